Background: an optimization exercise with open tools, aiming at small area, a short achievable clock period and few clock cycles. Do not read the settings as production practice. Where RTL was checked, it was by simulation tests only, not by an equivalence proof against the original. Order is by start time. A run may have started before the one above it ended, and the first run may already hold edits. Not every run is shown, and edits may drop behaviour that the tests do not exercise. No functional check of the RTL was part of runs 1 and 2. Power is estimated from default activity; no workload was simulated.

[flow/run.sh]
#!/bin/bash
# synth_recipe.tcl (not shown) runs the flow's synth.tcl, then flattens the netlist and writes it again
# the make line also repeats each setting of config.mk as NAME=value (left out here)
make -C /OpenROAD-flow-scripts/flow DESIGN_CONFIG=/design/flow/config.mk WORK_HOME=/design/flow/orfs CLKGATE_MAP_FILE= SYNTH_SCRIPT=/design/flow/synth_recipe.tcl finish
[flow/config.mk]
export PLATFORM = sky130hd
export DESIGN_NAME = cursor_text_buffer_editor_core
export DESIGN_NICKNAME = cursor_text_buffer_editor_core
export VERILOG_FILES = /design/flow/design.v
export SDC_FILE = /design/flow/constraint.sdc
export NUM_CORES = 4
export LEC_CHECK = 0
export CAP_MARGIN = 20
export CORE_MARGIN = 2
export CORE_UTILIZATION = 40
export SLEW_MARGIN = 20
export SYNTH_HIERARCHICAL = 1
[flow/constraint.sdc]
create_clock -name core_clock -period 10.0 [get_ports {clk}]
set_input_delay 2.0000 -clock core_clock [delete_from_list [all_inputs] [get_ports {clk}]]
set_output_delay 2.0000 -clock core_clock [all_outputs]
set_load 0.01 [all_outputs]
[flow/design.v]
package ctbe_pkg;
    localparam int ACTION_W = 3;
    localparam int COUNT_W  = 8;
    localparam int BYTE_W   = 8;
    localparam int PEEK_W   = 10;
    localparam int CURSOR_W = 11;
    localparam logic [BYTE_W-1:0] SPACE_BYTE = 8'h20;
    typedef enum logic [ACTION_W-1:0] {
        ACT_INSERT  = 3'd0,
        ACT_DELETE  = 3'd1,
        ACT_SWAP    = 3'd2,
        ACT_ADVANCE = 3'd3,
        ACT_BACKUP  = 3'd4,
        ACT_READ    = 3'd5
    } action_t;
    typedef struct packed {
        logic load;
        logic clear_wr;
        logic ins_step;
        logic del_step;
        logic move;
        logic swap_chk;
        logic swap_rd;
        logic swap_wr_lo;
        logic swap_wr_hi;
        logic peek_rd;
        logic finish;
    } cmd_t;
    typedef struct packed {
        logic clear_last;
        logic ins_done;
        logic del_done;
        logic swap_ok;
    } status_t;
endpackage
import ctbe_pkg::*;
module ctbe_ctrl #(
    parameter int RW = 18
) (
    input  logic          clk,
    input  logic          rst_n,
    output logic          in_ready,
    output logic          stall,
    input  logic          push,
    input  logic [RW-1:0] push_data,
    output logic          out_valid,
    input  logic          out_ready,
    output logic [RW-1:0] out_data
);
    logic [RW-1:0] q0, q1;
    logic          q0v, q1v;
    logic          q0v_next, q1v_next;
    logic          dlv;
    logic          in_ready_reg;
    assign dlv = q0v && out_ready;
    always_comb
    begin
        if (dlv)
        begin
            q0v_next = q1v || push;
            q1v_next = q1v && push;
        end
        else
        begin
            q0v_next = q0v || push;
            q1v_next = q1v || (q0v && push);
        end
    end
    always_ff @(posedge clk or negedge rst_n)
    begin
        if (!rst_n)
        begin
            q0v          <= 1'b0;
            q1v          <= 1'b0;
            in_ready_reg <= 1'b0;
        end
        else
        begin
            q0v          <= q0v_next;
            q1v          <= q1v_next;
            in_ready_reg <= !q1v_next;
        end
    end
    always_ff @(posedge clk)
    begin
        if (dlv)
        begin
            q0 <= q1v ? q1 : push_data;
            q1 <= push_data;
        end
        else
        begin
            if (!q0v)
            begin
                q0 <= push_data;
            end
            if (!q1v)
            begin
                q1 <= push_data;
            end
        end
    end
    assign in_ready  = in_ready_reg;
    assign stall     = q1v;
    assign out_valid = q0v;
    assign out_data  = q0;
endmodule
import ctbe_pkg::*;
module ctbe_aoi222 (
    input  logic a0,
    input  logic b0,
    input  logic a1,
    input  logic b1,
    input  logic a2,
    input  logic b2,
    output logic y
);
    assign y = !((a0 && b0) || (a1 && b1) || (a2 && b2));
endmodule
module ctbe_rdbit (
    input  logic [127:0] sel,
    input  logic [127:0] d,
    output logic         y
);
    logic [42:0] n;
    for (genvar k = 0; k < 42; k++)
    begin : g_aoi
        ctbe_aoi222 u_aoi (
            .a0 (sel[3 * k]),     .b0 (d[3 * k]),
            .a1 (sel[3 * k + 1]), .b1 (d[3 * k + 1]),
            .a2 (sel[3 * k + 2]), .b2 (d[3 * k + 2]),
            .y  (n[k])
        );
    end
    assign n[42] = !((sel[126] && d[126]) || (sel[127] && d[127]));
    assign y     = !(&n);
endmodule
module ctbe_datapath (
    input  logic        clk,
    input  logic [8:0]  lo,
    input  logic [8:0]  hi,
    input  logic [7:0]  wdata_e,
    input  logic [7:0]  wdata_o,
    input  logic [6:0]  raddr_e,
    input  logic [6:0]  raddr_o,
    output logic [7:0]  rdata_e,
    output logic [7:0]  rdata_o
);
    logic [7:0] mem_e [128];
    logic [7:0] mem_o [128];
    logic [4:0]  lg, hg;
    logic [3:0]  lc, hc;
    logic [15:0] g_full, g_first, g_last;
    logic [15:0] c_first, c_last;
    logic        same_group;
    logic [255:0] wen;
    assign lg = lo[8:4];
    assign lc = lo[3:0];
    assign hg = hi[8:4];
    assign hc = hi[3:0];
    assign same_group = (lg == hg);
    always_comb
    begin
        for (int g = 0; g < 16; g++)
        begin
            g_full[g]  = (lg < 5'(g)) && (5'(g) < hg);
            g_first[g] = (lg == 5'(g));
            g_last[g]  = (hg == 5'(g)) && (lg < 5'(g));
        end
        for (int c = 0; c < 16; c++)
        begin
            c_first[c] = (4'(c) >= lc) && (!same_group || (4'(c) < hc));
            c_last[c]  = (4'(c) < hc);
        end
        for (int i = 0; i < 256; i++)
        begin
            wen[i] = g_full[i / 16] || (g_first[i / 16] && c_first[i % 16]) ||
                     (g_last[i / 16] && c_last[i % 16]);
        end
    end
    always_ff @(posedge clk)
    begin
        for (int j = 0; j < 128; j++)
        begin
            if (wen[2 * j])
            begin
                mem_e[j] <= wdata_e;
            end
            if (wen[2 * j + 1])
            begin
                mem_o[j] <= wdata_o;
            end
        end
    end
    logic [127:0] sel_e, sel_o;
    logic [127:0] col_e [8];
    logic [127:0] col_o [8];
    always_comb
    begin
        for (int j = 0; j < 128; j++)
        begin
            sel_e[j] = (raddr_e == 7'(j));
            sel_o[j] = (raddr_o == 7'(j));
            for (int b = 0; b < 8; b++)
            begin
                col_e[b][j] = mem_e[j][b];
                col_o[b][j] = mem_o[j][b];
            end
        end
    end
    for (genvar b = 0; b < 8; b++)
    begin : g_rd
        ctbe_rdbit u_rd_e (.sel (sel_e), .d (col_e[b]), .y (rdata_e[b]));
        ctbe_rdbit u_rd_o (.sel (sel_o), .d (col_o[b]), .y (rdata_o[b]));
    end
endmodule
import ctbe_pkg::*;
module cursor_text_buffer_editor_core #(
    parameter int BUFFER_BYTES = 256
) (
    input  logic                           clk,
    input  logic                           rst_n,
    input  logic                           in_valid,
    output logic                           in_ready,
    input  logic [ctbe_pkg::ACTION_W-1:0]  action,
    input  logic [ctbe_pkg::COUNT_W-1:0]   count,
    input  logic [ctbe_pkg::BYTE_W-1:0]    value,
    input  logic [ctbe_pkg::PEEK_W-1:0]    peek_index,
    output logic                           out_valid,
    input  logic                           out_ready,
    output logic [ctbe_pkg::CURSOR_W-1:0]  cursor,
    output logic [ctbe_pkg::BYTE_W-1:0]    peek_byte,
    output logic                           error
);
    logic stall;
    logic       v0;
    logic       up0, dn0, ins0, del0, swp0, rd0, bad0;
    logic [7:0] c0, x0;
    logic [7:0] p0;
    always_ff @(posedge clk or negedge rst_n)
    begin
        if (!rst_n)
        begin
            v0 <= 1'b0;
        end
        else if (!stall)
        begin
            v0 <= in_valid && in_ready;
        end
    end
    always_ff @(posedge clk)
    begin
        if (!stall)
        begin
            up0  <= (action == ACT_INSERT) || (action == ACT_ADVANCE);
            dn0  <= (action == ACT_DELETE) || (action == ACT_BACKUP);
            ins0 <= (action == ACT_INSERT);
            del0 <= (action == ACT_DELETE);
            swp0 <= (action == ACT_SWAP);
            rd0  <= (action == ACT_READ) && (peek_index[9:8] == 2'b00);
            bad0 <= (action == ACT_READ) && (peek_index[9:8] != 2'b00);
            c0   <= count;
            x0   <= (action == ACT_DELETE) ? SPACE_BYTE : value;
            p0   <= peek_index[7:0];
        end
    end
    logic [8:0] cur_reg, cur_next;
    logic [6:0] ch1_reg;             
    logic [9:0] sum, dif;
    logic       up_clip, dn_clip, swap_ok;
    logic [8:0] up_val, dn_val;
    logic       err;
    logic [8:0] lo_next, hi_next;
    assign sum     = {1'b0, cur_reg} + {2'b0, c0};
    assign dif     = {1'b0, cur_reg} - {2'b0, c0};
    assign up_clip = sum[9] || (sum[8] && (sum[7:0] != '0));
    assign dn_clip = dif[9];
    assign up_val  = up_clip ? 9'd256 : sum[8:0];
    assign dn_val  = dn_clip ? 9'd0 : dif[8:0];
    assign swap_ok = !(cur_reg[8] || (cur_reg[7:0] == 8'hff));
    always_comb
    begin
        cur_next = cur_reg;
        err      = bad0;
        if (up0)
        begin
            cur_next = up_val;
            err      = up_clip;
        end
        else if (dn0)
        begin
            cur_next = dn_val;
            err      = dn_clip;
        end
        else if (swp0)
        begin
            cur_next = swap_ok ? cur_reg + 9'd1 : cur_reg;
            err      = !swap_ok;
        end
        if (!v0)
        begin
            cur_next = cur_reg;
        end
    end
    always_comb
    begin
        lo_next = 9'd256;
        hi_next = 9'd0;
        if (v0 && ins0)
        begin
            lo_next = cur_reg;
            hi_next = up_val;
        end
        else if (v0 && del0)
        begin
            lo_next = dn_val;
            hi_next = cur_reg;
        end
        else if (v0 && swp0 && swap_ok)
        begin
            lo_next = cur_reg;
            hi_next = cur_reg + 9'd2;
        end
    end
    logic       v1, swp1, rd1, par1, err1;
    logic [8:0] lo1, hi1, res1;
    logic [7:0] x1;
    logic [6:0] ra_e1, ra_o1;
    always_ff @(posedge clk or negedge rst_n)
    begin
        if (!rst_n)
        begin
            cur_reg <= '0;
            ch1_reg <= '0;
            v1      <= 1'b0;
            lo1     <= 9'd256;
            hi1     <= 9'd0;
        end
        else if (!stall)
        begin
            cur_reg <= cur_next;
            ch1_reg <= 7'((cur_next + 9'd1) >> 1);
            v1      <= v0;
            lo1     <= lo_next;
            hi1     <= hi_next;
        end
    end
    always_ff @(posedge clk)
    begin
        if (!stall)
        begin
            swp1  <= swp0;
            rd1   <= rd0;
            par1  <= p0[0];
            err1  <= err;
            res1  <= cur_next;
            x1    <= x0;
            ra_e1 <= swp0 ? ch1_reg : p0[7:1];
            ra_o1 <= swp0 ? cur_reg[7:1] : p0[7:1];
        end
    end
    logic       v2, rd2, err2;
    logic [8:0] lo2, hi2, res2;
    logic [7:0] we2, wo2;
    logic [7:0] mem_e, mem_o, rd_e, rd_o;
    logic [8:0] eb, ob;
    logic       fwd_e, fwd_o;
    ctbe_datapath u_datapath (
        .clk     (clk),
        .lo      (lo2),
        .hi      (hi2),
        .wdata_e (we2),
        .wdata_o (wo2),
        .raddr_e (ra_e1),
        .raddr_o (ra_o1),
        .rdata_e (mem_e),
        .rdata_o (mem_o)
    );
    assign eb    = {1'b0, ra_e1, 1'b0};
    assign ob    = {1'b0, ra_o1, 1'b1};
    assign fwd_e = (eb >= lo2) && (eb < hi2);
    assign fwd_o = (ob >= lo2) && (ob < hi2);
    assign rd_e  = fwd_e ? we2 : mem_e;
    assign rd_o  = fwd_o ? wo2 : mem_o;
    always_ff @(posedge clk or negedge rst_n)
    begin
        if (!rst_n)
        begin
            v2  <= 1'b0;
            lo2 <= 9'd0;
            hi2 <= 9'd256;
            we2 <= 8'h00;
            wo2 <= 8'h00;
        end
        else if (!stall)
        begin
            v2  <= v1;
            lo2 <= lo1;
            hi2 <= hi1;
            if (swp1)
            begin
                we2 <= rd_o;
                wo2 <= rd_e;
            end
            else if (rd1)
            begin
                we2 <= par1 ? rd_o : rd_e;
                wo2 <= x1;
            end
            else
            begin
                we2 <= x1;
                wo2 <= x1;
            end
        end
    end
    always_ff @(posedge clk)
    begin
        if (!stall)
        begin
            rd2  <= rd1;
            err2 <= err1;
            res2 <= res1;
        end
    end
    logic [17:0] res_q;
    ctbe_ctrl #(
        .RW (18)
    ) u_ctrl (
        .clk       (clk),
        .rst_n     (rst_n),
        .in_ready  (in_ready),
        .stall     (stall),
        .push      (v2 && !stall),
        .push_data ({res2, (rd2 ? we2 : 8'h00), err2}),
        .out_valid (out_valid),
        .out_ready (out_ready),
        .out_data  (res_q)
    );
    assign cursor    = {2'b00, res_q[17:9]};
    assign peek_byte = res_q[8:1];
    assign error     = res_q[0];
endmodule
==> results of run 1 <==
==> worst paths after layout <==
| path | startpoint | endpoint | slack, ns | cells past startpoint |
|---|---|---|---|---|
| setup / recovery | ra_e1[2]$_DFFE_PN_ | wo2[7]$_DFFE_PN0N_ | 4.73 | 10 |
| hold / removal | res1[3]$_DFFE_PN_ | res2[3]$_DFFE_PN_ | 0.42 | 0 |
| setup reg to reg | ra_e1[2]$_DFFE_PN_ | wo2[7]$_DFFE_PN0N_ | 4.73 | 10 |
| hold reg to reg | res1[3]$_DFFE_PN_ | res2[3]$_DFFE_PN_ | 0.42 | 0 |
| max in group asynchronous | rst_n | wo2[1]$_DFFE_PN0N_ | 7.84 | 2 |
| min in group asynchronous | rst_n | v2$_DFFE_PN0N_ | 1.04 | 1 |
==> final cells by class <==
type                       instances  area, sq um  area share
sequential                      2235        66600       0.695
multi-input combinational       2259        17400       0.182
clock buffer                     275         5610      0.0586
tap                             2821         3530      0.0368
clock inverter                   118         1290      0.0135
timing repair buffer             134         1150      0.0120
inverter                          52          198     0.00206
antenna                            2         5.00   0.0000522
==> worst max-delay path: stages (launching register included) <==
cell	delay [ns]
sky130_fd_sc_hd__edfxtp_1	0.52
sky130_fd_sc_hd__nor2b_1	0.24
sky130_fd_sc_hd__nand3_1	0.77
sky130_fd_sc_hd__nor2_1	0.40
sky130_fd_sc_hd__a222oi_1	1.04
sky130_fd_sc_hd__nand4_1	0.39
sky130_fd_sc_hd__nor4_1	0.85
sky130_fd_sc_hd__nand4_1	0.30
sky130_fd_sc_hd__mux2i_1	0.33
sky130_fd_sc_hd__a211oi_1	0.12
sky130_fd_sc_hd__a21o_1	0.19
==> per-module statistics from Yosys (local to each module, per instance), a selection <==
module / copies in the design / cell area (sq um) / flip-flops and latches
ctbe_aoi222: 672 / 10.0 / 0
ctbe_datapath: 1 / 66800 / 2048
ctbe_rdbit: 16 / 97.6 / 0
cursor_text_buffer_editor_core: 1 / 8290 / 148
==> power by group <==
| part | internal (mW) | leakage, nW | switching, mW |
|---|---|---|---|
| clock | 4.58 | 3.34 | 3.47 |
| combinational | 1.81 | 5.80 | 7.40 |
| sequential | 16.9 | 21.2 | 2.10 |
==> Yosys cell counts, drive strengths merged (4+ instances only) <==
master | n | area [sq um]
xor2 | 10 | 87.6
xnor2 | 22 | 215
edfxtp | 2143 | 64400
a32oi | 4 | 35.0
mux2 | 67 | 796
or2 | 6 | 37.5
o21bai | 4 | 30.0
nand3b | 9 | 67.6
nor3b | 4 | 30.0
a2111oi | 4 | 53.8
o31ai | 5 | 65.1
o21a | 15 | 113
and3 | 6 | 42.5
a21oi | 39 | 203
a21o | 15 | 113
ha | 46 | 576
inv | 50 | 188
dfxtp | 18 | 360
a22oi | 11 | 87.6
or3 | 5 | 31.3
o211ai | 6 | 68.8
buf | 74 | 472
mux2i | 11 | 110
o21ai | 84 | 503
and2 | 11 | 68.8
o221ai | 229 | 2070
dfrtp | 72 | 1800
nand2b | 20 | 125
nand3 | 58 | 340
nor2b | 26 | 163
a222oi | 672 | 6730
nor4 | 39 | 259
nor3 | 25 | 150
a221o | 4 | 40.0
a31oi | 10 | 83.8
nor2 | 364 | 1380
a211oi | 21 | 170
o22ai | 13 | 114
nand4 | 185 | 1180
nand2 | 149 | 562
a221oi | 16 | 140
clkbuf | 105 | 394
==> cells by family (layout without fill, tap and decap cells) <==
| logic type | Yosys count | in the layout | synth area share |
|---|---|---|---|
| DFF | 2235 | 2235 | 0.784 |
| adders and majority gates | 48 | 48 | 0.00725 |
| xor gates and xnor gates | 32 | 32 | 0.00357 |
| buffers and inverters | 231 | 579 | 0.0125 |
| muxes | 78 | 78 | 0.0107 |
| other | 1 | 4 | 0.0000442 |
| and+or+nand+nor | 918 | 918 | 0.0533 |
| AOI/OAI and AO/OA | 1181 | 1181 | 0.129 |
==> cell usage in the layout (no fill, tap or decap), types with 26 or more instances in the layout <==
master / instances
sky130_fd_sc_hd__nand2_1: 148
sky130_fd_sc_hd__a21oi_1: 37
sky130_fd_sc_hd__inv_1: 49
sky130_fd_sc_hd__clkbuf_1: 58
sky130_fd_sc_hd__nor2_1: 360
sky130_fd_sc_hd__nor4_1: 38
sky130_fd_sc_hd__o21ai_0: 44
sky130_fd_sc_hd__edfxtp_1: 2143
sky130_fd_sc_hd__o221ai_2: 27
sky130_fd_sc_hd__clkbuf_16: 214
sky130_fd_sc_hd__o221ai_1: 202
sky130_fd_sc_hd__clkdlybuf4s50_1: 51
sky130_fd_sc_hd__o21ai_1: 31
sky130_fd_sc_hd__clkinv_2: 28
sky130_fd_sc_hd__mux2_2: 55
sky130_fd_sc_hd__dfrtp_1: 55
sky130_fd_sc_hd__nand3_1: 50
sky130_fd_sc_hd__ha_1: 46
sky130_fd_sc_hd__nand4_1: 183
sky130_fd_sc_hd__a222oi_1: 672
sky130_fd_sc_hd__nor2b_1: 26
sky130_fd_sc_hd__buf_4: 76
sky130_fd_sc_hd__clkinv_1: 38
==> through the flow <==
step                      utilization  setup WS [ns]  cell area [sq um]
after floorplan                     -           6.20              84900
after global placement          0.420           5.15              88800
after detailed placement        0.420           5.09              88800
after CTS                       0.453           5.11              95700
after global routing            0.453           4.81              95900
final                           0.453           4.73              95900
==> per-layer routing <==
layer  share of wire  GRT usage
met5               0          0
met4           0.041     0.0883
met3            0.12     0.0552
met2            0.44      0.343
met1            0.40      0.334
==> summary.txt, run 1 <==
# TYPE chip_impl_metric gauge
chip_impl_metric{name="fin_cells",unit=""} 7896
chip_impl_metric{name="htreeDepth",unit=""} 4
chip_impl_metric{name="syn-instance-count",unit=""} 4724
chip_impl_metric{name="route.antenna.remaining_nets",unit=""} 0
chip_impl_metric{name="report.power.total",unit="mW"} 36.2
chip_impl_metric{name="timing.final.max_slew_violations",unit=""} 0
chip_impl_metric{name="synth_seq_area_share",unit=""} 0.784
chip_impl_metric{name="grt_pass1_vias",unit=""} 49700
chip_impl_metric{name="gp_congestion",unit=""} 0.930
chip_impl_metric{name="cts-hold-fix-buffers",unit=""} 0
chip_impl_metric{name="setup_tns",unit="ns"} 0
chip_impl_metric{name="post_synth.cell_area_avg",unit="sq um"} 18.0
chip_impl_info{name="ctsRootBufferMaster",value="sky130_fd_sc_hd__clkbuf_16"} 1
chip_impl_metric{name="finalHoldWorstSlack",unit="ns"} 0.424
chip_impl_metric{name="synthDistinctLibCells",unit=""} 107
chip_impl_metric{name="antenna_found_initial",unit=""} 4
chip_impl_metric{name="vdd_ir_drop_max",unit="V"} 0.000279
chip_impl_metric{name="n_fill_cell",unit=""} 18100
chip_impl_metric{name="globalRouteOverflowTotal",unit=""} 0
chip_impl_metric{name="grt_max_degree",unit=""} 98
chip_impl_metric{name="grt_pass1_wl",unit="um"} 366000
chip_impl_info{name="worst_setup_path_start_kind",value="flop"} 1
chip_impl_metric{name="crit_path_max_fanout",unit=""} 9
chip_impl_metric{name="worstSkewPairLatency",unit="ns"} 0.86
chip_impl_metric{name="tritoncts.num_buffers",unit=""} 210
chip_impl_metric{name="max-clock-path-buffers",unit=""} 3
chip_impl_metric{name="synth.yosys.warnings",unit=""} 17
chip_impl_metric{name="power_density",unit="nW/um^2"} 378
chip_impl_metric{name="fin_worst_skew",unit="ns"} 0.0269
chip_impl_metric{name="total_via_count_after_detailed_routing",unit=""} 52600
chip_impl_info{name="element_type_at_the_critical_path_end",value="flop"} 1
chip_impl_metric{name="maxCapViolCount",unit=""} 0
chip_impl_metric{name="finish.net_count",unit=""} 4973
chip_impl_metric{name="cp.arrival",unit="ns"} 6.03
chip_impl_metric{name="worstPathRequired",unit="ns"} 10.75
chip_impl_metric{name="highest_clock_rate",unit="MHz"} 190
chip_impl_metric{name="post-place-cells",unit=""} 7493
chip_impl_metric{name="cts_setup_buffers",unit=""} 0
chip_impl_metric{name="dieHeight",unit="um"} 465
chip_impl_info{name="run_status",value="finished clean"} 1
chip_impl_metric{name="asyncSetResetFlopFracSynth",unit=""} 0.0331
chip_impl_metric{name="grt_usage",unit=""} 0.233
chip_impl_info{name="regs_by_ff_count",value="u_datapath.mem_e x1024, u_datapath.mem_o x1024"} 1
chip_impl_metric{name="std_cell_rows",unit=""} 169
chip_impl_metric{name="post_route_cells_drive_above_1_share",unit=""} 0.110
chip_impl_metric{name="netlist_area",unit="sq um"} 84900
chip_impl_info{name="cts_tree",value="done"} 1
chip_impl_metric{name="relative_slew_slack",unit=""} 0.158
chip_impl_metric{name="report.final.hold_viol_count",unit=""} 0
chip_impl_metric{name="route.detailed.wl_per_inst",unit="um"} 32.9
chip_impl_info{name="timing.setup.critical_path_class",value="flop to flop"} 1
chip_impl_metric{name="design.die.area",unit="sq um"} 216000
chip_impl_metric{name="min_period",unit="ns"} 5.27
chip_impl_metric{name="worstMarginPinSlew",unit="ns"} 1.26
chip_impl_metric{name="final.period_utilization",unit=""} 0.527
chip_impl_info{name="synth_flop_cell",value="sky130_fd_sc_hd__edfxtp_1"} 1
chip_impl_metric{name="areaGrowthSynthToFinish",unit="%"} 12.9
chip_impl_metric{name="clock_pin_slew_of_the_registers_on_the_worst_case_setup_and_hold_paths",unit="ns"} 0.07
chip_impl_metric{name="drc_errors",unit=""} 0
chip_impl_info{name="rsz0062_at_grt",value="no"} 1
chip_impl_metric{name="chipWidth",unit="um"} 465
chip_impl_metric{name="setup_viol",unit=""} 0
chip_impl_metric{name="ys_ff_latch",unit=""} 2235
chip_impl_metric{name="detailed_place_hpwl",unit="um"} 163000
chip_impl_metric{name="leakage",unit="nW"} 30.4
chip_impl_metric{name="synth-edff-count",unit=""} 2143
chip_impl_metric{name="pin_count",unit=""} 55
chip_impl_metric{name="drt_iter0_drc",unit=""} 10900
chip_impl_metric{name="core_region_area",unit="sq um"} 211000
chip_impl_metric{name="port_buffers",unit=""} 52
chip_impl_metric{name="vias_per_cell",unit=""} 6.66
chip_impl_metric{name="final_wirelength",unit="um"} 260000
chip_impl_info{name="worst_hold_path_type",value="flop to flop"} 1
chip_impl_metric{name="clock_sink_count",unit=""} 2235
chip_impl_metric{name="cts-resized-gates",unit=""} 0
chip_impl_metric{name="dr.pass1.iters",unit=""} 14
chip_impl_metric{name="floorplan.initialDensity",unit=""} 0.402
==> inputs of run 2 (changes only) <==
--- a/flow/design.v
+++ b/flow/design.v
@@ -119,2 +119,35 @@
 endmodule
+module ctbe_aoi22 (
+    input  logic a0,
+    input  logic b0,
+    input  logic a1,
+    input  logic b1,
+    output logic y
+);
+    assign y = !((a0 && b0) || (a1 && b1));
+endmodule
+module ctbe_nand4 (
+    input  logic a,
+    input  logic b,
+    input  logic c,
+    input  logic d,
+    output logic y
+);
+    assign y = !(a && b && c && d);
+endmodule
+module ctbe_nor2 (
+    input  logic a,
+    input  logic b,
+    output logic y
+);
+    assign y = !(a || b);
+endmodule
+module ctbe_nand3 (
+    input  logic a,
+    input  logic b,
+    input  logic c,
+    output logic y
+);
+    assign y = !(a && b && c);
+endmodule
 module ctbe_rdbit (
@@ -122,16 +155,36 @@
     input  logic [127:0] d,
-    output logic         y
+    output logic         y_n
 );
-    logic [42:0] n;
-    for (genvar k = 0; k < 42; k++)
+    logic [42:0] n;      
+    logic [10:0] g;      
+    logic [5:0]  h;      
+    logic [1:0]  k;      
+    for (genvar i = 0; i < 42; i++)
     begin : g_aoi
         ctbe_aoi222 u_aoi (
-            .a0 (sel[3 * k]),     .b0 (d[3 * k]),
-            .a1 (sel[3 * k + 1]), .b1 (d[3 * k + 1]),
-            .a2 (sel[3 * k + 2]), .b2 (d[3 * k + 2]),
-            .y  (n[k])
+            .a0 (sel[3 * i]),     .b0 (d[3 * i]),
+            .a1 (sel[3 * i + 1]), .b1 (d[3 * i + 1]),
+            .a2 (sel[3 * i + 2]), .b2 (d[3 * i + 2]),
+            .y  (n[i])
         );
     end
-    assign n[42] = !((sel[126] && d[126]) || (sel[127] && d[127]));
-    assign y     = !(&n);
+    ctbe_aoi22 u_aoi_last (
+        .a0 (sel[126]), .b0 (d[126]),
+        .a1 (sel[127]), .b1 (d[127]),
+        .y  (n[42])
+    );
+    for (genvar i = 0; i < 10; i++)
+    begin : g_l1
+        ctbe_nand4 u_g (.a (n[4 * i]), .b (n[4 * i + 1]), .c (n[4 * i + 2]), .d (n[4 * i + 3]),
+                        .y (g[i]));
+    end
+    ctbe_nand3 u_g_last (.a (n[40]), .b (n[41]), .c (n[42]), .y (g[10]));
+    for (genvar i = 0; i < 5; i++)
+    begin : g_l2
+        ctbe_nor2 u_h (.a (g[2 * i]), .b (g[2 * i + 1]), .y (h[i]));
+    end
+    assign h[5] = !g[10];
+    ctbe_nand3 u_k0 (.a (h[0]), .b (h[1]), .c (h[2]), .y (k[0]));
+    ctbe_nand3 u_k1 (.a (h[3]), .b (h[4]), .c (h[5]), .y (k[1]));
+    ctbe_nor2  u_y  (.a (k[0]), .b (k[1]), .y (y_n));
 endmodule
@@ -145,4 +198,4 @@
     input  logic [6:0]  raddr_o,
-    output logic [7:0]  rdata_e,
-    output logic [7:0]  rdata_o
+    output logic [7:0]  rdata_e_n,
+    output logic [7:0]  rdata_o_n
 );
@@ -212,4 +265,4 @@
     begin : g_rd
-        ctbe_rdbit u_rd_e (.sel (sel_e), .d (col_e[b]), .y (rdata_e[b]));
-        ctbe_rdbit u_rd_o (.sel (sel_o), .d (col_o[b]), .y (rdata_o[b]));
+        ctbe_rdbit u_rd_e (.sel (sel_e), .d (col_e[b]), .y_n (rdata_e_n[b]));
+        ctbe_rdbit u_rd_o (.sel (sel_o), .d (col_o[b]), .y_n (rdata_o_n[b]));
     end
@@ -324,3 +377,3 @@
     end
-    logic       v1, swp1, rd1, par1, err1;
+    logic       v1, rd1, par1, err1;
     logic [8:0] lo1, hi1, res1;
@@ -328,2 +381,9 @@
     logic [6:0] ra_e1, ra_o1;
+    logic [6:0] ra_e_next, ra_o_next;
+    logic       fe_next, fo_next;
+    logic       e_mo1, e_me1, e_wo1, e_we1, o_me1, o_mo1, o_we1, o_wo1, x_1;
+    assign ra_e_next = swp0 ? ch1_reg : p0[7:1];
+    assign ra_o_next = swp0 ? cur_reg[7:1] : p0[7:1];
+    assign fe_next   = ({1'b0, ra_e_next, 1'b0} >= lo1) && ({1'b0, ra_e_next, 1'b0} < hi1);
+    assign fo_next   = ({1'b0, ra_o_next, 1'b1} >= lo1) && ({1'b0, ra_o_next, 1'b1} < hi1);
     always_ff @(posedge clk or negedge rst_n)
@@ -351,3 +411,2 @@
         begin
-            swp1  <= swp0;
             rd1   <= rd0;
@@ -357,29 +416,32 @@
             x1    <= x0;
-            ra_e1 <= swp0 ? ch1_reg : p0[7:1];
-            ra_o1 <= swp0 ? cur_reg[7:1] : p0[7:1];
+            ra_e1 <= ra_e_next;
+            ra_o1 <= ra_o_next;
+            e_mo1 <= swp0 && !fo_next;
+            e_wo1 <= swp0 && fo_next;
+            e_me1 <= rd0 && !fe_next;
+            e_we1 <= rd0 && fe_next;
+            o_me1 <= swp0 && !fe_next;
+            o_we1 <= swp0 && fe_next;
+            o_mo1 <= rd0 && !fo_next;
+            o_wo1 <= rd0 && fo_next;
+            x_1   <= !swp0 && !rd0;
         end
     end
-    logic       v2, rd2, err2;
+    logic       v2, rd2, par2, err2;
     logic [8:0] lo2, hi2, res2;
     logic [7:0] we2, wo2;
-    logic [7:0] mem_e, mem_o, rd_e, rd_o;
-    logic [8:0] eb, ob;
-    logic       fwd_e, fwd_o;
+    logic [7:0] mem_e_n, mem_o_n, mem_e, mem_o;
     ctbe_datapath u_datapath (
-        .clk     (clk),
-        .lo      (lo2),
-        .hi      (hi2),
-        .wdata_e (we2),
-        .wdata_o (wo2),
-        .raddr_e (ra_e1),
-        .raddr_o (ra_o1),
-        .rdata_e (mem_e),
-        .rdata_o (mem_o)
+        .clk       (clk),
+        .lo        (lo2),
+        .hi        (hi2),
+        .wdata_e   (we2),
+        .wdata_o   (wo2),
+        .raddr_e   (ra_e1),
+        .raddr_o   (ra_o1),
+        .rdata_e_n (mem_e_n),
+        .rdata_o_n (mem_o_n)
     );
-    assign eb    = {1'b0, ra_e1, 1'b0};
-    assign ob    = {1'b0, ra_o1, 1'b1};
-    assign fwd_e = (eb >= lo2) && (eb < hi2);
-    assign fwd_o = (ob >= lo2) && (ob < hi2);
-    assign rd_e  = fwd_e ? we2 : mem_e;
-    assign rd_o  = fwd_o ? wo2 : mem_o;
+    assign mem_e = ~mem_e_n;
+    assign mem_o = ~mem_o_n;
     always_ff @(posedge clk or negedge rst_n)
@@ -399,17 +461,6 @@
             hi2 <= hi1;
-            if (swp1)
-            begin
-                we2 <= rd_o;
-                wo2 <= rd_e;
-            end
-            else if (rd1)
-            begin
-                we2 <= par1 ? rd_o : rd_e;
-                wo2 <= x1;
-            end
-            else
-            begin
-                we2 <= x1;
-                wo2 <= x1;
-            end
+            we2 <= ({8{e_mo1}} & mem_o) | ({8{e_me1}} & mem_e) | ({8{e_wo1}} & wo2) |
+                   ({8{e_we1}} & we2) | ({8{x_1}} & x1);
+            wo2 <= ({8{o_me1}} & mem_e) | ({8{o_mo1}} & mem_o) | ({8{o_we1}} & we2) |
+                   ({8{o_wo1}} & wo2) | ({8{x_1}} & x1);
         end
@@ -421,2 +472,3 @@
             rd2  <= rd1;
+            par2 <= par1;
             err2 <= err1;
@@ -434,3 +486,3 @@
         .push      (v2 && !stall),
-        .push_data ({res2, (rd2 ? we2 : 8'h00), err2}),
+        .push_data ({res2, (rd2 ? (par2 ? wo2 : we2) : 8'h00), err2}),
         .out_valid (out_valid),
==> run 2 against run 1 <==
  * Still clean on timing, DRC and antenna
  * Cell count rose by 1.7%
  * Worst hold slack lost 0.014 ns
  * Clock skew up 0.0070 ns
  * Register-to-register slack better by 0.65 ns
  * Global-route usage fell by 0.50 points
==> summary.txt, run 2 <==
# TYPE chip_impl_metric gauge
chip_impl_metric{name="synth-compound-area-share",unit=""} 0.130
chip_impl_info{name="timing.rr.start",value="cur_reg[1]$_DFFE_PN0N_"} 1
chip_impl_metric{name="core_region_area",unit="sq um"} 212000
chip_impl_metric{name="worstSkewPairLatency",unit="ns"} 0.88
chip_impl_metric{name="worstMarginPinSlew",unit="ns"} 1.22
chip_impl_metric{name="netlist_area",unit="sq um"} 85300
chip_impl_metric{name="asyncSetResetFlopFracSynth",unit=""} 0.0330
chip_impl_info{name="post_synth_main_area_contributors",value="sky130_fd_sc_hd__edfxtp_1, sky130_fd_sc_hd__a222oi_1, sky130_fd_sc_hd__dfrtp_1, sky130_fd_sc_hd__o221ai_1, sky130_fd_sc_hd__nor2_1"} 1
chip_impl_metric{name="max-clock-path-buffers",unit=""} 3
chip_impl_info{name="mostFrequentLayoutCell",value="sky130_fd_sc_hd__edfxtp_1"} 1
chip_impl_metric{name="setup_viol",unit=""} 0
chip_impl_metric{name="timing.final.max_slew_violations",unit=""} 0
chip_impl_metric{name="highest_clock_rate",unit="MHz"} 216
chip_impl_metric{name="globalRouteOverflowTotal",unit=""} 0
chip_impl_metric{name="htreeDepth",unit=""} 4
chip_impl_info{name="synth_flop_cell",value="sky130_fd_sc_hd__edfxtp_1"} 1
chip_impl_metric{name="syn-instance-count",unit=""} 4834
chip_impl_metric{name="finish.net_count",unit=""} 5108
chip_impl_metric{name="grt_pass1_wl",unit="um"} 360000
chip_impl_metric{name="std_cell_rows",unit=""} 169
chip_impl_metric{name="areaGrowthSynthToFinish",unit="%"} 13.1
chip_impl_metric{name="post_synth_mux_area_share",unit=""} 0.00792
chip_impl_metric{name="floorplan.initialDensity",unit=""} 0.402
chip_impl_metric{name="relative_slew_slack",unit=""} 0.189
chip_impl_metric{name="total_via_count_after_detailed_routing",unit=""} 52800
chip_impl_metric{name="drc_errors",unit=""} 0
chip_impl_info{name="worst_hold_path_type",value="flop to flop"} 1
chip_impl_metric{name="dr.pass1.iters",unit=""} 10
chip_impl_info{name="worst_r2r_endpoint",value="ch1_reg[4]$_DFFE_PN0N_"} 1
chip_impl_info{name="rsz0062_at_grt",value="no"} 1
chip_impl_metric{name="vias_per_cell",unit=""} 6.57
chip_impl_metric{name="n_fill_cell",unit=""} 17900
chip_impl_info{name="final_cell_mix",value="sky130_fd_sc_hd__edfxtp_1, sky130_fd_sc_hd__a222oi_1, sky130_fd_sc_hd__nor2_1, sky130_fd_sc_hd__clkbuf_16, sky130_fd_sc_hd__o221ai_1"} 1
chip_impl_info{name="synth_commonest_cells",value="sky130_fd_sc_hd__edfxtp_1, sky130_fd_sc_hd__a222oi_1, sky130_fd_sc_hd__nor2_1"} 1
chip_impl_metric{name="post-route-cell-area",unit="sq um"} 96500
chip_impl_metric{name="report.final.hold_viol_count",unit=""} 0
chip_impl_metric{name="synth_largest_type_area_fraction",unit=""} 0.757
chip_impl_metric{name="crit_path_max_fanout",unit=""} 11
chip_impl_info{name="holdCritStartpoint",value="x0[6]$_SDFFCE_PP0N_"} 1
chip_impl_metric{name="cts_setup_buffers",unit=""} 0
chip_impl_metric{name="cp.arrival",unit="ns"} 5.42
chip_impl_metric{name="grt_pass1_vias",unit=""} 50100
chip_impl_metric{name="post_synth_fa_ha_maj_area_fraction",unit=""} 0.00721
chip_impl_info{name="library_cell_with_the_highest_instance_count_after_synthesis",value="sky130_fd_sc_hd__edfxtp_1"} 1
chip_impl_metric{name="synth_xor_xnor_area_share",unit=""} 0.00267
chip_impl_metric{name="fin_worst_skew",unit="ns"} 0.0339
chip_impl_metric{name="post_synth.cell_area_avg",unit="sq um"} 17.7
chip_impl_info{name="regs_by_ff_count",value="u_datapath.mem_e x1024, u_datapath.mem_o x1024"} 1
chip_impl_metric{name="detailed_place_hpwl",unit="um"} 156000
chip_impl_metric{name="post-place-cells",unit=""} 7630
chip_impl_info{name="ctsRootBufferMaster",value="sky130_fd_sc_hd__clkbuf_16"} 1
chip_impl_metric{name="post_route_cells_drive_above_1_share",unit=""} 0.111
chip_impl_metric{name="holdPathStages",unit=""} 0
chip_impl_metric{name="cts-resized-gates",unit=""} 0
chip_impl_metric{name="worstPathRequired",unit="ns"} 10.80
chip_impl_metric{name="synth-edff-count",unit=""} 2152
chip_impl_metric{name="min_period",unit="ns"} 4.62
chip_impl_metric{name="tritoncts.num_buffers",unit=""} 211
chip_impl_metric{name="final.period_utilization",unit=""} 0.462
chip_impl_info{name="timing.setup.critical_path_class",value="flop to flop"} 1
chip_impl_info{name="synth_top_cell_by_area",value="sky130_fd_sc_hd__edfxtp_1"} 1
chip_impl_metric{name="placement.cell_area",unit="sq um"} 89500
chip_impl_metric{name="route.antenna.remaining_nets",unit=""} 0
chip_impl_metric{name="clock_pin_slew_of_the_registers_on_the_worst_case_setup_and_hold_paths",unit="ns"} 0.07
chip_impl_metric{name="design.die.area",unit="sq um"} 217000
chip_impl_metric{name="setup_tns",unit="ns"} 0
chip_impl_metric{name="synth.yosys.warnings",unit=""} 17
chip_impl_metric{name="post_synth_and_or_nand_nor_area_fraction",unit=""} 0.0559
chip_impl_metric{name="reg2reg_depth",unit=""} 11
chip_impl_info{name="run_status",value="finished clean"} 1
chip_impl_metric{name="clock_sink_count",unit=""} 2244
chip_impl_metric{name="fin_cells",unit=""} 8034
chip_impl_metric{name="power_density",unit="nW/um^2"} 338
chip_impl_metric{name="vdd_ir_drop_max",unit="V"} 0.000254
chip_impl_metric{name="final_wirelength",unit="um"} 255000
chip_impl_metric{name="dieHeight",unit="um"} 466
chip_impl_metric{name="ys_ff_latch",unit=""} 2244
chip_impl_metric{name="drt_iter0_drc",unit=""} 11000
chip_impl_info{name="synth_comb_area_leader",value="compound AO/OA/AOI/OAI gates"} 1
chip_impl_metric{name="maxCapViolCount",unit=""} 0
chip_impl_metric{name="antenna_found_initial",unit=""} 5
chip_impl_info{name="worst_setup_path_start_kind",value="flop"} 1
chip_impl_metric{name="seqCellArea",unit="sq um"} 66900
chip_impl_metric{name="gp_congestion",unit=""} 0.920
chip_impl_metric{name="pin_count",unit=""} 55
chip_impl_info{name="element_type_at_the_critical_path_end",value="flop"} 1
chip_impl_metric{name="report.power.total",unit="mW"} 32.7
chip_impl_info{name="cts_tree",value="done"} 1
chip_impl_metric{name="worst-r2r-setup-slack",unit="ns"} 5.38
chip_impl_metric{name="synth_seq_area_share",unit=""} 0.783
chip_impl_metric{name="grt_max_degree",unit=""} 95
chip_impl_metric{name="synthDistinctLibCells",unit=""} 108
chip_impl_metric{name="cts-hold-fix-buffers",unit=""} 0
chip_impl_info{name="holdPathEnd",value="x1[6]$_DFFE_PN_"} 1
chip_impl_metric{name="port_buffers",unit=""} 52
chip_impl_metric{name="chipWidth",unit="um"} 466
chip_impl_metric{name="multi_input_comb_area",unit="sq um"} 17600
chip_impl_metric{name="route.detailed.wl_per_inst",unit="um"} 31.7
chip_impl_metric{name="grt_usage",unit=""} 0.228
chip_impl_metric{name="leakage",unit="nW"} 30.1
run 2: critical path, cell delays in order (launching register included):
cell and delay [ns]:
sky130_fd_sc_hd__dfrtp_1 0.61, sky130_fd_sc_hd__inv_1 0.17, sky130_fd_sc_hd__fa_1 0.48, sky130_fd_sc_hd__o21bai_2 0.21
sky130_fd_sc_hd__a21oi_1 0.11, sky130_fd_sc_hd__xnor2_1 0.40, sky130_fd_sc_hd__nand3_1 0.15, sky130_fd_sc_hd__o41a_1 0.50
sky130_fd_sc_hd__o41ai_1 0.95, sky130_fd_sc_hd__nand3_1 0.34, sky130_fd_sc_hd__or4_1 0.54, sky130_fd_sc_hd__nand3_1 0.10
run 2: how the worst max path moves through the flow:
stage,startpoint,endpoint,slack [ns],depth (start not counted)
2_1_floorplan,cur_reg[1]$_DFFE_PN0N_,ch1_reg[6]$_DFFE_PN0N_,6.69,11
3_3_place_gp,cur_reg[1]$_DFFE_PN0N_,ch1_reg[4]$_DFFE_PN0N_,5.47,11
3_5_place_dp,cur_reg[1]$_DFFE_PN0N_,ch1_reg[6]$_DFFE_PN0N_,5.51,11
4_1_cts,cur_reg[1]$_DFFE_PN0N_,ch1_reg[4]$_DFFE_PN0N_,5.50,11
5_1_grt,cur_reg[1]$_DFFE_PN0N_,ch1_reg[4]$_DFFE_PN0N_,5.15,11
6_report,cur_reg[1]$_DFFE_PN0N_,ch1_reg[4]$_DFFE_PN0N_,5.38,11
run 2: cells by family (layout without fill, tap and decap cells):
group | after synthesis | count (layout)
buffers and inverters | 248 | 622
muxes | 58 | 58
and+or+nand+nor | 994 | 994
adders and majority gates | 48 | 48
DFF | 2244 | 2244
AOI/OAI and AO/OA | 1215 | 1215
xor gates and xnor gates | 26 | 26
other | 1 | 6
run 2: Yosys stat by module (local to each module, per instance), a selection:
| module | flops+latches | times used |
|---|---|---|
| ctbe_nor2 | 0 | 96 |
| ctbe_aoi22 | 0 | 16 |
| ctbe_datapath | 2048 | 1 |
| ctbe_rdbit | 0 | 16 |
| ctbe_aoi222 | 0 | 672 |
| ctbe_nand4 | 0 | 160 |
| cursor_text_buffer_editor_core | 157 | 1 |
| ctbe_nand3 | 0 | 48 |
run 2: metal layers:
metal,up-vias,wire [um],track usage
met5,-,80,0.00198
met4,6,10100,0.0855
met3,560,30300,0.0541
met2,3712,116000,0.348
met1,26900,98300,0.317
li1,21600,-,-
run 2: power breakdown:
part	internal, mW	switching [mW]	leakage, nW
Clock	4.59	3.46	3.38
Sequential	15.1	1.72	20.6
Combinational	1.63	6.15	6.11
run 2: stage by stage:
stage / hold slack (ns) / utilization / worst slack (ns)
after floorplan: 0.400 / - / 6.69
after global placement: 0.402 / 0.422 / 5.47
after detailed placement: 0.405 / 0.422 / 5.51
after CTS: 0.406 / 0.455 / 5.50
after global routing: 0.427 / 0.455 / 5.15
final: 0.409 / 0.455 / 5.38
run 2: final cells by class:
type	instances	share of cell area
clock inverters	136	0.0139
diodes	4	0.000104
well taps	2821	0.0366
multi-input cells	2343	0.182
repair buffers	161	0.0142
inverters	66	0.00259
flip-flops and latches	2244	0.693
clock buffers	259	0.0576
==> inputs of run 3 (changes only) <==
--- a/flow/design.v
+++ b/flow/design.v
@@ -190,21 +190,14 @@
 endmodule
-module ctbe_datapath (
-    input  logic        clk,
+module ctbe_range (
     input  logic [8:0]  lo,
     input  logic [8:0]  hi,
-    input  logic [7:0]  wdata_e,
-    input  logic [7:0]  wdata_o,
-    input  logic [6:0]  raddr_e,
-    input  logic [6:0]  raddr_o,
-    output logic [7:0]  rdata_e_n,
-    output logic [7:0]  rdata_o_n
+    output logic [15:0] g_full,
+    output logic [15:0] g_first,
+    output logic [15:0] g_last,
+    output logic [15:0] c_first,
+    output logic [15:0] c_last
 );
-    logic [7:0] mem_e [128];
-    logic [7:0] mem_o [128];
-    logic [4:0]  lg, hg;
-    logic [3:0]  lc, hc;
-    logic [15:0] g_full, g_first, g_last;
-    logic [15:0] c_first, c_last;
-    logic        same_group;
-    logic [255:0] wen;
+    logic [4:0] lg, hg;
+    logic [3:0] lc, hc;
+    logic       same_group;
     assign lg = lo[8:4];
@@ -227,2 +220,25 @@
         end
+    end
+endmodule
+module ctbe_datapath (
+    input  logic        clk,
+    input  logic [15:0] g_full,      
+    input  logic [15:0] g_first,
+    input  logic [15:0] g_last,
+    input  logic [15:0] c_first,
+    input  logic [15:0] c_last,
+    input  logic [7:0]  wdata_e,
+    input  logic [7:0]  wdata_o,
+    input  logic [15:0] rhi_e,       
+    input  logic [7:0]  rlo_e,       
+    input  logic [15:0] rhi_o,
+    input  logic [7:0]  rlo_o,
+    output logic [7:0]  rdata_e_n,
+    output logic [7:0]  rdata_o_n
+);
+    logic [7:0] mem_e [128];
+    logic [7:0] mem_o [128];
+    logic [255:0] wen;
+    always_comb
+    begin
         for (int i = 0; i < 256; i++)
@@ -254,4 +270,4 @@
         begin
-            sel_e[j] = (raddr_e == 7'(j));
-            sel_o[j] = (raddr_o == 7'(j));
+            sel_e[j] = rhi_e[j / 8] && rlo_e[j % 8];
+            sel_o[j] = rhi_o[j / 8] && rlo_o[j % 8];
             for (int b = 0; b < 8; b++)
@@ -320,3 +336,3 @@
     logic [8:0] cur_reg, cur_next;
-    logic [6:0] ch1_reg;             
+    logic [8:0] cur_inc;
     logic [9:0] sum, dif;
@@ -333,2 +349,3 @@
     assign swap_ok = !(cur_reg[8] || (cur_reg[7:0] == 8'hff));
+    assign cur_inc = cur_reg + 9'd1;
     always_comb
@@ -349,3 +366,3 @@
         begin
-            cur_next = swap_ok ? cur_reg + 9'd1 : cur_reg;
+            cur_next = swap_ok ? cur_inc : cur_reg;
             err      = !swap_ok;
@@ -380,10 +397,15 @@
     logic [7:0] x1;
-    logic [6:0] ra_e1, ra_o1;
-    logic [6:0] ra_e_next, ra_o_next;
-    logic       fe_next, fo_next;
+    logic [15:0] rhi_e1, rhi_o1;
+    logic [7:0]  rlo_e1, rlo_o1;
+    logic [8:0] se_b, so_b, pe_b, po_b;
+    logic       fe_s, fo_s, fe_p, fo_p;
     logic       e_mo1, e_me1, e_wo1, e_we1, o_me1, o_mo1, o_we1, o_wo1, x_1;
-    assign ra_e_next = swp0 ? ch1_reg : p0[7:1];
-    assign ra_o_next = swp0 ? cur_reg[7:1] : p0[7:1];
-    assign fe_next   = ({1'b0, ra_e_next, 1'b0} >= lo1) && ({1'b0, ra_e_next, 1'b0} < hi1);
-    assign fo_next   = ({1'b0, ra_o_next, 1'b1} >= lo1) && ({1'b0, ra_o_next, 1'b1} < hi1);
+    assign se_b = {1'b0, cur_inc[7:1], 1'b0};
+    assign so_b = {1'b0, cur_reg[7:1], 1'b1};
+    assign pe_b = {1'b0, p0[7:1], 1'b0};
+    assign po_b = {1'b0, p0[7:1], 1'b1};
+    assign fe_s = (se_b >= lo1) && (se_b < hi1);
+    assign fo_s = (so_b >= lo1) && (so_b < hi1);
+    assign fe_p = (pe_b >= lo1) && (pe_b < hi1);
+    assign fo_p = (po_b >= lo1) && (po_b < hi1);
     always_ff @(posedge clk or negedge rst_n)
@@ -393,3 +415,2 @@
             cur_reg <= '0;
-            ch1_reg <= '0;
             v1      <= 1'b0;
@@ -401,3 +422,2 @@
             cur_reg <= cur_next;
-            ch1_reg <= 7'((cur_next + 9'd1) >> 1);
             v1      <= v0;
@@ -416,12 +436,20 @@
             x1    <= x0;
-            ra_e1 <= ra_e_next;
-            ra_o1 <= ra_o_next;
-            e_mo1 <= swp0 && !fo_next;
-            e_wo1 <= swp0 && fo_next;
-            e_me1 <= rd0 && !fe_next;
-            e_we1 <= rd0 && fe_next;
-            o_me1 <= swp0 && !fe_next;
-            o_we1 <= swp0 && fe_next;
-            o_mo1 <= rd0 && !fo_next;
-            o_wo1 <= rd0 && fo_next;
+            for (int k = 0; k < 16; k++)
+            begin
+                rhi_e1[k] <= swp0 ? (cur_inc[7:4] == 4'(k)) : (p0[7:4] == 4'(k));
+                rhi_o1[k] <= swp0 ? (cur_reg[7:4] == 4'(k)) : (p0[7:4] == 4'(k));
+            end
+            for (int k = 0; k < 8; k++)
+            begin
+                rlo_e1[k] <= swp0 ? (cur_inc[3:1] == 3'(k)) : (p0[3:1] == 3'(k));
+                rlo_o1[k] <= swp0 ? (cur_reg[3:1] == 3'(k)) : (p0[3:1] == 3'(k));
+            end
+            e_mo1 <= swp0 && !fo_s;
+            e_wo1 <= swp0 && fo_s;
+            e_me1 <= rd0 && !fe_p;
+            e_we1 <= rd0 && fe_p;
+            o_me1 <= swp0 && !fe_s;
+            o_we1 <= swp0 && fe_s;
+            o_mo1 <= rd0 && !fo_p;
+            o_wo1 <= rd0 && fo_p;
             x_1   <= !swp0 && !rd0;
@@ -430,3 +458,5 @@
     logic       v2, rd2, par2, err2;
-    logic [8:0] lo2, hi2, res2;
+    logic [8:0] res2;
+    logic [15:0] gf1, gs1, gl1, cs1, cl1;    
+    logic [15:0] gf2, gs2, gl2, cs2, cl2;    
     logic [7:0] we2, wo2;
@@ -435,8 +465,13 @@
         .clk       (clk),
-        .lo        (lo2),
-        .hi        (hi2),
+        .g_full    (gf2),
+        .g_first   (gs2),
+        .g_last    (gl2),
+        .c_first   (cs2),
+        .c_last    (cl2),
         .wdata_e   (we2),
         .wdata_o   (wo2),
-        .raddr_e   (ra_e1),
-        .raddr_o   (ra_o1),
+        .rhi_e     (rhi_e1),
+        .rlo_e     (rlo_e1),
+        .rhi_o     (rhi_o1),
+        .rlo_o     (rlo_o1),
         .rdata_e_n (mem_e_n),
@@ -444,2 +479,11 @@
     );
+    ctbe_range u_range (
+        .lo      (lo1),
+        .hi      (hi1),
+        .g_full  (gf1),
+        .g_first (gs1),
+        .g_last  (gl1),
+        .c_first (cs1),
+        .c_last  (cl1)
+    );
     assign mem_e = ~mem_e_n;
@@ -451,4 +495,7 @@
             v2  <= 1'b0;
-            lo2 <= 9'd0;
-            hi2 <= 9'd256;
+            gf2 <= '1;
+            gs2 <= '0;
+            gl2 <= '0;
+            cs2 <= '0;
+            cl2 <= '0;
             we2 <= 8'h00;
@@ -459,4 +506,7 @@
             v2  <= v1;
-            lo2 <= lo1;
-            hi2 <= hi1;
+            gf2 <= gf1;
+            gs2 <= gs1;
+            gl2 <= gl1;
+            cs2 <= cs1;
+            cl2 <= cl1;
             we2 <= ({8{e_mo1}} & mem_o) | ({8{e_me1}} & mem_e) | ({8{e_wo1}} & wo2) |
--- a/flow/config.mk
+++ b/flow/config.mk
@@ -10,3 +10,4 @@
 export CORE_UTILIZATION = 40
-export SLEW_MARGIN = 20
+export SETUP_SLACK_MARGIN = 5
+export SLEW_MARGIN = 60
 export SYNTH_HIERARCHICAL = 1
==> run 3 against run 2 <==
  * Combinational power up 32%
  * Die area up 6.3%
  * Register-to-register slack better by 1.2 ns
  * Via count up 2.4%
  * Wire length up 0.70%
  * Global-route usage down 1.1 points
  * Non-clock buffer count up 5
  * Worst hold slack better by 0.0080 ns
  * Setup slack better by 0.59 ns
  * Design area up 5.8%
  * Sequential power up 8%
  * Highest routed layer unchanged
==> summary.txt, run 3 <==
# TYPE chip_impl_metric gauge
chip_impl_info{name="run_status",value="finished clean"} 1
chip_impl_metric{name="finish.net_count",unit=""} 5351
chip_impl_metric{name="cts-resized-gates",unit=""} 0
chip_impl_metric{name="synthDistinctLibCells",unit=""} 94
chip_impl_metric{name="highest_clock_rate",unit="MHz"} 248
chip_impl_metric{name="synth.yosys.warnings",unit=""} 18
chip_impl_metric{name="std_cell_rows",unit=""} 174
chip_impl_metric{name="antenna_found_initial",unit=""} 17
chip_impl_metric{name="setup_viol",unit=""} 0
chip_impl_metric{name="synth_largest_type_area_fraction",unit=""} 0.723
chip_impl_metric{name="final.period_utilization",unit=""} 0.403
chip_impl_metric{name="core_region_area",unit="sq um"} 225000
chip_impl_metric{name="worstMarginPinSlew",unit="ns"} 0.654
chip_impl_metric{name="vias_per_cell",unit=""} 6.42
chip_impl_metric{name="asyncSetResetFlopFracSynth",unit=""} 0.0553
chip_impl_metric{name="areaGrowthSynthToFinish",unit="%"} 12.5
chip_impl_metric{name="syn-instance-count",unit=""} 5099
chip_impl_info{name="post_synth_main_area_contributors",value="sky130_fd_sc_hd__edfxtp_1, sky130_fd_sc_hd__a222oi_1, sky130_fd_sc_hd__dfrtp_1, sky130_fd_sc_hd__a221o_1, sky130_fd_sc_hd__and2_1"} 1
chip_impl_info{name="worst_setup_path_start_kind",value="flop"} 1
chip_impl_info{name="library_cell_with_the_highest_instance_count_after_synthesis",value="sky130_fd_sc_hd__edfxtp_1"} 1
chip_impl_metric{name="crit_path_max_fanout",unit=""} 7
chip_impl_metric{name="max_incr_delay_on_cp",unit="ns"} 0.61
chip_impl_info{name="worst_path_max_delay_cell",value="sky130_fd_sc_hd__clkdlybuf4s50_1"} 1
chip_impl_info{name="rsz0062_at_grt",value="no"} 1
chip_impl_metric{name="fin_worst_skew",unit="ns"} 0.0470
chip_impl_info{name="worst_hold_path_type",value="flop to flop"} 1
chip_impl_metric{name="placement.setup.worst_slack",unit="ns"} 6.36
chip_impl_info{name="synth_flop_cell",value="sky130_fd_sc_hd__edfxtp_1"} 1
chip_impl_metric{name="timing.final.max_slew_violations",unit=""} 0
chip_impl_metric{name="gp_congestion",unit=""} 0.898
chip_impl_metric{name="worstPathRequired",unit="ns"} 8.00
chip_impl_metric{name="crit_cells",unit=""} 1
chip_impl_metric{name="netlist_area",unit="sq um"} 90800
chip_impl_info{name="element_type_at_the_critical_path_end",value="output port"} 1
chip_impl_info{name="cpLargestDelayFamily",value="buffers and inverters"} 1
chip_impl_metric{name="route.detailed.wl_per_inst",unit="um"} 30.4
chip_impl_metric{name="cp.arrival",unit="ns"} 2.03
chip_impl_metric{name="relative_slew_slack",unit=""} 0.564
chip_impl_metric{name="tritoncts.num_buffers",unit=""} 216
chip_impl_metric{name="htreeDepth",unit=""} 4
chip_impl_info{name="final_cell_mix",value="sky130_fd_sc_hd__edfxtp_1, sky130_fd_sc_hd__a222oi_1, sky130_fd_sc_hd__and2_1, sky130_fd_sc_hd__a221o_1, sky130_fd_sc_hd__clkbuf_16"} 1
chip_impl_metric{name="ys_ff_latch",unit=""} 2333
chip_impl_info{name="timing.setup.critical_path_class",value="flop to output port"} 1
chip_impl_metric{name="final.setup.worst_slack",unit="ns"} 5.97
chip_impl_metric{name="holdPathStages",unit=""} 0
chip_impl_metric{name="power_density",unit="nW/um^2"} 358
chip_impl_metric{name="drc_errors",unit=""} 0
chip_impl_metric{name="grt_usage",unit=""} 0.217
chip_impl_metric{name="dieHeight",unit="um"} 480
chip_impl_metric{name="synth_seq_area_share",unit=""} 0.763
chip_impl_metric{name="grt_pass1_vias",unit=""} 51700
chip_impl_info{name="synth_top_cell_by_area",value="sky130_fd_sc_hd__edfxtp_1"} 1
chip_impl_metric{name="pin_count",unit=""} 55
chip_impl_info{name="regs_by_ff_count",value="u_datapath.mem_e x1024, u_datapath.mem_o x1024"} 1
chip_impl_metric{name="report.final.hold_viol_count",unit=""} 0
chip_impl_metric{name="vdd_ir_drop_max",unit="V"} 0.000228
chip_impl_metric{name="drt_iter0_drc",unit=""} 9339
chip_impl_info{name="mostFrequentLayoutCell",value="sky130_fd_sc_hd__edfxtp_1"} 1
chip_impl_metric{name="clock_pin_slew_of_the_registers_on_the_worst_case_setup_and_hold_paths",unit="ns"} 0.06
chip_impl_metric{name="grt_max_degree",unit=""} 92
chip_impl_metric{name="cts-hold-fix-buffers",unit=""} 0
chip_impl_metric{name="min_period",unit="ns"} 4.03
chip_impl_info{name="critical_path.cell_chain",value="clkdlybuf4s50_1"} 1
chip_impl_metric{name="total_via_count_after_detailed_routing",unit=""} 54100
chip_impl_info{name="synth_commonest_cells",value="sky130_fd_sc_hd__edfxtp_1, sky130_fd_sc_hd__a222oi_1, sky130_fd_sc_hd__and2_1"} 1
chip_impl_metric{name="post_synth.cell_area_avg",unit="sq um"} 17.8
chip_impl_metric{name="grt_pass1_wl",unit="um"} 366000
chip_impl_metric{name="leakage",unit="nW"} 32.4
chip_impl_metric{name="post_route_cells_drive_above_1_share",unit=""} 0.127
chip_impl_metric{name="synth-edff-count",unit=""} 2186
chip_impl_info{name="ctsRootBufferMaster",value="sky130_fd_sc_hd__clkbuf_16"} 1
chip_impl_metric{name="design.die.area",unit="sq um"} 231000
chip_impl_metric{name="cts_setup_buffers",unit=""} 0
chip_impl_metric{name="clock_sink_count",unit=""} 2333
chip_impl_metric{name="route.antenna.remaining_nets",unit=""} 0
chip_impl_metric{name="final_wirelength",unit="um"} 256000
chip_impl_metric{name="floorplan.initialDensity",unit=""} 0.403
chip_impl_metric{name="setup_tns",unit="ns"} 0
chip_impl_metric{name="port_buffers",unit=""} 52
chip_impl_metric{name="dr.pass1.iters",unit=""} 10
chip_impl_metric{name="globalRouteOverflowTotal",unit=""} 0
chip_impl_metric{name="reg2reg_depth",unit=""} 11
chip_impl_metric{name="worstSkewPairLatency",unit="ns"} 0.87
chip_impl_metric{name="maxCapViolCount",unit=""} 0
chip_impl_info{name="cts_tree",value="done"} 1
chip_impl_metric{name="max-clock-path-buffers",unit=""} 3
chip_impl_metric{name="detailed_place_hpwl",unit="um"} 163000
chip_impl_metric{name="count_of_buffering_cells_on_the_critical_path_with_inverters_included",unit=""} 1
chip_impl_metric{name="chipWidth",unit="um"} 480
run 3: stage by stage:
step                      utilization  std cells  instance area [sq um]  hold slack (ns)  power (mW)
after detailed placement        0.420       8002                  94700            0.408        28.3
after floorplan                     -       5102                  90800            0.400        23.6
after CTS                       0.451       8406                 102000            0.423        36.4
after global routing            0.453       8429                 102000            0.433        38.0
final                           0.453       8430                 102000            0.417        36.6
after global placement          0.417       7976                  93900            0.408        27.7
run 3: modules after synthesis, one instance, submodules excluded, a selection:
module                          cell area, sq um  cells inside  flops+latches  times used
ctbe_rdbit                                  3.75             1              0          16
ctbe_nor2                                   3.75             1              0          96
ctbe_nand4                                  6.26             1              0         160
ctbe_nand3                                  5.00             1              0          48
ctbe_aoi22                                  12.5             1              0          16
ctbe_aoi222                                 10.0             1              0         672
cursor_text_buffer_editor_core             12600          1098            246           1
ctbe_datapath                              67000          2720           2048           1
ctbe_range                                  1080           187              0           1
run 3: cells by family after synthesis:
family / after synthesis / synth area share
other: 2 / 0.0000827
buffers and inverters: 316 / 0.0227
AO/OA/AOI/OAI: 1266 / 0.128
XOR/XNOR: 32 / 0.00338
flip-flops: 2333 / 0.763
adder cells (fa/ha/maj): 68 / 0.00954
multiplexers: 128 / 0.0162
AND/OR/NAND/NOR: 954 / 0.0571
run 3: final cells by class:
cell class	count	area, sq um
inverters	80	313
multi-input cells	2453	19600
clock inverters	114	1190
diodes	2	5.00
fillers	19200	123000
well taps	2992	3740
clock buffers	290	5810
flip-flops and latches	2333	69400
repair buffers	166	2050
run 3: worst paths after layout:
check	start	endpoint	slack, ns
setup / recovery	u_ctrl.q0v$_DFF_PN0_	out_valid	5.97
hold / removal	x0[7]$_SDFFCE_PP0N_	x1[7]$_DFFE_PN_	0.42
setup reg to reg	rlo_e1[0]$_DFFE_PN_	wo2[5]$_DFFE_PN0N_	6.63
hold reg to reg	x0[7]$_SDFFCE_PP0N_	x1[7]$_DFFE_PN_	0.42
max in group asynchronous	rst_n	gf2[0]$_DFFE_PN1N_	7.90
min in group asynchronous	rst_n	u_ctrl.in_ready_reg$_DFF_PN0_	0.94
run 3: report_power, final:
part           switching, mW  internal (mW)  total (mW)
combinational           7.26           3.07        10.3
clock                   3.54           4.60        8.14
sequential              2.18           15.9        18.1
total                   13.0           23.6        36.6
run 3: routing by layer:
metal | share of wire | GRT usage | vias to the layer above
met1 | 0.40 | 0.299 | 27800
met2 | 0.46 | 0.337 | 3214
met4 | 0.038 | 0.0796 | 10
met5 | 0.00042 | 0 | -
li1 | - | - | 22500
met3 | 0.10 | 0.0460 | 512
Testbench counts for the RTL of run 3, summed over its fixed seeds: cycles 4,032.
==> inputs of run 4 (changes only) <==
--- a/flow/config.mk
+++ b/flow/config.mk
@@ -10,2 +10,4 @@
 export CORE_UTILIZATION = 40
+export CTS_CLUSTER_DIAMETER = 100
+export CTS_CLUSTER_SIZE = 30
 export SETUP_SLACK_MARGIN = 5
==> run 4 against run 3 <==
  * Die area is the same
  * Power shrank 10%
  * First-iteration DRC count grew 0.12%
  * Largest power group unchanged
  * Critical endpoint unchanged
  * Sequential cell count is the same
  * Maximum frequency grew 2.1%
  * Non-clock buffer count shrank 1
  * Design area shrank 4.4%
  * Largest cell class unchanged
  * Highest routed layer unchanged
  * Clock-buffer cell count shrank 165
==> summary.txt, run 4 <==
# TYPE chip_impl_metric gauge
chip_impl_metric{name="finish.net_count",unit=""} 5223
chip_impl_metric{name="ys_ff_latch",unit=""} 2333
chip_impl_info{name="synth_flop_cell",value="sky130_fd_sc_hd__edfxtp_1"} 1
chip_impl_metric{name="grtUsageMet3",unit=""} 0.0368
chip_impl_info{name="synth_commonest_cells",value="sky130_fd_sc_hd__edfxtp_1, sky130_fd_sc_hd__a222oi_1, sky130_fd_sc_hd__and2_1"} 1
chip_impl_metric{name="areaGrowthSynthToFinish",unit="%"} 7.49
chip_impl_metric{name="clock_pin_slew_of_the_registers_on_the_worst_case_setup_and_hold_paths",unit="ns"} 0.12
chip_impl_metric{name="crit_cells",unit=""} 1
chip_impl_info{name="worst_setup_path_start_kind",value="flop"} 1
chip_impl_metric{name="sequentialPowerShare",unit=""} 0.549
chip_impl_metric{name="worstSkewPairLatency",unit="ns"} 0.77
chip_impl_metric{name="cts_setup_buffers",unit=""} 0
chip_impl_metric{name="synth.yosys.warnings",unit=""} 18
chip_impl_metric{name="clock_sink_count",unit=""} 2333
chip_impl_info{name="library_cell_with_the_highest_instance_count_after_synthesis",value="sky130_fd_sc_hd__edfxtp_1"} 1
chip_impl_metric{name="report.power.total",unit="mW"} 32.9
chip_impl_metric{name="std_cell_rows",unit=""} 174
chip_impl_metric{name="globalRouteOverflowTotal",unit=""} 0
chip_impl_metric{name="maxCapViolCount",unit=""} 0
chip_impl_metric{name="final.period_utilization",unit=""} 0.395
chip_impl_metric{name="final_wirelength",unit="um"} 253000
chip_impl_metric{name="grt.met1_usage",unit=""} 0.298
chip_impl_metric{name="power_density",unit="nW/um^2"} 337
chip_impl_info{name="worst_path_max_delay_cell",value="sky130_fd_sc_hd__clkdlybuf4s50_1"} 1
chip_impl_metric{name="chipWidth",unit="um"} 480
chip_impl_metric{name="worstMarginPinSlew",unit="ns"} 0.643
chip_impl_metric{name="highest_clock_rate",unit="MHz"} 253
chip_impl_info{name="timing.setup.critical_path_class",value="flop to output port"} 1
chip_impl_metric{name="relative_slew_slack",unit=""} 0.571
chip_impl_metric{name="post_synth.cell_area_avg",unit="sq um"} 17.8
chip_impl_metric{name="synthDistinctLibCells",unit=""} 94
chip_impl_metric{name="drc_errors",unit=""} 0
chip_impl_metric{name="core_region_area",unit="sq um"} 225000
chip_impl_metric{name="grt_pass1_vias",unit=""} 50200
chip_impl_metric{name="vias_per_cell",unit=""} 6.48
chip_impl_metric{name="grt_usage",unit=""} 0.213
chip_impl_info{name="regs_by_ff_count",value="u_datapath.mem_e x1024, u_datapath.mem_o x1024"} 1
chip_impl_metric{name="port_buffers",unit=""} 52
chip_impl_info{name="cts_tree",value="done"} 1
chip_impl_metric{name="route.antenna.remaining_nets",unit=""} 0
chip_impl_metric{name="tritoncts.num_buffers",unit=""} 89
chip_impl_metric{name="total_via_count_after_detailed_routing",unit=""} 52900
chip_impl_metric{name="count_of_buffering_cells_on_the_critical_path_with_inverters_included",unit=""} 1
chip_impl_info{name="element_type_at_the_critical_path_end",value="output port"} 1
chip_impl_metric{name="design.die.area",unit="sq um"} 231000
chip_impl_info{name="synth_top_cell_by_area",value="sky130_fd_sc_hd__edfxtp_1"} 1
chip_impl_info{name="final_cell_mix",value="sky130_fd_sc_hd__edfxtp_1, sky130_fd_sc_hd__a222oi_1, sky130_fd_sc_hd__and2_1, sky130_fd_sc_hd__a221o_1, sky130_fd_sc_hd__nor2_1"} 1
chip_impl_metric{name="internal-power",unit="mW"} 20.7
chip_impl_metric{name="route.detailed.wl_per_inst",unit="um"} 31.0
chip_impl_metric{name="dieHeight",unit="um"} 480
chip_impl_metric{name="post_route_cells_drive_above_1_share",unit=""} 0.0953
chip_impl_info{name="cpLargestDelayFamily",value="buffers and inverters"} 1
chip_impl_metric{name="pin_count",unit=""} 55
chip_impl_info{name="mostFrequentLayoutCell",value="sky130_fd_sc_hd__edfxtp_1"} 1
chip_impl_info{name="grt.busiest_layer",value="met2"} 1
chip_impl_metric{name="setup_viol",unit=""} 0
chip_impl_metric{name="floorplan.initialDensity",unit=""} 0.403
chip_impl_metric{name="syn-instance-count",unit=""} 5099
chip_impl_metric{name="grt_max_degree",unit=""} 92
chip_impl_metric{name="reg2reg_depth",unit=""} 11
chip_impl_metric{name="synth_largest_type_area_fraction",unit=""} 0.723
chip_impl_info{name="run_status",value="finished clean"} 1
chip_impl_metric{name="cts-resized-gates",unit=""} 0
chip_impl_metric{name="netlist_area",unit="sq um"} 90800
chip_impl_metric{name="clock_power_share",unit=""} 0.138
chip_impl_metric{name="min_period",unit="ns"} 3.95
chip_impl_metric{name="met2_usage",unit=""} 0.336
chip_impl_metric{name="timing.final.max_slew_violations",unit=""} 0
chip_impl_metric{name="n_fill_cell",unit=""} 19500
chip_impl_metric{name="worstPathRequired",unit="ns"} 8.00
chip_impl_metric{name="antenna_found_initial",unit=""} 17
chip_impl_info{name="ctsRootBufferMaster",value="sky130_fd_sc_hd__clkbuf_16"} 1
chip_impl_info{name="post_synth_main_area_contributors",value="sky130_fd_sc_hd__edfxtp_1, sky130_fd_sc_hd__a222oi_1, sky130_fd_sc_hd__dfrtp_1, sky130_fd_sc_hd__a221o_1, sky130_fd_sc_hd__and2_1"} 1
chip_impl_metric{name="drt_iter0_drc",unit=""} 9350
chip_impl_metric{name="setup_tns",unit="ns"} 0
chip_impl_metric{name="detailed_place_hpwl",unit="um"} 163000
chip_impl_metric{name="htreeDepth",unit=""} 3
chip_impl_metric{name="fin_worst_skew",unit="ns"} 0.0354
chip_impl_info{name="critical_path.cell_chain",value="clkdlybuf4s50_1"} 1
chip_impl_metric{name="max-clock-path-buffers",unit=""} 3
chip_impl_metric{name="crit_path_max_fanout",unit=""} 7
chip_impl_metric{name="power.net_switching",unit="mW"} 12.2
chip_impl_metric{name="gp_congestion",unit=""} 0.898
chip_impl_metric{name="synth_seq_area_share",unit=""} 0.763
chip_impl_metric{name="report.final.hold_viol_count",unit=""} 0
chip_impl_metric{name="holdPathStages",unit=""} 0
chip_impl_metric{name="cp.arrival",unit="ns"} 1.95
chip_impl_info{name="worst_hold_path_type",value="flop to flop"} 1
chip_impl_metric{name="cts-hold-fix-buffers",unit=""} 0
chip_impl_metric{name="vdd_ir_drop_max",unit="V"} 0.000229
chip_impl_metric{name="grt_pass1_wl",unit="um"} 361000
chip_impl_metric{name="synth-edff-count",unit=""} 2186
chip_impl_metric{name="asyncSetResetFlopFracSynth",unit=""} 0.0553
chip_impl_metric{name="comb_power_share",unit=""} 0.313
chip_impl_metric{name="netSwitchingFraction",unit=""} 0.371
chip_impl_info{name="rsz0062_at_grt",value="no"} 1
chip_impl_metric{name="max_incr_delay_on_cp",unit="ns"} 0.61
chip_impl_metric{name="leakage",unit="nW"} 30.2
chip_impl_metric{name="dr.pass1.iters",unit=""} 12
-- run 4: final cells by class --
type	count	area [sq um]	area share
antenna	8	20.0	0.000205
tap	2992	3740	0.0384
sequential	2333	69400	0.711
clock inverter	9	104	0.00106
clock buffer	125	2400	0.0246
multi-input combinational	2453	19600	0.201
inverter	80	313	0.00320
timing repair buffer	165	2020	0.0207
-- run 4: power by group through the flow --
stage / clock network (mW) / logic [mW] / registers, mW
6_report: 4.54 / 10.3 / 18.1
3_3_place_gp: 0 / 9.31 / 18.4
3_5_place_dp: 0 / 9.96 / 18.3
2_1_floorplan: 0 / 6.07 / 17.5
5_1_grt: 4.95 / 10.9 / 18.3
4_1_cts: 4.64 / 9.98 / 18.1
-- run 4: metal layers --
layer  routed length [um]  vias to the layer above
met1               101000                    27300
met4                 8620                        6
met5                   36                        -
li1                     -                    22100
met3                25200                      386
met2               118000                     3121
-- run 4: path summary, 6_finish.rpt --
kind | startpoint | end | slack, ns
worst min-delay path | x0[7]$_SDFFCE_PP0N_ | x1[7]$_DFFE_PN_ | 0.42
worst max-delay path | u_ctrl.q0v$_DFF_PN0_ | out_valid | 6.05
worst max register to register | rlo_e1[6]$_DFFE_PN_ | wo2[5]$_DFFE_PN0N_ | 6.56
worst min register to register | x0[7]$_SDFFCE_PP0N_ | x1[7]$_DFFE_PN_ | 0.42
max in group asynchronous | rst_n | gf2[0]$_DFFE_PN1N_ | 7.83
min in group asynchronous | rst_n | u_ctrl.in_ready_reg$_DFF_PN0_ | 1.04
-- run 4: per-module statistics from Yosys, one instance, submodules excluded, excerpt --
module / copies in the design / cells inside
ctbe_nand3: 48 / 1
ctbe_aoi22: 16 / 1
ctbe_nand4: 160 / 1
cursor_text_buffer_editor_core: 1 / 1098
ctbe_datapath: 1 / 2720
ctbe_range: 1 / 187
ctbe_rdbit: 16 / 1
ctbe_nor2: 96 / 1
ctbe_aoi222: 672 / 1
-- run 4: metrics by stage --
| step | area [sq um] | hold WS (ns) | utilization | worst slack [ns] | instances |
|---|---|---|---|---|---|
| floorplan | 90800 | 0.400 | - | 5.01 | 5102 |
| global placement | 93900 | 0.408 | 0.417 | 6.19 | 7976 |
| detailed placement | 94700 | 0.408 | 0.420 | 6.36 | 8002 |
| CTS | 97200 | 0.432 | 0.431 | 6.01 | 8136 |
| global route | 97600 | 0.443 | 0.433 | 6.01 | 8157 |
| finish | 97600 | 0.422 | 0.433 | 6.05 | 8165 |
-- run 4: cell families after synthesis --
| logic type | synth area share |
|---|---|
| and+or+nand+nor | 0.0571 |
| xor gates and xnor gates | 0.00338 |
| other | 0.0000827 |
| AOI/OAI and AO/OA | 0.128 |
| buffers and inverters | 0.0227 |
| adders and majority gates | 0.00954 |
| muxes | 0.0162 |
| DFF | 0.763 |
==> inputs of run 5 (changes only) <==
==> flow/flow/run.sh (new file) <==
#!/bin/bash
# The standard layout (standard.sh: standard synthesis, floorplan, placement, CTS,
# routing), except that the input and output ports are buffered with
# sky130_fd_sc_hd__buf_2 instead of the cell buffer_ports picks on its own
# (sky130_fd_sc_hd__clkdlybuf4s50_1, a delay buffer). Every port still gets one buffer.
# The whole output of the flow (make, yosys, openroad) goes to standard.log here; ORFS's
# per-step logs stay under orfs/logs/.
set -uo pipefail
export BUFFER_PORTS_ARGS="-buffer_cell sky130_fd_sc_hd__buf_2"
bash standard.sh > standard.log 2>&1
rc=$?
tail -n 40 standard.log
exit $rc
==> flow/standard.sh (new file) <==
#!/bin/bash
# synth_recipe.tcl (not shown) runs the flow's synth.tcl, then flattens the netlist and writes it again
# the make line also repeats each setting of config.mk as NAME=value (left out here)
make -C /OpenROAD-flow-scripts/flow DESIGN_CONFIG=/design/flow/config.mk WORK_HOME=/design/flow/orfs CLKGATE_MAP_FILE= SYNTH_SCRIPT=/design/flow/synth_recipe.tcl "${@:-finish}"
removed: flow/run.sh
==> run 5 against run 4 <==
  * Still clean on timing, DRC and antenna
  * Non-clock buffer count up 8
  * Core utilization down 0.12 points
  * Clock-buffer cell count up 2
  * Synthesized cell count unchanged
  * Register-to-register slack worse by 0.26 ns
  * Maximum frequency up 6.6%
  * First-iteration DRC count up 9.2%
  * Largest power group unchanged
==> summary.txt, run 5 <==
# TYPE chip_impl_metric gauge
chip_impl_metric{name="pin_count",unit=""} 55
chip_impl_metric{name="reg2reg_depth",unit=""} 10
chip_impl_metric{name="grt_pass1_vias",unit=""} 51000
chip_impl_metric{name="highest_clock_rate",unit="MHz"} 270
chip_impl_metric{name="synth-edff-count",unit=""} 2186
chip_impl_metric{name="asyncSetResetFlopFracSynth",unit=""} 0.0553
chip_impl_metric{name="core_region_area",unit="sq um"} 225000
chip_impl_metric{name="leakage",unit="nW"} 30.2
chip_impl_info{name="synth_top_cell_by_area",value="sky130_fd_sc_hd__edfxtp_1"} 1
chip_impl_metric{name="vias_per_cell",unit=""} 6.55
chip_impl_metric{name="timing.final.max_slew_violations",unit=""} 0
chip_impl_metric{name="std_cell_rows",unit=""} 174
chip_impl_info{name="rsz0062_at_grt",value="no"} 1
chip_impl_metric{name="syn-instance-count",unit=""} 5099
chip_impl_metric{name="fin_worst_skew",unit="ns"} 0.0451
chip_impl_info{name="synth_flop_cell",value="sky130_fd_sc_hd__edfxtp_1"} 1
chip_impl_metric{name="dieHeight",unit="um"} 480
chip_impl_metric{name="power_density",unit="nW/um^2"} 340
chip_impl_metric{name="design.die.area",unit="sq um"} 231000
chip_impl_metric{name="grt_pass1_wl",unit="um"} 368000
chip_impl_metric{name="report.final.hold_viol_count",unit=""} 0
chip_impl_metric{name="final_wirelength",unit="um"} 258000
chip_impl_metric{name="finish.net_count",unit=""} 5230
chip_impl_metric{name="detailed_place_hpwl",unit="um"} 168000
chip_impl_metric{name="htreeDepth",unit=""} 3
chip_impl_metric{name="cts_setup_buffers",unit=""} 0
chip_impl_metric{name="total_via_count_after_detailed_routing",unit=""} 53500
chip_impl_metric{name="n_fill_cell",unit=""} 19400
chip_impl_metric{name="antenna_found_initial",unit=""} 16
chip_impl_metric{name="maxCapViolCount",unit=""} 0
chip_impl_info{name="setup_crit_start",value="rlo_o1[4]$_DFFE_PN_"} 1
chip_impl_info{name="cts_tree",value="done"} 1
chip_impl_metric{name="gp_congestion",unit=""} 0.909
chip_impl_metric{name="synth.yosys.warnings",unit=""} 18
chip_impl_info{name="worst_hold_path_type",value="flop to flop"} 1
chip_impl_metric{name="tritoncts.num_buffers",unit=""} 88
chip_impl_metric{name="setup_viol",unit=""} 0
chip_impl_metric{name="worst-r2r-setup-slack",unit="ns"} 6.30
chip_impl_info{name="timing.rr.start",value="rlo_o1[4]$_DFFE_PN_"} 1
chip_impl_info{name="ctsRootBufferMaster",value="sky130_fd_sc_hd__clkbuf_16"} 1
chip_impl_metric{name="clock_sink_count",unit=""} 2333
chip_impl_metric{name="clock_pin_slew_of_the_registers_on_the_worst_case_setup_and_hold_paths",unit="ns"} 0.12
chip_impl_metric{name="synthDistinctLibCells",unit=""} 94
chip_impl_metric{name="min_period",unit="ns"} 3.70
chip_impl_metric{name="grt_usage",unit=""} 0.216
chip_impl_info{name="post_synth_main_area_contributors",value="sky130_fd_sc_hd__edfxtp_1, sky130_fd_sc_hd__a222oi_1, sky130_fd_sc_hd__dfrtp_1, sky130_fd_sc_hd__a221o_1, sky130_fd_sc_hd__and2_1"} 1
chip_impl_info{name="endpoint",value="we2[2]$_DFFE_PN0N_"} 1
chip_impl_metric{name="worstSkewPairLatency",unit="ns"} 0.78
chip_impl_metric{name="cp.arrival",unit="ns"} 4.35
chip_impl_metric{name="ys_ff_latch",unit=""} 2333
chip_impl_metric{name="grt_max_degree",unit=""} 82
chip_impl_metric{name="route.detailed.wl_per_inst",unit="um"} 31.5
chip_impl_metric{name="areaGrowthSynthToFinish",unit="%"} 7.19
chip_impl_info{name="mostFrequentLayoutCell",value="sky130_fd_sc_hd__edfxtp_1"} 1
chip_impl_info{name="final_cell_mix",value="sky130_fd_sc_hd__edfxtp_1, sky130_fd_sc_hd__a222oi_1, sky130_fd_sc_hd__and2_1, sky130_fd_sc_hd__a221o_1, sky130_fd_sc_hd__nor2_1"} 1
chip_impl_metric{name="drc_errors",unit=""} 0
chip_impl_metric{name="drt_iter0_drc",unit=""} 10200
chip_impl_metric{name="relative_slew_slack",unit=""} 0.569
chip_impl_metric{name="post_route_cells_drive_above_1_share",unit=""} 0.104
chip_impl_metric{name="route.antenna.remaining_nets",unit=""} 0
chip_impl_metric{name="cts-resized-gates",unit=""} 0
chip_impl_info{name="run_status",value="finished clean"} 1
chip_impl_metric{name="max-clock-path-buffers",unit=""} 3
chip_impl_metric{name="synth_seq_area_share",unit=""} 0.763
chip_impl_info{name="element_type_at_the_critical_path_end",value="flop"} 1
chip_impl_metric{name="port_buffers",unit=""} 52
chip_impl_metric{name="crit_path_max_fanout",unit=""} 16
chip_impl_metric{name="worstPathRequired",unit="ns"} 10.65
chip_impl_metric{name="dr.pass1.iters",unit=""} 9
chip_impl_info{name="timing.setup.critical_path_class",value="flop to flop"} 1
chip_impl_info{name="worst_r2r_endpoint",value="we2[2]$_DFFE_PN0N_"} 1
chip_impl_info{name="library_cell_with_the_highest_instance_count_after_synthesis",value="sky130_fd_sc_hd__edfxtp_1"} 1
chip_impl_info{name="worst_setup_path_start_kind",value="flop"} 1
chip_impl_metric{name="setup_tns",unit="ns"} 0
chip_impl_metric{name="cts-hold-fix-buffers",unit=""} 0
chip_impl_metric{name="synth_largest_type_area_fraction",unit=""} 0.723
chip_impl_metric{name="worstMarginPinSlew",unit="ns"} 0.639
chip_impl_metric{name="post_synth.cell_area_avg",unit="sq um"} 17.8
chip_impl_info{name="regs_by_ff_count",value="u_datapath.mem_e x1024, u_datapath.mem_o x1024"} 1
chip_impl_metric{name="fin_util",unit=""} 0.432
chip_impl_metric{name="floorplan.initialDensity",unit=""} 0.403
chip_impl_info{name="synth_commonest_cells",value="sky130_fd_sc_hd__edfxtp_1, sky130_fd_sc_hd__a222oi_1, sky130_fd_sc_hd__and2_1"} 1
chip_impl_metric{name="chipWidth",unit="um"} 480
chip_impl_metric{name="globalRouteOverflowTotal",unit=""} 0
chip_impl_metric{name="netlist_area",unit="sq um"} 90800
chip_impl_metric{name="final.period_utilization",unit=""} 0.370
chip_impl_info{name="holdCritStartpoint",value="par1$_DFFE_PN_"} 1
chip_impl_metric{name="vdd_ir_drop_max",unit="V"} 0.000202
[run 5: changes by cell type in the layout (fill, tap and decap cells not counted), sizes merged, moves of 2 or more]
cell           delta
diode             -3
clkbuf            +3
buf              +59
clkdlybuf4s50    -51
inv               -5
clkinv            +2
[run 5: layer usage]
metal	part of all wire	global-route usage
met1	0.40	0.308
met2	0.46	0.334
met3	0.097	0.0338
met4	0.042	0.0853
met5	0.00013	0
[run 5: critical path, stage by stage, from the launching register on]
cell	delay, ns
sky130_fd_sc_hd__edfxtp_1	0.38
sky130_fd_sc_hd__buf_4	0.32
sky130_fd_sc_hd__and2_1	0.33
sky130_fd_sc_hd__a222oi_1	0.57
sky130_fd_sc_hd__nand4_1	0.23
sky130_fd_sc_hd__nor2_1	0.33
sky130_fd_sc_hd__nand3_1	0.31
sky130_fd_sc_hd__nor2_1	0.54
sky130_fd_sc_hd__inv_1	0.14
sky130_fd_sc_hd__a221oi_1	0.29
sky130_fd_sc_hd__o21ai_0	0.12
[run 5: cell type report]
cell class	count	area, sq um	area share
sequential	2333	69400	0.713
clock buffer	127	2430	0.0250
inverter	80	313	0.00321
antenna	5	12.5	0.000129
timing repair buffer	173	1790	0.0184
clock inverter	6	67.6	0.000694
multi-input combinational	2453	19600	0.201
tap	2992	3740	0.0385
[run 5: per-module statistics from Yosys, one instance, submodules excluded, excerpt]
module | times used | cells | cell area (sq um)
cursor_text_buffer_editor_core | 1 | 1098 | 12600
ctbe_nand4 | 160 | 1 | 6.26
ctbe_aoi222 | 672 | 1 | 10.0
ctbe_nor2 | 96 | 1 | 3.75
ctbe_aoi22 | 16 | 1 | 12.5
ctbe_nand3 | 48 | 1 | 5.00
ctbe_datapath | 1 | 2720 | 67000
ctbe_rdbit | 16 | 1 | 3.75
ctbe_range | 1 | 187 | 1080
[run 5: how the worst min path moves through the flow]
stage | endpoint | slack (ns) | cells after the start
after floorplan | err2$_DFFE_PN_ | 0.40 | 0
final | par2$_DFFE_PN_ | 0.43 | 0
after detailed placement | res2[8]$_DFFE_PN_ | 0.41 | 0
after CTS | x1[4]$_DFFE_PN_ | 0.43 | 0
after global placement | x1[0]$_DFFE_PN_ | 0.40 | 0
after global routing | x1[1]$_DFFE_PN_ | 0.44 | 0
[run 5: metrics by stage]
stage	power, mW	instance area [sq um]	hold WS, ns	std cells	setup WS [ns]
after floorplan	23.6	90800	0.400	5102	5.01
after global placement	27.8	93700	0.404	7982	6.44
after detailed placement	28.5	94600	0.405	8021	6.53
after CTS	32.9	97100	0.433	8154	6.40
after global routing	34.3	97300	0.437	8167	6.20
final	33.1	97300	0.429	8169	6.30
[run 5: cells by family (layout without fill, tap and decap cells)]
family	Yosys count	count (layout)	synth area share
xor gates and xnor gates	32	32	0.00338
other	2	10	0.0000827
DFF	2333	2333	0.763
adders and majority gates	68	68	0.00954
muxes	128	128	0.0162
AOI/OAI and AO/OA	1266	1266	0.128
buffers and inverters	316	386	0.0227
and+or+nand+nor	954	954	0.0571
[run 5: where the power goes]
group          switching [mW]  total (mW)  leakage (nW)  internal [mW]
combinational            7.45        10.5          7.55           3.04
clock                    2.82        4.55          1.21           1.73
sequential               2.11        18.0          21.4           15.9
==> inputs of run 6 (changes only) <==
--- a/flow/design.v
+++ b/flow/design.v
@@ -53,3 +53,6 @@
     logic          dlv;
-    logic          in_ready_reg;
+    logic          in_ready_reg, out_valid_reg;
+    logic [1:0]    occ;
+    assign q0v = occ[0] || occ[1];
+    assign q1v = occ[1];
     assign dlv = q0v && out_ready;
@@ -72,5 +75,5 @@
         begin
-            q0v          <= 1'b0;
-            q1v          <= 1'b0;
-            in_ready_reg <= 1'b0;
+            occ           <= 2'b00;
+            in_ready_reg  <= 1'b0;
+            out_valid_reg <= 1'b0;
         end
@@ -78,5 +81,5 @@
         begin
-            q0v          <= q0v_next;
-            q1v          <= q1v_next;
-            in_ready_reg <= !q1v_next;
+            occ           <= {q1v_next, q0v_next && !q1v_next};
+            in_ready_reg  <= !q1v_next;
+            out_valid_reg <= q0v_next;
         end
@@ -104,3 +107,3 @@
     assign stall     = q1v;
-    assign out_valid = q0v;
+    assign out_valid = out_valid_reg;
     assign out_data  = q0;
--- a/flow/config.mk
+++ b/flow/config.mk
@@ -9,3 +9,3 @@
 export CORE_MARGIN = 2
-export CORE_UTILIZATION = 40
+export CORE_UTILIZATION = 50
 export CTS_CLUSTER_DIAMETER = 100
==> run 6 against run 5 <==
  * Synthesized area about the same
  * First-iteration DRC count decreased by 3.5%
  * Power decreased by 9.2%
  * Via count about the same
  * Worst hold slack improved by 0.00079 ns
  * Die area decreased by 20%
  * Critical path type unchanged
==> summary.txt, run 6 <==
# TYPE chip_impl_metric gauge
chip_impl_metric{name="post_route_cells_drive_above_1_share",unit=""} 0.104
chip_impl_info{name="synth_top_cell_by_area",value="sky130_fd_sc_hd__edfxtp_1"} 1
chip_impl_metric{name="pin_count",unit=""} 55
chip_impl_info{name="mostFrequentLayoutCell",value="sky130_fd_sc_hd__edfxtp_1"} 1
chip_impl_metric{name="std_cell_rows",unit=""} 156
chip_impl_metric{name="worstMarginPinSlew",unit="ns"} 0.643
chip_impl_info{name="final_cell_mix",value="sky130_fd_sc_hd__edfxtp_1, sky130_fd_sc_hd__a222oi_1, sky130_fd_sc_hd__and2_1, sky130_fd_sc_hd__a221o_1, sky130_fd_sc_hd__nor2_1"} 1
chip_impl_metric{name="cp.arrival",unit="ns"} 4.33
chip_impl_metric{name="syn-instance-count",unit=""} 5105
chip_impl_metric{name="max-clock-path-buffers",unit=""} 3
chip_impl_info{name="setup_crit_start",value="rlo_o1[2]$_DFFE_PN_"} 1
chip_impl_metric{name="chipWidth",unit="um"} 430
chip_impl_metric{name="finish.net_count",unit=""} 5246
chip_impl_metric{name="fin_worst_skew",unit="ns"} 0.0384
chip_impl_info{name="rsz0062_at_grt",value="no"} 1
chip_impl_metric{name="tritoncts.num_buffers",unit=""} 88
chip_impl_info{name="worst_path_max_delay_cell",value="sky130_fd_sc_hd__nor2_1"} 1
chip_impl_info{name="worst_setup_path_start_kind",value="flop"} 1
chip_impl_metric{name="final.period_utilization",unit=""} 0.370
chip_impl_metric{name="design.die.area",unit="sq um"} 185000
chip_impl_metric{name="crit_path_max_fanout",unit=""} 16
chip_impl_info{name="cts_tree",value="done"} 1
chip_impl_metric{name="vias_per_cell",unit=""} 7.07
chip_impl_metric{name="asyncSetResetFlopFracSynth",unit=""} 0.0557
chip_impl_metric{name="dr.pass1.iters",unit=""} 8
chip_impl_metric{name="grt_max_degree",unit=""} 81
chip_impl_metric{name="final_wirelength",unit="um"} 260000
chip_impl_info{name="synth_flop_cell",value="sky130_fd_sc_hd__edfxtp_1"} 1
chip_impl_metric{name="setup_viol",unit=""} 0
chip_impl_metric{name="reg2reg_depth",unit=""} 10
chip_impl_metric{name="fin_cells",unit=""} 7565
chip_impl_metric{name="route.detailed.wl_per_inst",unit="um"} 34.4
chip_impl_metric{name="drt_iter0_drc",unit=""} 9855
chip_impl_metric{name="cts_setup_buffers",unit=""} 0
chip_impl_info{name="synth_commonest_cells",value="sky130_fd_sc_hd__edfxtp_1, sky130_fd_sc_hd__a222oi_1, sky130_fd_sc_hd__and2_1"} 1
chip_impl_metric{name="cts-resized-gates",unit=""} 0
chip_impl_info{name="regs_by_ff_count",value="u_datapath.mem_e x1024, u_datapath.mem_o x1024"} 1
chip_impl_metric{name="gp_congestion",unit=""} 0.919
chip_impl_info{name="element_type_at_the_critical_path_end",value="flop"} 1
chip_impl_metric{name="synth_largest_type_area_fraction",unit=""} 0.723
chip_impl_metric{name="netlist_area",unit="sq um"} 90800
chip_impl_metric{name="floorplan.initialDensity",unit=""} 0.503
chip_impl_info{name="timing.setup.critical_path_class",value="flop to flop"} 1
chip_impl_metric{name="n_fill_cell",unit=""} 14100
chip_impl_metric{name="grt_pass1_vias",unit=""} 50700
chip_impl_metric{name="ys_ff_latch",unit=""} 2334
chip_impl_metric{name="grt_usage",unit=""} 0.275
chip_impl_metric{name="setup_tns",unit="ns"} 0
chip_impl_metric{name="areaGrowthSynthToFinish",unit="%"} 6.48
chip_impl_metric{name="worst-r2r-setup-slack",unit="ns"} 6.30
chip_impl_info{name="endpoint",value="we2[6]$_DFFE_PN0N_"} 1
chip_impl_metric{name="synth.yosys.warnings",unit=""} 18
chip_impl_metric{name="post_synth.cell_area_avg",unit="sq um"} 17.8
chip_impl_info{name="timing.rr.start",value="rlo_o1[2]$_DFFE_PN_"} 1
chip_impl_metric{name="power_density",unit="nW/um^2"} 310
chip_impl_metric{name="synthDistinctLibCells",unit=""} 93
chip_impl_metric{name="detailed_place_hpwl",unit="um"} 168000
chip_impl_metric{name="synth-edff-count",unit=""} 2186
chip_impl_metric{name="grt_pass1_wl",unit="um"} 369000
chip_impl_metric{name="crit_cells",unit=""} 10
chip_impl_metric{name="count_of_buffering_cells_on_the_critical_path_with_inverters_included",unit=""} 1
chip_impl_metric{name="fin_util",unit=""} 0.536
chip_impl_info{name="worst_hold_path_type",value="flop to flop"} 1
chip_impl_metric{name="worstSkewPairLatency",unit="ns"} 0.76
chip_impl_metric{name="finalHoldWorstSlack",unit="ns"} 0.430
chip_impl_metric{name="drc_errors",unit=""} 0
chip_impl_metric{name="highest_clock_rate",unit="MHz"} 270
chip_impl_info{name="worst_r2r_endpoint",value="we2[6]$_DFFE_PN0N_"} 1
chip_impl_metric{name="timing.final.max_slew_violations",unit=""} 0
chip_impl_metric{name="worstPathRequired",unit="ns"} 10.63
chip_impl_metric{name="min_period",unit="ns"} 3.70
chip_impl_metric{name="post-place-cells",unit=""} 7419
chip_impl_info{name="library_cell_with_the_highest_instance_count_after_synthesis",value="sky130_fd_sc_hd__edfxtp_1"} 1
chip_impl_metric{name="route.antenna.remaining_nets",unit=""} 0
chip_impl_metric{name="cts-hold-fix-buffers",unit=""} 0
chip_impl_metric{name="core_region_area",unit="sq um"} 181000
chip_impl_metric{name="total_via_count_after_detailed_routing",unit=""} 53500
chip_impl_metric{name="leakage",unit="nW"} 30.5
chip_impl_info{name="critical_path.cell_chain",value="buf_4 > and2_1 > a222oi_1 > nand4_1 > nor2_1 > nand3_1 > nor2_1 > o21ai_0 > a221oi_1 > o21ai_0"} 1
chip_impl_metric{name="maxCapViolCount",unit=""} 0
chip_impl_metric{name="report.final.hold_viol_count",unit=""} 0
chip_impl_metric{name="report.power.total",unit="mW"} 30.0
chip_impl_info{name="ctsRootBufferMaster",value="sky130_fd_sc_hd__clkbuf_16"} 1
chip_impl_metric{name="vdd_ir_drop_max",unit="V"} 0.000377
chip_impl_metric{name="dieHeight",unit="um"} 430
chip_impl_metric{name="antenna_found_initial",unit=""} 16
chip_impl_metric{name="globalRouteOverflowTotal",unit=""} 0
chip_impl_metric{name="port_buffers",unit=""} 52
chip_impl_metric{name="clock_sink_count",unit=""} 2334
chip_impl_metric{name="htreeDepth",unit=""} 3
chip_impl_info{name="post_synth_main_area_contributors",value="sky130_fd_sc_hd__edfxtp_1, sky130_fd_sc_hd__a222oi_1, sky130_fd_sc_hd__dfrtp_1, sky130_fd_sc_hd__a221o_1, sky130_fd_sc_hd__and2_1"} 1
chip_impl_metric{name="synth_seq_area_share",unit=""} 0.763
chip_impl_metric{name="relative_slew_slack",unit=""} 0.568
chip_impl_info{name="cpLargestDelayFamily",value="simple AND/OR/NAND/NOR gates"} 1
chip_impl_metric{name="max_incr_delay_on_cp",unit="ns"} 0.55
chip_impl_metric{name="clock_pin_slew_of_the_registers_on_the_worst_case_setup_and_hold_paths",unit="ns"} 0.12
chip_impl_info{name="run_status",value="finished clean"} 1
run 6: through the flow:
step           setup slack (ns)  instance area [sq um]
6_report                   6.30                  96700
5_1_grt                    6.36                  96700
4_1_cts                    6.50                  96500
3_5_place_dp               6.51                  94100
3_3_place_gp               6.39                  92900
2_1_floorplan              5.10                  90800
run 6: where the power goes:
part / internal, mW / switching [mW]
Combinational: 2.59 / 6.64
Clock: 1.69 / 2.82
Sequential: 14.7 / 1.56
Total: 19.0 / 11.0
run 6: modules after synthesis, one instance, submodules excluded, a selection:
module	flip-flops and latches	times used	cell area, sq um
ctbe_aoi22	0	16	12.5
ctbe_aoi222	0	672	10.0
ctbe_datapath	2048	1	67000
ctbe_nand3	0	48	5.00
ctbe_nand4	0	160	6.26
ctbe_nor2	0	96	3.75
ctbe_range	0	1	1080
ctbe_rdbit	0	16	3.75
cursor_text_buffer_editor_core	246	1	12600
run 6: cells by family (layout without fill, tap and decap cells):
family          after synthesis  count (layout)  share of synthesized area
simple gates                958             958                     0.0572
mux                         128             128                     0.0162
compound gates             1264            1264                      0.128
flops                      2334            2334                      0.763
buf+inv                     318             395                     0.0228
fa+ha+maj                    68              68                    0.00953
other cells                   2              15                  0.0000827
xor+xnor                     33              33                    0.00347
run 6: worst min-delay path by stage:
stage	startpoint	endpoint	slack, ns	cells past startpoint
after floorplan	err1$_DFFE_PN_	err2$_DFFE_PN_	0.40	0
after global placement	err1$_DFFE_PN_	err2$_DFFE_PN_	0.40	0
after detailed placement	res1[8]$_DFFE_PN_	res2[8]$_DFFE_PN_	0.41	0
after CTS	p0[0]$_DFFE_PN_	par1$_DFFE_PN_	0.43	0
after global routing	par1$_DFFE_PN_	par2$_DFFE_PN_	0.44	0
final	p0[0]$_DFFE_PN_	par1$_DFFE_PN_	0.43	0
run 6: final cells by class:
type	instances	area [sq um]	share of cell area
Sequential cell	2334	69400	0.718
Antenna cell	10	25.0	0.000259
Tap cell	2370	2970	0.0307
Inverter	80	308	0.00318
Timing Repair Buffer	185	1990	0.0206
Multi-Input combinational cell	2456	19600	0.202
Clock buffer	121	2370	0.0245
Clock inverter	9	81.3	0.000841
run 6: metal layers:
metal | vias up | global-route usage | routed length [um] | share of wire
li1 | 22100 | - | - | -
met1 | 27800 | 0.405 | 106000 | 0.41
met2 | 3166 | 0.421 | 120000 | 0.46
met3 | 389 | 0.0455 | 26100 | 0.10
met4 | 12 | 0.0857 | 8280 | 0.032
met5 | - | 0 | 76 | 0.00029
Testbench counts for the RTL of run 6, summed over its fixed seeds: cycles 4,032.
==> inputs of run 7 (changes only) <==
--- a/flow/config.mk
+++ b/flow/config.mk
@@ -10,4 +10,4 @@
 export CORE_UTILIZATION = 50
-export CTS_CLUSTER_DIAMETER = 100
-export CTS_CLUSTER_SIZE = 30
+export CTS_CLUSTER_DIAMETER = 80
+export CTS_CLUSTER_SIZE = 24
 export SETUP_SLACK_MARGIN = 5
==> run 7 against run 6 <==
  * Still clean
  * Via count is 1.3% higher
  * Combinational power barely moved
  * Global-route usage rose by 0.052 points
  * Core utilization rose by 0.53 points
  * Maximum frequency grew 0.27%
  * Wire length increased by 0.11%
  * Critical endpoint unchanged
  * Largest power group unchanged
  * Highest routed layer unchanged
==> summary.txt, run 7 <==
# TYPE chip_impl_metric gauge
chip_impl_metric{name="globalRouteOverflowTotal",unit=""} 0
chip_impl_metric{name="finish.net_count",unit=""} 5273
chip_impl_metric{name="clock_pin_slew_of_the_registers_on_the_worst_case_setup_and_hold_paths",unit="ns"} 0.09
chip_impl_metric{name="synthDistinctLibCells",unit=""} 93
chip_impl_metric{name="clock_power_share",unit=""} 0.171
chip_impl_metric{name="power_density",unit="nW/um^2"} 315
chip_impl_metric{name="netlist_area",unit="sq um"} 90800
chip_impl_metric{name="post-place-cells",unit=""} 7419
chip_impl_info{name="mostFrequentLayoutCell",value="sky130_fd_sc_hd__edfxtp_1"} 1
chip_impl_info{name="regs_by_ff_count",value="u_datapath.mem_e x1024, u_datapath.mem_o x1024"} 1
chip_impl_metric{name="reg2reg_depth",unit=""} 10
chip_impl_metric{name="pin_count",unit=""} 55
chip_impl_info{name="library_cell_with_the_highest_instance_count_after_synthesis",value="sky130_fd_sc_hd__edfxtp_1"} 1
chip_impl_metric{name="grt_pass1_wl",unit="um"} 370000
chip_impl_metric{name="netSwitchingFraction",unit=""} 0.363
chip_impl_metric{name="worstSkewPairLatency",unit="ns"} 0.77
chip_impl_metric{name="fin_util",unit=""} 0.541
chip_impl_metric{name="sequentialPowerShare",unit=""} 0.529
chip_impl_metric{name="ys_ff_latch",unit=""} 2334
chip_impl_metric{name="route.antenna.remaining_nets",unit=""} 0
chip_impl_metric{name="port_buffers",unit=""} 52
chip_impl_metric{name="cts-hold-fix-buffers",unit=""} 0
chip_impl_metric{name="report.final.hold_viol_count",unit=""} 0
chip_impl_metric{name="holdPathStages",unit=""} 0
chip_impl_info{name="synth_commonest_cells",value="sky130_fd_sc_hd__edfxtp_1, sky130_fd_sc_hd__a222oi_1, sky130_fd_sc_hd__and2_1"} 1
chip_impl_info{name="cts_tree",value="done"} 1
chip_impl_info{name="worst_hold_path_type",value="flop to flop"} 1
chip_impl_metric{name="power.net_switching",unit="mW"} 11.2
chip_impl_metric{name="highest_clock_rate",unit="MHz"} 271
chip_impl_info{name="rsz0062_at_grt",value="no"} 1
chip_impl_metric{name="drt_iter0_drc",unit=""} 9409
chip_impl_metric{name="areaGrowthSynthToFinish",unit="%"} 7.53
chip_impl_info{name="ctsRootBufferMaster",value="sky130_fd_sc_hd__clkbuf_16"} 1
chip_impl_metric{name="total_via_count_after_detailed_routing",unit=""} 54100
chip_impl_metric{name="synth.yosys.warnings",unit=""} 18
chip_impl_metric{name="route.detailed.wl_per_inst",unit="um"} 34.2
chip_impl_metric{name="synth_largest_type_area_fraction",unit=""} 0.723
chip_impl_metric{name="clock_sink_count",unit=""} 2334
chip_impl_metric{name="synth_seq_area_share",unit=""} 0.763
chip_impl_metric{name="cts-resized-gates",unit=""} 0
chip_impl_metric{name="tritoncts.num_buffers",unit=""} 113
chip_impl_metric{name="relative_slew_slack",unit=""} 0.551
chip_impl_metric{name="syn-instance-count",unit=""} 5105
chip_impl_metric{name="cts_setup_buffers",unit=""} 0
chip_impl_metric{name="dr.pass1.iters",unit=""} 10
chip_impl_metric{name="grt_max_degree",unit=""} 81
chip_impl_metric{name="core_region_area",unit="sq um"} 181000
chip_impl_metric{name="maxCapViolCount",unit=""} 0
chip_impl_info{name="element_type_at_the_critical_path_end",value="flop"} 1
chip_impl_info{name="timing.setup.critical_path_class",value="flop to flop"} 1
chip_impl_metric{name="grt_pass1_vias",unit=""} 50900
chip_impl_info{name="holdPathEnd",value="par1$_DFFE_PN_"} 1
chip_impl_metric{name="final.period_utilization",unit=""} 0.369
chip_impl_metric{name="std_cell_rows",unit=""} 156
chip_impl_metric{name="asyncSetResetFlopFracSynth",unit=""} 0.0557
chip_impl_info{name="post_synth_main_area_contributors",value="sky130_fd_sc_hd__edfxtp_1, sky130_fd_sc_hd__a222oi_1, sky130_fd_sc_hd__dfrtp_1, sky130_fd_sc_hd__a221o_1, sky130_fd_sc_hd__and2_1"} 1
chip_impl_metric{name="final.setup.worst_slack",unit="ns"} 6.31
chip_impl_metric{name="setup_tns",unit="ns"} 0
chip_impl_metric{name="htreeDepth",unit=""} 3
chip_impl_info{name="worst_r2r_endpoint",value="we2[6]$_DFFE_PN0N_"} 1
chip_impl_metric{name="leakage",unit="nW"} 31.0
chip_impl_metric{name="vias_per_cell",unit=""} 7.11
chip_impl_metric{name="min_period",unit="ns"} 3.69
chip_impl_metric{name="synth-edff-count",unit=""} 2186
chip_impl_info{name="worst_setup_path_start_kind",value="flop"} 1
chip_impl_metric{name="crit_path_max_fanout",unit=""} 17
chip_impl_metric{name="comb_power_share",unit=""} 0.300
chip_impl_info{name="final_cell_mix",value="sky130_fd_sc_hd__edfxtp_1, sky130_fd_sc_hd__a222oi_1, sky130_fd_sc_hd__and2_1, sky130_fd_sc_hd__a221o_1, sky130_fd_sc_hd__nor2_1"} 1
chip_impl_metric{name="antenna_found_initial",unit=""} 18
chip_impl_metric{name="design.die.area",unit="sq um"} 185000
chip_impl_metric{name="drc_errors",unit=""} 0
chip_impl_metric{name="fin_worst_skew",unit="ns"} 0.0323
chip_impl_metric{name="cp.arrival",unit="ns"} 4.34
chip_impl_metric{name="internal-power",unit="mW"} 19.6
chip_impl_metric{name="gp_congestion",unit=""} 0.919
chip_impl_metric{name="max-clock-path-buffers",unit=""} 3
chip_impl_info{name="timing.rr.start",value="rlo_o1[2]$_DFFE_PN_"} 1
chip_impl_info{name="run_status",value="finished clean"} 1
chip_impl_metric{name="placement.setup.worst_slack",unit="ns"} 6.51
chip_impl_info{name="synth_top_cell_by_area",value="sky130_fd_sc_hd__edfxtp_1"} 1
chip_impl_metric{name="post_synth.cell_area_avg",unit="sq um"} 17.8
chip_impl_metric{name="final_wirelength",unit="um"} 261000
chip_impl_metric{name="worst-r2r-setup-slack",unit="ns"} 6.31
chip_impl_info{name="holdCritStartpoint",value="p0[0]$_DFFE_PN_"} 1
chip_impl_metric{name="vdd_ir_drop_max",unit="V"} 0.000380
chip_impl_metric{name="fin_cells",unit=""} 7615
chip_impl_metric{name="setup_viol",unit=""} 0
chip_impl_metric{name="timing.final.max_slew_violations",unit=""} 0
chip_impl_metric{name="worstMarginPinSlew",unit="ns"} 0.669
chip_impl_metric{name="dieHeight",unit="um"} 430
chip_impl_info{name="synth_flop_cell",value="sky130_fd_sc_hd__edfxtp_1"} 1
chip_impl_metric{name="worstPathRequired",unit="ns"} 10.65
chip_impl_metric{name="grt_usage",unit=""} 0.275
chip_impl_metric{name="n_fill_cell",unit=""} 14000
chip_impl_metric{name="detailed_place_hpwl",unit="um"} 168000
chip_impl_metric{name="floorplan.initialDensity",unit=""} 0.503
chip_impl_metric{name="chipWidth",unit="um"} 430
chip_impl_metric{name="post_route_cells_drive_above_1_share",unit=""} 0.111
==> run 7: worst max path at each step <==
stage | cells after the start | slack, ns | from | end
finish | 10 | 6.31 | rlo_o1[2]$_DFFE_PN_ | we2[6]$_DFFE_PN0N_
CTS | 10 | 6.49 | rlo_o1[2]$_DFFE_PN_ | we2[6]$_DFFE_PN0N_
global placement | 3 | 6.39 | out_ready | u_ctrl.q1[17]$_DFF_P_
floorplan | 5 | 5.10 | u_ctrl.occ[1]$_DFF_PN0_ | lo1[8]$_DFFE_PN1N_
detailed placement | 10 | 6.51 | rlo_o1[2]$_DFFE_PN_ | we2[6]$_DFFE_PN0N_
global route | 10 | 6.31 | rlo_o1[2]$_DFFE_PN_ | we2[6]$_DFFE_PN0N_
==> run 7: layer usage <==
| layer | part of all wire | global-route usage |
|---|---|---|
| met3 | 0.10 | 0.0477 |
| met2 | 0.46 | 0.418 |
| met4 | 0.035 | 0.0920 |
| met1 | 0.41 | 0.405 |
| met5 | 0.00035 | 0 |
==> run 7: per-stage QoR <==
step | hold slack, ns | total power [mW] | cell area, sq um
3_5_place_dp | 0.406 | 25.5 | 94100
2_1_floorplan | 0.400 | 20.8 | 90800
6_report | 0.425 | 30.8 | 97700
3_3_place_gp | 0.404 | 24.9 | 92900
5_1_grt | 0.438 | 31.8 | 97700
4_1_cts | 0.428 | 30.6 | 97500
==> run 7: cells by family after synthesis <==
logic type                 count (synthesis)  synth area share
AOI/OAI and AO/OA                       1264             0.128
xor gates and xnor gates                  33           0.00347
adders and majority gates                 68           0.00953
buffers and inverters                    318            0.0228
DFF                                     2334             0.763
muxes                                    128            0.0162
other                                      2         0.0000827
and+or+nand+nor                          958            0.0572
==> run 7: area by class of cell <==
class	instances	area [sq um]	area share
flip-flops and latches	2334	69400	0.711
multi-input cells	2456	19600	0.200
clock buffers	153	3030	0.0310
well taps	2370	2970	0.0304
repair buffers	187	2020	0.0207
clock inverters	27	342	0.00350
inverters	80	308	0.00315
diodes	8	20.0	0.000205
==> run 7: critical path, cell delays in order, from the launching register on <==
cell	delay [ns]
sky130_fd_sc_hd__edfxtp_1	0.37
sky130_fd_sc_hd__buf_4	0.28
sky130_fd_sc_hd__and2_1	0.33
sky130_fd_sc_hd__a222oi_1	0.52
sky130_fd_sc_hd__nand4_1	0.27
sky130_fd_sc_hd__nor2_1	0.39
sky130_fd_sc_hd__nand3_1	0.33
sky130_fd_sc_hd__nor2_1	0.53
sky130_fd_sc_hd__o21ai_0	0.19
sky130_fd_sc_hd__a221oi_1	0.21
sky130_fd_sc_hd__o21ai_0	0.10
==> run 7: power by group through the flow <==
stage	clock (mW)	sequential [mW]	combinational, mW
floorplan	0	16.2	4.62
global placement	0	16.9	7.93
detailed placement	0	16.5	9.00
CTS	5.34	16.3	9.02
global route	5.66	16.5	9.72
finish	5.26	16.3	9.25
==> run 7: per-module statistics from Yosys (local to each module, per instance), a selection <==
module / times used / area, sq um
cursor_text_buffer_editor_core: 1 / 12600
ctbe_range: 1 / 1080
ctbe_aoi222: 672 / 10.0
ctbe_rdbit: 16 / 3.75
ctbe_datapath: 1 / 67000
ctbe_nand4: 160 / 6.26
ctbe_aoi22: 16 / 12.5
ctbe_nand3: 48 / 5.00
ctbe_nor2: 96 / 3.75
==> inputs of run 8 (changes only) <==
--- a/flow/design.v
+++ b/flow/design.v
@@ -464,4 +464,7 @@
     logic [15:0] gf2, gs2, gl2, cs2, cl2;    
-    logic [7:0] we2, wo2;
-    logic [7:0] mem_e_n, mem_o_n, mem_e, mem_o;
+    logic [7:0] rde2, rdo2, x2;
+    logic       e_mo2, e_me2, e_wo2, e_we2, o_me2, o_mo2, o_we2, o_wo2, x_2;
+    logic [7:0] wd_e, wd_o;                  
+    logic [7:0] wl_e, wl_o;                  
+    logic [7:0] mem_e_n, mem_o_n;
     ctbe_datapath u_datapath (
@@ -473,4 +476,4 @@
         .c_last    (cl2),
-        .wdata_e   (we2),
-        .wdata_o   (wo2),
+        .wdata_e   (wd_e),
+        .wdata_o   (wd_o),
         .rhi_e     (rhi_e1),
@@ -491,4 +494,2 @@
     );
-    assign mem_e = ~mem_e_n;
-    assign mem_o = ~mem_o_n;
     always_ff @(posedge clk or negedge rst_n)
@@ -497,10 +498,17 @@
         begin
-            v2  <= 1'b0;
-            gf2 <= '1;
-            gs2 <= '0;
-            gl2 <= '0;
-            cs2 <= '0;
-            cl2 <= '0;
-            we2 <= 8'h00;
-            wo2 <= 8'h00;
+            v2    <= 1'b0;
+            gf2   <= '1;
+            gs2   <= '0;
+            gl2   <= '0;
+            cs2   <= '0;
+            cl2   <= '0;
+            e_mo2 <= 1'b0;
+            e_me2 <= 1'b0;
+            e_wo2 <= 1'b0;
+            e_we2 <= 1'b0;
+            o_me2 <= 1'b0;
+            o_mo2 <= 1'b0;
+            o_we2 <= 1'b0;
+            o_wo2 <= 1'b0;
+            x_2   <= 1'b0;
         end
@@ -508,12 +516,17 @@
         begin
-            v2  <= v1;
-            gf2 <= gf1;
-            gs2 <= gs1;
-            gl2 <= gl1;
-            cs2 <= cs1;
-            cl2 <= cl1;
-            we2 <= ({8{e_mo1}} & mem_o) | ({8{e_me1}} & mem_e) | ({8{e_wo1}} & wo2) |
-                   ({8{e_we1}} & we2) | ({8{x_1}} & x1);
-            wo2 <= ({8{o_me1}} & mem_e) | ({8{o_mo1}} & mem_o) | ({8{o_we1}} & we2) |
-                   ({8{o_wo1}} & wo2) | ({8{x_1}} & x1);
+            v2    <= v1;
+            gf2   <= gf1;
+            gs2   <= gs1;
+            gl2   <= gl1;
+            cs2   <= cs1;
+            cl2   <= cl1;
+            e_mo2 <= e_mo1;
+            e_me2 <= e_me1;
+            e_wo2 <= e_wo1;
+            e_we2 <= e_we1;
+            o_me2 <= o_me1;
+            o_mo2 <= o_mo1;
+            o_we2 <= o_we1;
+            o_wo2 <= o_wo1;
+            x_2   <= x_1;
         end
@@ -528,4 +541,13 @@
             res2 <= res1;
+            x2   <= x1;
+            rde2 <= ~mem_e_n;
+            rdo2 <= ~mem_o_n;
+            wl_e <= wd_e;
+            wl_o <= wd_o;
         end
     end
+    assign wd_e = ({8{e_mo2}} & rdo2) | ({8{e_me2}} & rde2) | ({8{e_wo2}} & wl_o) |
+                  ({8{e_we2}} & wl_e) | ({8{x_2}} & x2);
+    assign wd_o = ({8{o_me2}} & rde2) | ({8{o_mo2}} & rdo2) | ({8{o_we2}} & wl_e) |
+                  ({8{o_wo2}} & wl_o) | ({8{x_2}} & x2);
     logic [17:0] res_q;
@@ -539,3 +561,3 @@
         .push      (v2 && !stall),
-        .push_data ({res2, (rd2 ? (par2 ? wo2 : we2) : 8'h00), err2}),
+        .push_data ({res2, (rd2 ? (par2 ? wd_o : wd_e) : 8'h00), err2}),
         .out_valid (out_valid),
==> run 8 against run 7 <==
  * Critical path depth shrank 9
  * Wire length is 0.37% higher
  * Clock power barely moved
  * Die area grew 1.1%
  * First-iteration DRC count rose by 13%
  * Synthesized cell count rose by 0.29%
  * Sequential power grew 7%
  * Maximum frequency is 9.0% higher
  * Critical endpoint is now cursor[1]
  * Largest cell class unchanged
  * Sequential cell count increased by 33
==> summary.txt, run 8 <==
# TYPE chip_impl_metric gauge
chip_impl_metric{name="power_density",unit="nW/um^2"} 336
chip_impl_metric{name="reg2reg_depth",unit=""} 9
chip_impl_metric{name="asyncSetResetFlopFracSynth",unit=""} 0.0520
chip_impl_metric{name="route.antenna.remaining_nets",unit=""} 0
chip_impl_metric{name="clock_sink_count",unit=""} 2367
chip_impl_metric{name="max-clock-path-buffers",unit=""} 3
chip_impl_metric{name="relative_slew_slack",unit=""} 0.556
chip_impl_info{name="regs_by_ff_count",value="u_datapath.mem_e x1024, u_datapath.mem_o x1024"} 1
chip_impl_metric{name="synthDistinctLibCells",unit=""} 98
chip_impl_info{name="run_status",value="finished clean"} 1
chip_impl_metric{name="leakage",unit="nW"} 30.9
chip_impl_metric{name="tritoncts.num_buffers",unit=""} 114
chip_impl_info{name="timing.rr.start",value="cur_reg[2]$_DFFE_PN0N_"} 1
chip_impl_metric{name="chipWidth",unit="um"} 433
chip_impl_metric{name="setup_tns",unit="ns"} 0
chip_impl_metric{name="max_incr_delay_on_cp",unit="ns"} 0.43
chip_impl_metric{name="grt_pass1_vias",unit=""} 51100
chip_impl_info{name="worst_path_max_delay_cell",value="sky130_fd_sc_hd__edfxtp_1"} 1
chip_impl_metric{name="synth_seq_area_share",unit=""} 0.765
chip_impl_metric{name="holdPathStages",unit=""} 0
chip_impl_metric{name="worstPathRequired",unit="ns"} 8.00
chip_impl_info{name="rsz0062_at_grt",value="no"} 1
chip_impl_metric{name="core_region_area",unit="sq um"} 183000
chip_impl_info{name="worst_r2r_endpoint",value="o_we1$_DFFE_PN_"} 1
chip_impl_info{name="synth_commonest_cells",value="sky130_fd_sc_hd__edfxtp_1, sky130_fd_sc_hd__a222oi_1, sky130_fd_sc_hd__and2_1"} 1
chip_impl_metric{name="fin_util",unit=""} 0.538
chip_impl_metric{name="vias_per_cell",unit=""} 7.00
chip_impl_metric{name="post_route_cells_drive_above_1_share",unit=""} 0.108
chip_impl_metric{name="report.final.hold_viol_count",unit=""} 0
chip_impl_info{name="worst_hold_path_type",value="flop to flop"} 1
chip_impl_metric{name="synth-edff-count",unit=""} 2226
chip_impl_metric{name="seqCellArea",unit="sq um"} 70400
chip_impl_metric{name="dieHeight",unit="um"} 433
chip_impl_metric{name="antenna_found_initial",unit=""} 25
chip_impl_metric{name="count_of_buffering_cells_on_the_critical_path_with_inverters_included",unit=""} 1
chip_impl_metric{name="gp_congestion",unit=""} 0.914
chip_impl_metric{name="std_cell_rows",unit=""} 157
chip_impl_metric{name="port_buffers",unit=""} 52
chip_impl_info{name="critical_path.cell_chain",value="buf_2"} 1
chip_impl_metric{name="worst-r2r-setup-slack",unit="ns"} 6.80
chip_impl_metric{name="syn-instance-count",unit=""} 5120
chip_impl_metric{name="timing.final.max_slew_violations",unit=""} 0
chip_impl_metric{name="cp.arrival",unit="ns"} 1.38
chip_impl_metric{name="synth_largest_type_area_fraction",unit=""} 0.727
chip_impl_metric{name="ys_ff_latch",unit=""} 2367
chip_impl_metric{name="vdd_ir_drop_max",unit="V"} 0.000411
chip_impl_metric{name="post_synth.cell_area_avg",unit="sq um"} 17.9
chip_impl_info{name="setup_crit_start",value="u_ctrl.q0[10]$_DFFE_PP_"} 1
chip_impl_metric{name="pin_count",unit=""} 55
chip_impl_metric{name="route.detailed.wl_per_inst",unit="um"} 34.0
chip_impl_metric{name="grt_max_degree",unit=""} 105
chip_impl_metric{name="grt_pass1_wl",unit="um"} 370000
chip_impl_metric{name="n_fill_cell",unit=""} 14400
chip_impl_info{name="timing.setup.critical_path_class",value="flop to output port"} 1
chip_impl_metric{name="worstSkewPairLatency",unit="ns"} 0.79
chip_impl_metric{name="worstMarginPinSlew",unit="ns"} 0.666
chip_impl_metric{name="areaGrowthSynthToFinish",unit="%"} 7.13
chip_impl_metric{name="highest_clock_rate",unit="MHz"} 295
chip_impl_info{name="ctsRootBufferMaster",value="sky130_fd_sc_hd__clkbuf_16"} 1
chip_impl_metric{name="globalRouteOverflowTotal",unit=""} 0
chip_impl_metric{name="finalHoldWorstSlack",unit="ns"} 0.425
chip_impl_info{name="cts_tree",value="done"} 1
chip_impl_metric{name="grt_usage",unit=""} 0.274
chip_impl_info{name="cpLargestDelayFamily",value="flip-flops"} 1
chip_impl_metric{name="floorplan.initialDensity",unit=""} 0.502
chip_impl_info{name="synth_top_cell_by_area",value="sky130_fd_sc_hd__edfxtp_1"} 1
chip_impl_metric{name="dr.pass1.iters",unit=""} 10
chip_impl_metric{name="detailed_place_hpwl",unit="um"} 165000
chip_impl_info{name="holdPathEnd",value="x1[4]$_DFFE_PN_"} 1
chip_impl_metric{name="design.die.area",unit="sq um"} 187000
chip_impl_info{name="library_cell_with_the_highest_instance_count_after_synthesis",value="sky130_fd_sc_hd__edfxtp_1"} 1
chip_impl_metric{name="final_wirelength",unit="um"} 261000
chip_impl_metric{name="cts-hold-fix-buffers",unit=""} 0
chip_impl_info{name="element_type_at_the_critical_path_end",value="output port"} 1
chip_impl_info{name="holdCritStartpoint",value="x0[4]$_SDFFCE_PP0N_"} 1
chip_impl_metric{name="total_via_count_after_detailed_routing",unit=""} 53900
chip_impl_info{name="final_cell_mix",value="sky130_fd_sc_hd__edfxtp_1, sky130_fd_sc_hd__a222oi_1, sky130_fd_sc_hd__and2_1, sky130_fd_sc_hd__a221o_1, sky130_fd_sc_hd__nor2_1"} 1
chip_impl_metric{name="maxCapViolCount",unit=""} 0
chip_impl_metric{name="final.period_utilization",unit=""} 0.338
chip_impl_metric{name="setup_viol",unit=""} 0
chip_impl_metric{name="synth.yosys.warnings",unit=""} 18
chip_impl_metric{name="drt_iter0_drc",unit=""} 10700
chip_impl_metric{name="drc_errors",unit=""} 0
chip_impl_info{name="synth_flop_cell",value="sky130_fd_sc_hd__edfxtp_1"} 1
chip_impl_info{name="worst_setup_path_start_kind",value="flop"} 1
chip_impl_metric{name="cts_setup_buffers",unit=""} 0
chip_impl_metric{name="min_period",unit="ns"} 3.38
chip_impl_metric{name="multi_input_comb_area",unit="sq um"} 19800
chip_impl_info{name="post_synth_main_area_contributors",value="sky130_fd_sc_hd__edfxtp_1, sky130_fd_sc_hd__a222oi_1, sky130_fd_sc_hd__dfrtp_1, sky130_fd_sc_hd__a221o_1, sky130_fd_sc_hd__and2_1"} 1
chip_impl_metric{name="netlist_area",unit="sq um"} 91900
chip_impl_info{name="mostFrequentLayoutCell",value="sky130_fd_sc_hd__edfxtp_1"} 1
chip_impl_metric{name="crit_path_max_fanout",unit=""} 1
chip_impl_metric{name="cts-resized-gates",unit=""} 0
chip_impl_metric{name="clock_pin_slew_of_the_registers_on_the_worst_case_setup_and_hold_paths",unit="ns"} 0.10
chip_impl_metric{name="htreeDepth",unit=""} 3
chip_impl_metric{name="finish.net_count",unit=""} 5271
chip_impl_metric{name="fin_worst_skew",unit="ns"} 0.0347
[run 8: logic make-up after synthesis]
logic type,Yosys count,share of synthesized area
compound gates,1255,0.127
xor+xnor,33,0.00359
fa+ha+maj,68,0.00942
buf+inv,325,0.0223
flops,2367,0.765
mux,129,0.0162
other cells,2,0.0000817
simple gates,941,0.0559
[run 8: cell type report]
class	instances	area share
sequential	2367	0.715
multi-input combinational	2431	0.201
clock buffer	146	0.0314
tap	2464	0.0313
timing repair buffer	172	0.0146
inverter	84	0.00337
clock inverter	27	0.00269
antenna	4	0.000102
[run 8: worst reg2reg max path, delay by kind of cell, from the launching register on]
| family | cells | cell delay, ns |
|---|---|---|
| AO/OA/AOI/OAI | 2 | 0.35 |
| XOR/XNOR | 1 | 0.50 |
| adder cells (fa/ha/maj) | 2 | 0.71 |
| flip-flops | 1 | 0.70 |
| AND/OR/NAND/NOR | 4 | 0.68 |
[run 8: metrics by stage]
| stage | setup WS (ns) | total power, mW | instance area [sq um] | std cells |
|---|---|---|---|---|
| floorplan | 5.45 | 22.9 | 91900 | 5123 |
| global placement | 5.91 | 27.2 | 94200 | 7473 |
| detailed placement | 6.78 | 27.7 | 94700 | 7500 |
| CTS | 6.56 | 32.8 | 98100 | 7673 |
| global route | 6.53 | 34.3 | 98400 | 7691 |
| finish | 6.62 | 33.1 | 98400 | 7695 |
[run 8: worst max-delay path by stage]
stage / endpoint / slack [ns] / cells past startpoint
after floorplan: lo1[8]$_DFFE_PN1N_ / 5.45 / 5
after global placement: rhi_e1[9]$_DFFE_PN_ / 5.91 / 6
after detailed placement: u_ctrl.q0[11]$_DFFE_PP_ / 6.78 / 3
after CTS: cursor[1] / 6.56 / 1
after global routing: o_we1$_DFFE_PN_ / 6.53 / 9
final: cursor[1] / 6.62 / 1
[run 8: metal layers]
metal / vias up / GRT usage / part of all wire
li1: 22300 / - / -
met1: 28000 / 0.399 / 0.40
met2: 3120 / 0.420 / 0.46
met3: 431 / 0.0522 / 0.11
met4: 20 / 0.0877 / 0.033
met5: - / 0 / 0.00068
[run 8: per-module statistics from Yosys (local to each module, per instance), excerpt]
module	area [sq um]	flip-flops and latches
ctbe_nand4	6.26	0
ctbe_range	1090	0
ctbe_aoi222	10.0	0
ctbe_nor2	3.75	0
cursor_text_buffer_editor_core	13600	279
ctbe_aoi22	12.5	0
ctbe_rdbit	3.75	0
[run 8: report_power, final]
group	switching, mW	total, mW	internal (mW)
registers	1.39	17.4	16.0
clock network	3.00	5.25	2.25
logic	7.87	10.4	2.57
total	12.3	33.1	20.8
Testbench counts for the RTL of run 8, summed over its fixed seeds: cycles 4,032.
==> inputs of run 9 (changes only) <==
--- a/flow/config.mk
+++ b/flow/config.mk
@@ -9,3 +9,3 @@
 export CORE_MARGIN = 2
-export CORE_UTILIZATION = 50
+export CORE_UTILIZATION = 60
 export CTS_CLUSTER_DIAMETER = 80
==> run 9 against run 8 <==
  * Power decreased by 0.15%
  * Clock power rose by 2%
  * Clock skew decreased by 0.0082 ns
  * Core utilization increased by 11 points
  * Critical path type unchanged
  * Die area shrank 17%
==> summary.txt, run 9 <==
# TYPE chip_impl_metric gauge
chip_impl_metric{name="std_cell_rows",unit=""} 143
chip_impl_metric{name="dr.pass1.iters",unit=""} 9
chip_impl_metric{name="tritoncts.num_buffers",unit=""} 115
chip_impl_metric{name="floorplan.initialDensity",unit=""} 0.604
chip_impl_info{name="critical_path.cell_chain",value="buf_2"} 1
chip_impl_metric{name="syn-instance-count",unit=""} 5120
chip_impl_metric{name="synth-edff-count",unit=""} 2226
chip_impl_metric{name="post_synth.cell_area_avg",unit="sq um"} 17.9
chip_impl_metric{name="grt_usage",unit=""} 0.320
chip_impl_metric{name="highest_clock_rate",unit="MHz"} 299
chip_impl_metric{name="cp.arrival",unit="ns"} 1.35
chip_impl_metric{name="clock_sink_count",unit=""} 2367
chip_impl_metric{name="vias_per_cell",unit=""} 7.37
chip_impl_metric{name="worstPathRequired",unit="ns"} 8.00
chip_impl_metric{name="asyncSetResetFlopFracSynth",unit=""} 0.0520
chip_impl_info{name="setup_crit_start",value="u_ctrl.q0[11]$_DFFE_PP_"} 1
chip_impl_info{name="holdPathEnd",value="x1[1]$_DFFE_PN_"} 1
chip_impl_metric{name="drt_iter0_drc",unit=""} 10200
chip_impl_metric{name="setup_viol",unit=""} 0
chip_impl_info{name="regs_by_ff_count",value="u_datapath.mem_e x1024, u_datapath.mem_o x1024"} 1
chip_impl_metric{name="finish.net_count",unit=""} 5275
chip_impl_info{name="timing.rr.start",value="rhi_e1[11]$_DFFE_PN_"} 1
chip_impl_metric{name="clock_pin_slew_of_the_registers_on_the_worst_case_setup_and_hold_paths",unit="ns"} 0.09
chip_impl_metric{name="grt_max_degree",unit=""} 102
chip_impl_metric{name="synth_largest_type_area_fraction",unit=""} 0.727
chip_impl_metric{name="cts_setup_buffers",unit=""} 0
chip_impl_metric{name="crit_path_max_fanout",unit=""} 1
chip_impl_metric{name="leakage",unit="nW"} 31.0
chip_impl_info{name="ctsRootBufferMaster",value="sky130_fd_sc_hd__clkbuf_16"} 1
chip_impl_metric{name="areaGrowthSynthToFinish",unit="%"} 6.78
chip_impl_metric{name="post_route_cells_drive_above_1_share",unit=""} 0.110
chip_impl_metric{name="post-route-cell-area",unit="sq um"} 98100
chip_impl_metric{name="max_incr_delay_on_cp",unit="ns"} 0.43
chip_impl_metric{name="chipWidth",unit="um"} 395
chip_impl_metric{name="synth.yosys.warnings",unit=""} 18
chip_impl_metric{name="worst-r2r-setup-slack",unit="ns"} 6.90
chip_impl_info{name="library_cell_with_the_highest_instance_count_after_synthesis",value="sky130_fd_sc_hd__edfxtp_1"} 1
chip_impl_metric{name="power_density",unit="nW/um^2"} 337
chip_impl_metric{name="total_via_count_after_detailed_routing",unit=""} 53700
chip_impl_metric{name="final.setup.worst_slack",unit="ns"} 6.65
chip_impl_info{name="mostFrequentLayoutCell",value="sky130_fd_sc_hd__edfxtp_1"} 1
chip_impl_metric{name="reg2reg_depth",unit=""} 7
chip_impl_metric{name="detailed_place_hpwl",unit="um"} 162000
chip_impl_info{name="timing.setup.critical_path_class",value="flop to output port"} 1
chip_impl_info{name="cpLargestDelayFamily",value="flip-flops"} 1
chip_impl_metric{name="vdd_ir_drop_max",unit="V"} 0.000266
chip_impl_metric{name="placement.setup.worst_slack",unit="ns"} 6.79
chip_impl_metric{name="count_of_buffering_cells_on_the_critical_path_with_inverters_included",unit=""} 1
chip_impl_metric{name="cts-hold-fix-buffers",unit=""} 0
chip_impl_metric{name="timing.final.max_slew_violations",unit=""} 0
chip_impl_info{name="worst_hold_path_type",value="flop to flop"} 1
chip_impl_metric{name="report.final.hold_viol_count",unit=""} 0
chip_impl_metric{name="htreeDepth",unit=""} 3
chip_impl_metric{name="min_period",unit="ns"} 3.35
chip_impl_info{name="worst_setup_path_start_kind",value="flop"} 1
chip_impl_metric{name="gp_congestion",unit=""} 0.910
chip_impl_info{name="worst_path_max_delay_cell",value="sky130_fd_sc_hd__edfxtp_1"} 1
chip_impl_info{name="final_cell_mix",value="sky130_fd_sc_hd__edfxtp_1, sky130_fd_sc_hd__a222oi_1, sky130_fd_sc_hd__and2_1, sky130_fd_sc_hd__a221o_1, sky130_fd_sc_hd__nor2_1"} 1
chip_impl_metric{name="maxCapViolCount",unit=""} 0
chip_impl_metric{name="cts-resized-gates",unit=""} 0
chip_impl_metric{name="setup_tns",unit="ns"} 0
chip_impl_metric{name="grt_pass1_vias",unit=""} 50500
chip_impl_info{name="rsz0062_at_grt",value="no"} 1
chip_impl_info{name="synth_flop_cell",value="sky130_fd_sc_hd__edfxtp_1"} 1
chip_impl_metric{name="synth_seq_area_share",unit=""} 0.765
chip_impl_metric{name="route.detailed.wl_per_inst",unit="um"} 34.9
chip_impl_info{name="post_synth_main_area_contributors",value="sky130_fd_sc_hd__edfxtp_1, sky130_fd_sc_hd__a222oi_1, sky130_fd_sc_hd__dfrtp_1, sky130_fd_sc_hd__a221o_1, sky130_fd_sc_hd__and2_1"} 1
chip_impl_metric{name="grt_pass1_wl",unit="um"} 360000
chip_impl_info{name="holdCritStartpoint",value="x0[1]$_SDFFCE_PP0N_"} 1
chip_impl_metric{name="worstMarginPinSlew",unit="ns"} 0.711
chip_impl_metric{name="fin_util",unit=""} 0.645
chip_impl_metric{name="fin_worst_skew",unit="ns"} 0.0266
chip_impl_metric{name="final.period_utilization",unit=""} 0.335
chip_impl_info{name="cts_tree",value="done"} 1
chip_impl_metric{name="antenna_found_initial",unit=""} 13
chip_impl_info{name="synth_commonest_cells",value="sky130_fd_sc_hd__edfxtp_1, sky130_fd_sc_hd__a222oi_1, sky130_fd_sc_hd__and2_1"} 1
chip_impl_metric{name="netlist_area",unit="sq um"} 91900
chip_impl_metric{name="route.antenna.remaining_nets",unit=""} 0
chip_impl_metric{name="ys_ff_latch",unit=""} 2367
chip_impl_metric{name="core_region_area",unit="sq um"} 152000
chip_impl_metric{name="relative_slew_slack",unit=""} 0.526
chip_impl_info{name="element_type_at_the_critical_path_end",value="output port"} 1
chip_impl_metric{name="final_wirelength",unit="um"} 254000
chip_impl_metric{name="worstSkewPairLatency",unit="ns"} 0.77
chip_impl_metric{name="max-clock-path-buffers",unit=""} 3
chip_impl_metric{name="holdPathStages",unit=""} 0
chip_impl_info{name="worst_r2r_endpoint",value="rde2[2]$_DFFE_PN_"} 1
chip_impl_metric{name="drc_errors",unit=""} 0
chip_impl_info{name="run_status",value="finished clean"} 1
chip_impl_metric{name="design.die.area",unit="sq um"} 156000
chip_impl_metric{name="dieHeight",unit="um"} 395
chip_impl_metric{name="report.power.total",unit="mW"} 33.0
chip_impl_metric{name="n_fill_cell",unit=""} 10600
chip_impl_metric{name="pin_count",unit=""} 55
chip_impl_info{name="synth_top_cell_by_area",value="sky130_fd_sc_hd__edfxtp_1"} 1
chip_impl_metric{name="synthDistinctLibCells",unit=""} 98
chip_impl_metric{name="globalRouteOverflowTotal",unit=""} 0
chip_impl_metric{name="placement.cell_area",unit="sq um"} 94100
chip_impl_metric{name="port_buffers",unit=""} 52
[run 9: cell counts after synthesis]
No cell type changed its count.
[run 9: worst max-delay path by stage]
stage	end	slack (ns)	cells after the start
6_report	cursor[2]	6.65	1
5_1_grt	cursor[2]	6.61	1
4_1_cts	peek_byte[6]	6.61	1
3_5_place_dp	u_ctrl.q0[15]$_DFFE_PP_	6.79	3
3_3_place_gp	u_ctrl.q1[1]$_DFF_P_	6.37	3
2_1_floorplan	lo1[8]$_DFFE_PN1N_	5.45	5
[run 9: final cells by class]
type | count | area (sq um) | share of cell area
clock inverters | 26 | 324 | 0.00330
flip-flops and latches | 2367 | 70400 | 0.717
diodes | 6 | 15.0 | 0.000153
well taps | 2030 | 2540 | 0.0259
multi-input cells | 2431 | 19800 | 0.202
inverters | 84 | 332 | 0.00338
repair buffers | 175 | 1440 | 0.0147
clock buffers | 171 | 3230 | 0.0330
[run 9: layer usage]
| metal | up-vias | track usage | share of wire |
|---|---|---|---|
| met4 | 0 | 0.0977 | 0.034 |
| met1 | 27600 | 0.486 | 0.40 |
| met5 | - | 0 | 0 |
| li1 | 22300 | - | - |
| met3 | 407 | 0.0551 | 0.11 |
| met2 | 3305 | 0.480 | 0.45 |
[run 9: cells by family after synthesis]
kind of cell             count (synthesis)  synth area share
flip-flops                            2367             0.765
buffers and inverters                  325            0.0223
adder cells (fa/ha/maj)                 68           0.00942
AND/OR/NAND/NOR                        941            0.0559
other                                    2         0.0000817
AO/OA/AOI/OAI                         1255             0.127
XOR/XNOR                                33           0.00359
multiplexers                           129            0.0162
[run 9: per-module statistics from Yosys, one instance, submodules excluded, excerpt]
| module | area, sq um | copies in the design |
|---|---|---|
| ctbe_aoi22 | 12.5 | 16 |
| ctbe_aoi222 | 10.0 | 672 |
| ctbe_datapath | 67000 | 1 |
| ctbe_nand3 | 5.00 | 48 |
| ctbe_nand4 | 6.26 | 160 |
| ctbe_nor2 | 3.75 | 96 |
| ctbe_range | 1090 | 1 |
| ctbe_rdbit | 3.75 | 16 |
| cursor_text_buffer_editor_core | 13600 | 1 |
[run 9: worst register-to-register path, stage by stage, from the launching register on]
cell                       delay [ns]
sky130_fd_sc_hd__edfxtp_1        0.65
sky130_fd_sc_hd__and2_1          0.40
sky130_fd_sc_hd__a222oi_1        0.57
sky130_fd_sc_hd__nand4_1         0.28
sky130_fd_sc_hd__nor2_1          0.32
sky130_fd_sc_hd__nand3_1         0.33
sky130_fd_sc_hd__nor2_1          0.24
sky130_fd_sc_hd__inv_1           0.08
[run 9: power by group]
| part | total [mW] | internal [mW] | switching (mW) |
|---|---|---|---|
| Clock | 5.37 | 2.38 | 2.99 |
| Sequential | 17.4 | 16.0 | 1.37 |
| Combinational | 10.3 | 2.53 | 7.75 |
[run 9: through the flow]
stage / cells / hold slack (ns)
final: 7290 / 0.424
after detailed placement: 7066 / 0.405
after global placement: 7038 / 0.402
after CTS: 7263 / 0.426
after global routing: 7286 / 0.436
after floorplan: 5123 / 0.400
==> inputs of run 10 (changes only) <==
--- a/flow/config.mk
+++ b/flow/config.mk
@@ -10,4 +10,4 @@
 export CORE_UTILIZATION = 60
-export CTS_CLUSTER_DIAMETER = 80
-export CTS_CLUSTER_SIZE = 24
+export CTS_CLUSTER_DIAMETER = 100
+export CTS_CLUSTER_SIZE = 30
 export SETUP_SLACK_MARGIN = 5
==> run 10 against run 9 <==
  * Sequential power hardly changed
  * Worst hold slack gained 0.00057 ns
  * Sequential cell count stayed put
  * Design area is 0.96% lower
  * Sequential share of layout area rose by 0.70 points
  * Non-clock buffer count increased by 1
  * Setup slack improved by 0.0047 ns
  * Synthesized area is the same
  * Critical endpoint is now peek_byte[3]
  * Highest routed layer is now met5
==> summary.txt, run 10 <==
# TYPE chip_impl_metric gauge
chip_impl_info{name="run_status",value="finished clean"} 1
chip_impl_metric{name="worstPathRequired",unit="ns"} 8.00
chip_impl_metric{name="worstSkewPairLatency",unit="ns"} 0.75
chip_impl_metric{name="timing.final.max_slew_violations",unit=""} 0
chip_impl_metric{name="maxCapViolCount",unit=""} 0
chip_impl_metric{name="clock_pin_slew_of_the_registers_on_the_worst_case_setup_and_hold_paths",unit="ns"} 0.12
chip_impl_metric{name="worst-r2r-setup-slack",unit="ns"} 6.83
chip_impl_info{name="mostFrequentLayoutCell",value="sky130_fd_sc_hd__edfxtp_1"} 1
chip_impl_metric{name="final.period_utilization",unit=""} 0.334
chip_impl_metric{name="max_incr_delay_on_cp",unit="ns"} 0.43
chip_impl_metric{name="post_route_cells_drive_above_1_share",unit=""} 0.101
chip_impl_metric{name="clock_sink_count",unit=""} 2367
chip_impl_info{name="timing.rr.start",value="rhi_e1[11]$_DFFE_PN_"} 1
chip_impl_metric{name="synth_seq_area_share",unit=""} 0.765
chip_impl_metric{name="power_density",unit="nW/um^2"} 332
chip_impl_metric{name="cts_setup_buffers",unit=""} 0
chip_impl_metric{name="post-place-cells",unit=""} 7066
chip_impl_metric{name="vdd_ir_drop_max",unit="V"} 0.000274
chip_impl_metric{name="design.die.area",unit="sq um"} 156000
chip_impl_metric{name="dieHeight",unit="um"} 395
chip_impl_metric{name="multi_input_comb_area",unit="sq um"} 19800
chip_impl_metric{name="detailed_place_hpwl",unit="um"} 162000
chip_impl_metric{name="std_cell_rows",unit=""} 143
chip_impl_metric{name="vias_per_cell",unit=""} 7.39
chip_impl_info{name="element_type_at_the_critical_path_end",value="output port"} 1
chip_impl_info{name="rsz0062_at_grt",value="no"} 1
chip_impl_metric{name="cts-resized-gates",unit=""} 0
chip_impl_metric{name="route.detailed.wl_per_inst",unit="um"} 35.1
chip_impl_metric{name="reg2reg_depth",unit=""} 7
chip_impl_info{name="worst_path_max_delay_cell",value="sky130_fd_sc_hd__edfxtp_1"} 1
chip_impl_metric{name="drc_errors",unit=""} 0
chip_impl_info{name="final_cell_mix",value="sky130_fd_sc_hd__edfxtp_1, sky130_fd_sc_hd__a222oi_1, sky130_fd_sc_hd__and2_1, sky130_fd_sc_hd__a221o_1, sky130_fd_sc_hd__nor2_1"} 1
chip_impl_info{name="cts_tree",value="done"} 1
chip_impl_metric{name="synth.yosys.warnings",unit=""} 18
chip_impl_metric{name="worstMarginPinSlew",unit="ns"} 0.652
chip_impl_metric{name="setup_viol",unit=""} 0
chip_impl_metric{name="pin_count",unit=""} 55
chip_impl_metric{name="crit_path_max_fanout",unit=""} 1
chip_impl_metric{name="ys_ff_latch",unit=""} 2367
chip_impl_metric{name="report.final.hold_viol_count",unit=""} 0
chip_impl_metric{name="gp_congestion",unit=""} 0.910
chip_impl_metric{name="final_wirelength",unit="um"} 254000
chip_impl_metric{name="setup_tns",unit="ns"} 0
chip_impl_metric{name="htreeDepth",unit=""} 3
chip_impl_metric{name="total_via_count_after_detailed_routing",unit=""} 53500
chip_impl_metric{name="placement.setup.worst_slack",unit="ns"} 6.79
chip_impl_metric{name="netlist_area",unit="sq um"} 91900
chip_impl_metric{name="antenna_found_initial",unit=""} 15
chip_impl_metric{name="min_period",unit="ns"} 3.34
chip_impl_info{name="synth_flop_cell",value="sky130_fd_sc_hd__edfxtp_1"} 1
chip_impl_metric{name="n_fill_cell",unit=""} 10700
chip_impl_metric{name="leakage",unit="nW"} 30.6
chip_impl_info{name="library_cell_with_the_highest_instance_count_after_synthesis",value="sky130_fd_sc_hd__edfxtp_1"} 1
chip_impl_metric{name="grt_pass1_wl",unit="um"} 359000
chip_impl_metric{name="count_of_buffering_cells_on_the_critical_path_with_inverters_included",unit=""} 1
chip_impl_metric{name="seqCellArea",unit="sq um"} 70400
chip_impl_metric{name="highest_clock_rate",unit="MHz"} 299
chip_impl_metric{name="floorplan.initialDensity",unit=""} 0.604
chip_impl_metric{name="cp.arrival",unit="ns"} 1.34
chip_impl_metric{name="route.antenna.remaining_nets",unit=""} 0
chip_impl_metric{name="globalRouteOverflowTotal",unit=""} 0
chip_impl_info{name="holdPathEnd",value="rd2$_DFFE_PN_"} 1
chip_impl_metric{name="synth_largest_type_area_fraction",unit=""} 0.727
chip_impl_info{name="critical_path.cell_chain",value="buf_2"} 1
chip_impl_metric{name="asyncSetResetFlopFracSynth",unit=""} 0.0520
chip_impl_metric{name="grt_max_degree",unit=""} 102
chip_impl_metric{name="drt_iter0_drc",unit=""} 10500
chip_impl_metric{name="fin_worst_skew",unit="ns"} 0.0426
chip_impl_metric{name="grt_usage",unit=""} 0.319
chip_impl_metric{name="final.setup.worst_slack",unit="ns"} 6.66
chip_impl_metric{name="synthDistinctLibCells",unit=""} 98
chip_impl_metric{name="dr.pass1.iters",unit=""} 9
chip_impl_info{name="synth_top_cell_by_area",value="sky130_fd_sc_hd__edfxtp_1"} 1
chip_impl_metric{name="port_buffers",unit=""} 52
chip_impl_metric{name="chipWidth",unit="um"} 395
chip_impl_metric{name="post_synth.cell_area_avg",unit="sq um"} 17.9
chip_impl_info{name="timing.setup.critical_path_class",value="flop to output port"} 1
chip_impl_info{name="post_synth_main_area_contributors",value="sky130_fd_sc_hd__edfxtp_1, sky130_fd_sc_hd__a222oi_1, sky130_fd_sc_hd__dfrtp_1, sky130_fd_sc_hd__a221o_1, sky130_fd_sc_hd__and2_1"} 1
chip_impl_metric{name="fin_cells",unit=""} 7242
chip_impl_info{name="cpLargestDelayFamily",value="flip-flops"} 1
chip_impl_info{name="holdCritStartpoint",value="rd1$_DFFE_PN_"} 1
chip_impl_metric{name="synth-edff-count",unit=""} 2226
chip_impl_info{name="regs_by_ff_count",value="u_datapath.mem_e x1024, u_datapath.mem_o x1024"} 1
chip_impl_metric{name="finish.net_count",unit=""} 5250
chip_impl_metric{name="cts-hold-fix-buffers",unit=""} 0
chip_impl_metric{name="max-clock-path-buffers",unit=""} 3
chip_impl_metric{name="relative_slew_slack",unit=""} 0.562
chip_impl_metric{name="grt_pass1_vias",unit=""} 50200
chip_impl_info{name="ctsRootBufferMaster",value="sky130_fd_sc_hd__clkbuf_16"} 1
chip_impl_metric{name="holdPathStages",unit=""} 0
chip_impl_metric{name="core_region_area",unit="sq um"} 152000
chip_impl_metric{name="syn-instance-count",unit=""} 5120
chip_impl_info{name="worst_hold_path_type",value="flop to flop"} 1
chip_impl_metric{name="tritoncts.num_buffers",unit=""} 89
chip_impl_metric{name="areaGrowthSynthToFinish",unit="%"} 5.76
chip_impl_info{name="synth_commonest_cells",value="sky130_fd_sc_hd__edfxtp_1, sky130_fd_sc_hd__a222oi_1, sky130_fd_sc_hd__and2_1"} 1
chip_impl_info{name="worst_setup_path_start_kind",value="flop"} 1
chip_impl_info{name="worst_r2r_endpoint",value="rde2[2]$_DFFE_PN_"} 1
## run 10: kinds of logic after synthesis
logic type / Yosys count / synth area share
buf+inv: 325 / 0.0223
fa+ha+maj: 68 / 0.00942
flops: 2367 / 0.765
xor+xnor: 33 / 0.00359
simple gates: 941 / 0.0559
compound gates: 1255 / 0.127
mux: 129 / 0.0162
other cells: 2 / 0.0000817
## run 10: how the worst max path moves through the flow
stage	start	end	slack (ns)	cells past startpoint
finish	u_ctrl.q0[4]$_DFFE_PP_	peek_byte[3]	6.66	1
global route	u_ctrl.q0[7]$_DFFE_PP_	peek_byte[6]	6.62	1
global placement	out_ready	u_ctrl.q1[1]$_DFF_P_	6.37	3
CTS	u_ctrl.q0[7]$_DFFE_PP_	peek_byte[6]	6.62	1
detailed placement	out_ready	u_ctrl.q0[15]$_DFFE_PP_	6.79	3
floorplan	u_ctrl.occ[1]$_DFF_PN0_	lo1[8]$_DFFE_PN1N_	5.45	5
## run 10: routing by layer
metal / share of wire / track usage / up-vias
li1: - / - / 22200
met1: 0.41 / 0.482 / 27700
met2: 0.45 / 0.482 / 3194
met3: 0.11 / 0.0578 / 385
met4: 0.033 / 0.0923 / 4
met5: 0.00010 / 0 / -
## run 10: where the power goes
group,total [mW],switching [mW],internal [mW]
clock,4.59,2.82,1.77
sequential,17.4,1.37,16.0
combinational,10.3,7.74,2.55
total,32.2,11.9,20.3
## run 10: Yosys stat by module (local to each module, per instance), a selection
module	flops+latches	area, sq um	cells
ctbe_datapath	2048	67000	2720
ctbe_rdbit	0	3.75	1
cursor_text_buffer_editor_core	279	13600	1113
ctbe_nand4	0	6.26	1
ctbe_range	0	1090	187
ctbe_aoi222	0	10.0	1
ctbe_nand3	0	5.00	1
ctbe_nor2	0	3.75	1
ctbe_aoi22	0	12.5	1
## run 10: cell type report
cell class,instances,share of cell area
Antenna cell,11,0.000283
Tap cell,2030,0.0261
Clock buffer,138,0.0259
Timing Repair Buffer,176,0.0153
Inverter,84,0.00341
Sequential cell,2367,0.724
Clock inverter,5,0.000618
Multi-Input combinational cell,2431,0.204
## run 10: metrics by stage
stage / utilization / cell area (sq um) / hold WS (ns) / total power, mW
2_1_floorplan: - / 91900 / 0.400 / 22.9
3_3_place_gp: 0.616 / 93700 / 0.402 / 27.1
3_5_place_dp: 0.619 / 94100 / 0.405 / 27.5
4_1_cts: 0.636 / 96700 / 0.434 / 32.0
5_1_grt: 0.639 / 97100 / 0.434 / 33.4
6_report: 0.639 / 97200 / 0.425 / 32.2
==> inputs of run 11 (changes only) <==
--- a/flow/config.mk
+++ b/flow/config.mk
@@ -10,6 +10,6 @@
 export CORE_UTILIZATION = 60
-export CTS_CLUSTER_DIAMETER = 100
-export CTS_CLUSTER_SIZE = 30
+export CTS_CLUSTER_DIAMETER = 80
+export CTS_CLUSTER_SIZE = 24
 export SETUP_SLACK_MARGIN = 5
-export SLEW_MARGIN = 60
+export SLEW_MARGIN = 40
 export SYNTH_HIERARCHICAL = 1
==> run 11 against run 10 <==
  * Still clean
  * Cell count about the same
  * Global-route usage grew 0.079 points
  * Design area grew 0.16%
  * Register-to-register slack got worse by 0.14 ns
  * Clock power grew 17%
  * Power is 1.3% higher
  * Synthesized cell count stayed put
  * Maximum frequency shrank 0.86%
  * Combinational power is 4% lower
  * Wire length about the same
  * Critical path type unchanged
  * Largest cell class unchanged
  * Largest power group unchanged
  * Highest routed layer unchanged
==> summary.txt, run 11 <==
# TYPE chip_impl_metric gauge
chip_impl_metric{name="cts_setup_buffers",unit=""} 0
chip_impl_info{name="synth_commonest_cells",value="sky130_fd_sc_hd__edfxtp_1, sky130_fd_sc_hd__a222oi_1, sky130_fd_sc_hd__and2_1"} 1
chip_impl_metric{name="maxCapViolCount",unit=""} 0
chip_impl_metric{name="n_fill_cell",unit=""} 10600
chip_impl_metric{name="max_incr_delay_on_cp",unit="ns"} 0.44
chip_impl_info{name="timing.setup.critical_path_class",value="flop to output port"} 1
chip_impl_info{name="worst_path_max_delay_cell",value="sky130_fd_sc_hd__edfxtp_1"} 1
chip_impl_metric{name="clock_pin_slew_of_the_registers_on_the_worst_case_setup_and_hold_paths",unit="ns"} 0.10
chip_impl_info{name="post_synth_main_area_contributors",value="sky130_fd_sc_hd__edfxtp_1, sky130_fd_sc_hd__a222oi_1, sky130_fd_sc_hd__dfrtp_1, sky130_fd_sc_hd__a221o_1, sky130_fd_sc_hd__and2_1"} 1
chip_impl_metric{name="pin_count",unit=""} 55
chip_impl_metric{name="areaGrowthSynthToFinish",unit="%"} 5.93
chip_impl_metric{name="dr.pass1.iters",unit=""} 11
chip_impl_metric{name="worstPathRequired",unit="ns"} 8.00
chip_impl_metric{name="report.power.total",unit="mW"} 32.7
chip_impl_info{name="ctsRootBufferMaster",value="sky130_fd_sc_hd__clkbuf_16"} 1
chip_impl_metric{name="floorplan.initialDensity",unit=""} 0.604
chip_impl_metric{name="chipWidth",unit="um"} 395
chip_impl_metric{name="synth.yosys.warnings",unit=""} 18
chip_impl_info{name="cts_tree",value="done"} 1
chip_impl_metric{name="tritoncts.num_buffers",unit=""} 115
chip_impl_metric{name="synth-edff-count",unit=""} 2226
chip_impl_info{name="cpLargestDelayFamily",value="flip-flops"} 1
chip_impl_metric{name="dieHeight",unit="um"} 395
chip_impl_metric{name="timing.final.max_slew_violations",unit=""} 0
chip_impl_metric{name="route.antenna.remaining_nets",unit=""} 0
chip_impl_metric{name="count_of_buffering_cells_on_the_critical_path_with_inverters_included",unit=""} 1
chip_impl_metric{name="setup_tns",unit="ns"} 0
chip_impl_metric{name="report.final.hold_viol_count",unit=""} 0
chip_impl_metric{name="vias_per_cell",unit=""} 7.38
chip_impl_metric{name="fin_worst_skew",unit="ns"} 0.0266
chip_impl_info{name="synth_flop_cell",value="sky130_fd_sc_hd__edfxtp_1"} 1
chip_impl_metric{name="worstMarginPinSlew",unit="ns"} 0.949
chip_impl_metric{name="cts-resized-gates",unit=""} 0
chip_impl_metric{name="drt_iter0_drc",unit=""} 9978
chip_impl_metric{name="drc_errors",unit=""} 0
chip_impl_metric{name="highest_clock_rate",unit="MHz"} 297
chip_impl_metric{name="max-clock-path-buffers",unit=""} 3
chip_impl_metric{name="relative_slew_slack",unit=""} 0.361
chip_impl_info{name="final_cell_mix",value="sky130_fd_sc_hd__edfxtp_1, sky130_fd_sc_hd__a222oi_1, sky130_fd_sc_hd__and2_1, sky130_fd_sc_hd__a221o_1, sky130_fd_sc_hd__nor2_1"} 1
chip_impl_metric{name="finish.net_count",unit=""} 5227
chip_impl_info{name="library_cell_with_the_highest_instance_count_after_synthesis",value="sky130_fd_sc_hd__edfxtp_1"} 1
chip_impl_metric{name="worstSkewPairLatency",unit="ns"} 0.78
chip_impl_metric{name="crit_path_max_fanout",unit=""} 1
chip_impl_metric{name="leakage",unit="nW"} 30.8
chip_impl_metric{name="ys_ff_latch",unit=""} 2367
chip_impl_info{name="run_status",value="finished clean"} 1
chip_impl_metric{name="vdd_ir_drop_max",unit="V"} 0.000289
chip_impl_metric{name="clock_sink_count",unit=""} 2367
chip_impl_info{name="worst_setup_path_start_kind",value="flop"} 1
chip_impl_info{name="critical_path.cell_chain",value="buf_2"} 1
chip_impl_metric{name="final.setup.worst_slack",unit="ns"} 6.63
chip_impl_metric{name="total_via_count_after_detailed_routing",unit=""} 53500
chip_impl_info{name="rsz0062_at_grt",value="no"} 1
chip_impl_metric{name="power_density",unit="nW/um^2"} 336
chip_impl_metric{name="asyncSetResetFlopFracSynth",unit=""} 0.0520
chip_impl_metric{name="htreeDepth",unit=""} 3
chip_impl_metric{name="grt_max_degree",unit=""} 102
chip_impl_metric{name="min_period",unit="ns"} 3.37
chip_impl_metric{name="design.die.area",unit="sq um"} 156000
chip_impl_info{name="worst_hold_path_type",value="flop to flop"} 1
chip_impl_metric{name="detailed_place_hpwl",unit="um"} 161000
chip_impl_metric{name="grt_pass1_vias",unit=""} 50400
chip_impl_metric{name="syn-instance-count",unit=""} 5120
chip_impl_metric{name="netlist_area",unit="sq um"} 91900
chip_impl_metric{name="final.period_utilization",unit=""} 0.337
chip_impl_metric{name="synth_largest_type_area_fraction",unit=""} 0.727
chip_impl_metric{name="port_buffers",unit=""} 52
chip_impl_metric{name="grt_usage",unit=""} 0.320
chip_impl_metric{name="placement.setup.worst_slack",unit="ns"} 6.73
chip_impl_metric{name="cp.arrival",unit="ns"} 1.37
chip_impl_metric{name="grt_pass1_wl",unit="um"} 359000
chip_impl_metric{name="synthDistinctLibCells",unit=""} 98
chip_impl_metric{name="antenna_found_initial",unit=""} 11
chip_impl_info{name="element_type_at_the_critical_path_end",value="output port"} 1
chip_impl_info{name="regs_by_ff_count",value="u_datapath.mem_e x1024, u_datapath.mem_o x1024"} 1
chip_impl_info{name="synth_top_cell_by_area",value="sky130_fd_sc_hd__edfxtp_1"} 1
chip_impl_metric{name="post_synth.cell_area_avg",unit="sq um"} 17.9
chip_impl_metric{name="globalRouteOverflowTotal",unit=""} 0
chip_impl_metric{name="gp_congestion",unit=""} 0.910
chip_impl_metric{name="final_wirelength",unit="um"} 254000
chip_impl_metric{name="cts-hold-fix-buffers",unit=""} 0
chip_impl_metric{name="setup_viol",unit=""} 0
chip_impl_metric{name="core_region_area",unit="sq um"} 152000
chip_impl_metric{name="post_route_cells_drive_above_1_share",unit=""} 0.0975
chip_impl_metric{name="fin_util",unit=""} 0.640
chip_impl_info{name="mostFrequentLayoutCell",value="sky130_fd_sc_hd__edfxtp_1"} 1
chip_impl_metric{name="route.detailed.wl_per_inst",unit="um"} 35.1
chip_impl_metric{name="synth_seq_area_share",unit=""} 0.765
chip_impl_metric{name="std_cell_rows",unit=""} 143
[run 11: cell types whose count changed in the layout (fill, tap and decap cells not counted), moves of 6 or more]
cell                             change
sky130_fd_sc_hd__dfrtp_1            +39
sky130_fd_sc_hd__dfrtp_2            -36
sky130_fd_sc_hd__clkbuf_16          +25
sky130_fd_sc_hd__buf_1              -20
sky130_fd_sc_hd__buf_8              -11
sky130_fd_sc_hd__dlymetal6s2s_1      -9
sky130_fd_sc_hd__nand2_4             +9
sky130_fd_sc_hd__nand2_8             -9
sky130_fd_sc_hd__clkbuf_1            -8
sky130_fd_sc_hd__buf_4               +7
sky130_fd_sc_hd__buf_16              -6
[run 11: layout make-up]
class	instances	area, sq um	share of cell area
Antenna cell	13	32.5	0.000334
Clock buffer	159	3150	0.0324
Clock inverter	32	375	0.00386
Inverter	84	323	0.00332
Multi-Input combinational cell	2431	19700	0.202
Sequential cell	2367	70300	0.723
Tap cell	2030	2540	0.0261
Timing Repair Buffer	127	880	0.00904
[run 11: per-module statistics from Yosys, one instance, submodules excluded, excerpt]
module                          area [sq um]  copies in the design  cells  flip-flops and latches
ctbe_datapath                          67000                     1   2720                    2048
ctbe_nand3                              5.00                    48      1                       0
ctbe_range                              1090                     1    187                       0
ctbe_nor2                               3.75                    96      1                       0
ctbe_nand4                              6.26                   160      1                       0
ctbe_rdbit                              3.75                    16      1                       0
cursor_text_buffer_editor_core         13600                     1   1113                     279
ctbe_aoi22                              12.5                    16      1                       0
ctbe_aoi222                             10.0                   672      1                       0
[run 11: worst paths after layout]
path | startpoint | to | slack, ns | depth (start not counted)
max | u_ctrl.q0[13]$_DFFE_PP_ | cursor[4] | 6.63 | 1
min | rd1$_DFFE_PN_ | rd2$_DFFE_PN_ | 0.43 | 0
max reg2reg | cur_reg[2]$_DFFE_PN0N_ | rhi_e1[13]$_DFFE_PN_ | 6.69 | 6
min reg2reg | rd1$_DFFE_PN_ | rd2$_DFFE_PN_ | 0.43 | 0
max in group asynchronous | rst_n | gf2[11]$_DFFE_PN1N_ | 7.59 | 3
min in group asynchronous | rst_n | u_ctrl.occ[0]$_DFF_PN0_ | 1.17 | 1
[run 11: power by group]
group | total (mW) | leakage (nW) | switching, mW | internal [mW]
combinational | 9.88 | 7.25 | 7.60 | 2.28
clock | 5.36 | 1.71 | 3.02 | 2.34
sequential | 17.4 | 21.9 | 1.39 | 16.0
total | 32.7 | 30.8 | 12.0 | 20.6
[run 11: metal layers]
layer  track usage  wire (um)
met5             0         14
met4        0.0995       8910
met3        0.0576      27100
met2         0.478     115000
met1         0.484     103000
[run 11: cells by family after synthesis]
family,after synthesis,synth area share
flip-flops,2367,0.765
AO/OA/AOI/OAI,1255,0.127
AND/OR/NAND/NOR,941,0.0559
buffers and inverters,325,0.0223
multiplexers,129,0.0162
adder cells (fa/ha/maj),68,0.00942
XOR/XNOR,33,0.00359
other,2,0.0000817
[run 11: stage by stage]
step	std cells	hold slack (ns)	area, sq um
final	7243	0.426	97300
after global routing	7231	0.436	97300
after CTS	7230	0.428	97300
after detailed placement	7039	0.405	93700
after global placement	7038	0.402	93700
after floorplan	5123	0.400	91900

==> port drivers added, routing unchanged <==
In the flow no input, the clock included, has a driving cell. The finished layouts below were timed again as built, in two steps.
Step 1 (the two cells are an assumption about what drives the block):
set clk [get_ports {clk}]
set_driving_cell -lib_cell sky130_fd_sc_hd__clkbuf_16 $clk
set_driving_cell -lib_cell sky130_fd_sc_hd__buf_2 [delete_from_list [all_inputs] $clk]
Step 2, shift: input delay + t, output delay - t, t = (earliest + latest rising clock arrival at the registers) / 2. This alone moves slack from input paths to output paths.
a / b / c = no drivers / after step 1 / after step 2; a / b = the first two.
| run | shift t [ns] | slack for setup (ns) | worst setup path after step 2 |
|---|---|---|---|
| run 1 | 0.935 | 4.729 / 4.729 / 4.729 | register to register |
| run 2 | 0.949 | 5.381 / 5.381 / 5.381 | register to register |
| run 3 | 0.933 | 5.968 / 5.883 / 6.354 | input to register |
| run 4 | 0.839 | 6.051 / 5.967 / 6.360 | input to register |
| run 5 | 0.838 | 6.296 / 6.296 / 6.296 | register to register |
| run 6 | 0.837 | 6.299 / 6.299 / 6.299 | register to register |
| run 7 | 0.853 | 6.309 / 6.309 / 6.309 | register to register |
| run 8 | 0.855 | 6.615 / 6.537 / 6.796 | register to register |
| run 9 | 0.843 | 6.653 / 6.568 / 6.797 | input to register |
| run 10 | 0.818 | 6.657 / 6.573 / 6.811 | input to register |
| run 11 | 0.849 | 6.628 / 6.545 / 6.690 | register to register |
After both steps setup and hold are still met in every run listed.
